Background: an optimization exercise with open tools, aiming at small area and a short achievable clock period. Do not read the settings as production practice.
Function was checked by simulation only, so behaviour that the tests miss may differ from the original.
Runs are listed by start time; runs that overlapped did not see each other's results, and the first one shown may already differ from the original design.
Some runs may be left out. An edit can pass the tests and still lose a function that they never use.

## flow/run.sh

```bash
#!/bin/bash
# synth_recipe.tcl (not shown) runs the flow's synth.tcl, then flattens the netlist and writes it again
# the make line also repeats each setting of config.mk as NAME=value (left out here)
make -C /OpenROAD-flow-scripts/flow DESIGN_CONFIG=/design/flow/config.mk WORK_HOME=/design/flow/orfs CLKGATE_MAP_FILE= SYNTH_SCRIPT=/design/flow/synth_recipe.tcl finish
```

## flow/config.mk

```make
export PLATFORM = sky130hd
export DESIGN_NAME = backprop_update
export DESIGN_NICKNAME = backprop_update
export VERILOG_FILES = /design/flow/design.v
export SDC_FILE = /design/flow/constraint.sdc
export NUM_CORES = 4
export LEC_CHECK = 0
export CAP_MARGIN = 20
export CORE_MARGIN = 2
export CORE_UTILIZATION = 40
export SLEW_MARGIN = 20
```

## flow/constraint.sdc

```tcl
create_clock -name core_clock -period 10.0 [get_ports {clk}]
set_input_delay 2.0000 -clock core_clock [delete_from_list [all_inputs] [get_ports {clk}]]
set_output_delay 2.0000 -clock core_clock [all_outputs]
set_load 0.01 [all_outputs]
```

## flow/design.v

```verilog
package backprop_pkg;
    localparam int DATA_W = 16;
    localparam int FRAC_W = 8;
    localparam int LANES = 3;
    localparam int MAX_LAYERS = 4;
    localparam int LAYER_W = 2;
    localparam int ROW_W = 2;
    localparam int ENTRIES = MAX_LAYERS * LANES;
    localparam int MAC_LATENCY = 4;
    localparam int VEC_W = DATA_W * LANES;
    localparam int BATCH_W = VEC_W * LANES;
    function automatic logic signed [DATA_W-1:0] fx_mult(input logic signed [DATA_W-1:0] a,
                                                         input logic signed [DATA_W-1:0] b);
        logic signed [31:0] prod;
        prod = a * b;
        fx_mult = prod[FRAC_W +: DATA_W];
    endfunction
    function automatic logic signed [DATA_W-1:0] fx_add(input logic signed [DATA_W-1:0] a,
                                                        input logic signed [DATA_W-1:0] b);
        fx_add = a + b;
    endfunction
endpackage
`timescale 1ns/1ps
module backprop_decoder
(
    input  logic               clk,
    input  logic               arst_n_i,
    input  logic               store_i,
    input  logic [backprop_pkg::LAYER_W-1:0] layer_i,
    input  logic [backprop_pkg::ROW_W-1:0]   row_i,
    input  logic [backprop_pkg::VEC_W-1:0]   diff_cost_i,
    input  logic [backprop_pkg::VEC_W-1:0]   diff_act_i,
    input  logic               read_update_i,
    output logic               wr_en_o,
    output logic [backprop_pkg::LAYER_W-1:0] wr_layer_o,
    output logic [backprop_pkg::ROW_W-1:0]   wr_slot_o,
    output logic [backprop_pkg::VEC_W-1:0]   delta_o,
    output logic               rd_valid_o,
    output logic [backprop_pkg::LAYER_W-1:0] rd_layer_o,
    output logic [backprop_pkg::ROW_W-1:0]   rd_row_o
);
    logic [$clog2(backprop_pkg::ENTRIES)-1:0] count_q;
    assign wr_en_o    = store_i && (row_i < backprop_pkg::LANES);
    assign wr_layer_o = layer_i;
    assign wr_slot_o  = row_i;
    genvar j;
    generate
        for (j = 0; j < backprop_pkg::LANES; j++) begin : g_delta
            assign delta_o[backprop_pkg::VEC_W-1-backprop_pkg::DATA_W*j -: backprop_pkg::DATA_W] =
                backprop_pkg::fx_mult(diff_cost_i[backprop_pkg::VEC_W-1-backprop_pkg::DATA_W*j -: backprop_pkg::DATA_W],
                        diff_act_i[backprop_pkg::VEC_W-1-backprop_pkg::DATA_W*j -: backprop_pkg::DATA_W]);
        end
    endgenerate
    always_ff @(posedge clk or negedge arst_n_i) begin
        if (!arst_n_i) begin
            count_q    <= '0;
            rd_valid_o <= 1'b0;
        end else begin
            rd_valid_o <= read_update_i;
            if (!read_update_i) begin
                count_q <= '0;
            end else if (count_q == backprop_pkg::ENTRIES - 1) begin
                count_q <= '0;
            end else begin
                count_q <= count_q + 1'b1;
            end
        end
    end
    always_ff @(posedge clk) begin
        rd_layer_o <= backprop_pkg::LAYER_W'(count_q / backprop_pkg::LANES);
        rd_row_o   <= backprop_pkg::ROW_W'(count_q % backprop_pkg::LANES);
    end
endmodule
`timescale 1ns/1ps
module gradient_store
(
    input  logic               clk,
    input  logic               arst_n_i,
    input  logic               wr_en_i,
    input  logic [backprop_pkg::LAYER_W-1:0] wr_layer_i,
    input  logic [backprop_pkg::ROW_W-1:0]   wr_slot_i,
    input  logic [backprop_pkg::VEC_W-1:0]   wr_data_i,
    input  logic               rd_valid_i,
    input  logic [backprop_pkg::LAYER_W-1:0] rd_layer_i,
    input  logic [backprop_pkg::ROW_W-1:0]   rd_row_i,
    output logic [backprop_pkg::BATCH_W-1:0] batch_o,
    output logic               valid_o,
    output logic [backprop_pkg::ROW_W-1:0]   row_o,
    output logic [backprop_pkg::LAYER_W-1:0] layer_o
);
    logic [backprop_pkg::BATCH_W-1:0] mem_q [backprop_pkg::MAX_LAYERS];
    always_ff @(posedge clk or negedge arst_n_i) begin
        if (!arst_n_i) begin
            for (int l = 0; l < backprop_pkg::MAX_LAYERS; l++) begin
                mem_q[l] <= '0;
            end
            valid_o <= 1'b0;
        end else begin
            if (wr_en_i) begin
                for (int l = 0; l < backprop_pkg::MAX_LAYERS; l++) begin
                    for (int k = 0; k < backprop_pkg::LANES; k++) begin
                        if (wr_layer_i == l && wr_slot_i == k) begin
                            mem_q[l][backprop_pkg::BATCH_W-1-backprop_pkg::VEC_W*k -: backprop_pkg::VEC_W] <= wr_data_i;
                        end
                    end
                end
            end
            valid_o <= rd_valid_i;
        end
    end
    always_ff @(posedge clk) begin
        batch_o <= mem_q[rd_layer_i];
        row_o   <= rd_row_i;
        layer_o <= rd_layer_i;
    end
endmodule
`timescale 1ns/1ps
module outer_product_mac
(
    input  logic               clk,
    input  logic               arst_n_i,
    input  logic               valid_i,
    input  logic [backprop_pkg::LAYER_W-1:0] layer_i,
    input  logic [backprop_pkg::ROW_W-1:0]   row_i,
    input  logic [backprop_pkg::BATCH_W-1:0] delta_batch_i,
    input  logic [backprop_pkg::BATCH_W-1:0] start_batch_i,
    output logic               valid_o,
    output logic [backprop_pkg::LAYER_W-1:0] layer_o,
    output logic [backprop_pkg::ROW_W-1:0]   row_o,
    output logic [backprop_pkg::VEC_W-1:0]   sum_o
);
    logic [backprop_pkg::VEC_W-1:0] sum_d;
    logic [backprop_pkg::DATA_W-1:0] delta_sel [backprop_pkg::LANES];
    always_comb begin
        for (int k = 0; k < backprop_pkg::LANES; k++) begin
            delta_sel[k] = delta_batch_i[backprop_pkg::BATCH_W-1-backprop_pkg::VEC_W*k-backprop_pkg::DATA_W*row_i -: backprop_pkg::DATA_W];
        end
    end
    always_comb begin
        logic [backprop_pkg::DATA_W-1:0] acc;
        for (int j = 0; j < backprop_pkg::LANES; j++) begin
            acc = '0;
            for (int k = 0; k < backprop_pkg::LANES; k++) begin
                acc = backprop_pkg::fx_add(acc,
                    backprop_pkg::fx_mult(delta_sel[k], start_batch_i[backprop_pkg::BATCH_W-1-backprop_pkg::VEC_W*k-backprop_pkg::DATA_W*j -: backprop_pkg::DATA_W]));
            end
            sum_d[backprop_pkg::VEC_W-1-backprop_pkg::DATA_W*j -: backprop_pkg::DATA_W] = acc;
        end
    end
    always_ff @(posedge clk or negedge arst_n_i) begin
        if (!arst_n_i) begin
            valid_o <= 1'b0;
        end else begin
            valid_o <= valid_i;
        end
    end
    always_ff @(posedge clk) begin
        layer_o <= layer_i;
        row_o   <= row_i;
        sum_o   <= sum_d;
    end
endmodule
`timescale 1ns/1ps
module rate_scaler
(
    input  logic               clk,
    input  logic               arst_n_i,
    input  logic               valid_i,
    input  logic [backprop_pkg::LAYER_W-1:0] layer_i,
    input  logic [backprop_pkg::ROW_W-1:0]   row_i,
    input  logic [backprop_pkg::VEC_W-1:0]   sum_i,
    input  logic [backprop_pkg::DATA_W-1:0]  learning_rate_i,
    output logic               update_valid_o,
    output logic [backprop_pkg::LAYER_W-1:0] update_layer_o,
    output logic [backprop_pkg::ROW_W-1:0]   update_row_o,
    output logic [backprop_pkg::VEC_W-1:0]   update_value_o
);
    logic [backprop_pkg::VEC_W-1:0] scaled;
    genvar j;
    generate
        for (j = 0; j < backprop_pkg::LANES; j++) begin : g_scale
            assign scaled[backprop_pkg::VEC_W-1-backprop_pkg::DATA_W*j -: backprop_pkg::DATA_W] =
                backprop_pkg::fx_mult(learning_rate_i, sum_i[backprop_pkg::VEC_W-1-backprop_pkg::DATA_W*j -: backprop_pkg::DATA_W]);
        end
    endgenerate
    always_ff @(posedge clk or negedge arst_n_i) begin
        if (!arst_n_i) begin
            update_valid_o <= 1'b0;
        end else begin
            update_valid_o <= valid_i;
        end
    end
    always_ff @(posedge clk) begin
        update_layer_o <= layer_i;
        update_row_o   <= row_i;
        update_value_o <= scaled;
    end
endmodule
`timescale 1ns/1ps
module backprop_update
(
    input  logic               clk,
    input  logic               arst_n_i,
    input  logic               store_i,
    input  logic [backprop_pkg::LAYER_W-1:0] layer_i,
    input  logic [backprop_pkg::ROW_W-1:0]   row_i,
    input  logic [backprop_pkg::VEC_W-1:0]   diff_cost_i,
    input  logic [backprop_pkg::VEC_W-1:0]   diff_act_i,
    input  logic [backprop_pkg::VEC_W-1:0]   diff_start_i,
    input  logic               read_update_i,
    input  logic [backprop_pkg::DATA_W-1:0]  learning_rate_i,
    output logic               update_valid_o,
    output logic [backprop_pkg::LAYER_W-1:0] update_layer_o,
    output logic [backprop_pkg::ROW_W-1:0]   update_row_o,
    output logic [backprop_pkg::VEC_W-1:0]   update_value_o
);
    logic                 wr_en;
    logic [backprop_pkg::LAYER_W-1:0] wr_layer;
    logic [backprop_pkg::ROW_W-1:0]   wr_slot;
    logic [backprop_pkg::VEC_W-1:0]   delta;
    logic                 rd_valid;
    logic [backprop_pkg::LAYER_W-1:0] rd_layer;
    logic [backprop_pkg::ROW_W-1:0]   rd_row;
    logic [backprop_pkg::BATCH_W-1:0] delta_batch;
    logic                 delta_valid;
    logic [backprop_pkg::ROW_W-1:0]   delta_row;
    logic [backprop_pkg::LAYER_W-1:0] delta_layer;
    logic [backprop_pkg::BATCH_W-1:0] start_batch;
    logic                 mac_valid;
    logic [backprop_pkg::LAYER_W-1:0] mac_layer;
    logic [backprop_pkg::ROW_W-1:0]   mac_row;
    logic [backprop_pkg::VEC_W-1:0]   mac_sum;
    backprop_decoder u_decoder (
        .clk           (clk),
        .arst_n_i      (arst_n_i),
        .store_i       (store_i),
        .layer_i       (layer_i),
        .row_i         (row_i),
        .diff_cost_i   (diff_cost_i),
        .diff_act_i    (diff_act_i),
        .read_update_i (read_update_i),
        .wr_en_o       (wr_en),
        .wr_layer_o    (wr_layer),
        .wr_slot_o     (wr_slot),
        .delta_o       (delta),
        .rd_valid_o    (rd_valid),
        .rd_layer_o    (rd_layer),
        .rd_row_o      (rd_row)
    );
    gradient_store u_delta_store (
        .clk (clk), .arst_n_i (arst_n_i),
        .wr_en_i (wr_en), .wr_layer_i (wr_layer), .wr_slot_i (wr_slot),
        .wr_data_i (delta),
        .rd_valid_i (rd_valid), .rd_layer_i (rd_layer), .rd_row_i (rd_row),
        .batch_o (delta_batch), .valid_o (delta_valid),
        .row_o (delta_row), .layer_o (delta_layer)
    );
    gradient_store u_start_store (
        .clk (clk), .arst_n_i (arst_n_i),
        .wr_en_i (wr_en), .wr_layer_i (wr_layer), .wr_slot_i (wr_slot),
        .wr_data_i (diff_start_i),
        .rd_valid_i (rd_valid), .rd_layer_i (rd_layer), .rd_row_i (rd_row),
        .batch_o (start_batch), .valid_o (),
        .row_o (), .layer_o ()
    );
    outer_product_mac u_mac (
        .clk (clk), .arst_n_i (arst_n_i),
        .valid_i (delta_valid), .layer_i (delta_layer), .row_i (delta_row),
        .delta_batch_i (delta_batch), .start_batch_i (start_batch),
        .valid_o (mac_valid), .layer_o (mac_layer), .row_o (mac_row),
        .sum_o (mac_sum)
    );
    rate_scaler u_scaler (
        .clk (clk), .arst_n_i (arst_n_i),
        .valid_i (mac_valid), .layer_i (mac_layer), .row_i (mac_row),
        .sum_i (mac_sum), .learning_rate_i (learning_rate_i),
        .update_valid_o (update_valid_o), .update_layer_o (update_layer_o),
        .update_row_o (update_row_o), .update_value_o (update_value_o)
    );
endmodule
```

==> flow_summary.yaml, run 1 <==
global_routing:
  grt_pass1_vias: 123000
  grt_overflow: 0
  antenna_found_initial: 44
  grt_use_total_pct: 22.4
  grt_pass1_wl_um: 745000
  grt_max_degree: 178
cells_and_area:
  postLayoutCoreUtil_pct: 44.1
  layout-drive-gt1-share_pct: 11.1
  area_delta_synth_final_pct: 9.80
  nets: 21000
  stdcell_count: 22700
cts:
  clkSinkCount: 1560
  cts_buffers: 175
  cts_tree: "built"
  htree_num_levels: 4
  clkTransAtPathRegs_ps: 60
  clock_latency_ps: 940
  root_buffer: "clkbuf_16"
  ctsLongestPathBuffers: 4
  hold_buffers: 0
worst_setup_path:
  cp_data_arrival_time_ps: 10410
  cp-startpoint: "u_delta_store.row_o[0]$_DFF_P_"
  r2r_end: "u_mac.sum_o[31]$_DFF_P_"
  path_max_fanout: 6
  cp_top_family: "adder cells"
  rr_worst_depth: 39
  cpPeakStageDelay_ps: 540
  r2r_start: "u_delta_store.row_o[0]$_DFF_P_"
  end_kind: "flip-flop"
  crit_top_cell: "xnor2_1"
  endpoint: "u_mac.sum_o[31]$_DFF_P_"
  cp.depth: 39
  cp_num_buf_inv: 7
  start_kind: "flip-flop"
  critPathKind: "flip-flop to flip-flop"
  cp.required_ps: 10790
  cpMaxStageDelayCell: "fa_1"
  reg2reg_slack_ps: 380
timing:
  slew_headroom_pct: 24.9
  worstMarginPinSlew_ps: 1120
  rsz0062_at_grt: "yes"
  setup_viol: 0
  holdWs_ps: 326
  hold_viol: 0
  slew_viol_final: 0
  post-route-period-util_pct: 96.2
  setup_ws_ps: 376
  skew_ps: 105
  final.min_clock_period_ps: 9620
  fmax_mhz: 104
synth:
  ys_ff_latch: 1560
  synthFlopType: "dfrtp_1"
  netlist.area_leader.share_pct: 33.2
  synthCells: 17000
  synth_area_leaders: "fa_1 33%, dfrtp_1 17%, ha_1 8.0%"
  synth-edff-count: 0
  yosysTopAreaCell: "fa_1"
  synth_area_um2: 171000
  ys_seq_area_share_pct: 21.6
  synth_most_common_cell: "inv_1"
  synth_cell_types: 84
  synth_common_cells: "3,601 x inv_1, 2,838 x fa_1, 2,384 x nand2_1, 1,160 x dfrtp_1, 1,113 x and2_1"
  avgSynthCellArea_um2: 10.1
  synth_fp_nets: 21100
  synth-async-reset-ratio_pct: 74.4
  ys_warn_count: 6
placement:
  place_congestion: 0.949
  post-place-ws_ps: -460
  hpwl_um: 369000
  place_inst: 22400
  port_buffers: 220
floorplanning:
  die_w_um: 659
  ios: 221
  start_util_pct: 40.1
  fp.dieH_um: 659
  placementRows: 240
  core_um2: 427000
  dieArea_um2: 434000
route:
  drt_iter0_drc: 7498
  post_drt_wl_per_cell_um: 21.1
  drt-total-wl_um: 479000
  viasPerCell: 5.05
  firstDrtPassIters: 6
  drc: 0
  vias: 115000
  ant_nets: 0
worst_hold_path:
  hold_class: "flip-flop to flip-flop"
status:
  status: "finished clean"
run:
  cap_violations: 0
## worst min path at each step
stage	cells after the start	slack [ps]	startpoint	to
2_1_floorplan	0	310	u_decoder.rd_row_o[0]$_DFF_P_	u_delta_store.row_o[0]$_DFF_P_
6_report	0	330	u_delta_store.layer_o[1]$_DFF_P_	u_mac.layer_o[1]$_DFF_P_
3_5_place_dp	0	310	u_delta_store.layer_o[0]$_DFF_P_	u_mac.layer_o[0]$_DFF_P_
5_1_grt	0	330	u_delta_store.layer_o[1]$_DFF_P_	u_mac.layer_o[1]$_DFF_P_
3_3_place_gp	0	310	u_mac.layer_o[0]$_DFF_P_	u_scaler.update_layer_o[0]$_DFF_P_
4_1_cts	0	330	u_delta_store.layer_o[1]$_DFF_P_	u_mac.layer_o[1]$_DFF_P_
## area by class of cell
type	instances	area [um2]
diodes	22	55.1
repair buffers	695	6670
clock buffers	255	5070
inverters	3602	13500
multi-input cells	10800	118000
flip-flops and latches	1560	37000
well taps	5687	7120
clock inverters	66	796
fillers	40700	239000
## cell families (layout without fill, tap and decap cells)
kind of cell    Yosys count  in the layout  synth area share [%]
flops                  1560           1560                  21.6
mux                    1027           1027                  8.83
xor+xnor                572            572                  2.96
compound gates          944            944                  3.25
buf+inv                4557           4618                  10.0
other cells               0             22                     0
simple gates           4367           4367                  12.2
fa+ha+maj              3938           3938                  41.2
## layer usage
| layer | vias up | track usage [%] | share of wire (%) |
|---|---|---|---|
| li1 | 51100 | - | - |
| met1 | 60100 | 29.4 | 42 |
| met2 | 2978 | 37.8 | 48 |
| met3 | 712 | 3.41 | 5.9 |
| met4 | 18 | 7.67 | 4.1 |
| met5 | - | 0 | 0.084 |
## per-stage QoR
step                      setup TNS, ps  area [um2]
after global routing               -179      188000
after floorplan                       0      171000
after CTS                             0      187000
final                                 0      188000
after global placement            -1020      181000
after detailed placement          -1150      181000
## placed cells by master, fill, tap and decap left out, types with 12 or more instances in the layout
| cell type | netlist | final |
|---|---|---|
| nand4_1 | 13 | 13 |
| xor2_1 | 126 | 124 |
| o21bai_1 | 23 | 21 |
| dfrtp_1 | 1160 | 1160 |
| o21a_1 | 47 | 43 |
| nand3_1 | 25 | 25 |
| or2_2 | 26 | 26 |
| buf_4 | 3 | 399 |
| a211oi_1 | 13 | 12 |
| a21o_1 | 58 | 58 |
| clkbuf_1 | 876 | 44 |
| clkdlybuf4s50_1 | 0 | 214 |
| buf_12 | 0 | 58 |
| clkbuf_8 | 0 | 33 |
| o21ai_0 | 539 | 536 |
| inv_1 | 3601 | 3599 |
| xnor2_2 | 0 | 17 |
| mux4_2 | 320 | 320 |
| and2_1 | 1113 | 1113 |
| mux2i_1 | 31 | 31 |
| fa_1 | 2838 | 2834 |
| or3_1 | 21 | 21 |
| ha_1 | 1100 | 1097 |
| nand2_4 | 0 | 12 |
| nand2b_1 | 120 | 120 |
| dfxtp_1 | 400 | 395 |
| xnor2_1 | 442 | 425 |
| clkbuf_16 | 0 | 183 |
| mux2_2 | 676 | 676 |
| clkinv_2 | 0 | 28 |
| and3_1 | 346 | 345 |
| diode_2 | 0 | 22 |
| and4_1 | 12 | 12 |
| nor2b_1 | 38 | 38 |
| nand2_1 | 2384 | 2372 |
| a21oi_1 | 131 | 122 |
| nor3_1 | 61 | 59 |
| nor2_1 | 189 | 188 |
## state kept, by name, summed over array words and instances, names as in the netlist, 2 cells and up
signal                   count
u_start_store.batch_o      144
u_scaler.update_value_o     48
u_delta_store.row_o          2
u_delta_store.batch_o      144
u_mac.layer_o                2
u_scaler.update_row_o        2
u_start_store.mem_q        576
u_mac.sum_o                 48
u_delta_store.mem_q        576
u_decoder.rd_row_o           2
u_decoder.count_q            4
u_mac.row_o                  2
u_decoder.rd_layer_o         2
u_scaler.update_layer_o      2
u_delta_store.layer_o        2
## timing repair
item | 4_1_cts | 5_1_grt
endpoints found under the hold margin | 0 | 0
endpoints found under the setup margin | 5 | 9
gates resized for setup | 13 | 58
cloned | 0 | 5
pin swaps | 1 | 27
setup buffers | 4 | 23
Power of run 1 is left out: the tool's default activity adds up to more than one toggle a clock period on the data nets, which glitch-free logic cannot reach.
==> run 2: too many edits to list; what changed since run 1 <==
flow/design.v: 280 -> 2692 lines; modules unchanged: 0
  backprop_decoder: edited, 50 -> 83 lines
  gradient_store: edited, 42 -> 66 lines
  bp_fa: new, 7 lines
  bp_ha: new, 7 lines
  bp_mac3: new, 1782 lines, shown in part
  bp_benc: new, 14 lines
  bp_mul1: new, 561 lines, not shown
  backprop_update: edited, 81 -> 157 lines
  removed: outer_product_mac, rate_scaler
  code outside the modules changed too, not shown
==> module backprop_decoder as of run 2 <==
module backprop_decoder
(
    input  logic        clk,
    input  logic        arst_n_i,
    input  logic        read_update_i,
    input  logic [11:0] valid_i,
    input  logic        w1_i,
    input  logic [1:0]  w1_layer_i,
    input  logic [1:0]  w1_slot_i,
    output logic [11:0] dsel0_o, dsel1_o, dsel2_o,   
    output logic [2:0]  byp_o,                       
    output logic [2:0]  brow_o,                      
    output logic [3:0]  ssel_o,                      
    output logic        update_valid_o,
    output logic [1:0]  update_layer_o,
    output logic [1:0]  update_row_o
);
    logic [1:0] cnt_layer_q, cnt_row_q;
    logic       v1_q, v2_q, v3_q;
    logic [1:0] a1_layer_q, a1_row_q, a2_layer_q, a2_row_q, a3_layer_q, a3_row_q;
    always_ff @(posedge clk or negedge arst_n_i) begin
        if (!arst_n_i) begin
            cnt_layer_q    <= 2'd0;
            cnt_row_q      <= 2'd0;
            v1_q           <= 1'b0;
            v2_q           <= 1'b0;
            v3_q           <= 1'b0;
            update_valid_o <= 1'b0;
        end else begin
            if (!read_update_i) begin
                cnt_layer_q <= 2'd0;
                cnt_row_q   <= 2'd0;
            end else if (cnt_row_q == 2'd2) begin
                cnt_row_q   <= 2'd0;
                cnt_layer_q <= cnt_layer_q + 2'd1;
            end else begin
                cnt_row_q   <= cnt_row_q + 2'd1;
            end
            v1_q           <= read_update_i;
            v2_q           <= v1_q;
            v3_q           <= v2_q;
            update_valid_o <= v3_q;
        end
    end
    logic [2:0]  byp;
    logic [11:0] dsel [0:2];
    always_comb begin
        for (int k = 0; k < 3; k++) begin
            byp[k] = read_update_i && w1_i && w1_layer_i == cnt_layer_q && w1_slot_i == k;
            for (int l = 0; l < 4; l++)
                for (int i = 0; i < 3; i++)
                    dsel[k][l*3+i] = read_update_i && cnt_layer_q == l && cnt_row_q == i &&
                                     valid_i[l*3+k] && !byp[k];
        end
    end
    always_ff @(posedge clk or negedge arst_n_i) begin
        if (!arst_n_i) begin
            dsel0_o <= '0;
            dsel1_o <= '0;
            dsel2_o <= '0;
            byp_o   <= '0;
        end else begin
            dsel0_o <= dsel[0];
            dsel1_o <= dsel[1];
            dsel2_o <= dsel[2];
            byp_o   <= byp;
        end
    end
    always_ff @(posedge clk) begin
        for (int i = 0; i < 3; i++)
            brow_o[i] <= cnt_row_q == i;
        for (int l = 0; l < 4; l++)
            ssel_o[l] <= cnt_layer_q == l;
        a1_layer_q     <= cnt_layer_q;
        a1_row_q       <= cnt_row_q;
        a2_layer_q     <= a1_layer_q;
        a2_row_q       <= a1_row_q;
        a3_layer_q     <= a2_layer_q;
        a3_row_q       <= a2_row_q;
        update_layer_o <= a3_layer_q;
        update_row_o   <= a3_row_q;
    end
endmodule
==> module gradient_store as of run 2 <==
module gradient_store
(
    input  logic        clk,
    input  logic        arst_n_i,
    input  logic        s_wr_i,
    input  logic [1:0]  s_layer_i,
    input  logic [1:0]  s_slot_i,
    input  logic [47:0] s_data_i,
    input  logic        d_wr_i,
    input  logic [1:0]  d_layer_i,
    input  logic [1:0]  d_slot_i,
    input  logic [47:0] d_data_i,
    output logic [11:0] valid_o,
    input  logic [11:0] dsel0_i, dsel1_i, dsel2_i,
    input  logic [2:0]  byp_i,
    input  logic [2:0]  brow_i,
    output logic [47:0] d_rd_o,
    input  logic [3:0]  ssel_i,
    output logic [143:0] s_rd_o
);
    logic [47:0] s_mem [0:11];
    logic [47:0] d_mem [0:11];
    always_ff @(posedge clk) begin
        for (int l = 0; l < 4; l++) begin
            for (int k = 0; k < 3; k++) begin
                if (s_wr_i && s_layer_i == l && s_slot_i == k)
                    s_mem[l*3+k] <= s_data_i;
                if (d_wr_i && d_layer_i == l && d_slot_i == k)
                    d_mem[l*3+k] <= d_data_i;
            end
        end
    end
    always_ff @(posedge clk or negedge arst_n_i) begin
        if (!arst_n_i) begin
            valid_o <= '0;
        end else begin
            for (int l = 0; l < 4; l++)
                for (int k = 0; k < 3; k++)
                    if (s_wr_i && s_layer_i == l && s_slot_i == k)
                        valid_o[l*3+k] <= 1'b1;
        end
    end
    always_comb begin
        for (int k = 0; k < 3; k++) begin
            logic [11:0] sel;
            logic [15:0] e;
            sel = (k == 0) ? dsel0_i : (k == 1) ? dsel1_i : dsel2_i;
            e = '0;
            for (int l = 0; l < 4; l++)
                for (int i = 0; i < 3; i++)
                    e = e | ({16{sel[l*3+i]}} & d_mem[l*3+k][47-16*i -: 16]);
            for (int i = 0; i < 3; i++)
                e = e | ({16{byp_i[k] & brow_i[i]}} & d_data_i[47-16*i -: 16]);
            d_rd_o[47-16*k -: 16] = e;
        end
    end
    always_comb begin
        for (int k = 0; k < 3; k++) begin
            logic [47:0] v;
            v = '0;
            for (int l = 0; l < 4; l++)
                v = v | ({48{ssel_i[l]}} & s_mem[l*3+k]);
            s_rd_o[143-48*k -: 48] = v;
        end
    end
endmodule
==> module bp_fa as of run 2 <==
module bp_fa (
    input  logic a, b, c,
    output logic s, co
);
    assign s = a ^ b ^ c;
    assign co = (a & b) | (c & (a ^ b));
endmodule
==> module bp_ha as of run 2 <==
module bp_ha (
    input  logic a, b,
    output logic s, co
);
    assign s = a ^ b;
    assign co = a & b;
endmodule
==> module bp_mac3 as of run 2, first 101 of 1782 lines <==
module bp_mac3 (
    input  logic [15:0] x0, x1, x2,
    input  logic [7:0]  neg0, one0, two0, neg1, one1, two1, neg2, one2, two2,
    input  logic [15:0] c,
    output logic [15:0] s0, s1
);
    logic a_p1;
    logic a_p2;
    logic a_p3;
    logic a_p4;
    logic a_p5;
    logic a_p6;
    logic a_p7;
    logic a_p8;
    logic a_p9;
    logic a_p10;
    logic a_p11;
    logic a_p12;
    logic a_p13;
    logic a_p14;
    logic a_p15;
    logic a_p16;
    logic a_p17;
    logic a_p18;
    logic a_p19;
    logic a_p20;
    logic a_p21;
    logic a_p22;
    logic a_p23;
    logic a_p24;
    logic a_p25;
    logic a_p26;
    logic a_p27;
    logic a_p28;
    logic a_p29;
    logic a_p30;
    logic a_p31;
    logic a_p32;
    logic a_p33;
    logic a_p34;
    logic a_p35;
    logic a_p36;
    logic a_p37;
    logic a_p38;
    logic a_p39;
    logic a_p40;
    logic a_p41;
    logic a_p42;
    logic a_p43;
    logic a_p44;
    logic a_p45;
    logic a_p46;
    logic a_p47;
    logic a_p48;
    logic a_p49;
    logic a_p50;
    logic a_p51;
    logic a_p52;
    logic a_p53;
    logic a_p54;
    logic a_p55;
    logic a_p56;
    logic a_p57;
    logic a_p58;
    logic a_p59;
    logic a_p60;
    logic a_p61;
    logic a_p62;
    logic a_p63;
    logic a_p64;
    logic a_p65;
    logic a_p66;
    logic a_p67;
    logic a_p68;
    logic a_p69;
    logic a_p70;
    logic a_p71;
    logic a_p72;
    logic a_p73;
    logic a_p74;
    logic a_p75;
    logic a_p76;
    logic a_p77;
    logic a_p78;
    logic a_p79;
    logic a_p80;
    logic a_p81;
    logic a_p82;
    logic a_p83;
    logic a_p84;
    logic a_p85;
    logic a_p86;
    logic a_p87;
    logic a_p88;
    logic a_p89;
    logic a_p90;
    logic a_p91;
    logic a_p92;
    logic a_p93;
    logic a_p94;
    logic a_p95;
==> module bp_benc as of run 2 <==
module bp_benc (
    input  logic [15:0] y,
    output logic [7:0]  neg, one, two
);
    logic [16:0] ye;
    assign ye = {y, 1'b0};
    always_comb begin
        for (int m = 0; m < 8; m++) begin
            neg[m] = ye[2*m+2];
            one[m] = ye[2*m+1] ^ ye[2*m];
            two[m] = (ye[2*m+2] & ~ye[2*m+1] & ~ye[2*m]) | (~ye[2*m+2] & ye[2*m+1] & ye[2*m]);
        end
    end
endmodule
==> module backprop_update as of run 2 <==
module backprop_update
(
    input  logic               clk,
    input  logic               arst_n_i,
    input  logic               store_i,
    input  logic [backprop_pkg::LAYER_W-1:0] layer_i,
    input  logic [backprop_pkg::ROW_W-1:0]   row_i,
    input  logic [backprop_pkg::VEC_W-1:0]   diff_cost_i,
    input  logic [backprop_pkg::VEC_W-1:0]   diff_act_i,
    input  logic [backprop_pkg::VEC_W-1:0]   diff_start_i,
    input  logic               read_update_i,
    input  logic [backprop_pkg::DATA_W-1:0]  learning_rate_i,
    output logic               update_valid_o,
    output logic [backprop_pkg::LAYER_W-1:0] update_layer_o,
    output logic [backprop_pkg::ROW_W-1:0]   update_row_o,
    output logic [backprop_pkg::VEC_W-1:0]   update_value_o
);
    logic [11:0] valid;
    logic [11:0] dsel0, dsel1, dsel2;
    logic [2:0]  byp, brow;
    logic [3:0]  ssel;
    logic       wr_en;
    logic       w1_q, w2_q;
    logic [1:0] w1_layer_q, w1_slot_q, w2_layer_q, w2_slot_q;
    assign wr_en = store_i && (row_i != 2'd3);
    always_ff @(posedge clk or negedge arst_n_i) begin
        if (!arst_n_i) begin
            w1_q <= 1'b0;
            w2_q <= 1'b0;
        end else begin
            w1_q <= wr_en;
            w2_q <= w1_q;
        end
    end
    always_ff @(posedge clk) begin
        w1_layer_q <= layer_i;
        w1_slot_q  <= row_i;
        w2_layer_q <= w1_layer_q;
        w2_slot_q  <= w1_slot_q;
    end
    backprop_decoder u_decoder (
        .clk            (clk),
        .arst_n_i       (arst_n_i),
        .read_update_i  (read_update_i),
        .valid_i        (valid),
        .w1_i           (w1_q),
        .w1_layer_i     (w1_layer_q),
        .w1_slot_i      (w1_slot_q),
        .dsel0_o        (dsel0),
        .dsel1_o        (dsel1),
        .dsel2_o        (dsel2),
        .byp_o          (byp),
        .brow_o         (brow),
        .ssel_o         (ssel),
        .update_valid_o (update_valid_o),
        .update_layer_o (update_layer_o),
        .update_row_o   (update_row_o)
    );
    logic [47:0]  d_new;
    logic [47:0]  d_rd;
    logic [143:0] s_rd;
    gradient_store u_store (
        .clk          (clk),
        .arst_n_i     (arst_n_i),
        .s_wr_i       (wr_en),
        .s_layer_i    (layer_i),
        .s_slot_i     (row_i),
        .s_data_i     (diff_start_i),
        .d_wr_i       (w2_q),
        .d_layer_i    (w2_layer_q),
        .d_slot_i     (w2_slot_q),
        .d_data_i     (d_new),
        .valid_o      (valid),
        .dsel0_i      (dsel0),
        .dsel1_i      (dsel1),
        .dsel2_i      (dsel2),
        .byp_i        (byp),
        .brow_i       (brow),
        .d_rd_o       (d_rd),
        .ssel_i       (ssel),
        .s_rd_o       (s_rd)
    );
    logic [7:0] dn [0:2], d1 [0:2], d2 [0:2];
    logic [7:0] dn_q [0:2], d1_q [0:2], d2_q [0:2];
    genvar k, j;
    generate
        for (k = 0; k < 3; k++) begin : g_denc
            bp_benc u_enc (.y(d_rd[47-16*k -: 16]), .neg(dn[k]), .one(d1[k]), .two(d2[k]));
        end
    endgenerate
    logic [143:0] s_q;
    always_ff @(posedge clk) begin
        s_q <= s_rd;
        for (int i = 0; i < 3; i++) begin
            dn_q[i] <= dn[i];
            d1_q[i] <= d1[i];
            d2_q[i] <= d2[i];
        end
    end
    logic [15:0] g0 [0:2], g1 [0:2];
    logic [15:0] g0_q [0:2], g1_q [0:2];
    logic [7:0] rn [0:2], r1 [0:2], r2 [0:2];
    logic [7:0] rn_q [0:2], r1_q [0:2], r2_q [0:2];
    logic [7:0] ln, l1, l2;
    bp_benc u_lenc (.y(learning_rate_i), .neg(ln), .one(l1), .two(l2));
    generate
        for (j = 0; j < 3; j++) begin : g_lane
            logic [7:0] an, a1, a2;
            bp_mac3 u_mac (
                .x0   (s_q[143-16*j -: 16]),
                .x1   (s_q[95-16*j -: 16]),
                .x2   (s_q[47-16*j -: 16]),
                .neg0 (dn_q[0]), .one0 (d1_q[0]), .two0 (d2_q[0]),
                .neg1 (dn_q[1]), .one1 (d1_q[1]), .two1 (d2_q[1]),
                .neg2 (dn_q[2]), .one2 (d1_q[2]), .two2 (d2_q[2]),
                .c    (diff_cost_i[47-16*j -: 16] & {16{store_i}}),
                .s0   (g0[j]),
                .s1   (g1[j])
            );
            bp_benc u_aenc (.y(diff_act_i[47-16*j -: 16]), .neg(an), .one(a1), .two(a2));
            assign rn[j] = store_i ? an : ln;
            assign r1[j] = store_i ? a1 : l1;
            assign r2[j] = store_i ? a2 : l2;
        end
    endgenerate
    always_ff @(posedge clk) begin
        for (int i = 0; i < 3; i++) begin
            g0_q[i] <= g0[i];
            g1_q[i] <= g1[i];
            rn_q[i] <= rn[i];
            r1_q[i] <= r1[i];
            r2_q[i] <= r2[i];
        end
    end
    logic [15:0] o0 [0:2], o1 [0:2];
    logic [15:0] o0_q [0:2], o1_q [0:2];
    generate
        for (j = 0; j < 3; j++) begin : g_scale
            logic [15:0] gsum;
            assign gsum = g0_q[j] + g1_q[j];
            bp_mul1 u_mul (
                .x0   (gsum),
                .neg0 (rn_q[j]), .one0 (r1_q[j]), .two0 (r2_q[j]),
                .s0   (o0[j]),
                .s1   (o1[j])
            );
            assign update_value_o[47-16*j -: 16] = o0_q[j] + o1_q[j];
        end
    endgenerate
    always_ff @(posedge clk) begin
        for (int i = 0; i < 3; i++) begin
            o0_q[i] <= o0[i];
            o1_q[i] <= o1[i];
        end
    end
    assign d_new = update_value_o;
endmodule
--- a/flow/config.mk
+++ b/flow/config.mk
@@ -10,2 +10,3 @@
 export CORE_UTILIZATION = 40
+export SETUP_SLACK_MARGIN = 5
 export SLEW_MARGIN = 20
==> run 2 against run 1 <==
  * Count of clock-buffer cells in the layout decreased by 1
  * Cell count down 39%
  * Fmax up 83%
  * Critical path depth fell by 27
  * Critical path type is now flip-flop to primary output
  * Highest routed layer unchanged
==> flow_summary.yaml, run 2 <==
synth:
  ys_warn_count: 40
  synthMuxAreaShare_pct: 0.139
  synthCells: 9808
  synthFlopType: "edfxtp_1"
  synth_xor_area_share_pct: 12.0
  synth_cell_types: 80
  synth_comb_area_leader: "adder cells"
  synth_compound_area_share_pct: 15.1
  synth_area_um2: 116000
  ys_seq_area_share_pct: 40.1
  ys_ff_latch: 1724
  synth-async-reset-ratio_pct: 3.54
  synth_most_common_cell: "a22oi_1"
  netlist.area_leader.share_pct: 29.9
  synth_common_cells: "1,663 x a22oi_1, 1,152 x edfxtp_1, 1,129 x fa_1, 1,039 x xor2_1, 825 x inv_1"
  synth_area_leaders: "edfxtp_1 30%, fa_1 20%, a22oi_1 11%"
  yosysTopAreaCell: "edfxtp_1"
  synth_fa_ha_area_share_pct: 23.2
  synth_fp_nets: 11400
  avgSynthCellArea_um2: 11.8
  synth-edff-count: 1152
  yosys.area_share.simple_pct: 3.82
cts:
  clkSinkCount: 1724
  htree_num_levels: 4
  clkTransAtPathRegs_ps: 60
  cts_buffers: 189
  clock_latency_ps: 880
  hold_buffers: 0
  root_buffer: "clkbuf_16"
  ctsLongestPathBuffers: 4
  cts_tree: "built"
placement:
  dpl_cell_area_um2: 122000
  port_buffers: 220
  post-place-ws_ps: 3720
  hpwl_um: 264000
  place_congestion: 0.945
cells_and_area:
  fin_area_um2: 132000
  largestRegisters: "u_store.d_mem x576, u_store.s_mem x576, s_q x144"
  layout-drive-gt1-share_pct: 12.6
  final_common_cell: "a22oi_1"
  n_fill_cell: 25700
  most-common-layout-cells: "1,655 x a22oi_1, 1,152 x edfxtp_1, 1,120 x fa_1, 1,025 x xor2_1, 803 x inv_1"
  nets: 11400
  area_delta_synth_final_pct: 14.6
route:
  drt-total-wl_um: 412000
  vias: 83600
  post_drt_wl_per_cell_um: 30.0
  ant_nets: 0
  drt_iter0_drc: 10700
  viasPerCell: 6.08
  firstDrtPassIters: 7
  drc: 0
worst_setup_path:
  cp_data_arrival_time_ps: 3270
  start_kind: "flip-flop"
  critPathKind: "flip-flop to primary output"
  end_kind: "primary output"
  rr_worst_depth: 12
  path_max_fanout: 3
  reg2reg_slack_ps: 5050
  cp.required_ps: 8000
global_routing:
  grt_pass1_wl_um: 590000
  grt_use_total_pct: 27.2
  grt_max_degree: 94
  grt_pass1_vias: 85200
  antenna_found_initial: 49
  grt_overflow: 0
floorplanning:
  start_util_pct: 40.2
  placementRows: 197
  dieArea_um2: 293000
  die_w_um: 541
  core_um2: 288000
  fp.dieH_um: 541
  ios: 221
timing:
  final.min_clock_period_ps: 5270
  fmax_mhz: 190
  setup_viol: 0
  slew_headroom_pct: 20.9
  skew_ps: 78.2
  rsz0062_at_grt: "yes"
  slew_viol_final: 0
  setup_ws_ps: 4730
  worstMarginPinSlew_ps: 1180
  fin_setup_tns_ps: 0
  post-route-period-util_pct: 52.7
  holdWs_ps: 327
  hold_viol: 0
status:
  status: "finished clean"
worst_hold_path:
  hold_path_depth: 0
  hold_class: "flip-flop to flip-flop"
run:
  cap_violations: 0
## run 2: cell count changes after synthesis, sizes merged, moves of 138 or more
cell    before   now
clkbuf     877   739
fa        2838  1129
ha        1100   331
a22oi        5  1663
xor2       126  1039
mux2       676     0
inv       3602   829
mux4       320     0
nand2     2384   476
edfxtp       0  1152
and3       346    36
o21ai      550   152
and2      1113    61
dfrtp     1160    61
## run 2: routing by layer
metal  vias up  routed length, um  GRT usage, %  part of all wire, %
met2      5716             178000          40.4                   43
met1     42300             160000          36.5                   39
met3      1300              49500          7.96                   12
met4        50              24100          12.3                  5.8
met5         -                312             0                0.076
li1      34300                  -             -                    -
## run 2: worst paths after layout
| check | startpoint | to |
|---|---|---|
| max in group asynchronous | arst_n_i | u_decoder.dsel2_o[4]$_DFF_PN0_ |
| max reg2reg | dn_q[2][7]$_DFF_P_ | g0_q[0][8]$_DFF_P_ |
| min | u_decoder.a2_layer_q[1]$_DFF_P_ | u_decoder.a3_layer_q[1]$_DFF_P_ |
| min in group asynchronous | arst_n_i | u_decoder.v1_q$_DFF_PN0_ |
| min reg2reg | u_decoder.a2_layer_q[1]$_DFF_P_ | u_decoder.a3_layer_q[1]$_DFF_P_ |
| max | o0_q[2][0]$_DFF_P_ | update_value_o[14] |
## run 2: worst max-delay path, stage by stage, from the launching register on
cell      delay (ps)
dfxtp_2          340
ha_4             140
inv_2             40
fa_2             330
nand2b_4         170
a211oi_4         280
nor2_2           100
a31oi_4          250
a21oi_4          100
mux2i_4          240
nor2_4           230
inv_4             80
buf_6            130
## run 2: cell type report
cell class / instances / area, um2 / share of cell area, %
clock buffer: 254 / 5240 / 3.96
sequential: 1724 / 46700 / 35.2
antenna: 8 / 20.0 / 0.0151
inverter: 829 / 3160 / 2.38
timing repair buffer: 697 / 7370 / 5.56
tap: 3781 / 4730 / 3.57
multi-input combinational: 6375 / 64500 / 48.7
timing repair inverter: 1 / 7.51 / 0.00567
clock inverter: 89 / 756 / 0.571
## run 2: per-stage QoR
step	instances	util (%)
global placement	13200	42.2
global route	13800	46.0
finish	13800	46.0
CTS	13600	45.2
floorplan	9808	-
detailed placement	13200	42.3
## run 2: kinds of logic (layout without fill, tap and decap cells)
logic type               count (synthesis)  count (layout)
AO/OA/AOI/OAI                         2360            2360
flip-flops                            1724            1724
buffers and inverters                 1709            1870
other                                    0               8
multiplexers                            16              16
XOR/XNOR                              1585            1585
AND/OR/NAND/NOR                        954             954
adder cells (fa/ha/maj)               1460            1460
## run 2: timing repair
action / 4_1_cts / 5_1_grt
cloned: 1 / 10
pin swaps: 89 / 103
setup endpoints to repair: 175 / 119
setup buffers: 109 / 103
gates resized for setup: 497 / 362
Power of run 2 is left out for the same reason.
==> run 3: changes to the inputs <==
--- a/flow/design.v
+++ b/flow/design.v
@@ -1213,28 +1213,28 @@
     logic a_c1031;
-    logic a_s1032;
-    logic a_c1033;
-    logic a_s1034;
-    logic a_c1035;
-    logic a_s1036;
-    logic a_c1037;
-    logic a_s1038;
-    logic a_c1039;
-    logic a_s1040;
-    logic a_c1041;
-    logic a_s1042;
-    logic a_c1043;
-    logic a_s1044;
-    logic a_c1045;
-    logic a_s1046;
-    logic a_c1047;
-    logic a_s1048;
-    logic a_c1049;
-    logic a_s1050;
-    logic a_c1051;
-    logic a_s1052;
-    logic a_c1053;
-    logic a_s1054;
-    logic a_c1055;
-    logic a_s1056;
-    logic a_c1057;
+    logic a_x1032;
+    logic a_x1033;
+    logic a_x1034;
+    logic a_x1035;
+    logic a_x1036;
+    logic a_x1037;
+    logic a_x1038;
+    logic a_x1039;
+    logic a_x1040;
+    logic a_x1041;
+    logic a_x1042;
+    logic a_x1043;
+    logic a_x1044;
+    logic a_x1045;
+    logic a_x1046;
+    logic a_x1047;
+    logic a_x1048;
+    logic a_x1049;
+    logic a_x1050;
+    logic a_x1051;
+    logic a_x1052;
+    logic a_x1053;
+    logic a_x1054;
+    logic a_x1055;
+    logic a_x1056;
+    logic a_x1057;
     assign a_p1 = (one0[0] & x0[0]) ^ neg0[0];
@@ -1773,175 +1773,188 @@
     bp_fa u_a_s710 (.a(a_p264), .b(a_p358), .c(a_p373), .s(a_s710), .co(a_c711));
-    bp_fa u_a_s712 (.a(a_p84), .b(a_p98), .c(a_p110), .s(a_s712), .co(a_c713));
-    bp_fa u_a_s714 (.a(a_p120), .b(a_p229), .c(a_p243), .s(a_s714), .co(a_c715));
-    bp_fa u_a_s716 (.a(a_c132), .b(a_c277), .c(a_c422), .s(a_s716), .co(a_c717));
-    bp_fa u_a_s718 (.a(a_s546), .b(a_s548), .c(a_s550), .s(a_s718), .co(a_c719));
-    bp_fa u_a_s720 (.a(a_c445), .b(a_c447), .c(a_s450), .s(a_s720), .co(a_c721));
-    bp_fa u_a_s722 (.a(a_s452), .b(a_s552), .c(a_s554), .s(a_s722), .co(a_c723));
-    bp_fa u_a_s724 (.a(a_s556), .b(a_c547), .c(a_s560), .s(a_s724), .co(a_c725));
-    bp_fa u_a_s726 (.a(a_c553), .b(a_c555), .c(a_c557), .s(a_s726), .co(a_c727));
-    bp_fa u_a_s728 (.a(a_s456), .b(a_s562), .c(a_s564), .s(a_s728), .co(a_c729));
-    bp_fa u_a_s730 (.a(a_s566), .b(a_s568), .c(a_c561), .s(a_s730), .co(a_c731));
-    bp_ha u_a_s732 (.a(a_s572), .b(a_s570), .s(a_s732), .co(a_c733));
-    bp_fa u_a_s734 (.a(a_c563), .b(a_c565), .c(a_c567), .s(a_s734), .co(a_c735));
-    bp_fa u_a_s736 (.a(a_c569), .b(a_s574), .c(a_s576), .s(a_s736), .co(a_c737));
-    bp_fa u_a_s738 (.a(a_s578), .b(a_s580), .c(a_c573), .s(a_s738), .co(a_c739));
-    bp_fa u_a_s740 (.a(a_c571), .b(a_s582), .c(a_s584), .s(a_s740), .co(a_c741));
-    bp_fa u_a_s742 (.a(a_c575), .b(a_c577), .c(a_c579), .s(a_s742), .co(a_c743));
-    bp_fa u_a_s744 (.a(a_c581), .b(a_s586), .c(a_s588), .s(a_s744), .co(a_c745));
-    bp_fa u_a_s746 (.a(a_s590), .b(a_s592), .c(a_c583), .s(a_s746), .co(a_c747));
-    bp_fa u_a_s748 (.a(a_s594), .b(a_c585), .c(a_s596), .s(a_s748), .co(a_c749));
-    bp_fa u_a_s750 (.a(a_c587), .b(a_c589), .c(a_c591), .s(a_s750), .co(a_c751));
-    bp_fa u_a_s752 (.a(a_c593), .b(a_s598), .c(a_s600), .s(a_s752), .co(a_c753));
-    bp_fa u_a_s754 (.a(a_s602), .b(a_s604), .c(a_c595), .s(a_s754), .co(a_c755));
-    bp_fa u_a_s756 (.a(a_s606), .b(a_c597), .c(a_s608), .s(a_s756), .co(a_c757));
-    bp_fa u_a_s758 (.a(a_c599), .b(a_c601), .c(a_c603), .s(a_s758), .co(a_c759));
-    bp_fa u_a_s760 (.a(a_s610), .b(a_s612), .c(a_c605), .s(a_s760), .co(a_c761));
-    bp_fa u_a_s762 (.a(a_s614), .b(a_c607), .c(a_s616), .s(a_s762), .co(a_c763));
-    bp_fa u_a_s764 (.a(a_c609), .b(a_s618), .c(a_s620), .s(a_s764), .co(a_c765));
-    bp_fa u_a_s766 (.a(a_c611), .b(a_c613), .c(a_s622), .s(a_s766), .co(a_c767));
-    bp_fa u_a_s768 (.a(a_c615), .b(a_s624), .c(a_c617), .s(a_s768), .co(a_c769));
-    bp_fa u_a_s770 (.a(a_s626), .b(a_s628), .c(a_c619), .s(a_s770), .co(a_c771));
-    bp_fa u_a_s772 (.a(a_c621), .b(a_s630), .c(a_s632), .s(a_s772), .co(a_c773));
-    bp_fa u_a_s774 (.a(a_c623), .b(a_s634), .c(a_c625), .s(a_s774), .co(a_c775));
-    bp_fa u_a_s776 (.a(a_c627), .b(a_c629), .c(a_s636), .s(a_s776), .co(a_c777));
-    bp_fa u_a_s778 (.a(a_s638), .b(a_c631), .c(a_c633), .s(a_s778), .co(a_c779));
-    bp_fa u_a_s780 (.a(a_s640), .b(a_s642), .c(a_s644), .s(a_s780), .co(a_c781));
-    bp_fa u_a_s782 (.a(a_c635), .b(a_s646), .c(a_s648), .s(a_s782), .co(a_c783));
-    bp_fa u_a_s784 (.a(a_c637), .b(a_c639), .c(a_s650), .s(a_s784), .co(a_c785));
-    bp_fa u_a_s786 (.a(a_s652), .b(a_c641), .c(a_c643), .s(a_s786), .co(a_c787));
-    bp_fa u_a_s788 (.a(a_c645), .b(a_s654), .c(a_s656), .s(a_s788), .co(a_c789));
-    bp_fa u_a_s790 (.a(a_c647), .b(a_c649), .c(a_s658), .s(a_s790), .co(a_c791));
-    bp_fa u_a_s792 (.a(a_s660), .b(a_s662), .c(a_c651), .s(a_s792), .co(a_c793));
-    bp_fa u_a_s794 (.a(a_c653), .b(a_s664), .c(a_c655), .s(a_s794), .co(a_c795));
-    bp_fa u_a_s796 (.a(a_c657), .b(a_s666), .c(a_s668), .s(a_s796), .co(a_c797));
-    bp_fa u_a_s798 (.a(a_c659), .b(a_c661), .c(a_c663), .s(a_s798), .co(a_c799));
-    bp_fa u_a_s800 (.a(a_s670), .b(a_s672), .c(a_s674), .s(a_s800), .co(a_c801));
-    bp_fa u_a_s802 (.a(a_s676), .b(a_c665), .c(a_s678), .s(a_s802), .co(a_c803));
-    bp_fa u_a_s804 (.a(a_c667), .b(a_c669), .c(a_s680), .s(a_s804), .co(a_c805));
-    bp_fa u_a_s806 (.a(a_c671), .b(a_c673), .c(a_c675), .s(a_s806), .co(a_c807));
-    bp_fa u_a_s808 (.a(a_c677), .b(a_s682), .c(a_s684), .s(a_s808), .co(a_c809));
-    bp_fa u_a_s810 (.a(a_s686), .b(a_s688), .c(a_s690), .s(a_s810), .co(a_c811));
-    bp_fa u_a_s812 (.a(a_c679), .b(a_c681), .c(a_s692), .s(a_s812), .co(a_c813));
-    bp_fa u_a_s814 (.a(a_c545), .b(a_c683), .c(a_c685), .s(a_s814), .co(a_c815));
-    bp_fa u_a_s816 (.a(a_c687), .b(a_c689), .c(a_c691), .s(a_s816), .co(a_c817));
-    bp_fa u_a_s818 (.a(a_s694), .b(a_s696), .c(a_s698), .s(a_s818), .co(a_c819));
-    bp_fa u_a_s820 (.a(a_s700), .b(a_s702), .c(a_c693), .s(a_s820), .co(a_c821));
-    bp_fa u_a_s822 (.a(a_p387), .b(a_p399), .c(a_p409), .s(a_s822), .co(a_c823));
-    bp_fa u_a_s824 (.a(a_c695), .b(a_c697), .c(a_c699), .s(a_s824), .co(a_c825));
-    bp_fa u_a_s826 (.a(a_c701), .b(a_c703), .c(a_s704), .s(a_s826), .co(a_c827));
-    bp_fa u_a_s828 (.a(a_s706), .b(a_s708), .c(a_s710), .s(a_s828), .co(a_c829));
-    bp_fa u_a_s830 (.a(a_p255), .b(a_p265), .c(a_p374), .s(a_s830), .co(a_c831));
-    bp_fa u_a_s832 (.a(a_p388), .b(a_p400), .c(a_p410), .s(a_s832), .co(a_c833));
-    bp_fa u_a_s834 (.a(a_c705), .b(a_c707), .c(a_c709), .s(a_s834), .co(a_c835));
-    bp_fa u_a_s836 (.a(a_c711), .b(a_s712), .c(a_s714), .s(a_s836), .co(a_c837));
-    bp_fa u_a_s838 (.a(a_c144), .b(a_c289), .c(a_c434), .s(a_s838), .co(a_c839));
-    bp_ha u_a_s840 (.a(a_s716), .b(a_s718), .s(a_s840), .co(a_c841));
-    bp_fa u_a_s842 (.a(a_s558), .b(a_c549), .c(a_c551), .s(a_s842), .co(a_c843));
-    bp_fa u_a_s844 (.a(a_s720), .b(a_s722), .c(a_c717), .s(a_s844), .co(a_c845));
-    bp_ha u_a_s846 (.a(a_s724), .b(a_c719), .s(a_s846), .co(a_c847));
-    bp_fa u_a_s848 (.a(a_c559), .b(a_s726), .c(a_c721), .s(a_s848), .co(a_c849));
-    bp_fa u_a_s850 (.a(a_c723), .b(a_s728), .c(a_s732), .s(a_s850), .co(a_c851));
-    bp_fa u_a_s852 (.a(a_c725), .b(a_s730), .c(c[2]), .s(a_s852), .co(a_c853));
-    bp_fa u_a_s854 (.a(a_c727), .b(a_s734), .c(a_c729), .s(a_s854), .co(a_c855));
-    bp_fa u_a_s856 (.a(a_s736), .b(a_c731), .c(a_c733), .s(a_s856), .co(a_c857));
-    bp_fa u_a_s858 (.a(a_s738), .b(a_s740), .c(c[3]), .s(a_s858), .co(a_c859));
-    bp_fa u_a_s860 (.a(a_c735), .b(a_s742), .c(a_c737), .s(a_s860), .co(a_c861));
-    bp_fa u_a_s862 (.a(a_s744), .b(a_c739), .c(a_s746), .s(a_s862), .co(a_c863));
-    bp_fa u_a_s864 (.a(a_c741), .b(a_s748), .c(c[4]), .s(a_s864), .co(a_c865));
-    bp_fa u_a_s866 (.a(a_c743), .b(a_s750), .c(a_c745), .s(a_s866), .co(a_c867));
-    bp_fa u_a_s868 (.a(a_s752), .b(a_c747), .c(a_s754), .s(a_s868), .co(a_c869));
-    bp_fa u_a_s870 (.a(a_c749), .b(a_s756), .c(c[5]), .s(a_s870), .co(a_c871));
-    bp_fa u_a_s872 (.a(a_c751), .b(a_s758), .c(a_c753), .s(a_s872), .co(a_c873));
-    bp_fa u_a_s874 (.a(a_s760), .b(a_c755), .c(a_s762), .s(a_s874), .co(a_c875));
-    bp_fa u_a_s876 (.a(a_c757), .b(a_s764), .c(c[6]), .s(a_s876), .co(a_c877));
-    bp_fa u_a_s878 (.a(a_c759), .b(a_s766), .c(a_c761), .s(a_s878), .co(a_c879));
-    bp_fa u_a_s880 (.a(a_s768), .b(a_c763), .c(a_s770), .s(a_s880), .co(a_c881));
-    bp_fa u_a_s882 (.a(a_c765), .b(a_s772), .c(c[7]), .s(a_s882), .co(a_c883));
-    bp_fa u_a_s884 (.a(a_c767), .b(a_s774), .c(a_c769), .s(a_s884), .co(a_c885));
-    bp_fa u_a_s886 (.a(a_c771), .b(a_s776), .c(a_s778), .s(a_s886), .co(a_c887));
-    bp_fa u_a_s888 (.a(a_c773), .b(a_s780), .c(c[8]), .s(a_s888), .co(a_c889));
-    bp_fa u_a_s890 (.a(a_s782), .b(a_c775), .c(a_c777), .s(a_s890), .co(a_c891));
-    bp_fa u_a_s892 (.a(a_c779), .b(a_s784), .c(a_s786), .s(a_s892), .co(a_c893));
-    bp_fa u_a_s894 (.a(a_c781), .b(a_s788), .c(c[9]), .s(a_s894), .co(a_c895));
-    bp_fa u_a_s896 (.a(a_c783), .b(a_s790), .c(a_s792), .s(a_s896), .co(a_c897));
-    bp_fa u_a_s898 (.a(a_c785), .b(a_c787), .c(a_s794), .s(a_s898), .co(a_c899));
-    bp_fa u_a_s900 (.a(a_c789), .b(a_s796), .c(c[10]), .s(a_s900), .co(a_c901));
-    bp_fa u_a_s902 (.a(a_s798), .b(a_c791), .c(a_s800), .s(a_s902), .co(a_c903));
-    bp_fa u_a_s904 (.a(a_c793), .b(a_c795), .c(a_s802), .s(a_s904), .co(a_c905));
-    bp_fa u_a_s906 (.a(a_c797), .b(a_s804), .c(c[11]), .s(a_s906), .co(a_c907));
-    bp_fa u_a_s908 (.a(a_c799), .b(a_s806), .c(a_c801), .s(a_s908), .co(a_c909));
-    bp_fa u_a_s910 (.a(a_s808), .b(a_s810), .c(a_c803), .s(a_s910), .co(a_c911));
-    bp_fa u_a_s912 (.a(a_c805), .b(a_s812), .c(c[12]), .s(a_s912), .co(a_c913));
-    bp_fa u_a_s914 (.a(a_c807), .b(a_s814), .c(a_s816), .s(a_s914), .co(a_c915));
-    bp_fa u_a_s916 (.a(a_c809), .b(a_c811), .c(a_s818), .s(a_s916), .co(a_c917));
-    bp_fa u_a_s918 (.a(a_s820), .b(a_c813), .c(c[13]), .s(a_s918), .co(a_c919));
-    bp_fa u_a_s920 (.a(a_s822), .b(a_c815), .c(a_c817), .s(a_s920), .co(a_c921));
-    bp_fa u_a_s922 (.a(a_s824), .b(a_c819), .c(a_s826), .s(a_s922), .co(a_c923));
-    bp_fa u_a_s924 (.a(a_s828), .b(a_c821), .c(c[14]), .s(a_s924), .co(a_c925));
-    bp_fa u_a_s926 (.a(a_c823), .b(a_s830), .c(a_s832), .s(a_s926), .co(a_c927));
-    bp_fa u_a_s928 (.a(a_c825), .b(a_s834), .c(a_c827), .s(a_s928), .co(a_c929));
-    bp_fa u_a_s930 (.a(a_c829), .b(a_s836), .c(c[15]), .s(a_s930), .co(a_c931));
-    bp_fa u_a_s932 (.a(a_s838), .b(c[0]), .c(a_s840), .s(a_s932), .co(a_c933));
-    bp_fa u_a_s934 (.a(a_s842), .b(a_s844), .c(a_c839), .s(a_s934), .co(a_c935));
-    bp_ha u_a_s936 (.a(a_s846), .b(c[1]), .s(a_s936), .co(a_c937));
-    bp_fa u_a_s938 (.a(a_c843), .b(a_s848), .c(a_c845), .s(a_s938), .co(a_c939));
-    bp_fa u_a_s940 (.a(a_s850), .b(a_c847), .c(a_s852), .s(a_s940), .co(a_c941));
-    bp_fa u_a_s942 (.a(a_c849), .b(a_s854), .c(a_c851), .s(a_s942), .co(a_c943));
-    bp_fa u_a_s944 (.a(a_s856), .b(a_c853), .c(a_s858), .s(a_s944), .co(a_c945));
-    bp_fa u_a_s946 (.a(a_c855), .b(a_s860), .c(a_c857), .s(a_s946), .co(a_c947));
-    bp_fa u_a_s948 (.a(a_s862), .b(a_c859), .c(a_s864), .s(a_s948), .co(a_c949));
-    bp_fa u_a_s950 (.a(a_c861), .b(a_s866), .c(a_c863), .s(a_s950), .co(a_c951));
-    bp_fa u_a_s952 (.a(a_s868), .b(a_c865), .c(a_s870), .s(a_s952), .co(a_c953));
-    bp_fa u_a_s954 (.a(a_c867), .b(a_s872), .c(a_c869), .s(a_s954), .co(a_c955));
-    bp_fa u_a_s956 (.a(a_s874), .b(a_c871), .c(a_s876), .s(a_s956), .co(a_c957));
-    bp_fa u_a_s958 (.a(a_c873), .b(a_s878), .c(a_c875), .s(a_s958), .co(a_c959));
-    bp_fa u_a_s960 (.a(a_s880), .b(a_c877), .c(a_s882), .s(a_s960), .co(a_c961));
-    bp_fa u_a_s962 (.a(a_c879), .b(a_s884), .c(a_c881), .s(a_s962), .co(a_c963));
-    bp_fa u_a_s964 (.a(a_s886), .b(a_c883), .c(a_s888), .s(a_s964), .co(a_c965));
-    bp_fa u_a_s966 (.a(a_c885), .b(a_s890), .c(a_c887), .s(a_s966), .co(a_c967));
-    bp_fa u_a_s968 (.a(a_s892), .b(a_c889), .c(a_s894), .s(a_s968), .co(a_c969));
-    bp_fa u_a_s970 (.a(a_c891), .b(a_s896), .c(a_c893), .s(a_s970), .co(a_c971));
-    bp_fa u_a_s972 (.a(a_s898), .b(a_c895), .c(a_s900), .s(a_s972), .co(a_c973));
-    bp_fa u_a_s974 (.a(a_s902), .b(a_c897), .c(a_c899), .s(a_s974), .co(a_c975));
-    bp_fa u_a_s976 (.a(a_s904), .b(a_c901), .c(a_s906), .s(a_s976), .co(a_c977));
-    bp_fa u_a_s978 (.a(a_s908), .b(a_c903), .c(a_s910), .s(a_s978), .co(a_c979));
-    bp_fa u_a_s980 (.a(a_c905), .b(a_c907), .c(a_s912), .s(a_s980), .co(a_c981));
-    bp_fa u_a_s982 (.a(a_c909), .b(a_s914), .c(a_s916), .s(a_s982), .co(a_c983));
-    bp_fa u_a_s984 (.a(a_c911), .b(a_c913), .c(a_s918), .s(a_s984), .co(a_c985));
-    bp_fa u_a_s986 (.a(a_s920), .b(a_c915), .c(a_c917), .s(a_s986), .co(a_c987));
-    bp_fa u_a_s988 (.a(a_s922), .b(a_c919), .c(a_s924), .s(a_s988), .co(a_c989));
-    bp_fa u_a_s990 (.a(a_s926), .b(a_c921), .c(a_s928), .s(a_s990), .co(a_c991));
-    bp_fa u_a_s992 (.a(a_c923), .b(a_c925), .c(a_s930), .s(a_s992), .co(a_c993));
-    bp_ha u_a_s994 (.a(a_lc145), .b(a_lc290), .s(a_s994), .co(a_c995));
-    bp_fa u_a_s996 (.a(a_c841), .b(a_s934), .c(a_s936), .s(a_s996), .co(a_c997));
-    bp_fa u_a_s998 (.a(a_s938), .b(a_c935), .c(a_c937), .s(a_s998), .co(a_c999));
-    bp_fa u_a_s1000 (.a(a_c939), .b(a_s942), .c(a_c941), .s(a_s1000), .co(a_c1001));
-    bp_fa u_a_s1002 (.a(a_c943), .b(a_s946), .c(a_c945), .s(a_s1002), .co(a_c1003));
-    bp_fa u_a_s1004 (.a(a_c947), .b(a_s950), .c(a_c949), .s(a_s1004), .co(a_c1005));
-    bp_fa u_a_s1006 (.a(a_c951), .b(a_s954), .c(a_c953), .s(a_s1006), .co(a_c1007));
-    bp_fa u_a_s1008 (.a(a_c955), .b(a_s958), .c(a_c957), .s(a_s1008), .co(a_c1009));
-    bp_fa u_a_s1010 (.a(a_c959), .b(a_s962), .c(a_c961), .s(a_s1010), .co(a_c1011));
-    bp_fa u_a_s1012 (.a(a_c963), .b(a_s966), .c(a_c965), .s(a_s1012), .co(a_c1013));
-    bp_fa u_a_s1014 (.a(a_c967), .b(a_s970), .c(a_c969), .s(a_s1014), .co(a_c1015));
-    bp_fa u_a_s1016 (.a(a_c971), .b(a_s974), .c(a_c973), .s(a_s1016), .co(a_c1017));
-    bp_fa u_a_s1018 (.a(a_c975), .b(a_s978), .c(a_c977), .s(a_s1018), .co(a_c1019));
-    bp_fa u_a_s1020 (.a(a_s982), .b(a_c979), .c(a_c981), .s(a_s1020), .co(a_c1021));
-    bp_fa u_a_s1022 (.a(a_s986), .b(a_c983), .c(a_c985), .s(a_s1022), .co(a_c1023));
-    bp_fa u_a_s1024 (.a(a_c987), .b(a_s990), .c(a_c989), .s(a_s1024), .co(a_c1025));
-    bp_ha u_a_s1026 (.a(a_lc435), .b(a_s932), .s(a_s1026), .co(a_c1027));
-    bp_fa u_a_s1028 (.a(a_c933), .b(a_c995), .c(a_s996), .s(a_s1028), .co(a_c1029));
-    bp_fa u_a_s1030 (.a(a_c997), .b(a_s998), .c(a_s940), .s(a_s1030), .co(a_c1031));
-    bp_fa u_a_s1032 (.a(a_c999), .b(a_s944), .c(a_s1000), .s(a_s1032), .co(a_c1033));
-    bp_fa u_a_s1034 (.a(a_s948), .b(a_c1001), .c(a_s1002), .s(a_s1034), .co(a_c1035));
-    bp_fa u_a_s1036 (.a(a_s952), .b(a_c1003), .c(a_s1004), .s(a_s1036), .co(a_c1037));
-    bp_fa u_a_s1038 (.a(a_s956), .b(a_c1005), .c(a_s1006), .s(a_s1038), .co(a_c1039));
-    bp_fa u_a_s1040 (.a(a_s960), .b(a_c1007), .c(a_s1008), .s(a_s1040), .co(a_c1041));
-    bp_fa u_a_s1042 (.a(a_s964), .b(a_c1009), .c(a_s1010), .s(a_s1042), .co(a_c1043));
-    bp_fa u_a_s1044 (.a(a_s968), .b(a_c1011), .c(a_s1012), .s(a_s1044), .co(a_c1045));
-    bp_fa u_a_s1046 (.a(a_s972), .b(a_c1013), .c(a_s1014), .s(a_s1046), .co(a_c1047));
-    bp_fa u_a_s1048 (.a(a_s976), .b(a_c1015), .c(a_s1016), .s(a_s1048), .co(a_c1049));
-    bp_fa u_a_s1050 (.a(a_s980), .b(a_c1017), .c(a_s1018), .s(a_s1050), .co(a_c1051));
-    bp_fa u_a_s1052 (.a(a_s984), .b(a_c1019), .c(a_s1020), .s(a_s1052), .co(a_c1053));
-    bp_fa u_a_s1054 (.a(a_s988), .b(a_c1021), .c(a_s1022), .s(a_s1054), .co(a_c1055));
-    bp_fa u_a_s1056 (.a(a_s992), .b(a_c1023), .c(a_s1024), .s(a_s1056), .co(a_c1057));
+    bp_fa u_a_s712 (.a(a_c132), .b(a_c277), .c(a_c422), .s(a_s712), .co(a_c713));
+    bp_fa u_a_s714 (.a(a_s546), .b(a_s548), .c(a_s550), .s(a_s714), .co(a_c715));
+    bp_fa u_a_s716 (.a(a_c445), .b(a_c447), .c(a_s450), .s(a_s716), .co(a_c717));
+    bp_fa u_a_s718 (.a(a_s452), .b(a_s552), .c(a_s554), .s(a_s718), .co(a_c719));
+    bp_fa u_a_s720 (.a(a_s556), .b(a_c547), .c(a_s560), .s(a_s720), .co(a_c721));
+    bp_fa u_a_s722 (.a(a_c553), .b(a_c555), .c(a_c557), .s(a_s722), .co(a_c723));
+    bp_fa u_a_s724 (.a(a_s456), .b(a_s562), .c(a_s564), .s(a_s724), .co(a_c725));
+    bp_fa u_a_s726 (.a(a_s566), .b(a_s568), .c(a_c561), .s(a_s726), .co(a_c727));
+    bp_ha u_a_s728 (.a(a_s572), .b(a_s570), .s(a_s728), .co(a_c729));
+    bp_fa u_a_s730 (.a(a_c563), .b(a_c565), .c(a_c567), .s(a_s730), .co(a_c731));
+    bp_fa u_a_s732 (.a(a_c569), .b(a_s574), .c(a_s576), .s(a_s732), .co(a_c733));
+    bp_fa u_a_s734 (.a(a_s578), .b(a_s580), .c(a_c573), .s(a_s734), .co(a_c735));
+    bp_fa u_a_s736 (.a(a_c571), .b(a_s582), .c(a_s584), .s(a_s736), .co(a_c737));
+    bp_fa u_a_s738 (.a(a_c575), .b(a_c577), .c(a_c579), .s(a_s738), .co(a_c739));
+    bp_fa u_a_s740 (.a(a_c581), .b(a_s586), .c(a_s588), .s(a_s740), .co(a_c741));
+    bp_fa u_a_s742 (.a(a_s590), .b(a_s592), .c(a_c583), .s(a_s742), .co(a_c743));
+    bp_fa u_a_s744 (.a(a_s594), .b(a_c585), .c(a_s596), .s(a_s744), .co(a_c745));
+    bp_fa u_a_s746 (.a(a_c587), .b(a_c589), .c(a_c591), .s(a_s746), .co(a_c747));
+    bp_fa u_a_s748 (.a(a_c593), .b(a_s598), .c(a_s600), .s(a_s748), .co(a_c749));
+    bp_fa u_a_s750 (.a(a_s602), .b(a_s604), .c(a_c595), .s(a_s750), .co(a_c751));
+    bp_fa u_a_s752 (.a(a_s606), .b(a_c597), .c(a_s608), .s(a_s752), .co(a_c753));
+    bp_fa u_a_s754 (.a(a_c599), .b(a_c601), .c(a_c603), .s(a_s754), .co(a_c755));
+    bp_fa u_a_s756 (.a(a_s610), .b(a_s612), .c(a_c605), .s(a_s756), .co(a_c757));
+    bp_fa u_a_s758 (.a(a_s614), .b(a_c607), .c(a_s616), .s(a_s758), .co(a_c759));
+    bp_fa u_a_s760 (.a(a_c609), .b(a_s618), .c(a_s620), .s(a_s760), .co(a_c761));
+    bp_fa u_a_s762 (.a(a_c611), .b(a_c613), .c(a_s622), .s(a_s762), .co(a_c763));
+    bp_fa u_a_s764 (.a(a_c615), .b(a_s624), .c(a_c617), .s(a_s764), .co(a_c765));
+    bp_fa u_a_s766 (.a(a_s626), .b(a_s628), .c(a_c619), .s(a_s766), .co(a_c767));
+    bp_fa u_a_s768 (.a(a_c621), .b(a_s630), .c(a_s632), .s(a_s768), .co(a_c769));
+    bp_fa u_a_s770 (.a(a_c623), .b(a_s634), .c(a_c625), .s(a_s770), .co(a_c771));
+    bp_fa u_a_s772 (.a(a_c627), .b(a_c629), .c(a_s636), .s(a_s772), .co(a_c773));
+    bp_fa u_a_s774 (.a(a_s638), .b(a_c631), .c(a_c633), .s(a_s774), .co(a_c775));
+    bp_fa u_a_s776 (.a(a_s640), .b(a_s642), .c(a_s644), .s(a_s776), .co(a_c777));
+    bp_fa u_a_s778 (.a(a_c635), .b(a_s646), .c(a_s648), .s(a_s778), .co(a_c779));
+    bp_fa u_a_s780 (.a(a_c637), .b(a_c639), .c(a_s650), .s(a_s780), .co(a_c781));
+    bp_fa u_a_s782 (.a(a_s652), .b(a_c641), .c(a_c643), .s(a_s782), .co(a_c783));
+    bp_fa u_a_s784 (.a(a_c645), .b(a_s654), .c(a_s656), .s(a_s784), .co(a_c785));
+    bp_fa u_a_s786 (.a(a_c647), .b(a_c649), .c(a_s658), .s(a_s786), .co(a_c787));
+    bp_fa u_a_s788 (.a(a_s660), .b(a_s662), .c(a_c651), .s(a_s788), .co(a_c789));
+    bp_fa u_a_s790 (.a(a_c653), .b(a_s664), .c(a_c655), .s(a_s790), .co(a_c791));
+    bp_fa u_a_s792 (.a(a_c657), .b(a_s666), .c(a_s668), .s(a_s792), .co(a_c793));
+    bp_fa u_a_s794 (.a(a_c659), .b(a_c661), .c(a_c663), .s(a_s794), .co(a_c795));
+    bp_fa u_a_s796 (.a(a_s670), .b(a_s672), .c(a_s674), .s(a_s796), .co(a_c797));
+    bp_fa u_a_s798 (.a(a_s676), .b(a_c665), .c(a_s678), .s(a_s798), .co(a_c799));
+    bp_fa u_a_s800 (.a(a_c667), .b(a_c669), .c(a_s680), .s(a_s800), .co(a_c801));
+    bp_fa u_a_s802 (.a(a_c671), .b(a_c673), .c(a_c675), .s(a_s802), .co(a_c803));
+    bp_fa u_a_s804 (.a(a_c677), .b(a_s682), .c(a_s684), .s(a_s804), .co(a_c805));
+    bp_fa u_a_s806 (.a(a_s686), .b(a_s688), .c(a_s690), .s(a_s806), .co(a_c807));
+    bp_fa u_a_s808 (.a(a_c679), .b(a_c681), .c(a_s692), .s(a_s808), .co(a_c809));
+    bp_fa u_a_s810 (.a(a_c545), .b(a_c683), .c(a_c685), .s(a_s810), .co(a_c811));
+    bp_fa u_a_s812 (.a(a_c687), .b(a_c689), .c(a_c691), .s(a_s812), .co(a_c813));
+    bp_fa u_a_s814 (.a(a_s694), .b(a_s696), .c(a_s698), .s(a_s814), .co(a_c815));
+    bp_fa u_a_s816 (.a(a_s700), .b(a_s702), .c(a_c693), .s(a_s816), .co(a_c817));
+    bp_fa u_a_s818 (.a(a_p387), .b(a_p399), .c(a_p409), .s(a_s818), .co(a_c819));
+    bp_fa u_a_s820 (.a(a_c695), .b(a_c697), .c(a_c699), .s(a_s820), .co(a_c821));
+    bp_fa u_a_s822 (.a(a_c701), .b(a_c703), .c(a_s704), .s(a_s822), .co(a_c823));
+    bp_fa u_a_s824 (.a(a_s706), .b(a_s708), .c(a_s710), .s(a_s824), .co(a_c825));
+    bp_fa u_a_s826 (.a(a_c144), .b(a_c289), .c(a_c434), .s(a_s826), .co(a_c827));
+    bp_ha u_a_s828 (.a(a_s712), .b(a_s714), .s(a_s828), .co(a_c829));
+    bp_fa u_a_s830 (.a(a_s558), .b(a_c549), .c(a_c551), .s(a_s830), .co(a_c831));
+    bp_fa u_a_s832 (.a(a_s716), .b(a_s718), .c(a_c713), .s(a_s832), .co(a_c833));
+    bp_ha u_a_s834 (.a(a_s720), .b(a_c715), .s(a_s834), .co(a_c835));
+    bp_fa u_a_s836 (.a(a_c559), .b(a_s722), .c(a_c717), .s(a_s836), .co(a_c837));
+    bp_fa u_a_s838 (.a(a_c719), .b(a_s724), .c(a_s728), .s(a_s838), .co(a_c839));
+    bp_fa u_a_s840 (.a(a_c721), .b(a_s726), .c(c[2]), .s(a_s840), .co(a_c841));
+    bp_fa u_a_s842 (.a(a_c723), .b(a_s730), .c(a_c725), .s(a_s842), .co(a_c843));
+    bp_fa u_a_s844 (.a(a_s732), .b(a_c727), .c(a_c729), .s(a_s844), .co(a_c845));
+    bp_fa u_a_s846 (.a(a_s734), .b(a_s736), .c(c[3]), .s(a_s846), .co(a_c847));
+    bp_fa u_a_s848 (.a(a_c731), .b(a_s738), .c(a_c733), .s(a_s848), .co(a_c849));
+    bp_fa u_a_s850 (.a(a_s740), .b(a_c735), .c(a_s742), .s(a_s850), .co(a_c851));
+    bp_fa u_a_s852 (.a(a_c737), .b(a_s744), .c(c[4]), .s(a_s852), .co(a_c853));
+    bp_fa u_a_s854 (.a(a_c739), .b(a_s746), .c(a_c741), .s(a_s854), .co(a_c855));
+    bp_fa u_a_s856 (.a(a_s748), .b(a_c743), .c(a_s750), .s(a_s856), .co(a_c857));
+    bp_fa u_a_s858 (.a(a_c745), .b(a_s752), .c(c[5]), .s(a_s858), .co(a_c859));
+    bp_fa u_a_s860 (.a(a_c747), .b(a_s754), .c(a_c749), .s(a_s860), .co(a_c861));
+    bp_fa u_a_s862 (.a(a_s756), .b(a_c751), .c(a_s758), .s(a_s862), .co(a_c863));
+    bp_fa u_a_s864 (.a(a_c753), .b(a_s760), .c(c[6]), .s(a_s864), .co(a_c865));
+    bp_fa u_a_s866 (.a(a_c755), .b(a_s762), .c(a_c757), .s(a_s866), .co(a_c867));
+    bp_fa u_a_s868 (.a(a_s764), .b(a_c759), .c(a_s766), .s(a_s868), .co(a_c869));
+    bp_fa u_a_s870 (.a(a_c761), .b(a_s768), .c(c[7]), .s(a_s870), .co(a_c871));
+    bp_fa u_a_s872 (.a(a_c763), .b(a_s770), .c(a_c765), .s(a_s872), .co(a_c873));
+    bp_fa u_a_s874 (.a(a_c767), .b(a_s772), .c(a_s774), .s(a_s874), .co(a_c875));
+    bp_fa u_a_s876 (.a(a_c769), .b(a_s776), .c(c[8]), .s(a_s876), .co(a_c877));
+    bp_fa u_a_s878 (.a(a_s778), .b(a_c771), .c(a_c773), .s(a_s878), .co(a_c879));
+    bp_fa u_a_s880 (.a(a_c775), .b(a_s780), .c(a_s782), .s(a_s880), .co(a_c881));
+    bp_fa u_a_s882 (.a(a_c777), .b(a_s784), .c(c[9]), .s(a_s882), .co(a_c883));
+    bp_fa u_a_s884 (.a(a_c779), .b(a_s786), .c(a_s788), .s(a_s884), .co(a_c885));
+    bp_fa u_a_s886 (.a(a_c781), .b(a_c783), .c(a_s790), .s(a_s886), .co(a_c887));
+    bp_fa u_a_s888 (.a(a_c785), .b(a_s792), .c(c[10]), .s(a_s888), .co(a_c889));
+    bp_fa u_a_s890 (.a(a_s794), .b(a_c787), .c(a_s796), .s(a_s890), .co(a_c891));
+    bp_fa u_a_s892 (.a(a_c789), .b(a_c791), .c(a_s798), .s(a_s892), .co(a_c893));
+    bp_fa u_a_s894 (.a(a_c793), .b(a_s800), .c(c[11]), .s(a_s894), .co(a_c895));
+    bp_fa u_a_s896 (.a(a_c795), .b(a_s802), .c(a_c797), .s(a_s896), .co(a_c897));
+    bp_fa u_a_s898 (.a(a_s804), .b(a_s806), .c(a_c799), .s(a_s898), .co(a_c899));
+    bp_fa u_a_s900 (.a(a_c801), .b(a_s808), .c(c[12]), .s(a_s900), .co(a_c901));
+    bp_fa u_a_s902 (.a(a_c803), .b(a_s810), .c(a_s812), .s(a_s902), .co(a_c903));
+    bp_fa u_a_s904 (.a(a_c805), .b(a_c807), .c(a_s814), .s(a_s904), .co(a_c905));
+    bp_fa u_a_s906 (.a(a_s816), .b(a_c809), .c(c[13]), .s(a_s906), .co(a_c907));
+    bp_fa u_a_s908 (.a(a_s818), .b(a_c811), .c(a_c813), .s(a_s908), .co(a_c909));
+    bp_fa u_a_s910 (.a(a_s820), .b(a_c815), .c(a_s822), .s(a_s910), .co(a_c911));
+    bp_fa u_a_s912 (.a(a_s824), .b(a_c817), .c(c[14]), .s(a_s912), .co(a_c913));
+    bp_fa u_a_s914 (.a(a_s826), .b(c[0]), .c(a_s828), .s(a_s914), .co(a_c915));
+    bp_fa u_a_s916 (.a(a_s830), .b(a_s832), .c(a_c827), .s(a_s916), .co(a_c917));
+    bp_ha u_a_s918 (.a(a_s834), .b(c[1]), .s(a_s918), .co(a_c919));
+    bp_fa u_a_s920 (.a(a_c831), .b(a_s836), .c(a_c833), .s(a_s920), .co(a_c921));
+    bp_fa u_a_s922 (.a(a_s838), .b(a_c835), .c(a_s840), .s(a_s922), .co(a_c923));
+    bp_fa u_a_s924 (.a(a_c837), .b(a_s842), .c(a_c839), .s(a_s924), .co(a_c925));
+    bp_fa u_a_s926 (.a(a_s844), .b(a_c841), .c(a_s846), .s(a_s926), .co(a_c927));
+    bp_fa u_a_s928 (.a(a_c843), .b(a_s848), .c(a_c845), .s(a_s928), .co(a_c929));
+    bp_fa u_a_s930 (.a(a_s850), .b(a_c847), .c(a_s852), .s(a_s930), .co(a_c931));
+    bp_fa u_a_s932 (.a(a_c849), .b(a_s854), .c(a_c851), .s(a_s932), .co(a_c933));
+    bp_fa u_a_s934 (.a(a_s856), .b(a_c853), .c(a_s858), .s(a_s934), .co(a_c935));
+    bp_fa u_a_s936 (.a(a_c855), .b(a_s860), .c(a_c857), .s(a_s936), .co(a_c937));
+    bp_fa u_a_s938 (.a(a_s862), .b(a_c859), .c(a_s864), .s(a_s938), .co(a_c939));
+    bp_fa u_a_s940 (.a(a_c861), .b(a_s866), .c(a_c863), .s(a_s940), .co(a_c941));
+    bp_fa u_a_s942 (.a(a_s868), .b(a_c865), .c(a_s870), .s(a_s942), .co(a_c943));
+    bp_fa u_a_s944 (.a(a_c867), .b(a_s872), .c(a_c869), .s(a_s944), .co(a_c945));
+    bp_fa u_a_s946 (.a(a_s874), .b(a_c871), .c(a_s876), .s(a_s946), .co(a_c947));
+    bp_fa u_a_s948 (.a(a_c873), .b(a_s878), .c(a_c875), .s(a_s948), .co(a_c949));
+    bp_fa u_a_s950 (.a(a_s880), .b(a_c877), .c(a_s882), .s(a_s950), .co(a_c951));
+    bp_fa u_a_s952 (.a(a_c879), .b(a_s884), .c(a_c881), .s(a_s952), .co(a_c953));
+    bp_fa u_a_s954 (.a(a_s886), .b(a_c883), .c(a_s888), .s(a_s954), .co(a_c955));
+    bp_fa u_a_s956 (.a(a_s890), .b(a_c885), .c(a_c887), .s(a_s956), .co(a_c957));
+    bp_fa u_a_s958 (.a(a_s892), .b(a_c889), .c(a_s894), .s(a_s958), .co(a_c959));
+    bp_fa u_a_s960 (.a(a_s896), .b(a_c891), .c(a_s898), .s(a_s960), .co(a_c961));
+    bp_fa u_a_s962 (.a(a_c893), .b(a_c895), .c(a_s900), .s(a_s962), .co(a_c963));
+    bp_fa u_a_s964 (.a(a_c897), .b(a_s902), .c(a_s904), .s(a_s964), .co(a_c965));
+    bp_fa u_a_s966 (.a(a_c899), .b(a_c901), .c(a_s906), .s(a_s966), .co(a_c967));
+    bp_fa u_a_s968 (.a(a_s908), .b(a_c903), .c(a_c905), .s(a_s968), .co(a_c969));
+    bp_fa u_a_s970 (.a(a_s910), .b(a_c907), .c(a_s912), .s(a_s970), .co(a_c971));
+    bp_ha u_a_s972 (.a(a_lc145), .b(a_lc290), .s(a_s972), .co(a_c973));
+    bp_fa u_a_s974 (.a(a_c829), .b(a_s916), .c(a_s918), .s(a_s974), .co(a_c975));
+    bp_fa u_a_s976 (.a(a_s920), .b(a_c917), .c(a_c919), .s(a_s976), .co(a_c977));
+    bp_fa u_a_s978 (.a(a_c921), .b(a_s924), .c(a_c923), .s(a_s978), .co(a_c979));
+    bp_fa u_a_s980 (.a(a_c925), .b(a_s928), .c(a_c927), .s(a_s980), .co(a_c981));
+    bp_fa u_a_s982 (.a(a_c929), .b(a_s932), .c(a_c931), .s(a_s982), .co(a_c983));
+    bp_fa u_a_s984 (.a(a_c933), .b(a_s936), .c(a_c935), .s(a_s984), .co(a_c985));
+    bp_fa u_a_s986 (.a(a_c937), .b(a_s940), .c(a_c939), .s(a_s986), .co(a_c987));
+    bp_fa u_a_s988 (.a(a_c941), .b(a_s944), .c(a_c943), .s(a_s988), .co(a_c989));
+    bp_fa u_a_s990 (.a(a_c945), .b(a_s948), .c(a_c947), .s(a_s990), .co(a_c991));
+    bp_fa u_a_s992 (.a(a_c949), .b(a_s952), .c(a_c951), .s(a_s992), .co(a_c993));
+    bp_fa u_a_s994 (.a(a_c953), .b(a_s956), .c(a_c955), .s(a_s994), .co(a_c995));
+    bp_fa u_a_s996 (.a(a_c957), .b(a_s960), .c(a_c959), .s(a_s996), .co(a_c997));
+    bp_fa u_a_s998 (.a(a_s964), .b(a_c961), .c(a_c963), .s(a_s998), .co(a_c999));
+    bp_fa u_a_s1000 (.a(a_s968), .b(a_c965), .c(a_c967), .s(a_s1000), .co(a_c1001));
+    bp_ha u_a_s1002 (.a(a_lc435), .b(a_s914), .s(a_s1002), .co(a_c1003));
+    bp_fa u_a_s1004 (.a(a_c915), .b(a_c973), .c(a_s974), .s(a_s1004), .co(a_c1005));
+    bp_fa u_a_s1006 (.a(a_c975), .b(a_s976), .c(a_s922), .s(a_s1006), .co(a_c1007));
+    bp_fa u_a_s1008 (.a(a_c977), .b(a_s926), .c(a_s978), .s(a_s1008), .co(a_c1009));
+    bp_fa u_a_s1010 (.a(a_s930), .b(a_c979), .c(a_s980), .s(a_s1010), .co(a_c1011));
+    bp_fa u_a_s1012 (.a(a_s934), .b(a_c981), .c(a_s982), .s(a_s1012), .co(a_c1013));
+    bp_fa u_a_s1014 (.a(a_s938), .b(a_c983), .c(a_s984), .s(a_s1014), .co(a_c1015));
+    bp_fa u_a_s1016 (.a(a_s942), .b(a_c985), .c(a_s986), .s(a_s1016), .co(a_c1017));
+    bp_fa u_a_s1018 (.a(a_s946), .b(a_c987), .c(a_s988), .s(a_s1018), .co(a_c1019));
+    bp_fa u_a_s1020 (.a(a_s950), .b(a_c989), .c(a_s990), .s(a_s1020), .co(a_c1021));
+    bp_fa u_a_s1022 (.a(a_s954), .b(a_c991), .c(a_s992), .s(a_s1022), .co(a_c1023));
+    bp_fa u_a_s1024 (.a(a_s958), .b(a_c993), .c(a_s994), .s(a_s1024), .co(a_c1025));
+    bp_fa u_a_s1026 (.a(a_s962), .b(a_c995), .c(a_s996), .s(a_s1026), .co(a_c1027));
+    bp_fa u_a_s1028 (.a(a_s966), .b(a_c997), .c(a_s998), .s(a_s1028), .co(a_c1029));
+    bp_fa u_a_s1030 (.a(a_s970), .b(a_c999), .c(a_s1000), .s(a_s1030), .co(a_c1031));
+    assign a_x1032 = a_p84 ^ a_p98;
+    assign a_x1033 = a_p110 ^ a_p120;
+    assign a_x1034 = a_p229 ^ a_p243;
+    assign a_x1035 = a_p255 ^ a_p265;
+    assign a_x1036 = a_p374 ^ a_p388;
+    assign a_x1037 = a_p400 ^ a_p410;
+    assign a_x1038 = a_x1032 ^ a_x1033;
+    assign a_x1039 = a_x1034 ^ a_x1035;
+    assign a_x1040 = a_x1036 ^ a_x1037;
+    assign a_x1041 = a_c705 ^ a_c707;
+    assign a_x1042 = a_c709 ^ a_c711;
+    assign a_x1043 = a_c819 ^ a_x1038;
+    assign a_x1044 = a_x1039 ^ a_x1040;
+    assign a_x1045 = a_x1041 ^ a_x1042;
+    assign a_x1046 = a_x1043 ^ a_x1044;
+    assign a_x1047 = a_c821 ^ a_x1045;
+    assign a_x1048 = a_x1046 ^ a_c823;
+    assign a_x1049 = a_c825 ^ a_x1047;
+    assign a_x1050 = a_x1048 ^ a_c909;
+    assign a_x1051 = a_x1049 ^ a_x1050;
+    assign a_x1052 = a_c911 ^ a_x1051;
+    assign a_x1053 = c[15] ^ a_c969;
+    assign a_x1054 = a_x1052 ^ a_x1053;
+    assign a_x1055 = a_c913 ^ a_x1054;
+    assign a_x1056 = a_x1055 ^ a_c971;
+    assign a_x1057 = a_x1056 ^ a_c1001;
     logic [8:0] ls0;
@@ -1955,4 +1968,4 @@
     assign a_lc435 = ls2[8];
-    assign s0 = {a_s1056, a_s1054, a_s1052, a_s1050, a_s1048, a_s1046, a_s1044, a_s1042, a_s1040, a_s1038, a_s1036, a_s1034, a_s1032, a_s1030, a_s1028, a_s994};
-    assign s1 = {a_c1055, a_c1053, a_c1051, a_c1049, a_c1047, a_c1045, a_c1043, a_c1041, a_c1039, a_c1037, a_c1035, a_c1033, a_c1031, a_c1029, a_c1027, a_s1026};
+    assign s0 = {a_x1057, a_s1030, a_s1028, a_s1026, a_s1024, a_s1022, a_s1020, a_s1018, a_s1016, a_s1014, a_s1012, a_s1010, a_s1008, a_s1006, a_s1004, a_s972};
+    assign s1 = {a_c1031, a_c1029, a_c1027, a_c1025, a_c1023, a_c1021, a_c1019, a_c1017, a_c1015, a_c1013, a_c1011, a_c1009, a_c1007, a_c1005, a_c1003, a_s1002};
 endmodule
@@ -1976,3 +1989,4 @@
     input  logic [7:0]  neg0, one0, two0,
-    output logic [15:0] s0, s1
+    output logic [15:0] s0, s1,
+    output logic        t
 );
@@ -2297,10 +2311,8 @@
     logic m_c319;
-    logic m_s320;
-    logic m_c321;
-    logic m_s322;
-    logic m_c323;
-    logic m_s324;
-    logic m_c325;
-    logic m_s326;
-    logic m_c327;
+    logic m_x320;
+    logic m_x321;
+    logic m_x322;
+    logic m_x323;
+    logic m_x324;
+    logic m_x325;
     assign m_p1 = (one0[0] & x0[0]) ^ neg0[0];
@@ -2494,36 +2506,38 @@
     bp_fa u_m_s258 (.a(m_p109), .b(m_p119), .c(m_c201), .s(m_s258), .co(m_c259));
-    bp_fa u_m_s260 (.a(1'b1), .b(m_p84), .c(m_p98), .s(m_s260), .co(m_c261));
-    bp_ha u_m_s262 (.a(m_p110), .b(m_p120), .s(m_s262), .co(m_c263));
-    bp_ha u_m_s264 (.a(m_c132), .b(m_s202), .s(m_s264), .co(m_c265));
-    bp_fa u_m_s266 (.a(m_c151), .b(m_s204), .c(m_s206), .s(m_s266), .co(m_c267));
-    bp_fa u_m_s268 (.a(m_s208), .b(m_c205), .c(m_c207), .s(m_s268), .co(m_c269));
-    bp_fa u_m_s270 (.a(m_c209), .b(m_s212), .c(m_s214), .s(m_s270), .co(m_c271));
-    bp_fa u_m_s272 (.a(m_c213), .b(m_s216), .c(m_c215), .s(m_s272), .co(m_c273));
-    bp_fa u_m_s274 (.a(m_c217), .b(m_s220), .c(m_c219), .s(m_s274), .co(m_c275));
-    bp_fa u_m_s276 (.a(m_c221), .b(m_s224), .c(m_c223), .s(m_s276), .co(m_c277));
-    bp_fa u_m_s278 (.a(m_c225), .b(m_s228), .c(m_c227), .s(m_s278), .co(m_c279));
-    bp_fa u_m_s280 (.a(m_c229), .b(m_s232), .c(m_c231), .s(m_s280), .co(m_c281));
-    bp_fa u_m_s282 (.a(m_c233), .b(m_s236), .c(m_c235), .s(m_s282), .co(m_c283));
-    bp_fa u_m_s284 (.a(m_c237), .b(m_s240), .c(m_c239), .s(m_s284), .co(m_c285));
-    bp_fa u_m_s286 (.a(m_s244), .b(m_c241), .c(m_c243), .s(m_s286), .co(m_c287));
-    bp_fa u_m_s288 (.a(m_s248), .b(m_c245), .c(m_c247), .s(m_s288), .co(m_c289));
-    bp_fa u_m_s290 (.a(m_c249), .b(m_s252), .c(m_s254), .s(m_s290), .co(m_c291));
-    bp_fa u_m_s292 (.a(m_c253), .b(m_s256), .c(m_s258), .s(m_s292), .co(m_c293));
-    bp_fa u_m_s294 (.a(m_s262), .b(m_c257), .c(m_s260), .s(m_s294), .co(m_c295));
-    bp_ha u_m_s296 (.a(m_c144), .b(m_s264), .s(m_s296), .co(m_c297));
-    bp_fa u_m_s298 (.a(m_c203), .b(m_s266), .c(m_c265), .s(m_s298), .co(m_c299));
-    bp_fa u_m_s300 (.a(m_s210), .b(m_c267), .c(m_s268), .s(m_s300), .co(m_c301));
-    bp_fa u_m_s302 (.a(m_c211), .b(m_c269), .c(m_s270), .s(m_s302), .co(m_c303));
-    bp_fa u_m_s304 (.a(m_s218), .b(m_s272), .c(m_c271), .s(m_s304), .co(m_c305));
-    bp_fa u_m_s306 (.a(m_s222), .b(m_c273), .c(m_s274), .s(m_s306), .co(m_c307));
-    bp_fa u_m_s308 (.a(m_s226), .b(m_c275), .c(m_s276), .s(m_s308), .co(m_c309));
-    bp_fa u_m_s310 (.a(m_s230), .b(m_c277), .c(m_s278), .s(m_s310), .co(m_c311));
-    bp_fa u_m_s312 (.a(m_s234), .b(m_c279), .c(m_s280), .s(m_s312), .co(m_c313));
-    bp_fa u_m_s314 (.a(m_s238), .b(m_c281), .c(m_s282), .s(m_s314), .co(m_c315));
-    bp_fa u_m_s316 (.a(m_s242), .b(m_c283), .c(m_s284), .s(m_s316), .co(m_c317));
-    bp_fa u_m_s318 (.a(m_s246), .b(m_c285), .c(m_s286), .s(m_s318), .co(m_c319));
-    bp_fa u_m_s320 (.a(m_s250), .b(m_c287), .c(m_s288), .s(m_s320), .co(m_c321));
-    bp_fa u_m_s322 (.a(m_c251), .b(m_c289), .c(m_s290), .s(m_s322), .co(m_c323));
-    bp_fa u_m_s324 (.a(m_c255), .b(m_s292), .c(m_c291), .s(m_s324), .co(m_c325));
-    bp_fa u_m_s326 (.a(m_c259), .b(m_s294), .c(m_c293), .s(m_s326), .co(m_c327));
+    bp_ha u_m_s260 (.a(m_c132), .b(m_s202), .s(m_s260), .co(m_c261));
+    bp_fa u_m_s262 (.a(m_c151), .b(m_s204), .c(m_s206), .s(m_s262), .co(m_c263));
+    bp_fa u_m_s264 (.a(m_s208), .b(m_c205), .c(m_c207), .s(m_s264), .co(m_c265));
+    bp_fa u_m_s266 (.a(m_c209), .b(m_s212), .c(m_s214), .s(m_s266), .co(m_c267));
+    bp_fa u_m_s268 (.a(m_c213), .b(m_s216), .c(m_c215), .s(m_s268), .co(m_c269));
+    bp_fa u_m_s270 (.a(m_c217), .b(m_s220), .c(m_c219), .s(m_s270), .co(m_c271));
+    bp_fa u_m_s272 (.a(m_c221), .b(m_s224), .c(m_c223), .s(m_s272), .co(m_c273));
+    bp_fa u_m_s274 (.a(m_c225), .b(m_s228), .c(m_c227), .s(m_s274), .co(m_c275));
+    bp_fa u_m_s276 (.a(m_c229), .b(m_s232), .c(m_c231), .s(m_s276), .co(m_c277));
+    bp_fa u_m_s278 (.a(m_c233), .b(m_s236), .c(m_c235), .s(m_s278), .co(m_c279));
+    bp_fa u_m_s280 (.a(m_c237), .b(m_s240), .c(m_c239), .s(m_s280), .co(m_c281));
+    bp_fa u_m_s282 (.a(m_s244), .b(m_c241), .c(m_c243), .s(m_s282), .co(m_c283));
+    bp_fa u_m_s284 (.a(m_s248), .b(m_c245), .c(m_c247), .s(m_s284), .co(m_c285));
+    bp_fa u_m_s286 (.a(m_c249), .b(m_s252), .c(m_s254), .s(m_s286), .co(m_c287));
+    bp_fa u_m_s288 (.a(m_c253), .b(m_s256), .c(m_s258), .s(m_s288), .co(m_c289));
+    bp_ha u_m_s290 (.a(m_c144), .b(m_s260), .s(m_s290), .co(m_c291));
+    bp_fa u_m_s292 (.a(m_c203), .b(m_s262), .c(m_c261), .s(m_s292), .co(m_c293));
+    bp_fa u_m_s294 (.a(m_s210), .b(m_c263), .c(m_s264), .s(m_s294), .co(m_c295));
+    bp_fa u_m_s296 (.a(m_c211), .b(m_c265), .c(m_s266), .s(m_s296), .co(m_c297));
+    bp_fa u_m_s298 (.a(m_s218), .b(m_s268), .c(m_c267), .s(m_s298), .co(m_c299));
+    bp_fa u_m_s300 (.a(m_s222), .b(m_c269), .c(m_s270), .s(m_s300), .co(m_c301));
+    bp_fa u_m_s302 (.a(m_s226), .b(m_c271), .c(m_s272), .s(m_s302), .co(m_c303));
+    bp_fa u_m_s304 (.a(m_s230), .b(m_c273), .c(m_s274), .s(m_s304), .co(m_c305));
+    bp_fa u_m_s306 (.a(m_s234), .b(m_c275), .c(m_s276), .s(m_s306), .co(m_c307));
+    bp_fa u_m_s308 (.a(m_s238), .b(m_c277), .c(m_s278), .s(m_s308), .co(m_c309));
+    bp_fa u_m_s310 (.a(m_s242), .b(m_c279), .c(m_s280), .s(m_s310), .co(m_c311));
+    bp_fa u_m_s312 (.a(m_s246), .b(m_c281), .c(m_s282), .s(m_s312), .co(m_c313));
+    bp_fa u_m_s314 (.a(m_s250), .b(m_c283), .c(m_s284), .s(m_s314), .co(m_c315));
+    bp_fa u_m_s316 (.a(m_c251), .b(m_c285), .c(m_s286), .s(m_s316), .co(m_c317));
+    bp_fa u_m_s318 (.a(m_c255), .b(m_s288), .c(m_c287), .s(m_s318), .co(m_c319));
+    assign m_x320 = 1'b1 ^ m_p84;
+    assign m_x321 = m_p98 ^ m_p110;
+    assign m_x322 = m_p120 ^ m_x320;
+    assign m_x323 = m_x321 ^ m_c257;
+    assign m_x324 = m_x322 ^ m_x323;
+    assign m_x325 = m_c259 ^ m_x324;
     logic [8:0] ls0;
@@ -2531,4 +2545,5 @@
     assign m_lc145 = ls0[8];
-    assign s0 = {m_s326, m_s324, m_s322, m_s320, m_s318, m_s316, m_s314, m_s312, m_s310, m_s308, m_s306, m_s304, m_s302, m_s300, m_s298, m_lc145};
-    assign s1 = {m_c325, m_c323, m_c321, m_c319, m_c317, m_c315, m_c313, m_c311, m_c309, m_c307, m_c305, m_c303, m_c301, m_c299, m_c297, m_s296};
+    assign t = m_c319;
+    assign s0 = {m_x325, m_s318, m_s316, m_s314, m_s312, m_s310, m_s308, m_s306, m_s304, m_s302, m_s300, m_s298, m_s296, m_s294, m_s292, m_lc145};
+    assign s1 = {m_c289, m_c317, m_c315, m_c313, m_c311, m_c309, m_c307, m_c305, m_c303, m_c301, m_c299, m_c297, m_c295, m_c293, m_c291, m_s290};
 endmodule
@@ -2670,3 +2685,4 @@
     logic [15:0] o0 [0:2], o1 [0:2];
-    logic [15:0] o0_q [0:2], o1_q [0:2];
+    logic [15:0] op_q [0:2], og_q [0:2];
+    logic [2:0]  ot, ot_q;
     generate
@@ -2674,3 +2690,3 @@
             logic [15:0] gsum;
-            assign gsum = g0_q[j] + g1_q[j];
+            bp_pfx_add u_gadd (.p(g0_q[j] ^ g1_q[j]), .g(g0_q[j] & g1_q[j]), .sum(gsum));
             bp_mul1 u_mul (
@@ -2679,5 +2695,8 @@
                 .s0   (o0[j]),
-                .s1   (o1[j])
+                .s1   (o1[j]),
+                .t    (ot[j])
             );
-            assign update_value_o[47-16*j -: 16] = o0_q[j] + o1_q[j];
+            logic [15:0] osum;
+            bp_pfx_add u_add (.p(op_q[j]), .g(og_q[j]), .sum(osum));
+            assign update_value_o[47-16*j -: 16] = osum ^ {ot_q[j], 15'd0};
         end
@@ -2686,4 +2705,5 @@
         for (int i = 0; i < 3; i++) begin
-            o0_q[i] <= o0[i];
-            o1_q[i] <= o1[i];
+            op_q[i] <= o0[i] ^ o1[i];
+            ot_q[i] <= ot[i];
+            og_q[i] <= o0[i] & o1[i];
         end
@@ -2692 +2712,26 @@
 endmodule
+module bp_pfx_add (
+    input  logic [15:0] p,
+    input  logic [15:0] g,
+    output logic [15:0] sum
+);
+    logic [15:0] gg [0:4];
+    logic [15:0] pp [0:4];
+    assign gg[0] = g;
+    assign pp[0] = p;
+    genvar l, i;
+    generate
+        for (l = 0; l < 4; l++) begin : g_lvl
+            for (i = 0; i < 16; i++) begin : g_bit
+                if (i >= (1 << l)) begin : g_c
+                    assign gg[l+1][i] = gg[l][i] | (pp[l][i] & gg[l][i-(1<<l)]);
+                    assign pp[l+1][i] = pp[l][i] & pp[l][i-(1<<l)];
+                end else begin : g_n
+                    assign gg[l+1][i] = gg[l][i];
+                    assign pp[l+1][i] = pp[l][i];
+                end
+            end
+        end
+    endgenerate
+    assign sum = p ^ {gg[4][14:0], 1'b0};
+endmodule
==> run 3 against run 2 <==
  * Still clean on timing, DRC and antenna
  * Die area grew 0.29%
  * Utilization grew 0.54 points
  * Global-route usage grew 0.43 points
  * Sequential share of layout area shrank 0.41 points
  * Worst setup slack gained 170 ps
  * Wire length grew 2.8%
  * Hold slack gained 2.9 ps
  * Design area grew 1.4%
  * Synthesized area grew 0.29%
  * Critical path depth grew 9
  * Clock skew grew 20 ps
==> flow_summary.yaml, run 3 <==
cts:
  cts_tree: "built"
  clkTransAtPathRegs_ps: 60
  clkSinkCount: 1724
  clock_latency_ps: 900
  hold_buffers: 0
  root_buffer: "clkbuf_16"
  ctsLongestPathBuffers: 4
  htree_num_levels: 4
  cts_buffers: 187
synth:
  netlist.area_leader.share_pct: 29.9
  synth_fp_nets: 11500
  ys_seq_area_share_pct: 40.0
  yosysTopAreaCell: "edfxtp_1"
  ys_ff_latch: 1724
  avgSynthCellArea_um2: 11.7
  synthFlopType: "edfxtp_1"
  synth_area_leaders: "edfxtp_1 30%, fa_1 19%, a22oi_1 11%"
  synth_most_common_cell: "a22oi_1"
  synthCells: 9902
  synth-edff-count: 1152
  ys_warn_count: 43
  synth-async-reset-ratio_pct: 3.54
  synth_area_um2: 116000
  synth_common_cells: "1,736 x a22oi_1, 1,152 x edfxtp_1, 1,126 x fa_1, 918 x inv_1, 808 x xnor2_1"
  synth_cell_types: 76
timing:
  hold_viol: 0
  setup_ws_ps: 4890
  fin_setup_tns_ps: 0
  worstMarginPinSlew_ps: 1180
  fmax_mhz: 196
  setup_viol: 0
  rsz0062_at_grt: "yes"
  slew_viol_final: 0
  skew_ps: 97.8
  slew_headroom_pct: 20.9
  final.min_clock_period_ps: 5110
  post-route-period-util_pct: 51.1
worst_setup_path:
  end_kind: "flip-flop"
  cp.required_ps: 10740
  critPathKind: "flip-flop to flip-flop"
  cpPeakStageDelay_ps: 570
  cp_top_family: "adder cells"
  cp_num_buf_inv: 5
  path_max_fanout: 4
  cpMaxStageDelayCell: "fa_2"
  start_kind: "flip-flop"
  cp_data_arrival_time_ps: 5850
  crit_chain: "ha_4, fa_2, a211oi_4, o21ai_2, a2111oi_4, nor3_2, a21o_1, a21oi_4, xnor2_4, buf_12, a22oi_2, xnor2_2, fa_2, inv_1, fa_2, inv_2, fa_1, inv_1, fa_1, inv_1, ha_2"
placement:
  place_congestion: 0.985
  dpl_cell_area_um2: 122000
  post-place-ws_ps: 4240
  port_buffers: 220
  hpwl_um: 273000
global_routing:
  grt_overflow: 0
  grt_use_total_pct: 27.6
  grt_pass1_wl_um: 598000
  grt_max_degree: 97
  antenna_found_initial: 53
  grt_pass1_vias: 84600
cells_and_area:
  fin_area_um2: 134000
  multi_input_area_um2: 64800
  layout-drive-gt1-share_pct: 14.1
  area_delta_synth_final_pct: 15.8
  largestRegisters: "u_store.d_mem x576, u_store.s_mem x576, s_q x144"
  regArea_um2: 46800
  nets: 11600
  most-common-layout-cells: "1,699 x a22oi_1, 1,152 x edfxtp_1, 1,080 x fa_1, 881 x inv_1"
  n_fill_cell: 25600
  final_common_cell: "a22oi_1"
floorplanning:
  ios: 221
  placementRows: 197
  start_util_pct: 40.2
  core_um2: 288000
  fp.dieH_um: 542
  dieArea_um2: 294000
  die_w_um: 542
route:
  drt-total-wl_um: 424000
  firstDrtPassIters: 9
  vias: 84600
  viasPerCell: 6.09
  ant_nets: 0
  post_drt_wl_per_cell_um: 30.5
  drc: 0
  drt_iter0_drc: 11300
status:
  status: "finished clean"
worst_hold_path:
  hold_class: "flip-flop to flip-flop"
run:
  cap_violations: 0
==> run 3: changes by cell type after synthesis, sizes merged, moves of 18 or more <==
cell | before | now
a22o | 99 | 63
nand4 | 34 | 15
a22oi | 1663 | 1737
xor2 | 1039 | 781
a221oi | 111 | 83
and3 | 36 | 54
inv | 829 | 918
nor2 | 129 | 108
o21ai | 152 | 134
xnor2 | 544 | 808
==> run 3: path summary, 6_finish.rpt <==
check,startpoint,endpoint,slack (ps),depth (start not counted)
worst max-delay path,g1_q[1][0]$_DFF_P_,op_q[1][7]$_DFF_P_,4890,21
worst min-delay path,u_decoder.a2_row_q[0]$_DFF_P_,u_decoder.a3_row_q[0]$_DFF_P_,330,0
worst max register to register,g1_q[1][0]$_DFF_P_,op_q[1][7]$_DFF_P_,4890,21
worst min register to register,u_decoder.a2_row_q[0]$_DFF_P_,u_decoder.a3_row_q[0]$_DFF_P_,330,0
max in group asynchronous,arst_n_i,u_decoder.dsel2_o[6]$_DFF_PN0_,8100,2
min in group asynchronous,arst_n_i,u_decoder.v1_q$_DFF_PN0_,1290,2
==> run 3: repair_timing <==
item                       CTS  global route
pin swaps                  129           214
setup endpoints to repair  196           156
setup buffers              106           134
resized for setup          503           473
gates cloned                 2            24
==> run 3: cell families after synthesis <==
logic type                 synth area share (%)
AOI/OAI and AO/OA                          15.0
xor gates and xnor gates                   12.1
adders and majority gates                  23.1
buffers and inverters                      5.86
DFF                                        40.0
muxes                                     0.130
and+or+nand+nor                            3.88
==> run 3: area by class of cell <==
cell class / instances / area share (%)
inverter: 918 / 2.59
clock inverter: 92 / 0.787
multi-input combinational: 6374 / 48.3
antenna: 18 / 0.0336
sequential: 1724 / 34.8
tap: 3781 / 3.53
clock buffer: 248 / 3.95
timing repair buffer: 741 / 5.95
==> run 3: per-stage QoR <==
| step | util, % | std cells | hold WS, ps |
|---|---|---|---|
| 6_report | 46.6 | 13900 | 330 |
| 2_1_floorplan | - | 9902 | 310 |
| 4_1_cts | 45.4 | 13700 | 333 |
| 3_5_place_dp | 42.3 | 13300 | 314 |
| 3_3_place_gp | 42.3 | 13300 | 323 |
| 5_1_grt | 46.6 | 13900 | 334 |
==> run 3: metal layers <==
metal	global-route usage [%]	part of all wire [%]	up-vias
met2	40.5	43	5764
met1	36.8	38	43000
li1	-	-	34500
met4	12.1	5.8	54
met5	0	0.10	-
met3	9.50	13	1161
==> run 3: worst register-to-register path: cells and delay by family (launching register included) <==
kind / cells / cell delay (ps)
AO/OA/AOI/OAI: 6 / 1300
XOR/XNOR: 2 / 380
adder cells (fa/ha/maj): 7 / 2530
buffers and inverters: 5 / 440
flip-flops: 1 / 330
AND/OR/NAND/NOR: 1 / 80
Power of run 3 is left out for the same reason.
==> run 4: changes to the inputs <==
--- a/flow/design.v
+++ b/flow/design.v
@@ -1211,4 +1211,4 @@
     logic a_c1029;
-    logic a_s1030;
-    logic a_c1031;
+    logic a_x1030;
+    logic a_x1031;
     logic a_x1032;
@@ -1237,4 +1237,2 @@
     logic a_x1055;
-    logic a_x1056;
-    logic a_x1057;
     assign a_p1 = (one0[0] & x0[0]) ^ neg0[0];
@@ -1636,325 +1634,324 @@
     bp_fa u_a_s436 (.a(neg0[4]), .b(neg1[4]), .c(neg2[4]), .s(a_s436), .co(a_c437));
-    bp_ha u_a_s438 (.a(a_p9), .b(a_p24), .s(a_s438), .co(a_c439));
-    bp_fa u_a_s440 (.a(a_p39), .b(a_p54), .c(a_p69), .s(a_s440), .co(a_c441));
-    bp_fa u_a_s442 (.a(a_p154), .b(a_p169), .c(a_p184), .s(a_s442), .co(a_c443));
-    bp_fa u_a_s444 (.a(a_p199), .b(a_p214), .c(a_p299), .s(a_s444), .co(a_c445));
-    bp_fa u_a_s446 (.a(a_p314), .b(a_p329), .c(a_p344), .s(a_s446), .co(a_c447));
-    bp_ha u_a_s448 (.a(a_p359), .b(a_s436), .s(a_s448), .co(a_c449));
-    bp_fa u_a_s450 (.a(a_p10), .b(a_p25), .c(a_p40), .s(a_s450), .co(a_c451));
-    bp_fa u_a_s452 (.a(a_p55), .b(a_p70), .c(a_p155), .s(a_s452), .co(a_c453));
-    bp_fa u_a_s454 (.a(neg0[5]), .b(neg1[5]), .c(neg2[5]), .s(a_s454), .co(a_c455));
-    bp_fa u_a_s456 (.a(a_p11), .b(a_p26), .c(a_p41), .s(a_s456), .co(a_c457));
-    bp_ha u_a_s458 (.a(a_p56), .b(a_p71), .s(a_s458), .co(a_c459));
-    bp_fa u_a_s460 (.a(a_p12), .b(a_p27), .c(a_p42), .s(a_s460), .co(a_c461));
-    bp_ha u_a_s462 (.a(a_p57), .b(a_p72), .s(a_s462), .co(a_c463));
-    bp_fa u_a_s464 (.a(neg0[6]), .b(neg1[6]), .c(neg2[6]), .s(a_s464), .co(a_c465));
-    bp_fa u_a_s466 (.a(a_p13), .b(a_p28), .c(a_p43), .s(a_s466), .co(a_c467));
-    bp_fa u_a_s468 (.a(a_p58), .b(a_p73), .c(a_p87), .s(a_s468), .co(a_c469));
-    bp_fa u_a_s470 (.a(a_p99), .b(a_p158), .c(a_p173), .s(a_s470), .co(a_c471));
-    bp_fa u_a_s472 (.a(a_p14), .b(a_p29), .c(a_p44), .s(a_s472), .co(a_c473));
-    bp_fa u_a_s474 (.a(a_p59), .b(a_p74), .c(a_p88), .s(a_s474), .co(a_c475));
-    bp_fa u_a_s476 (.a(a_p100), .b(a_p159), .c(a_p174), .s(a_s476), .co(a_c477));
-    bp_ha u_a_s478 (.a(a_p189), .b(a_p204), .s(a_s478), .co(a_c479));
-    bp_fa u_a_s480 (.a(neg0[7]), .b(neg1[7]), .c(neg2[7]), .s(a_s480), .co(a_c481));
-    bp_fa u_a_s482 (.a(a_p15), .b(a_p30), .c(a_p45), .s(a_s482), .co(a_c483));
-    bp_fa u_a_s484 (.a(a_p60), .b(a_p75), .c(a_p89), .s(a_s484), .co(a_c485));
-    bp_fa u_a_s486 (.a(a_p101), .b(a_p111), .c(a_p160), .s(a_s486), .co(a_c487));
-    bp_fa u_a_s488 (.a(a_p175), .b(a_p190), .c(a_p205), .s(a_s488), .co(a_c489));
-    bp_fa u_a_s490 (.a(a_p220), .b(a_p234), .c(a_p246), .s(a_s490), .co(a_c491));
-    bp_ha u_a_s492 (.a(a_p256), .b(a_p305), .s(a_s492), .co(a_c493));
-    bp_fa u_a_s494 (.a(a_p16), .b(a_p31), .c(a_p46), .s(a_s494), .co(a_c495));
-    bp_fa u_a_s496 (.a(a_p61), .b(a_p76), .c(a_p90), .s(a_s496), .co(a_c497));
-    bp_fa u_a_s498 (.a(a_p102), .b(a_p112), .c(a_p161), .s(a_s498), .co(a_c499));
-    bp_fa u_a_s500 (.a(a_p176), .b(a_p191), .c(a_p206), .s(a_s500), .co(a_c501));
-    bp_fa u_a_s502 (.a(a_p221), .b(a_p235), .c(a_p247), .s(a_s502), .co(a_c503));
-    bp_fa u_a_s504 (.a(a_p257), .b(a_p306), .c(a_p321), .s(a_s504), .co(a_c505));
-    bp_ha u_a_s506 (.a(a_p336), .b(a_p351), .s(a_s506), .co(a_c507));
-    bp_fa u_a_s508 (.a(1'b1), .b(a_p17), .c(a_p32), .s(a_s508), .co(a_c509));
-    bp_fa u_a_s510 (.a(a_p47), .b(a_p62), .c(a_p77), .s(a_s510), .co(a_c511));
-    bp_fa u_a_s512 (.a(a_p91), .b(a_p103), .c(a_p113), .s(a_s512), .co(a_c513));
-    bp_fa u_a_s514 (.a(a_p162), .b(a_p177), .c(a_p192), .s(a_s514), .co(a_c515));
-    bp_fa u_a_s516 (.a(a_p207), .b(a_p222), .c(a_p236), .s(a_s516), .co(a_c517));
-    bp_fa u_a_s518 (.a(a_p248), .b(a_p258), .c(a_p307), .s(a_s518), .co(a_c519));
-    bp_fa u_a_s520 (.a(a_p322), .b(a_p337), .c(a_p352), .s(a_s520), .co(a_c521));
-    bp_fa u_a_s522 (.a(a_p33), .b(a_p48), .c(a_p63), .s(a_s522), .co(a_c523));
-    bp_fa u_a_s524 (.a(a_p78), .b(a_p92), .c(a_p104), .s(a_s524), .co(a_c525));
-    bp_fa u_a_s526 (.a(a_p114), .b(a_p178), .c(a_p193), .s(a_s526), .co(a_c527));
-    bp_fa u_a_s528 (.a(a_p208), .b(a_p223), .c(a_p237), .s(a_s528), .co(a_c529));
-    bp_fa u_a_s530 (.a(a_p249), .b(a_p259), .c(a_p323), .s(a_s530), .co(a_c531));
-    bp_fa u_a_s532 (.a(a_p34), .b(a_p49), .c(a_p64), .s(a_s532), .co(a_c533));
-    bp_fa u_a_s534 (.a(a_p79), .b(a_p93), .c(a_p105), .s(a_s534), .co(a_c535));
-    bp_fa u_a_s536 (.a(a_p115), .b(a_p179), .c(a_p194), .s(a_s536), .co(a_c537));
-    bp_fa u_a_s538 (.a(a_p209), .b(a_p224), .c(a_p238), .s(a_s538), .co(a_c539));
-    bp_fa u_a_s540 (.a(a_p50), .b(a_p65), .c(a_p80), .s(a_s540), .co(a_c541));
-    bp_fa u_a_s542 (.a(a_p94), .b(a_p106), .c(a_p116), .s(a_s542), .co(a_c543));
-    bp_fa u_a_s544 (.a(a_p51), .b(a_p66), .c(a_p81), .s(a_s544), .co(a_c545));
-    bp_fa u_a_s546 (.a(a_c124), .b(a_c269), .c(a_c414), .s(a_s546), .co(a_c547));
-    bp_fa u_a_s548 (.a(a_s438), .b(a_s448), .c(a_s440), .s(a_s548), .co(a_c549));
-    bp_fa u_a_s550 (.a(a_s442), .b(a_s444), .c(a_s446), .s(a_s550), .co(a_c551));
-    bp_fa u_a_s552 (.a(a_p170), .b(a_p185), .c(a_p200), .s(a_s552), .co(a_c553));
-    bp_fa u_a_s554 (.a(a_p215), .b(a_p300), .c(a_p315), .s(a_s554), .co(a_c555));
-    bp_fa u_a_s556 (.a(a_p330), .b(a_p345), .c(a_p360), .s(a_s556), .co(a_c557));
-    bp_fa u_a_s558 (.a(a_c437), .b(a_c439), .c(a_c449), .s(a_s558), .co(a_c559));
-    bp_ha u_a_s560 (.a(a_c441), .b(a_c443), .s(a_s560), .co(a_c561));
-    bp_fa u_a_s562 (.a(a_p85), .b(a_p156), .c(a_p171), .s(a_s562), .co(a_c563));
-    bp_fa u_a_s564 (.a(a_p186), .b(a_p201), .c(a_p216), .s(a_s564), .co(a_c565));
-    bp_fa u_a_s566 (.a(a_p230), .b(a_p301), .c(a_p316), .s(a_s566), .co(a_c567));
-    bp_fa u_a_s568 (.a(a_p331), .b(a_p346), .c(a_p361), .s(a_s568), .co(a_c569));
-    bp_fa u_a_s570 (.a(a_p375), .b(a_s454), .c(a_s458), .s(a_s570), .co(a_c571));
-    bp_ha u_a_s572 (.a(a_c451), .b(a_c453), .s(a_s572), .co(a_c573));
-    bp_fa u_a_s574 (.a(a_p86), .b(a_p157), .c(a_p172), .s(a_s574), .co(a_c575));
-    bp_fa u_a_s576 (.a(a_p187), .b(a_p202), .c(a_p217), .s(a_s576), .co(a_c577));
-    bp_fa u_a_s578 (.a(a_p231), .b(a_p302), .c(a_p317), .s(a_s578), .co(a_c579));
-    bp_fa u_a_s580 (.a(a_p332), .b(a_p347), .c(a_p362), .s(a_s580), .co(a_c581));
-    bp_fa u_a_s582 (.a(a_p376), .b(a_c455), .c(a_c459), .s(a_s582), .co(a_c583));
-    bp_fa u_a_s584 (.a(a_s462), .b(a_c457), .c(a_s460), .s(a_s584), .co(a_c585));
-    bp_fa u_a_s586 (.a(a_p188), .b(a_p203), .c(a_p218), .s(a_s586), .co(a_c587));
-    bp_fa u_a_s588 (.a(a_p232), .b(a_p244), .c(a_p303), .s(a_s588), .co(a_c589));
-    bp_fa u_a_s590 (.a(a_p318), .b(a_p333), .c(a_p348), .s(a_s590), .co(a_c591));
-    bp_fa u_a_s592 (.a(a_p363), .b(a_p377), .c(a_p389), .s(a_s592), .co(a_c593));
-    bp_fa u_a_s594 (.a(a_s464), .b(a_c463), .c(a_c461), .s(a_s594), .co(a_c595));
-    bp_fa u_a_s596 (.a(a_s466), .b(a_s468), .c(a_s470), .s(a_s596), .co(a_c597));
-    bp_fa u_a_s598 (.a(a_p219), .b(a_p233), .c(a_p245), .s(a_s598), .co(a_c599));
-    bp_fa u_a_s600 (.a(a_p304), .b(a_p319), .c(a_p334), .s(a_s600), .co(a_c601));
-    bp_fa u_a_s602 (.a(a_p349), .b(a_p364), .c(a_p378), .s(a_s602), .co(a_c603));
-    bp_fa u_a_s604 (.a(a_p390), .b(a_c465), .c(a_s478), .s(a_s604), .co(a_c605));
-    bp_fa u_a_s606 (.a(a_c467), .b(a_c469), .c(a_c471), .s(a_s606), .co(a_c607));
-    bp_fa u_a_s608 (.a(a_s472), .b(a_s474), .c(a_s476), .s(a_s608), .co(a_c609));
-    bp_fa u_a_s610 (.a(a_p320), .b(a_p335), .c(a_p350), .s(a_s610), .co(a_c611));
-    bp_fa u_a_s612 (.a(a_p365), .b(a_p379), .c(a_p391), .s(a_s612), .co(a_c613));
-    bp_fa u_a_s614 (.a(a_p401), .b(a_s480), .c(a_c479), .s(a_s614), .co(a_c615));
-    bp_fa u_a_s616 (.a(a_s492), .b(a_c473), .c(a_c475), .s(a_s616), .co(a_c617));
-    bp_fa u_a_s618 (.a(a_c477), .b(a_s482), .c(a_s484), .s(a_s618), .co(a_c619));
-    bp_fa u_a_s620 (.a(a_s486), .b(a_s488), .c(a_s490), .s(a_s620), .co(a_c621));
-    bp_fa u_a_s622 (.a(a_p366), .b(a_p380), .c(a_p392), .s(a_s622), .co(a_c623));
-    bp_fa u_a_s624 (.a(a_p402), .b(a_c481), .c(a_c493), .s(a_s624), .co(a_c625));
-    bp_fa u_a_s626 (.a(a_s506), .b(a_c483), .c(a_c485), .s(a_s626), .co(a_c627));
-    bp_fa u_a_s628 (.a(a_c487), .b(a_c489), .c(a_c491), .s(a_s628), .co(a_c629));
-    bp_fa u_a_s630 (.a(a_s494), .b(a_s496), .c(a_s498), .s(a_s630), .co(a_c631));
-    bp_fa u_a_s632 (.a(a_s500), .b(a_s502), .c(a_s504), .s(a_s632), .co(a_c633));
-    bp_fa u_a_s634 (.a(a_p367), .b(a_p381), .c(a_p393), .s(a_s634), .co(a_c635));
-    bp_fa u_a_s636 (.a(a_p403), .b(a_c507), .c(a_c495), .s(a_s636), .co(a_c637));
-    bp_fa u_a_s638 (.a(a_c497), .b(a_c499), .c(a_c501), .s(a_s638), .co(a_c639));
-    bp_fa u_a_s640 (.a(a_c503), .b(a_c505), .c(a_s508), .s(a_s640), .co(a_c641));
-    bp_fa u_a_s642 (.a(a_s510), .b(a_s512), .c(a_s514), .s(a_s642), .co(a_c643));
-    bp_fa u_a_s644 (.a(a_s516), .b(a_s518), .c(a_s520), .s(a_s644), .co(a_c645));
-    bp_fa u_a_s646 (.a(a_p338), .b(a_p353), .c(a_p368), .s(a_s646), .co(a_c647));
-    bp_fa u_a_s648 (.a(a_p382), .b(a_p394), .c(a_p404), .s(a_s648), .co(a_c649));
-    bp_fa u_a_s650 (.a(a_c509), .b(a_c511), .c(a_c513), .s(a_s650), .co(a_c651));
-    bp_fa u_a_s652 (.a(a_c515), .b(a_c517), .c(a_c519), .s(a_s652), .co(a_c653));
-    bp_fa u_a_s654 (.a(a_c521), .b(a_s522), .c(a_s524), .s(a_s654), .co(a_c655));
-    bp_fa u_a_s656 (.a(a_s526), .b(a_s528), .c(a_s530), .s(a_s656), .co(a_c657));
-    bp_fa u_a_s658 (.a(a_p250), .b(a_p260), .c(a_p324), .s(a_s658), .co(a_c659));
-    bp_fa u_a_s660 (.a(a_p339), .b(a_p354), .c(a_p369), .s(a_s660), .co(a_c661));
-    bp_fa u_a_s662 (.a(a_p383), .b(a_p395), .c(a_p405), .s(a_s662), .co(a_c663));
-    bp_fa u_a_s664 (.a(a_c523), .b(a_c525), .c(a_c527), .s(a_s664), .co(a_c665));
-    bp_fa u_a_s666 (.a(a_c529), .b(a_c531), .c(a_s532), .s(a_s666), .co(a_c667));
-    bp_fa u_a_s668 (.a(a_s534), .b(a_s536), .c(a_s538), .s(a_s668), .co(a_c669));
-    bp_fa u_a_s670 (.a(a_p195), .b(a_p210), .c(a_p225), .s(a_s670), .co(a_c671));
-    bp_fa u_a_s672 (.a(a_p239), .b(a_p251), .c(a_p261), .s(a_s672), .co(a_c673));
-    bp_fa u_a_s674 (.a(a_p340), .b(a_p355), .c(a_p370), .s(a_s674), .co(a_c675));
-    bp_fa u_a_s676 (.a(a_p384), .b(a_p396), .c(a_p406), .s(a_s676), .co(a_c677));
-    bp_fa u_a_s678 (.a(a_c533), .b(a_c535), .c(a_c537), .s(a_s678), .co(a_c679));
-    bp_fa u_a_s680 (.a(a_c539), .b(a_s540), .c(a_s542), .s(a_s680), .co(a_c681));
-    bp_fa u_a_s682 (.a(a_p95), .b(a_p107), .c(a_p117), .s(a_s682), .co(a_c683));
-    bp_fa u_a_s684 (.a(a_p196), .b(a_p211), .c(a_p226), .s(a_s684), .co(a_c685));
-    bp_fa u_a_s686 (.a(a_p240), .b(a_p252), .c(a_p262), .s(a_s686), .co(a_c687));
-    bp_fa u_a_s688 (.a(a_p341), .b(a_p356), .c(a_p371), .s(a_s688), .co(a_c689));
-    bp_fa u_a_s690 (.a(a_p385), .b(a_p397), .c(a_p407), .s(a_s690), .co(a_c691));
-    bp_fa u_a_s692 (.a(a_c541), .b(a_c543), .c(a_s544), .s(a_s692), .co(a_c693));
-    bp_fa u_a_s694 (.a(a_p67), .b(a_p82), .c(a_p96), .s(a_s694), .co(a_c695));
-    bp_fa u_a_s696 (.a(a_p108), .b(a_p118), .c(a_p212), .s(a_s696), .co(a_c697));
-    bp_fa u_a_s698 (.a(a_p227), .b(a_p241), .c(a_p253), .s(a_s698), .co(a_c699));
-    bp_fa u_a_s700 (.a(a_p263), .b(a_p357), .c(a_p372), .s(a_s700), .co(a_c701));
-    bp_fa u_a_s702 (.a(a_p386), .b(a_p398), .c(a_p408), .s(a_s702), .co(a_c703));
-    bp_fa u_a_s704 (.a(a_p68), .b(a_p83), .c(a_p97), .s(a_s704), .co(a_c705));
-    bp_fa u_a_s706 (.a(a_p109), .b(a_p119), .c(a_p213), .s(a_s706), .co(a_c707));
-    bp_fa u_a_s708 (.a(a_p228), .b(a_p242), .c(a_p254), .s(a_s708), .co(a_c709));
-    bp_fa u_a_s710 (.a(a_p264), .b(a_p358), .c(a_p373), .s(a_s710), .co(a_c711));
-    bp_fa u_a_s712 (.a(a_c132), .b(a_c277), .c(a_c422), .s(a_s712), .co(a_c713));
-    bp_fa u_a_s714 (.a(a_s546), .b(a_s548), .c(a_s550), .s(a_s714), .co(a_c715));
-    bp_fa u_a_s716 (.a(a_c445), .b(a_c447), .c(a_s450), .s(a_s716), .co(a_c717));
-    bp_fa u_a_s718 (.a(a_s452), .b(a_s552), .c(a_s554), .s(a_s718), .co(a_c719));
-    bp_fa u_a_s720 (.a(a_s556), .b(a_c547), .c(a_s560), .s(a_s720), .co(a_c721));
-    bp_fa u_a_s722 (.a(a_c553), .b(a_c555), .c(a_c557), .s(a_s722), .co(a_c723));
-    bp_fa u_a_s724 (.a(a_s456), .b(a_s562), .c(a_s564), .s(a_s724), .co(a_c725));
-    bp_fa u_a_s726 (.a(a_s566), .b(a_s568), .c(a_c561), .s(a_s726), .co(a_c727));
-    bp_ha u_a_s728 (.a(a_s572), .b(a_s570), .s(a_s728), .co(a_c729));
-    bp_fa u_a_s730 (.a(a_c563), .b(a_c565), .c(a_c567), .s(a_s730), .co(a_c731));
-    bp_fa u_a_s732 (.a(a_c569), .b(a_s574), .c(a_s576), .s(a_s732), .co(a_c733));
-    bp_fa u_a_s734 (.a(a_s578), .b(a_s580), .c(a_c573), .s(a_s734), .co(a_c735));
-    bp_fa u_a_s736 (.a(a_c571), .b(a_s582), .c(a_s584), .s(a_s736), .co(a_c737));
-    bp_fa u_a_s738 (.a(a_c575), .b(a_c577), .c(a_c579), .s(a_s738), .co(a_c739));
-    bp_fa u_a_s740 (.a(a_c581), .b(a_s586), .c(a_s588), .s(a_s740), .co(a_c741));
-    bp_fa u_a_s742 (.a(a_s590), .b(a_s592), .c(a_c583), .s(a_s742), .co(a_c743));
-    bp_fa u_a_s744 (.a(a_s594), .b(a_c585), .c(a_s596), .s(a_s744), .co(a_c745));
-    bp_fa u_a_s746 (.a(a_c587), .b(a_c589), .c(a_c591), .s(a_s746), .co(a_c747));
-    bp_fa u_a_s748 (.a(a_c593), .b(a_s598), .c(a_s600), .s(a_s748), .co(a_c749));
-    bp_fa u_a_s750 (.a(a_s602), .b(a_s604), .c(a_c595), .s(a_s750), .co(a_c751));
-    bp_fa u_a_s752 (.a(a_s606), .b(a_c597), .c(a_s608), .s(a_s752), .co(a_c753));
-    bp_fa u_a_s754 (.a(a_c599), .b(a_c601), .c(a_c603), .s(a_s754), .co(a_c755));
-    bp_fa u_a_s756 (.a(a_s610), .b(a_s612), .c(a_c605), .s(a_s756), .co(a_c757));
-    bp_fa u_a_s758 (.a(a_s614), .b(a_c607), .c(a_s616), .s(a_s758), .co(a_c759));
-    bp_fa u_a_s760 (.a(a_c609), .b(a_s618), .c(a_s620), .s(a_s760), .co(a_c761));
-    bp_fa u_a_s762 (.a(a_c611), .b(a_c613), .c(a_s622), .s(a_s762), .co(a_c763));
-    bp_fa u_a_s764 (.a(a_c615), .b(a_s624), .c(a_c617), .s(a_s764), .co(a_c765));
-    bp_fa u_a_s766 (.a(a_s626), .b(a_s628), .c(a_c619), .s(a_s766), .co(a_c767));
-    bp_fa u_a_s768 (.a(a_c621), .b(a_s630), .c(a_s632), .s(a_s768), .co(a_c769));
-    bp_fa u_a_s770 (.a(a_c623), .b(a_s634), .c(a_c625), .s(a_s770), .co(a_c771));
-    bp_fa u_a_s772 (.a(a_c627), .b(a_c629), .c(a_s636), .s(a_s772), .co(a_c773));
-    bp_fa u_a_s774 (.a(a_s638), .b(a_c631), .c(a_c633), .s(a_s774), .co(a_c775));
-    bp_fa u_a_s776 (.a(a_s640), .b(a_s642), .c(a_s644), .s(a_s776), .co(a_c777));
-    bp_fa u_a_s778 (.a(a_c635), .b(a_s646), .c(a_s648), .s(a_s778), .co(a_c779));
-    bp_fa u_a_s780 (.a(a_c637), .b(a_c639), .c(a_s650), .s(a_s780), .co(a_c781));
-    bp_fa u_a_s782 (.a(a_s652), .b(a_c641), .c(a_c643), .s(a_s782), .co(a_c783));
-    bp_fa u_a_s784 (.a(a_c645), .b(a_s654), .c(a_s656), .s(a_s784), .co(a_c785));
-    bp_fa u_a_s786 (.a(a_c647), .b(a_c649), .c(a_s658), .s(a_s786), .co(a_c787));
-    bp_fa u_a_s788 (.a(a_s660), .b(a_s662), .c(a_c651), .s(a_s788), .co(a_c789));
-    bp_fa u_a_s790 (.a(a_c653), .b(a_s664), .c(a_c655), .s(a_s790), .co(a_c791));
-    bp_fa u_a_s792 (.a(a_c657), .b(a_s666), .c(a_s668), .s(a_s792), .co(a_c793));
-    bp_fa u_a_s794 (.a(a_c659), .b(a_c661), .c(a_c663), .s(a_s794), .co(a_c795));
-    bp_fa u_a_s796 (.a(a_s670), .b(a_s672), .c(a_s674), .s(a_s796), .co(a_c797));
-    bp_fa u_a_s798 (.a(a_s676), .b(a_c665), .c(a_s678), .s(a_s798), .co(a_c799));
-    bp_fa u_a_s800 (.a(a_c667), .b(a_c669), .c(a_s680), .s(a_s800), .co(a_c801));
-    bp_fa u_a_s802 (.a(a_c671), .b(a_c673), .c(a_c675), .s(a_s802), .co(a_c803));
-    bp_fa u_a_s804 (.a(a_c677), .b(a_s682), .c(a_s684), .s(a_s804), .co(a_c805));
-    bp_fa u_a_s806 (.a(a_s686), .b(a_s688), .c(a_s690), .s(a_s806), .co(a_c807));
-    bp_fa u_a_s808 (.a(a_c679), .b(a_c681), .c(a_s692), .s(a_s808), .co(a_c809));
-    bp_fa u_a_s810 (.a(a_c545), .b(a_c683), .c(a_c685), .s(a_s810), .co(a_c811));
-    bp_fa u_a_s812 (.a(a_c687), .b(a_c689), .c(a_c691), .s(a_s812), .co(a_c813));
-    bp_fa u_a_s814 (.a(a_s694), .b(a_s696), .c(a_s698), .s(a_s814), .co(a_c815));
-    bp_fa u_a_s816 (.a(a_s700), .b(a_s702), .c(a_c693), .s(a_s816), .co(a_c817));
-    bp_fa u_a_s818 (.a(a_p387), .b(a_p399), .c(a_p409), .s(a_s818), .co(a_c819));
-    bp_fa u_a_s820 (.a(a_c695), .b(a_c697), .c(a_c699), .s(a_s820), .co(a_c821));
-    bp_fa u_a_s822 (.a(a_c701), .b(a_c703), .c(a_s704), .s(a_s822), .co(a_c823));
-    bp_fa u_a_s824 (.a(a_s706), .b(a_s708), .c(a_s710), .s(a_s824), .co(a_c825));
-    bp_fa u_a_s826 (.a(a_c144), .b(a_c289), .c(a_c434), .s(a_s826), .co(a_c827));
-    bp_ha u_a_s828 (.a(a_s712), .b(a_s714), .s(a_s828), .co(a_c829));
-    bp_fa u_a_s830 (.a(a_s558), .b(a_c549), .c(a_c551), .s(a_s830), .co(a_c831));
-    bp_fa u_a_s832 (.a(a_s716), .b(a_s718), .c(a_c713), .s(a_s832), .co(a_c833));
-    bp_ha u_a_s834 (.a(a_s720), .b(a_c715), .s(a_s834), .co(a_c835));
-    bp_fa u_a_s836 (.a(a_c559), .b(a_s722), .c(a_c717), .s(a_s836), .co(a_c837));
-    bp_fa u_a_s838 (.a(a_c719), .b(a_s724), .c(a_s728), .s(a_s838), .co(a_c839));
-    bp_fa u_a_s840 (.a(a_c721), .b(a_s726), .c(c[2]), .s(a_s840), .co(a_c841));
-    bp_fa u_a_s842 (.a(a_c723), .b(a_s730), .c(a_c725), .s(a_s842), .co(a_c843));
-    bp_fa u_a_s844 (.a(a_s732), .b(a_c727), .c(a_c729), .s(a_s844), .co(a_c845));
-    bp_fa u_a_s846 (.a(a_s734), .b(a_s736), .c(c[3]), .s(a_s846), .co(a_c847));
-    bp_fa u_a_s848 (.a(a_c731), .b(a_s738), .c(a_c733), .s(a_s848), .co(a_c849));
-    bp_fa u_a_s850 (.a(a_s740), .b(a_c735), .c(a_s742), .s(a_s850), .co(a_c851));
-    bp_fa u_a_s852 (.a(a_c737), .b(a_s744), .c(c[4]), .s(a_s852), .co(a_c853));
-    bp_fa u_a_s854 (.a(a_c739), .b(a_s746), .c(a_c741), .s(a_s854), .co(a_c855));
-    bp_fa u_a_s856 (.a(a_s748), .b(a_c743), .c(a_s750), .s(a_s856), .co(a_c857));
-    bp_fa u_a_s858 (.a(a_c745), .b(a_s752), .c(c[5]), .s(a_s858), .co(a_c859));
-    bp_fa u_a_s860 (.a(a_c747), .b(a_s754), .c(a_c749), .s(a_s860), .co(a_c861));
-    bp_fa u_a_s862 (.a(a_s756), .b(a_c751), .c(a_s758), .s(a_s862), .co(a_c863));
-    bp_fa u_a_s864 (.a(a_c753), .b(a_s760), .c(c[6]), .s(a_s864), .co(a_c865));
-    bp_fa u_a_s866 (.a(a_c755), .b(a_s762), .c(a_c757), .s(a_s866), .co(a_c867));
-    bp_fa u_a_s868 (.a(a_s764), .b(a_c759), .c(a_s766), .s(a_s868), .co(a_c869));
-    bp_fa u_a_s870 (.a(a_c761), .b(a_s768), .c(c[7]), .s(a_s870), .co(a_c871));
-    bp_fa u_a_s872 (.a(a_c763), .b(a_s770), .c(a_c765), .s(a_s872), .co(a_c873));
-    bp_fa u_a_s874 (.a(a_c767), .b(a_s772), .c(a_s774), .s(a_s874), .co(a_c875));
-    bp_fa u_a_s876 (.a(a_c769), .b(a_s776), .c(c[8]), .s(a_s876), .co(a_c877));
-    bp_fa u_a_s878 (.a(a_s778), .b(a_c771), .c(a_c773), .s(a_s878), .co(a_c879));
-    bp_fa u_a_s880 (.a(a_c775), .b(a_s780), .c(a_s782), .s(a_s880), .co(a_c881));
-    bp_fa u_a_s882 (.a(a_c777), .b(a_s784), .c(c[9]), .s(a_s882), .co(a_c883));
-    bp_fa u_a_s884 (.a(a_c779), .b(a_s786), .c(a_s788), .s(a_s884), .co(a_c885));
-    bp_fa u_a_s886 (.a(a_c781), .b(a_c783), .c(a_s790), .s(a_s886), .co(a_c887));
-    bp_fa u_a_s888 (.a(a_c785), .b(a_s792), .c(c[10]), .s(a_s888), .co(a_c889));
-    bp_fa u_a_s890 (.a(a_s794), .b(a_c787), .c(a_s796), .s(a_s890), .co(a_c891));
-    bp_fa u_a_s892 (.a(a_c789), .b(a_c791), .c(a_s798), .s(a_s892), .co(a_c893));
-    bp_fa u_a_s894 (.a(a_c793), .b(a_s800), .c(c[11]), .s(a_s894), .co(a_c895));
-    bp_fa u_a_s896 (.a(a_c795), .b(a_s802), .c(a_c797), .s(a_s896), .co(a_c897));
-    bp_fa u_a_s898 (.a(a_s804), .b(a_s806), .c(a_c799), .s(a_s898), .co(a_c899));
-    bp_fa u_a_s900 (.a(a_c801), .b(a_s808), .c(c[12]), .s(a_s900), .co(a_c901));
-    bp_fa u_a_s902 (.a(a_c803), .b(a_s810), .c(a_s812), .s(a_s902), .co(a_c903));
-    bp_fa u_a_s904 (.a(a_c805), .b(a_c807), .c(a_s814), .s(a_s904), .co(a_c905));
-    bp_fa u_a_s906 (.a(a_s816), .b(a_c809), .c(c[13]), .s(a_s906), .co(a_c907));
-    bp_fa u_a_s908 (.a(a_s818), .b(a_c811), .c(a_c813), .s(a_s908), .co(a_c909));
-    bp_fa u_a_s910 (.a(a_s820), .b(a_c815), .c(a_s822), .s(a_s910), .co(a_c911));
-    bp_fa u_a_s912 (.a(a_s824), .b(a_c817), .c(c[14]), .s(a_s912), .co(a_c913));
-    bp_fa u_a_s914 (.a(a_s826), .b(c[0]), .c(a_s828), .s(a_s914), .co(a_c915));
-    bp_fa u_a_s916 (.a(a_s830), .b(a_s832), .c(a_c827), .s(a_s916), .co(a_c917));
-    bp_ha u_a_s918 (.a(a_s834), .b(c[1]), .s(a_s918), .co(a_c919));
-    bp_fa u_a_s920 (.a(a_c831), .b(a_s836), .c(a_c833), .s(a_s920), .co(a_c921));
-    bp_fa u_a_s922 (.a(a_s838), .b(a_c835), .c(a_s840), .s(a_s922), .co(a_c923));
-    bp_fa u_a_s924 (.a(a_c837), .b(a_s842), .c(a_c839), .s(a_s924), .co(a_c925));
-    bp_fa u_a_s926 (.a(a_s844), .b(a_c841), .c(a_s846), .s(a_s926), .co(a_c927));
-    bp_fa u_a_s928 (.a(a_c843), .b(a_s848), .c(a_c845), .s(a_s928), .co(a_c929));
-    bp_fa u_a_s930 (.a(a_s850), .b(a_c847), .c(a_s852), .s(a_s930), .co(a_c931));
-    bp_fa u_a_s932 (.a(a_c849), .b(a_s854), .c(a_c851), .s(a_s932), .co(a_c933));
-    bp_fa u_a_s934 (.a(a_s856), .b(a_c853), .c(a_s858), .s(a_s934), .co(a_c935));
-    bp_fa u_a_s936 (.a(a_c855), .b(a_s860), .c(a_c857), .s(a_s936), .co(a_c937));
-    bp_fa u_a_s938 (.a(a_s862), .b(a_c859), .c(a_s864), .s(a_s938), .co(a_c939));
-    bp_fa u_a_s940 (.a(a_c861), .b(a_s866), .c(a_c863), .s(a_s940), .co(a_c941));
-    bp_fa u_a_s942 (.a(a_s868), .b(a_c865), .c(a_s870), .s(a_s942), .co(a_c943));
-    bp_fa u_a_s944 (.a(a_c867), .b(a_s872), .c(a_c869), .s(a_s944), .co(a_c945));
-    bp_fa u_a_s946 (.a(a_s874), .b(a_c871), .c(a_s876), .s(a_s946), .co(a_c947));
-    bp_fa u_a_s948 (.a(a_c873), .b(a_s878), .c(a_c875), .s(a_s948), .co(a_c949));
-    bp_fa u_a_s950 (.a(a_s880), .b(a_c877), .c(a_s882), .s(a_s950), .co(a_c951));
-    bp_fa u_a_s952 (.a(a_c879), .b(a_s884), .c(a_c881), .s(a_s952), .co(a_c953));
-    bp_fa u_a_s954 (.a(a_s886), .b(a_c883), .c(a_s888), .s(a_s954), .co(a_c955));
-    bp_fa u_a_s956 (.a(a_s890), .b(a_c885), .c(a_c887), .s(a_s956), .co(a_c957));
-    bp_fa u_a_s958 (.a(a_s892), .b(a_c889), .c(a_s894), .s(a_s958), .co(a_c959));
-    bp_fa u_a_s960 (.a(a_s896), .b(a_c891), .c(a_s898), .s(a_s960), .co(a_c961));
-    bp_fa u_a_s962 (.a(a_c893), .b(a_c895), .c(a_s900), .s(a_s962), .co(a_c963));
-    bp_fa u_a_s964 (.a(a_c897), .b(a_s902), .c(a_s904), .s(a_s964), .co(a_c965));
-    bp_fa u_a_s966 (.a(a_c899), .b(a_c901), .c(a_s906), .s(a_s966), .co(a_c967));
-    bp_fa u_a_s968 (.a(a_s908), .b(a_c903), .c(a_c905), .s(a_s968), .co(a_c969));
-    bp_fa u_a_s970 (.a(a_s910), .b(a_c907), .c(a_s912), .s(a_s970), .co(a_c971));
-    bp_ha u_a_s972 (.a(a_lc145), .b(a_lc290), .s(a_s972), .co(a_c973));
-    bp_fa u_a_s974 (.a(a_c829), .b(a_s916), .c(a_s918), .s(a_s974), .co(a_c975));
-    bp_fa u_a_s976 (.a(a_s920), .b(a_c917), .c(a_c919), .s(a_s976), .co(a_c977));
-    bp_fa u_a_s978 (.a(a_c921), .b(a_s924), .c(a_c923), .s(a_s978), .co(a_c979));
-    bp_fa u_a_s980 (.a(a_c925), .b(a_s928), .c(a_c927), .s(a_s980), .co(a_c981));
-    bp_fa u_a_s982 (.a(a_c929), .b(a_s932), .c(a_c931), .s(a_s982), .co(a_c983));
-    bp_fa u_a_s984 (.a(a_c933), .b(a_s936), .c(a_c935), .s(a_s984), .co(a_c985));
-    bp_fa u_a_s986 (.a(a_c937), .b(a_s940), .c(a_c939), .s(a_s986), .co(a_c987));
-    bp_fa u_a_s988 (.a(a_c941), .b(a_s944), .c(a_c943), .s(a_s988), .co(a_c989));
-    bp_fa u_a_s990 (.a(a_c945), .b(a_s948), .c(a_c947), .s(a_s990), .co(a_c991));
-    bp_fa u_a_s992 (.a(a_c949), .b(a_s952), .c(a_c951), .s(a_s992), .co(a_c993));
-    bp_fa u_a_s994 (.a(a_c953), .b(a_s956), .c(a_c955), .s(a_s994), .co(a_c995));
-    bp_fa u_a_s996 (.a(a_c957), .b(a_s960), .c(a_c959), .s(a_s996), .co(a_c997));
-    bp_fa u_a_s998 (.a(a_s964), .b(a_c961), .c(a_c963), .s(a_s998), .co(a_c999));
-    bp_fa u_a_s1000 (.a(a_s968), .b(a_c965), .c(a_c967), .s(a_s1000), .co(a_c1001));
-    bp_ha u_a_s1002 (.a(a_lc435), .b(a_s914), .s(a_s1002), .co(a_c1003));
-    bp_fa u_a_s1004 (.a(a_c915), .b(a_c973), .c(a_s974), .s(a_s1004), .co(a_c1005));
-    bp_fa u_a_s1006 (.a(a_c975), .b(a_s976), .c(a_s922), .s(a_s1006), .co(a_c1007));
-    bp_fa u_a_s1008 (.a(a_c977), .b(a_s926), .c(a_s978), .s(a_s1008), .co(a_c1009));
-    bp_fa u_a_s1010 (.a(a_s930), .b(a_c979), .c(a_s980), .s(a_s1010), .co(a_c1011));
-    bp_fa u_a_s1012 (.a(a_s934), .b(a_c981), .c(a_s982), .s(a_s1012), .co(a_c1013));
-    bp_fa u_a_s1014 (.a(a_s938), .b(a_c983), .c(a_s984), .s(a_s1014), .co(a_c1015));
-    bp_fa u_a_s1016 (.a(a_s942), .b(a_c985), .c(a_s986), .s(a_s1016), .co(a_c1017));
-    bp_fa u_a_s1018 (.a(a_s946), .b(a_c987), .c(a_s988), .s(a_s1018), .co(a_c1019));
-    bp_fa u_a_s1020 (.a(a_s950), .b(a_c989), .c(a_s990), .s(a_s1020), .co(a_c1021));
-    bp_fa u_a_s1022 (.a(a_s954), .b(a_c991), .c(a_s992), .s(a_s1022), .co(a_c1023));
-    bp_fa u_a_s1024 (.a(a_s958), .b(a_c993), .c(a_s994), .s(a_s1024), .co(a_c1025));
-    bp_fa u_a_s1026 (.a(a_s962), .b(a_c995), .c(a_s996), .s(a_s1026), .co(a_c1027));
-    bp_fa u_a_s1028 (.a(a_s966), .b(a_c997), .c(a_s998), .s(a_s1028), .co(a_c1029));
-    bp_fa u_a_s1030 (.a(a_s970), .b(a_c999), .c(a_s1000), .s(a_s1030), .co(a_c1031));
-    assign a_x1032 = a_p84 ^ a_p98;
-    assign a_x1033 = a_p110 ^ a_p120;
-    assign a_x1034 = a_p229 ^ a_p243;
-    assign a_x1035 = a_p255 ^ a_p265;
-    assign a_x1036 = a_p374 ^ a_p388;
-    assign a_x1037 = a_p400 ^ a_p410;
-    assign a_x1038 = a_x1032 ^ a_x1033;
-    assign a_x1039 = a_x1034 ^ a_x1035;
-    assign a_x1040 = a_x1036 ^ a_x1037;
-    assign a_x1041 = a_c705 ^ a_c707;
-    assign a_x1042 = a_c709 ^ a_c711;
-    assign a_x1043 = a_c819 ^ a_x1038;
-    assign a_x1044 = a_x1039 ^ a_x1040;
-    assign a_x1045 = a_x1041 ^ a_x1042;
-    assign a_x1046 = a_x1043 ^ a_x1044;
-    assign a_x1047 = a_c821 ^ a_x1045;
-    assign a_x1048 = a_x1046 ^ a_c823;
-    assign a_x1049 = a_c825 ^ a_x1047;
-    assign a_x1050 = a_x1048 ^ a_c909;
-    assign a_x1051 = a_x1049 ^ a_x1050;
-    assign a_x1052 = a_c911 ^ a_x1051;
-    assign a_x1053 = c[15] ^ a_c969;
-    assign a_x1054 = a_x1052 ^ a_x1053;
-    assign a_x1055 = a_c913 ^ a_x1054;
-    assign a_x1056 = a_x1055 ^ a_c971;
-    assign a_x1057 = a_x1056 ^ a_c1001;
+    bp_fa u_a_s438 (.a(a_p9), .b(a_p24), .c(a_p39), .s(a_s438), .co(a_c439));
+    bp_fa u_a_s440 (.a(a_p54), .b(a_p69), .c(a_p154), .s(a_s440), .co(a_c441));
+    bp_fa u_a_s442 (.a(a_p169), .b(a_p184), .c(a_p199), .s(a_s442), .co(a_c443));
+    bp_fa u_a_s444 (.a(a_p214), .b(a_p299), .c(a_p314), .s(a_s444), .co(a_c445));
+    bp_fa u_a_s446 (.a(a_p329), .b(a_p344), .c(a_p359), .s(a_s446), .co(a_c447));
+    bp_fa u_a_s448 (.a(a_p10), .b(a_p25), .c(a_p40), .s(a_s448), .co(a_c449));
+    bp_ha u_a_s450 (.a(a_p55), .b(a_p70), .s(a_s450), .co(a_c451));
+    bp_fa u_a_s452 (.a(neg0[5]), .b(neg1[5]), .c(neg2[5]), .s(a_s452), .co(a_c453));
+    bp_fa u_a_s454 (.a(a_p11), .b(a_p26), .c(a_p41), .s(a_s454), .co(a_c455));
+    bp_ha u_a_s456 (.a(a_p56), .b(a_p71), .s(a_s456), .co(a_c457));
+    bp_fa u_a_s458 (.a(a_p12), .b(a_p27), .c(a_p42), .s(a_s458), .co(a_c459));
+    bp_ha u_a_s460 (.a(a_p57), .b(a_p72), .s(a_s460), .co(a_c461));
+    bp_fa u_a_s462 (.a(neg0[6]), .b(neg1[6]), .c(neg2[6]), .s(a_s462), .co(a_c463));
+    bp_fa u_a_s464 (.a(a_p13), .b(a_p28), .c(a_p43), .s(a_s464), .co(a_c465));
+    bp_fa u_a_s466 (.a(a_p58), .b(a_p73), .c(a_p87), .s(a_s466), .co(a_c467));
+    bp_fa u_a_s468 (.a(a_p99), .b(a_p158), .c(a_p173), .s(a_s468), .co(a_c469));
+    bp_fa u_a_s470 (.a(a_p14), .b(a_p29), .c(a_p44), .s(a_s470), .co(a_c471));
+    bp_fa u_a_s472 (.a(a_p59), .b(a_p74), .c(a_p88), .s(a_s472), .co(a_c473));
+    bp_fa u_a_s474 (.a(a_p100), .b(a_p159), .c(a_p174), .s(a_s474), .co(a_c475));
+    bp_ha u_a_s476 (.a(a_p189), .b(a_p204), .s(a_s476), .co(a_c477));
+    bp_fa u_a_s478 (.a(neg0[7]), .b(neg1[7]), .c(neg2[7]), .s(a_s478), .co(a_c479));
+    bp_fa u_a_s480 (.a(a_p15), .b(a_p30), .c(a_p45), .s(a_s480), .co(a_c481));
+    bp_fa u_a_s482 (.a(a_p60), .b(a_p75), .c(a_p89), .s(a_s482), .co(a_c483));
+    bp_fa u_a_s484 (.a(a_p101), .b(a_p111), .c(a_p160), .s(a_s484), .co(a_c485));
+    bp_fa u_a_s486 (.a(a_p175), .b(a_p190), .c(a_p205), .s(a_s486), .co(a_c487));
+    bp_fa u_a_s488 (.a(a_p220), .b(a_p234), .c(a_p246), .s(a_s488), .co(a_c489));
+    bp_ha u_a_s490 (.a(a_p256), .b(a_p305), .s(a_s490), .co(a_c491));
+    bp_fa u_a_s492 (.a(a_p16), .b(a_p31), .c(a_p46), .s(a_s492), .co(a_c493));
+    bp_fa u_a_s494 (.a(a_p61), .b(a_p76), .c(a_p90), .s(a_s494), .co(a_c495));
+    bp_fa u_a_s496 (.a(a_p102), .b(a_p112), .c(a_p161), .s(a_s496), .co(a_c497));
+    bp_fa u_a_s498 (.a(a_p176), .b(a_p191), .c(a_p206), .s(a_s498), .co(a_c499));
+    bp_fa u_a_s500 (.a(a_p221), .b(a_p235), .c(a_p247), .s(a_s500), .co(a_c501));
+    bp_fa u_a_s502 (.a(a_p257), .b(a_p306), .c(a_p321), .s(a_s502), .co(a_c503));
+    bp_ha u_a_s504 (.a(a_p336), .b(a_p351), .s(a_s504), .co(a_c505));
+    bp_fa u_a_s506 (.a(1'b1), .b(a_p17), .c(a_p32), .s(a_s506), .co(a_c507));
+    bp_fa u_a_s508 (.a(a_p47), .b(a_p62), .c(a_p77), .s(a_s508), .co(a_c509));
+    bp_fa u_a_s510 (.a(a_p91), .b(a_p103), .c(a_p113), .s(a_s510), .co(a_c511));
+    bp_fa u_a_s512 (.a(a_p162), .b(a_p177), .c(a_p192), .s(a_s512), .co(a_c513));
+    bp_fa u_a_s514 (.a(a_p207), .b(a_p222), .c(a_p236), .s(a_s514), .co(a_c515));
+    bp_fa u_a_s516 (.a(a_p248), .b(a_p258), .c(a_p307), .s(a_s516), .co(a_c517));
+    bp_fa u_a_s518 (.a(a_p322), .b(a_p337), .c(a_p352), .s(a_s518), .co(a_c519));
+    bp_fa u_a_s520 (.a(a_p33), .b(a_p48), .c(a_p63), .s(a_s520), .co(a_c521));
+    bp_fa u_a_s522 (.a(a_p78), .b(a_p92), .c(a_p104), .s(a_s522), .co(a_c523));
+    bp_fa u_a_s524 (.a(a_p114), .b(a_p178), .c(a_p193), .s(a_s524), .co(a_c525));
+    bp_fa u_a_s526 (.a(a_p208), .b(a_p223), .c(a_p237), .s(a_s526), .co(a_c527));
+    bp_fa u_a_s528 (.a(a_p249), .b(a_p259), .c(a_p323), .s(a_s528), .co(a_c529));
+    bp_fa u_a_s530 (.a(a_p34), .b(a_p49), .c(a_p64), .s(a_s530), .co(a_c531));
+    bp_fa u_a_s532 (.a(a_p79), .b(a_p93), .c(a_p105), .s(a_s532), .co(a_c533));
+    bp_fa u_a_s534 (.a(a_p115), .b(a_p179), .c(a_p194), .s(a_s534), .co(a_c535));
+    bp_fa u_a_s536 (.a(a_p209), .b(a_p224), .c(a_p238), .s(a_s536), .co(a_c537));
+    bp_fa u_a_s538 (.a(a_p50), .b(a_p65), .c(a_p80), .s(a_s538), .co(a_c539));
+    bp_fa u_a_s540 (.a(a_p94), .b(a_p106), .c(a_p116), .s(a_s540), .co(a_c541));
+    bp_fa u_a_s542 (.a(a_p51), .b(a_p66), .c(a_p81), .s(a_s542), .co(a_c543));
+    bp_fa u_a_s544 (.a(a_s436), .b(a_c124), .c(a_c269), .s(a_s544), .co(a_c545));
+    bp_fa u_a_s546 (.a(a_c414), .b(a_s438), .c(a_s440), .s(a_s546), .co(a_c547));
+    bp_fa u_a_s548 (.a(a_s442), .b(a_s444), .c(a_s446), .s(a_s548), .co(a_c549));
+    bp_fa u_a_s550 (.a(a_p155), .b(a_p170), .c(a_p185), .s(a_s550), .co(a_c551));
+    bp_fa u_a_s552 (.a(a_p200), .b(a_p215), .c(a_p300), .s(a_s552), .co(a_c553));
+    bp_fa u_a_s554 (.a(a_p315), .b(a_p330), .c(a_p345), .s(a_s554), .co(a_c555));
+    bp_fa u_a_s556 (.a(a_p360), .b(a_c437), .c(a_s450), .s(a_s556), .co(a_c557));
+    bp_ha u_a_s558 (.a(a_c439), .b(a_c441), .s(a_s558), .co(a_c559));
+    bp_fa u_a_s560 (.a(a_p85), .b(a_p156), .c(a_p171), .s(a_s560), .co(a_c561));
+    bp_fa u_a_s562 (.a(a_p186), .b(a_p201), .c(a_p216), .s(a_s562), .co(a_c563));
+    bp_fa u_a_s564 (.a(a_p230), .b(a_p301), .c(a_p316), .s(a_s564), .co(a_c565));
+    bp_fa u_a_s566 (.a(a_p331), .b(a_p346), .c(a_p361), .s(a_s566), .co(a_c567));
+    bp_fa u_a_s568 (.a(a_p375), .b(a_s452), .c(a_c451), .s(a_s568), .co(a_c569));
+    bp_ha u_a_s570 (.a(a_s456), .b(a_c449), .s(a_s570), .co(a_c571));
+    bp_fa u_a_s572 (.a(a_p86), .b(a_p157), .c(a_p172), .s(a_s572), .co(a_c573));
+    bp_fa u_a_s574 (.a(a_p187), .b(a_p202), .c(a_p217), .s(a_s574), .co(a_c575));
+    bp_fa u_a_s576 (.a(a_p231), .b(a_p302), .c(a_p317), .s(a_s576), .co(a_c577));
+    bp_fa u_a_s578 (.a(a_p332), .b(a_p347), .c(a_p362), .s(a_s578), .co(a_c579));
+    bp_fa u_a_s580 (.a(a_p376), .b(a_c453), .c(a_c457), .s(a_s580), .co(a_c581));
+    bp_fa u_a_s582 (.a(a_s460), .b(a_c455), .c(a_s458), .s(a_s582), .co(a_c583));
+    bp_fa u_a_s584 (.a(a_p188), .b(a_p203), .c(a_p218), .s(a_s584), .co(a_c585));
+    bp_fa u_a_s586 (.a(a_p232), .b(a_p244), .c(a_p303), .s(a_s586), .co(a_c587));
+    bp_fa u_a_s588 (.a(a_p318), .b(a_p333), .c(a_p348), .s(a_s588), .co(a_c589));
+    bp_fa u_a_s590 (.a(a_p363), .b(a_p377), .c(a_p389), .s(a_s590), .co(a_c591));
+    bp_fa u_a_s592 (.a(a_s462), .b(a_c461), .c(a_c459), .s(a_s592), .co(a_c593));
+    bp_fa u_a_s594 (.a(a_s464), .b(a_s466), .c(a_s468), .s(a_s594), .co(a_c595));
+    bp_fa u_a_s596 (.a(a_p219), .b(a_p233), .c(a_p245), .s(a_s596), .co(a_c597));
+    bp_fa u_a_s598 (.a(a_p304), .b(a_p319), .c(a_p334), .s(a_s598), .co(a_c599));
+    bp_fa u_a_s600 (.a(a_p349), .b(a_p364), .c(a_p378), .s(a_s600), .co(a_c601));
+    bp_fa u_a_s602 (.a(a_p390), .b(a_c463), .c(a_s476), .s(a_s602), .co(a_c603));
+    bp_fa u_a_s604 (.a(a_c465), .b(a_c467), .c(a_c469), .s(a_s604), .co(a_c605));
+    bp_fa u_a_s606 (.a(a_s470), .b(a_s472), .c(a_s474), .s(a_s606), .co(a_c607));
+    bp_fa u_a_s608 (.a(a_p320), .b(a_p335), .c(a_p350), .s(a_s608), .co(a_c609));
+    bp_fa u_a_s610 (.a(a_p365), .b(a_p379), .c(a_p391), .s(a_s610), .co(a_c611));
+    bp_fa u_a_s612 (.a(a_p401), .b(a_s478), .c(a_c477), .s(a_s612), .co(a_c613));
+    bp_fa u_a_s614 (.a(a_s490), .b(a_c471), .c(a_c473), .s(a_s614), .co(a_c615));
+    bp_fa u_a_s616 (.a(a_c475), .b(a_s480), .c(a_s482), .s(a_s616), .co(a_c617));
+    bp_fa u_a_s618 (.a(a_s484), .b(a_s486), .c(a_s488), .s(a_s618), .co(a_c619));
+    bp_fa u_a_s620 (.a(a_p366), .b(a_p380), .c(a_p392), .s(a_s620), .co(a_c621));
+    bp_fa u_a_s622 (.a(a_p402), .b(a_c479), .c(a_c491), .s(a_s622), .co(a_c623));
+    bp_fa u_a_s624 (.a(a_s504), .b(a_c481), .c(a_c483), .s(a_s624), .co(a_c625));
+    bp_fa u_a_s626 (.a(a_c485), .b(a_c487), .c(a_c489), .s(a_s626), .co(a_c627));
+    bp_fa u_a_s628 (.a(a_s492), .b(a_s494), .c(a_s496), .s(a_s628), .co(a_c629));
+    bp_fa u_a_s630 (.a(a_s498), .b(a_s500), .c(a_s502), .s(a_s630), .co(a_c631));
+    bp_fa u_a_s632 (.a(a_p367), .b(a_p381), .c(a_p393), .s(a_s632), .co(a_c633));
+    bp_fa u_a_s634 (.a(a_p403), .b(a_c505), .c(a_c493), .s(a_s634), .co(a_c635));
+    bp_fa u_a_s636 (.a(a_c495), .b(a_c497), .c(a_c499), .s(a_s636), .co(a_c637));
+    bp_fa u_a_s638 (.a(a_c501), .b(a_c503), .c(a_s506), .s(a_s638), .co(a_c639));
+    bp_fa u_a_s640 (.a(a_s508), .b(a_s510), .c(a_s512), .s(a_s640), .co(a_c641));
+    bp_fa u_a_s642 (.a(a_s514), .b(a_s516), .c(a_s518), .s(a_s642), .co(a_c643));
+    bp_fa u_a_s644 (.a(a_p338), .b(a_p353), .c(a_p368), .s(a_s644), .co(a_c645));
+    bp_fa u_a_s646 (.a(a_p382), .b(a_p394), .c(a_p404), .s(a_s646), .co(a_c647));
+    bp_fa u_a_s648 (.a(a_c507), .b(a_c509), .c(a_c511), .s(a_s648), .co(a_c649));
+    bp_fa u_a_s650 (.a(a_c513), .b(a_c515), .c(a_c517), .s(a_s650), .co(a_c651));
+    bp_fa u_a_s652 (.a(a_c519), .b(a_s520), .c(a_s522), .s(a_s652), .co(a_c653));
+    bp_fa u_a_s654 (.a(a_s524), .b(a_s526), .c(a_s528), .s(a_s654), .co(a_c655));
+    bp_fa u_a_s656 (.a(a_p250), .b(a_p260), .c(a_p324), .s(a_s656), .co(a_c657));
+    bp_fa u_a_s658 (.a(a_p339), .b(a_p354), .c(a_p369), .s(a_s658), .co(a_c659));
+    bp_fa u_a_s660 (.a(a_p383), .b(a_p395), .c(a_p405), .s(a_s660), .co(a_c661));
+    bp_fa u_a_s662 (.a(a_c521), .b(a_c523), .c(a_c525), .s(a_s662), .co(a_c663));
+    bp_fa u_a_s664 (.a(a_c527), .b(a_c529), .c(a_s530), .s(a_s664), .co(a_c665));
+    bp_fa u_a_s666 (.a(a_s532), .b(a_s534), .c(a_s536), .s(a_s666), .co(a_c667));
+    bp_fa u_a_s668 (.a(a_p195), .b(a_p210), .c(a_p225), .s(a_s668), .co(a_c669));
+    bp_fa u_a_s670 (.a(a_p239), .b(a_p251), .c(a_p261), .s(a_s670), .co(a_c671));
+    bp_fa u_a_s672 (.a(a_p340), .b(a_p355), .c(a_p370), .s(a_s672), .co(a_c673));
+    bp_fa u_a_s674 (.a(a_p384), .b(a_p396), .c(a_p406), .s(a_s674), .co(a_c675));
+    bp_fa u_a_s676 (.a(a_c531), .b(a_c533), .c(a_c535), .s(a_s676), .co(a_c677));
+    bp_fa u_a_s678 (.a(a_c537), .b(a_s538), .c(a_s540), .s(a_s678), .co(a_c679));
+    bp_fa u_a_s680 (.a(a_p95), .b(a_p107), .c(a_p117), .s(a_s680), .co(a_c681));
+    bp_fa u_a_s682 (.a(a_p196), .b(a_p211), .c(a_p226), .s(a_s682), .co(a_c683));
+    bp_fa u_a_s684 (.a(a_p240), .b(a_p252), .c(a_p262), .s(a_s684), .co(a_c685));
+    bp_fa u_a_s686 (.a(a_p341), .b(a_p356), .c(a_p371), .s(a_s686), .co(a_c687));
+    bp_fa u_a_s688 (.a(a_p385), .b(a_p397), .c(a_p407), .s(a_s688), .co(a_c689));
+    bp_fa u_a_s690 (.a(a_c539), .b(a_c541), .c(a_s542), .s(a_s690), .co(a_c691));
+    bp_fa u_a_s692 (.a(a_p67), .b(a_p82), .c(a_p96), .s(a_s692), .co(a_c693));
+    bp_fa u_a_s694 (.a(a_p108), .b(a_p118), .c(a_p212), .s(a_s694), .co(a_c695));
+    bp_fa u_a_s696 (.a(a_p227), .b(a_p241), .c(a_p253), .s(a_s696), .co(a_c697));
+    bp_fa u_a_s698 (.a(a_p263), .b(a_p357), .c(a_p372), .s(a_s698), .co(a_c699));
+    bp_fa u_a_s700 (.a(a_p386), .b(a_p398), .c(a_p408), .s(a_s700), .co(a_c701));
+    bp_fa u_a_s702 (.a(a_p68), .b(a_p83), .c(a_p97), .s(a_s702), .co(a_c703));
+    bp_fa u_a_s704 (.a(a_p109), .b(a_p119), .c(a_p213), .s(a_s704), .co(a_c705));
+    bp_fa u_a_s706 (.a(a_p228), .b(a_p242), .c(a_p254), .s(a_s706), .co(a_c707));
+    bp_fa u_a_s708 (.a(a_p264), .b(a_p358), .c(a_p373), .s(a_s708), .co(a_c709));
+    bp_fa u_a_s710 (.a(a_c132), .b(a_c277), .c(a_c422), .s(a_s710), .co(a_c711));
+    bp_fa u_a_s712 (.a(a_s544), .b(a_s546), .c(a_s548), .s(a_s712), .co(a_c713));
+    bp_fa u_a_s714 (.a(a_c443), .b(a_c445), .c(a_c447), .s(a_s714), .co(a_c715));
+    bp_fa u_a_s716 (.a(a_s448), .b(a_s550), .c(a_s552), .s(a_s716), .co(a_c717));
+    bp_fa u_a_s718 (.a(a_s554), .b(a_c545), .c(a_s558), .s(a_s718), .co(a_c719));
+    bp_fa u_a_s720 (.a(a_c551), .b(a_c553), .c(a_c555), .s(a_s720), .co(a_c721));
+    bp_fa u_a_s722 (.a(a_s454), .b(a_s560), .c(a_s562), .s(a_s722), .co(a_c723));
+    bp_fa u_a_s724 (.a(a_s564), .b(a_s566), .c(a_c559), .s(a_s724), .co(a_c725));
+    bp_ha u_a_s726 (.a(a_c557), .b(a_s570), .s(a_s726), .co(a_c727));
+    bp_fa u_a_s728 (.a(a_c561), .b(a_c563), .c(a_c565), .s(a_s728), .co(a_c729));
+    bp_fa u_a_s730 (.a(a_c567), .b(a_s572), .c(a_s574), .s(a_s730), .co(a_c731));
+    bp_fa u_a_s732 (.a(a_s576), .b(a_s578), .c(a_c569), .s(a_s732), .co(a_c733));
+    bp_fa u_a_s734 (.a(a_c571), .b(a_s580), .c(a_s582), .s(a_s734), .co(a_c735));
+    bp_fa u_a_s736 (.a(a_c573), .b(a_c575), .c(a_c577), .s(a_s736), .co(a_c737));
+    bp_fa u_a_s738 (.a(a_c579), .b(a_s584), .c(a_s586), .s(a_s738), .co(a_c739));
+    bp_fa u_a_s740 (.a(a_s588), .b(a_s590), .c(a_c581), .s(a_s740), .co(a_c741));
+    bp_fa u_a_s742 (.a(a_s592), .b(a_c583), .c(a_s594), .s(a_s742), .co(a_c743));
+    bp_fa u_a_s744 (.a(a_c585), .b(a_c587), .c(a_c589), .s(a_s744), .co(a_c745));
+    bp_fa u_a_s746 (.a(a_c591), .b(a_s596), .c(a_s598), .s(a_s746), .co(a_c747));
+    bp_fa u_a_s748 (.a(a_s600), .b(a_s602), .c(a_c593), .s(a_s748), .co(a_c749));
+    bp_fa u_a_s750 (.a(a_s604), .b(a_c595), .c(a_s606), .s(a_s750), .co(a_c751));
+    bp_fa u_a_s752 (.a(a_c597), .b(a_c599), .c(a_c601), .s(a_s752), .co(a_c753));
+    bp_fa u_a_s754 (.a(a_s608), .b(a_s610), .c(a_c603), .s(a_s754), .co(a_c755));
+    bp_fa u_a_s756 (.a(a_s612), .b(a_c605), .c(a_s614), .s(a_s756), .co(a_c757));
+    bp_fa u_a_s758 (.a(a_c607), .b(a_s616), .c(a_s618), .s(a_s758), .co(a_c759));
+    bp_fa u_a_s760 (.a(a_c609), .b(a_c611), .c(a_s620), .s(a_s760), .co(a_c761));
+    bp_fa u_a_s762 (.a(a_c613), .b(a_s622), .c(a_c615), .s(a_s762), .co(a_c763));
+    bp_fa u_a_s764 (.a(a_s624), .b(a_s626), .c(a_c617), .s(a_s764), .co(a_c765));
+    bp_fa u_a_s766 (.a(a_c619), .b(a_s628), .c(a_s630), .s(a_s766), .co(a_c767));
+    bp_fa u_a_s768 (.a(a_c621), .b(a_s632), .c(a_c623), .s(a_s768), .co(a_c769));
+    bp_fa u_a_s770 (.a(a_c625), .b(a_c627), .c(a_s634), .s(a_s770), .co(a_c771));
+    bp_fa u_a_s772 (.a(a_s636), .b(a_c629), .c(a_c631), .s(a_s772), .co(a_c773));
+    bp_fa u_a_s774 (.a(a_s638), .b(a_s640), .c(a_s642), .s(a_s774), .co(a_c775));
+    bp_fa u_a_s776 (.a(a_c633), .b(a_s644), .c(a_s646), .s(a_s776), .co(a_c777));
+    bp_fa u_a_s778 (.a(a_c635), .b(a_c637), .c(a_s648), .s(a_s778), .co(a_c779));
+    bp_fa u_a_s780 (.a(a_s650), .b(a_c639), .c(a_c641), .s(a_s780), .co(a_c781));
+    bp_fa u_a_s782 (.a(a_c643), .b(a_s652), .c(a_s654), .s(a_s782), .co(a_c783));
+    bp_fa u_a_s784 (.a(a_c645), .b(a_c647), .c(a_s656), .s(a_s784), .co(a_c785));
+    bp_fa u_a_s786 (.a(a_s658), .b(a_s660), .c(a_c649), .s(a_s786), .co(a_c787));
+    bp_fa u_a_s788 (.a(a_c651), .b(a_s662), .c(a_c653), .s(a_s788), .co(a_c789));
+    bp_fa u_a_s790 (.a(a_c655), .b(a_s664), .c(a_s666), .s(a_s790), .co(a_c791));
+    bp_fa u_a_s792 (.a(a_c657), .b(a_c659), .c(a_c661), .s(a_s792), .co(a_c793));
+    bp_fa u_a_s794 (.a(a_s668), .b(a_s670), .c(a_s672), .s(a_s794), .co(a_c795));
+    bp_fa u_a_s796 (.a(a_s674), .b(a_c663), .c(a_s676), .s(a_s796), .co(a_c797));
+    bp_fa u_a_s798 (.a(a_c665), .b(a_c667), .c(a_s678), .s(a_s798), .co(a_c799));
+    bp_fa u_a_s800 (.a(a_c669), .b(a_c671), .c(a_c673), .s(a_s800), .co(a_c801));
+    bp_fa u_a_s802 (.a(a_c675), .b(a_s680), .c(a_s682), .s(a_s802), .co(a_c803));
+    bp_fa u_a_s804 (.a(a_s684), .b(a_s686), .c(a_s688), .s(a_s804), .co(a_c805));
+    bp_fa u_a_s806 (.a(a_c677), .b(a_c679), .c(a_s690), .s(a_s806), .co(a_c807));
+    bp_fa u_a_s808 (.a(a_c543), .b(a_c681), .c(a_c683), .s(a_s808), .co(a_c809));
+    bp_fa u_a_s810 (.a(a_c685), .b(a_c687), .c(a_c689), .s(a_s810), .co(a_c811));
+    bp_fa u_a_s812 (.a(a_s692), .b(a_s694), .c(a_s696), .s(a_s812), .co(a_c813));
+    bp_fa u_a_s814 (.a(a_s698), .b(a_s700), .c(a_c691), .s(a_s814), .co(a_c815));
+    bp_fa u_a_s816 (.a(a_p387), .b(a_p399), .c(a_p409), .s(a_s816), .co(a_c817));
+    bp_fa u_a_s818 (.a(a_c693), .b(a_c695), .c(a_c697), .s(a_s818), .co(a_c819));
+    bp_fa u_a_s820 (.a(a_c699), .b(a_c701), .c(a_s702), .s(a_s820), .co(a_c821));
+    bp_fa u_a_s822 (.a(a_s704), .b(a_s706), .c(a_s708), .s(a_s822), .co(a_c823));
+    bp_fa u_a_s824 (.a(a_c144), .b(a_c289), .c(a_c434), .s(a_s824), .co(a_c825));
+    bp_ha u_a_s826 (.a(a_s710), .b(a_s712), .s(a_s826), .co(a_c827));
+    bp_fa u_a_s828 (.a(a_s556), .b(a_c547), .c(a_c549), .s(a_s828), .co(a_c829));
+    bp_fa u_a_s830 (.a(a_s714), .b(a_s716), .c(a_c711), .s(a_s830), .co(a_c831));
+    bp_ha u_a_s832 (.a(a_s718), .b(a_c713), .s(a_s832), .co(a_c833));
+    bp_fa u_a_s834 (.a(a_s568), .b(a_c715), .c(a_s720), .s(a_s834), .co(a_c835));
+    bp_fa u_a_s836 (.a(a_c717), .b(a_s722), .c(a_s726), .s(a_s836), .co(a_c837));
+    bp_fa u_a_s838 (.a(a_c719), .b(a_s724), .c(c[2]), .s(a_s838), .co(a_c839));
+    bp_fa u_a_s840 (.a(a_c721), .b(a_s728), .c(a_c723), .s(a_s840), .co(a_c841));
+    bp_fa u_a_s842 (.a(a_c727), .b(a_s730), .c(a_c725), .s(a_s842), .co(a_c843));
+    bp_fa u_a_s844 (.a(a_s732), .b(a_s734), .c(c[3]), .s(a_s844), .co(a_c845));
+    bp_fa u_a_s846 (.a(a_c729), .b(a_s736), .c(a_c731), .s(a_s846), .co(a_c847));
+    bp_fa u_a_s848 (.a(a_s738), .b(a_c733), .c(a_s740), .s(a_s848), .co(a_c849));
+    bp_fa u_a_s850 (.a(a_c735), .b(a_s742), .c(c[4]), .s(a_s850), .co(a_c851));
+    bp_fa u_a_s852 (.a(a_c737), .b(a_s744), .c(a_c739), .s(a_s852), .co(a_c853));
+    bp_fa u_a_s854 (.a(a_s746), .b(a_c741), .c(a_s748), .s(a_s854), .co(a_c855));
+    bp_fa u_a_s856 (.a(a_c743), .b(a_s750), .c(c[5]), .s(a_s856), .co(a_c857));
+    bp_fa u_a_s858 (.a(a_c745), .b(a_s752), .c(a_c747), .s(a_s858), .co(a_c859));
+    bp_fa u_a_s860 (.a(a_s754), .b(a_c749), .c(a_s756), .s(a_s860), .co(a_c861));
+    bp_fa u_a_s862 (.a(a_c751), .b(a_s758), .c(c[6]), .s(a_s862), .co(a_c863));
+    bp_fa u_a_s864 (.a(a_c753), .b(a_s760), .c(a_c755), .s(a_s864), .co(a_c865));
+    bp_fa u_a_s866 (.a(a_s762), .b(a_c757), .c(a_s764), .s(a_s866), .co(a_c867));
+    bp_fa u_a_s868 (.a(a_c759), .b(a_s766), .c(c[7]), .s(a_s868), .co(a_c869));
+    bp_fa u_a_s870 (.a(a_c761), .b(a_s768), .c(a_c763), .s(a_s870), .co(a_c871));
+    bp_fa u_a_s872 (.a(a_c765), .b(a_s770), .c(a_s772), .s(a_s872), .co(a_c873));
+    bp_fa u_a_s874 (.a(a_c767), .b(a_s774), .c(c[8]), .s(a_s874), .co(a_c875));
+    bp_fa u_a_s876 (.a(a_s776), .b(a_c769), .c(a_c771), .s(a_s876), .co(a_c877));
+    bp_fa u_a_s878 (.a(a_c773), .b(a_s778), .c(a_s780), .s(a_s878), .co(a_c879));
+    bp_fa u_a_s880 (.a(a_c775), .b(a_s782), .c(c[9]), .s(a_s880), .co(a_c881));
+    bp_fa u_a_s882 (.a(a_c777), .b(a_s784), .c(a_s786), .s(a_s882), .co(a_c883));
+    bp_fa u_a_s884 (.a(a_c779), .b(a_c781), .c(a_s788), .s(a_s884), .co(a_c885));
+    bp_fa u_a_s886 (.a(a_c783), .b(a_s790), .c(c[10]), .s(a_s886), .co(a_c887));
+    bp_fa u_a_s888 (.a(a_s792), .b(a_c785), .c(a_s794), .s(a_s888), .co(a_c889));
+    bp_fa u_a_s890 (.a(a_c787), .b(a_c789), .c(a_s796), .s(a_s890), .co(a_c891));
+    bp_fa u_a_s892 (.a(a_c791), .b(a_s798), .c(c[11]), .s(a_s892), .co(a_c893));
+    bp_fa u_a_s894 (.a(a_c793), .b(a_s800), .c(a_c795), .s(a_s894), .co(a_c895));
+    bp_fa u_a_s896 (.a(a_s802), .b(a_s804), .c(a_c797), .s(a_s896), .co(a_c897));
+    bp_fa u_a_s898 (.a(a_c799), .b(a_s806), .c(c[12]), .s(a_s898), .co(a_c899));
+    bp_fa u_a_s900 (.a(a_c801), .b(a_s808), .c(a_s810), .s(a_s900), .co(a_c901));
+    bp_fa u_a_s902 (.a(a_c803), .b(a_c805), .c(a_s812), .s(a_s902), .co(a_c903));
+    bp_fa u_a_s904 (.a(a_s814), .b(a_c807), .c(c[13]), .s(a_s904), .co(a_c905));
+    bp_fa u_a_s906 (.a(a_s816), .b(a_c809), .c(a_c811), .s(a_s906), .co(a_c907));
+    bp_fa u_a_s908 (.a(a_s818), .b(a_c813), .c(a_s820), .s(a_s908), .co(a_c909));
+    bp_fa u_a_s910 (.a(a_s822), .b(a_c815), .c(c[14]), .s(a_s910), .co(a_c911));
+    bp_fa u_a_s912 (.a(a_s824), .b(c[0]), .c(a_s826), .s(a_s912), .co(a_c913));
+    bp_fa u_a_s914 (.a(a_s828), .b(a_s830), .c(a_c825), .s(a_s914), .co(a_c915));
+    bp_ha u_a_s916 (.a(a_s832), .b(c[1]), .s(a_s916), .co(a_c917));
+    bp_fa u_a_s918 (.a(a_c829), .b(a_s834), .c(a_c831), .s(a_s918), .co(a_c919));
+    bp_fa u_a_s920 (.a(a_s836), .b(a_c833), .c(a_s838), .s(a_s920), .co(a_c921));
+    bp_fa u_a_s922 (.a(a_c835), .b(a_s840), .c(a_c837), .s(a_s922), .co(a_c923));
+    bp_fa u_a_s924 (.a(a_s842), .b(a_c839), .c(a_s844), .s(a_s924), .co(a_c925));
+    bp_fa u_a_s926 (.a(a_c841), .b(a_s846), .c(a_c843), .s(a_s926), .co(a_c927));
+    bp_fa u_a_s928 (.a(a_s848), .b(a_c845), .c(a_s850), .s(a_s928), .co(a_c929));
+    bp_fa u_a_s930 (.a(a_c847), .b(a_s852), .c(a_c849), .s(a_s930), .co(a_c931));
+    bp_fa u_a_s932 (.a(a_s854), .b(a_c851), .c(a_s856), .s(a_s932), .co(a_c933));
+    bp_fa u_a_s934 (.a(a_c853), .b(a_s858), .c(a_c855), .s(a_s934), .co(a_c935));
+    bp_fa u_a_s936 (.a(a_s860), .b(a_c857), .c(a_s862), .s(a_s936), .co(a_c937));
+    bp_fa u_a_s938 (.a(a_c859), .b(a_s864), .c(a_c861), .s(a_s938), .co(a_c939));
+    bp_fa u_a_s940 (.a(a_s866), .b(a_c863), .c(a_s868), .s(a_s940), .co(a_c941));
+    bp_fa u_a_s942 (.a(a_c865), .b(a_s870), .c(a_c867), .s(a_s942), .co(a_c943));
+    bp_fa u_a_s944 (.a(a_s872), .b(a_c869), .c(a_s874), .s(a_s944), .co(a_c945));
+    bp_fa u_a_s946 (.a(a_c871), .b(a_s876), .c(a_c873), .s(a_s946), .co(a_c947));
+    bp_fa u_a_s948 (.a(a_s878), .b(a_c875), .c(a_s880), .s(a_s948), .co(a_c949));
+    bp_fa u_a_s950 (.a(a_c877), .b(a_s882), .c(a_c879), .s(a_s950), .co(a_c951));
+    bp_fa u_a_s952 (.a(a_s884), .b(a_c881), .c(a_s886), .s(a_s952), .co(a_c953));
+    bp_fa u_a_s954 (.a(a_s888), .b(a_c883), .c(a_c885), .s(a_s954), .co(a_c955));
+    bp_fa u_a_s956 (.a(a_s890), .b(a_c887), .c(a_s892), .s(a_s956), .co(a_c957));
+    bp_fa u_a_s958 (.a(a_s894), .b(a_c889), .c(a_s896), .s(a_s958), .co(a_c959));
+    bp_fa u_a_s960 (.a(a_c891), .b(a_c893), .c(a_s898), .s(a_s960), .co(a_c961));
+    bp_fa u_a_s962 (.a(a_c895), .b(a_s900), .c(a_s902), .s(a_s962), .co(a_c963));
+    bp_fa u_a_s964 (.a(a_c897), .b(a_c899), .c(a_s904), .s(a_s964), .co(a_c965));
+    bp_fa u_a_s966 (.a(a_s906), .b(a_c901), .c(a_c903), .s(a_s966), .co(a_c967));
+    bp_fa u_a_s968 (.a(a_s908), .b(a_c905), .c(a_s910), .s(a_s968), .co(a_c969));
+    bp_ha u_a_s970 (.a(a_lc145), .b(a_lc290), .s(a_s970), .co(a_c971));
+    bp_fa u_a_s972 (.a(a_c827), .b(a_s914), .c(a_s916), .s(a_s972), .co(a_c973));
+    bp_fa u_a_s974 (.a(a_s918), .b(a_c915), .c(a_c917), .s(a_s974), .co(a_c975));
+    bp_fa u_a_s976 (.a(a_c919), .b(a_s922), .c(a_c921), .s(a_s976), .co(a_c977));
+    bp_fa u_a_s978 (.a(a_c923), .b(a_s926), .c(a_c925), .s(a_s978), .co(a_c979));
+    bp_fa u_a_s980 (.a(a_c927), .b(a_s930), .c(a_c929), .s(a_s980), .co(a_c981));
+    bp_fa u_a_s982 (.a(a_c931), .b(a_s934), .c(a_c933), .s(a_s982), .co(a_c983));
+    bp_fa u_a_s984 (.a(a_c935), .b(a_s938), .c(a_c937), .s(a_s984), .co(a_c985));
+    bp_fa u_a_s986 (.a(a_c939), .b(a_s942), .c(a_c941), .s(a_s986), .co(a_c987));
+    bp_fa u_a_s988 (.a(a_c943), .b(a_s946), .c(a_c945), .s(a_s988), .co(a_c989));
+    bp_fa u_a_s990 (.a(a_c947), .b(a_s950), .c(a_c949), .s(a_s990), .co(a_c991));
+    bp_fa u_a_s992 (.a(a_c951), .b(a_s954), .c(a_c953), .s(a_s992), .co(a_c993));
+    bp_fa u_a_s994 (.a(a_c955), .b(a_s958), .c(a_c957), .s(a_s994), .co(a_c995));
+    bp_fa u_a_s996 (.a(a_s962), .b(a_c959), .c(a_c961), .s(a_s996), .co(a_c997));
+    bp_fa u_a_s998 (.a(a_s966), .b(a_c963), .c(a_c965), .s(a_s998), .co(a_c999));
+    bp_ha u_a_s1000 (.a(a_lc435), .b(a_s912), .s(a_s1000), .co(a_c1001));
+    bp_fa u_a_s1002 (.a(a_c913), .b(a_c971), .c(a_s972), .s(a_s1002), .co(a_c1003));
+    bp_fa u_a_s1004 (.a(a_c973), .b(a_s974), .c(a_s920), .s(a_s1004), .co(a_c1005));
+    bp_fa u_a_s1006 (.a(a_c975), .b(a_s924), .c(a_s976), .s(a_s1006), .co(a_c1007));
+    bp_fa u_a_s1008 (.a(a_s928), .b(a_c977), .c(a_s978), .s(a_s1008), .co(a_c1009));
+    bp_fa u_a_s1010 (.a(a_s932), .b(a_c979), .c(a_s980), .s(a_s1010), .co(a_c1011));
+    bp_fa u_a_s1012 (.a(a_s936), .b(a_c981), .c(a_s982), .s(a_s1012), .co(a_c1013));
+    bp_fa u_a_s1014 (.a(a_s940), .b(a_c983), .c(a_s984), .s(a_s1014), .co(a_c1015));
+    bp_fa u_a_s1016 (.a(a_s944), .b(a_c985), .c(a_s986), .s(a_s1016), .co(a_c1017));
+    bp_fa u_a_s1018 (.a(a_s948), .b(a_c987), .c(a_s988), .s(a_s1018), .co(a_c1019));
+    bp_fa u_a_s1020 (.a(a_s952), .b(a_c989), .c(a_s990), .s(a_s1020), .co(a_c1021));
+    bp_fa u_a_s1022 (.a(a_s956), .b(a_c991), .c(a_s992), .s(a_s1022), .co(a_c1023));
+    bp_fa u_a_s1024 (.a(a_s960), .b(a_c993), .c(a_s994), .s(a_s1024), .co(a_c1025));
+    bp_fa u_a_s1026 (.a(a_s964), .b(a_c995), .c(a_s996), .s(a_s1026), .co(a_c1027));
+    bp_fa u_a_s1028 (.a(a_s968), .b(a_c997), .c(a_s998), .s(a_s1028), .co(a_c1029));
+    assign a_x1030 = a_p84 ^ a_p98;
+    assign a_x1031 = a_p110 ^ a_p120;
+    assign a_x1032 = a_p229 ^ a_p243;
+    assign a_x1033 = a_p255 ^ a_p265;
+    assign a_x1034 = a_p374 ^ a_p388;
+    assign a_x1035 = a_p400 ^ a_p410;
+    assign a_x1036 = a_x1030 ^ a_x1031;
+    assign a_x1037 = a_x1032 ^ a_x1033;
+    assign a_x1038 = a_x1034 ^ a_x1035;
+    assign a_x1039 = a_c703 ^ a_c705;
+    assign a_x1040 = a_c707 ^ a_c709;
+    assign a_x1041 = a_c817 ^ a_x1036;
+    assign a_x1042 = a_x1037 ^ a_x1038;
+    assign a_x1043 = a_x1039 ^ a_x1040;
+    assign a_x1044 = a_x1041 ^ a_x1042;
+    assign a_x1045 = a_c819 ^ a_x1043;
+    assign a_x1046 = a_x1044 ^ a_c821;
+    assign a_x1047 = a_c823 ^ a_x1045;
+    assign a_x1048 = a_x1046 ^ a_c907;
+    assign a_x1049 = a_x1047 ^ a_x1048;
+    assign a_x1050 = a_c909 ^ a_x1049;
+    assign a_x1051 = c[15] ^ a_c967;
+    assign a_x1052 = a_x1050 ^ a_x1051;
+    assign a_x1053 = a_c911 ^ a_x1052;
+    assign a_x1054 = a_x1053 ^ a_c969;
+    assign a_x1055 = a_x1054 ^ a_c999;
     logic [8:0] ls0;
@@ -1968,4 +1965,4 @@
     assign a_lc435 = ls2[8];
-    assign s0 = {a_x1057, a_s1030, a_s1028, a_s1026, a_s1024, a_s1022, a_s1020, a_s1018, a_s1016, a_s1014, a_s1012, a_s1010, a_s1008, a_s1006, a_s1004, a_s972};
-    assign s1 = {a_c1031, a_c1029, a_c1027, a_c1025, a_c1023, a_c1021, a_c1019, a_c1017, a_c1015, a_c1013, a_c1011, a_c1009, a_c1007, a_c1005, a_c1003, a_s1002};
+    assign s0 = {a_x1055, a_s1028, a_s1026, a_s1024, a_s1022, a_s1020, a_s1018, a_s1016, a_s1014, a_s1012, a_s1010, a_s1008, a_s1006, a_s1004, a_s1002, a_s970};
+    assign s1 = {a_c1029, a_c1027, a_c1025, a_c1023, a_c1021, a_c1019, a_c1017, a_c1015, a_c1013, a_c1011, a_c1009, a_c1007, a_c1005, a_c1003, a_c1001, a_s1000};
 endmodule
@@ -2309,4 +2306,4 @@
     logic m_c317;
-    logic m_s318;
-    logic m_c319;
+    logic m_x318;
+    logic m_x319;
     logic m_x320;
@@ -2315,4 +2312,2 @@
     logic m_x323;
-    logic m_x324;
-    logic m_x325;
     assign m_p1 = (one0[0] & x0[0]) ^ neg0[0];
@@ -2449,95 +2444,94 @@
     bp_fa u_m_s143 (.a(m_s123), .b(m_c130), .c(m_s131), .s(m_s143), .co(m_c144));
-    bp_ha u_m_s146 (.a(neg0[4]), .b(m_p9), .s(m_s146), .co(m_c147));
-    bp_fa u_m_s148 (.a(m_p24), .b(m_p39), .c(m_p54), .s(m_s148), .co(m_c149));
-    bp_ha u_m_s150 (.a(m_p69), .b(m_c124), .s(m_s150), .co(m_c151));
-    bp_fa u_m_s152 (.a(m_p10), .b(m_p25), .c(m_p40), .s(m_s152), .co(m_c153));
-    bp_fa u_m_s154 (.a(neg0[5]), .b(m_p11), .c(m_p26), .s(m_s154), .co(m_c155));
-    bp_ha u_m_s156 (.a(m_p12), .b(m_p27), .s(m_s156), .co(m_c157));
-    bp_fa u_m_s158 (.a(neg0[6]), .b(m_p13), .c(m_p28), .s(m_s158), .co(m_c159));
-    bp_ha u_m_s160 (.a(m_p43), .b(m_p58), .s(m_s160), .co(m_c161));
-    bp_fa u_m_s162 (.a(m_p14), .b(m_p29), .c(m_p44), .s(m_s162), .co(m_c163));
-    bp_ha u_m_s164 (.a(m_p59), .b(m_p74), .s(m_s164), .co(m_c165));
-    bp_fa u_m_s166 (.a(neg0[7]), .b(m_p15), .c(m_p30), .s(m_s166), .co(m_c167));
-    bp_fa u_m_s168 (.a(m_p45), .b(m_p60), .c(m_p75), .s(m_s168), .co(m_c169));
-    bp_ha u_m_s170 (.a(m_p89), .b(m_p101), .s(m_s170), .co(m_c171));
-    bp_fa u_m_s172 (.a(m_p16), .b(m_p31), .c(m_p46), .s(m_s172), .co(m_c173));
-    bp_fa u_m_s174 (.a(m_p61), .b(m_p76), .c(m_p90), .s(m_s174), .co(m_c175));
-    bp_ha u_m_s176 (.a(m_p102), .b(m_p112), .s(m_s176), .co(m_c177));
-    bp_fa u_m_s178 (.a(1'b1), .b(m_p17), .c(m_p32), .s(m_s178), .co(m_c179));
-    bp_fa u_m_s180 (.a(m_p47), .b(m_p62), .c(m_p77), .s(m_s180), .co(m_c181));
-    bp_fa u_m_s182 (.a(m_p91), .b(m_p103), .c(m_p113), .s(m_s182), .co(m_c183));
-    bp_fa u_m_s184 (.a(1'b1), .b(m_p33), .c(m_p48), .s(m_s184), .co(m_c185));
-    bp_fa u_m_s186 (.a(m_p63), .b(m_p78), .c(m_p92), .s(m_s186), .co(m_c187));
-    bp_ha u_m_s188 (.a(m_p104), .b(m_p114), .s(m_s188), .co(m_c189));
-    bp_fa u_m_s190 (.a(m_p34), .b(m_p49), .c(m_p64), .s(m_s190), .co(m_c191));
-    bp_fa u_m_s192 (.a(m_p79), .b(m_p93), .c(m_p105), .s(m_s192), .co(m_c193));
-    bp_fa u_m_s194 (.a(1'b1), .b(m_p50), .c(m_p65), .s(m_s194), .co(m_c195));
-    bp_ha u_m_s196 (.a(m_p80), .b(m_p94), .s(m_s196), .co(m_c197));
-    bp_fa u_m_s198 (.a(m_p51), .b(m_p66), .c(m_p81), .s(m_s198), .co(m_c199));
-    bp_ha u_m_s200 (.a(1'b1), .b(m_p67), .s(m_s200), .co(m_c201));
-    bp_fa u_m_s202 (.a(m_s146), .b(m_s148), .c(m_s150), .s(m_s202), .co(m_c203));
-    bp_fa u_m_s204 (.a(m_p55), .b(m_p70), .c(m_c147), .s(m_s204), .co(m_c205));
-    bp_ha u_m_s206 (.a(m_c149), .b(m_s152), .s(m_s206), .co(m_c207));
-    bp_fa u_m_s208 (.a(m_p41), .b(m_p56), .c(m_p71), .s(m_s208), .co(m_c209));
-    bp_fa u_m_s210 (.a(m_p85), .b(m_c153), .c(m_s154), .s(m_s210), .co(m_c211));
-    bp_fa u_m_s212 (.a(m_p42), .b(m_p57), .c(m_p72), .s(m_s212), .co(m_c213));
-    bp_fa u_m_s214 (.a(m_p86), .b(m_s156), .c(m_c155), .s(m_s214), .co(m_c215));
-    bp_fa u_m_s216 (.a(m_p73), .b(m_p87), .c(m_p99), .s(m_s216), .co(m_c217));
-    bp_fa u_m_s218 (.a(m_c157), .b(m_s160), .c(m_s158), .s(m_s218), .co(m_c219));
-    bp_fa u_m_s220 (.a(m_p88), .b(m_p100), .c(m_c161), .s(m_s220), .co(m_c221));
-    bp_fa u_m_s222 (.a(m_s164), .b(m_c159), .c(m_s162), .s(m_s222), .co(m_c223));
-    bp_fa u_m_s224 (.a(m_p111), .b(m_c165), .c(m_s170), .s(m_s224), .co(m_c225));
-    bp_fa u_m_s226 (.a(m_c163), .b(m_s166), .c(m_s168), .s(m_s226), .co(m_c227));
-    bp_fa u_m_s228 (.a(m_c171), .b(m_s176), .c(m_c167), .s(m_s228), .co(m_c229));
-    bp_fa u_m_s230 (.a(m_c169), .b(m_s172), .c(m_s174), .s(m_s230), .co(m_c231));
-    bp_fa u_m_s232 (.a(m_c177), .b(m_c173), .c(m_c175), .s(m_s232), .co(m_c233));
-    bp_fa u_m_s234 (.a(m_s178), .b(m_s180), .c(m_s182), .s(m_s234), .co(m_c235));
-    bp_fa u_m_s236 (.a(m_s188), .b(m_c179), .c(m_c181), .s(m_s236), .co(m_c237));
-    bp_fa u_m_s238 (.a(m_c183), .b(m_s184), .c(m_s186), .s(m_s238), .co(m_c239));
-    bp_fa u_m_s240 (.a(m_p115), .b(m_c189), .c(m_c185), .s(m_s240), .co(m_c241));
-    bp_fa u_m_s242 (.a(m_c187), .b(m_s190), .c(m_s192), .s(m_s242), .co(m_c243));
-    bp_fa u_m_s244 (.a(m_p106), .b(m_p116), .c(m_s196), .s(m_s244), .co(m_c245));
-    bp_fa u_m_s246 (.a(m_c191), .b(m_c193), .c(m_s194), .s(m_s246), .co(m_c247));
-    bp_fa u_m_s248 (.a(m_p95), .b(m_p107), .c(m_p117), .s(m_s248), .co(m_c249));
-    bp_fa u_m_s250 (.a(m_c197), .b(m_c195), .c(m_s198), .s(m_s250), .co(m_c251));
-    bp_fa u_m_s252 (.a(m_p82), .b(m_p96), .c(m_p108), .s(m_s252), .co(m_c253));
-    bp_fa u_m_s254 (.a(m_p118), .b(m_s200), .c(m_c199), .s(m_s254), .co(m_c255));
-    bp_fa u_m_s256 (.a(m_p68), .b(m_p83), .c(m_p97), .s(m_s256), .co(m_c257));
-    bp_fa u_m_s258 (.a(m_p109), .b(m_p119), .c(m_c201), .s(m_s258), .co(m_c259));
-    bp_ha u_m_s260 (.a(m_c132), .b(m_s202), .s(m_s260), .co(m_c261));
-    bp_fa u_m_s262 (.a(m_c151), .b(m_s204), .c(m_s206), .s(m_s262), .co(m_c263));
-    bp_fa u_m_s264 (.a(m_s208), .b(m_c205), .c(m_c207), .s(m_s264), .co(m_c265));
-    bp_fa u_m_s266 (.a(m_c209), .b(m_s212), .c(m_s214), .s(m_s266), .co(m_c267));
-    bp_fa u_m_s268 (.a(m_c213), .b(m_s216), .c(m_c215), .s(m_s268), .co(m_c269));
-    bp_fa u_m_s270 (.a(m_c217), .b(m_s220), .c(m_c219), .s(m_s270), .co(m_c271));
-    bp_fa u_m_s272 (.a(m_c221), .b(m_s224), .c(m_c223), .s(m_s272), .co(m_c273));
-    bp_fa u_m_s274 (.a(m_c225), .b(m_s228), .c(m_c227), .s(m_s274), .co(m_c275));
-    bp_fa u_m_s276 (.a(m_c229), .b(m_s232), .c(m_c231), .s(m_s276), .co(m_c277));
-    bp_fa u_m_s278 (.a(m_c233), .b(m_s236), .c(m_c235), .s(m_s278), .co(m_c279));
-    bp_fa u_m_s280 (.a(m_c237), .b(m_s240), .c(m_c239), .s(m_s280), .co(m_c281));
-    bp_fa u_m_s282 (.a(m_s244), .b(m_c241), .c(m_c243), .s(m_s282), .co(m_c283));
-    bp_fa u_m_s284 (.a(m_s248), .b(m_c245), .c(m_c247), .s(m_s284), .co(m_c285));
-    bp_fa u_m_s286 (.a(m_c249), .b(m_s252), .c(m_s254), .s(m_s286), .co(m_c287));
-    bp_fa u_m_s288 (.a(m_c253), .b(m_s256), .c(m_s258), .s(m_s288), .co(m_c289));
-    bp_ha u_m_s290 (.a(m_c144), .b(m_s260), .s(m_s290), .co(m_c291));
-    bp_fa u_m_s292 (.a(m_c203), .b(m_s262), .c(m_c261), .s(m_s292), .co(m_c293));
-    bp_fa u_m_s294 (.a(m_s210), .b(m_c263), .c(m_s264), .s(m_s294), .co(m_c295));
-    bp_fa u_m_s296 (.a(m_c211), .b(m_c265), .c(m_s266), .s(m_s296), .co(m_c297));
-    bp_fa u_m_s298 (.a(m_s218), .b(m_s268), .c(m_c267), .s(m_s298), .co(m_c299));
-    bp_fa u_m_s300 (.a(m_s222), .b(m_c269), .c(m_s270), .s(m_s300), .co(m_c301));
-    bp_fa u_m_s302 (.a(m_s226), .b(m_c271), .c(m_s272), .s(m_s302), .co(m_c303));
-    bp_fa u_m_s304 (.a(m_s230), .b(m_c273), .c(m_s274), .s(m_s304), .co(m_c305));
-    bp_fa u_m_s306 (.a(m_s234), .b(m_c275), .c(m_s276), .s(m_s306), .co(m_c307));
-    bp_fa u_m_s308 (.a(m_s238), .b(m_c277), .c(m_s278), .s(m_s308), .co(m_c309));
-    bp_fa u_m_s310 (.a(m_s242), .b(m_c279), .c(m_s280), .s(m_s310), .co(m_c311));
-    bp_fa u_m_s312 (.a(m_s246), .b(m_c281), .c(m_s282), .s(m_s312), .co(m_c313));
-    bp_fa u_m_s314 (.a(m_s250), .b(m_c283), .c(m_s284), .s(m_s314), .co(m_c315));
-    bp_fa u_m_s316 (.a(m_c251), .b(m_c285), .c(m_s286), .s(m_s316), .co(m_c317));
-    bp_fa u_m_s318 (.a(m_c255), .b(m_s288), .c(m_c287), .s(m_s318), .co(m_c319));
-    assign m_x320 = 1'b1 ^ m_p84;
-    assign m_x321 = m_p98 ^ m_p110;
-    assign m_x322 = m_p120 ^ m_x320;
-    assign m_x323 = m_x321 ^ m_c257;
-    assign m_x324 = m_x322 ^ m_x323;
-    assign m_x325 = m_c259 ^ m_x324;
+    bp_fa u_m_s146 (.a(neg0[4]), .b(m_p9), .c(m_p24), .s(m_s146), .co(m_c147));
+    bp_fa u_m_s148 (.a(m_p39), .b(m_p54), .c(m_p69), .s(m_s148), .co(m_c149));
+    bp_ha u_m_s150 (.a(m_p10), .b(m_p25), .s(m_s150), .co(m_c151));
+    bp_fa u_m_s152 (.a(neg0[5]), .b(m_p11), .c(m_p26), .s(m_s152), .co(m_c153));
+    bp_ha u_m_s154 (.a(m_p12), .b(m_p27), .s(m_s154), .co(m_c155));
+    bp_fa u_m_s156 (.a(neg0[6]), .b(m_p13), .c(m_p28), .s(m_s156), .co(m_c157));
+    bp_ha u_m_s158 (.a(m_p43), .b(m_p58), .s(m_s158), .co(m_c159));
+    bp_fa u_m_s160 (.a(m_p14), .b(m_p29), .c(m_p44), .s(m_s160), .co(m_c161));
+    bp_ha u_m_s162 (.a(m_p59), .b(m_p74), .s(m_s162), .co(m_c163));
+    bp_fa u_m_s164 (.a(neg0[7]), .b(m_p15), .c(m_p30), .s(m_s164), .co(m_c165));
+    bp_fa u_m_s166 (.a(m_p45), .b(m_p60), .c(m_p75), .s(m_s166), .co(m_c167));
+    bp_ha u_m_s168 (.a(m_p89), .b(m_p101), .s(m_s168), .co(m_c169));
+    bp_fa u_m_s170 (.a(m_p16), .b(m_p31), .c(m_p46), .s(m_s170), .co(m_c171));
+    bp_fa u_m_s172 (.a(m_p61), .b(m_p76), .c(m_p90), .s(m_s172), .co(m_c173));
+    bp_ha u_m_s174 (.a(m_p102), .b(m_p112), .s(m_s174), .co(m_c175));
+    bp_fa u_m_s176 (.a(1'b1), .b(m_p17), .c(m_p32), .s(m_s176), .co(m_c177));
+    bp_fa u_m_s178 (.a(m_p47), .b(m_p62), .c(m_p77), .s(m_s178), .co(m_c179));
+    bp_fa u_m_s180 (.a(m_p91), .b(m_p103), .c(m_p113), .s(m_s180), .co(m_c181));
+    bp_fa u_m_s182 (.a(1'b1), .b(m_p33), .c(m_p48), .s(m_s182), .co(m_c183));
+    bp_fa u_m_s184 (.a(m_p63), .b(m_p78), .c(m_p92), .s(m_s184), .co(m_c185));
+    bp_ha u_m_s186 (.a(m_p104), .b(m_p114), .s(m_s186), .co(m_c187));
+    bp_fa u_m_s188 (.a(m_p34), .b(m_p49), .c(m_p64), .s(m_s188), .co(m_c189));
+    bp_fa u_m_s190 (.a(m_p79), .b(m_p93), .c(m_p105), .s(m_s190), .co(m_c191));
+    bp_fa u_m_s192 (.a(1'b1), .b(m_p50), .c(m_p65), .s(m_s192), .co(m_c193));
+    bp_ha u_m_s194 (.a(m_p80), .b(m_p94), .s(m_s194), .co(m_c195));
+    bp_fa u_m_s196 (.a(m_p51), .b(m_p66), .c(m_p81), .s(m_s196), .co(m_c197));
+    bp_ha u_m_s198 (.a(1'b1), .b(m_p67), .s(m_s198), .co(m_c199));
+    bp_fa u_m_s200 (.a(m_c124), .b(m_s146), .c(m_s148), .s(m_s200), .co(m_c201));
+    bp_fa u_m_s202 (.a(m_p40), .b(m_p55), .c(m_p70), .s(m_s202), .co(m_c203));
+    bp_ha u_m_s204 (.a(m_s150), .b(m_c147), .s(m_s204), .co(m_c205));
+    bp_fa u_m_s206 (.a(m_p41), .b(m_p56), .c(m_p71), .s(m_s206), .co(m_c207));
+    bp_fa u_m_s208 (.a(m_p85), .b(m_c151), .c(m_s152), .s(m_s208), .co(m_c209));
+    bp_fa u_m_s210 (.a(m_p42), .b(m_p57), .c(m_p72), .s(m_s210), .co(m_c211));
+    bp_fa u_m_s212 (.a(m_p86), .b(m_s154), .c(m_c153), .s(m_s212), .co(m_c213));
+    bp_fa u_m_s214 (.a(m_p73), .b(m_p87), .c(m_p99), .s(m_s214), .co(m_c215));
+    bp_fa u_m_s216 (.a(m_c155), .b(m_s158), .c(m_s156), .s(m_s216), .co(m_c217));
+    bp_fa u_m_s218 (.a(m_p88), .b(m_p100), .c(m_c159), .s(m_s218), .co(m_c219));
+    bp_fa u_m_s220 (.a(m_s162), .b(m_c157), .c(m_s160), .s(m_s220), .co(m_c221));
+    bp_fa u_m_s222 (.a(m_p111), .b(m_c163), .c(m_s168), .s(m_s222), .co(m_c223));
+    bp_fa u_m_s224 (.a(m_c161), .b(m_s164), .c(m_s166), .s(m_s224), .co(m_c225));
+    bp_fa u_m_s226 (.a(m_c169), .b(m_s174), .c(m_c165), .s(m_s226), .co(m_c227));
+    bp_fa u_m_s228 (.a(m_c167), .b(m_s170), .c(m_s172), .s(m_s228), .co(m_c229));
+    bp_fa u_m_s230 (.a(m_c175), .b(m_c171), .c(m_c173), .s(m_s230), .co(m_c231));
+    bp_fa u_m_s232 (.a(m_s176), .b(m_s178), .c(m_s180), .s(m_s232), .co(m_c233));
+    bp_fa u_m_s234 (.a(m_s186), .b(m_c177), .c(m_c179), .s(m_s234), .co(m_c235));
+    bp_fa u_m_s236 (.a(m_c181), .b(m_s182), .c(m_s184), .s(m_s236), .co(m_c237));
+    bp_fa u_m_s238 (.a(m_p115), .b(m_c187), .c(m_c183), .s(m_s238), .co(m_c239));
+    bp_fa u_m_s240 (.a(m_c185), .b(m_s188), .c(m_s190), .s(m_s240), .co(m_c241));
+    bp_fa u_m_s242 (.a(m_p106), .b(m_p116), .c(m_s194), .s(m_s242), .co(m_c243));
+    bp_fa u_m_s244 (.a(m_c189), .b(m_c191), .c(m_s192), .s(m_s244), .co(m_c245));
+    bp_fa u_m_s246 (.a(m_p95), .b(m_p107), .c(m_p117), .s(m_s246), .co(m_c247));
+    bp_fa u_m_s248 (.a(m_c195), .b(m_c193), .c(m_s196), .s(m_s248), .co(m_c249));
+    bp_fa u_m_s250 (.a(m_p82), .b(m_p96), .c(m_p108), .s(m_s250), .co(m_c251));
+    bp_fa u_m_s252 (.a(m_p118), .b(m_s198), .c(m_c197), .s(m_s252), .co(m_c253));
+    bp_fa u_m_s254 (.a(m_p68), .b(m_p83), .c(m_p97), .s(m_s254), .co(m_c255));
+    bp_fa u_m_s256 (.a(m_p109), .b(m_p119), .c(m_c199), .s(m_s256), .co(m_c257));
+    bp_ha u_m_s258 (.a(m_c132), .b(m_s200), .s(m_s258), .co(m_c259));
+    bp_fa u_m_s260 (.a(m_c149), .b(m_s202), .c(m_s204), .s(m_s260), .co(m_c261));
+    bp_fa u_m_s262 (.a(m_c203), .b(m_s206), .c(m_c205), .s(m_s262), .co(m_c263));
+    bp_fa u_m_s264 (.a(m_c207), .b(m_s210), .c(m_s212), .s(m_s264), .co(m_c265));
+    bp_fa u_m_s266 (.a(m_c211), .b(m_s214), .c(m_c213), .s(m_s266), .co(m_c267));
+    bp_fa u_m_s268 (.a(m_c215), .b(m_s218), .c(m_c217), .s(m_s268), .co(m_c269));
+    bp_fa u_m_s270 (.a(m_c219), .b(m_s222), .c(m_c221), .s(m_s270), .co(m_c271));
+    bp_fa u_m_s272 (.a(m_c223), .b(m_s226), .c(m_c225), .s(m_s272), .co(m_c273));
+    bp_fa u_m_s274 (.a(m_c227), .b(m_s230), .c(m_c229), .s(m_s274), .co(m_c275));
+    bp_fa u_m_s276 (.a(m_c231), .b(m_s234), .c(m_c233), .s(m_s276), .co(m_c277));
+    bp_fa u_m_s278 (.a(m_c235), .b(m_s238), .c(m_c237), .s(m_s278), .co(m_c279));
+    bp_fa u_m_s280 (.a(m_s242), .b(m_c239), .c(m_c241), .s(m_s280), .co(m_c281));
+    bp_fa u_m_s282 (.a(m_s246), .b(m_c243), .c(m_c245), .s(m_s282), .co(m_c283));
+    bp_fa u_m_s284 (.a(m_c247), .b(m_s250), .c(m_s252), .s(m_s284), .co(m_c285));
+    bp_fa u_m_s286 (.a(m_c251), .b(m_s254), .c(m_s256), .s(m_s286), .co(m_c287));
+    bp_ha u_m_s288 (.a(m_c144), .b(m_s258), .s(m_s288), .co(m_c289));
+    bp_fa u_m_s290 (.a(m_c201), .b(m_s260), .c(m_c259), .s(m_s290), .co(m_c291));
+    bp_fa u_m_s292 (.a(m_s208), .b(m_c261), .c(m_s262), .s(m_s292), .co(m_c293));
+    bp_fa u_m_s294 (.a(m_c209), .b(m_c263), .c(m_s264), .s(m_s294), .co(m_c295));
+    bp_fa u_m_s296 (.a(m_s216), .b(m_s266), .c(m_c265), .s(m_s296), .co(m_c297));
+    bp_fa u_m_s298 (.a(m_s220), .b(m_c267), .c(m_s268), .s(m_s298), .co(m_c299));
+    bp_fa u_m_s300 (.a(m_s224), .b(m_c269), .c(m_s270), .s(m_s300), .co(m_c301));
+    bp_fa u_m_s302 (.a(m_s228), .b(m_c271), .c(m_s272), .s(m_s302), .co(m_c303));
+    bp_fa u_m_s304 (.a(m_s232), .b(m_c273), .c(m_s274), .s(m_s304), .co(m_c305));
+    bp_fa u_m_s306 (.a(m_s236), .b(m_c275), .c(m_s276), .s(m_s306), .co(m_c307));
+    bp_fa u_m_s308 (.a(m_s240), .b(m_c277), .c(m_s278), .s(m_s308), .co(m_c309));
+    bp_fa u_m_s310 (.a(m_s244), .b(m_c279), .c(m_s280), .s(m_s310), .co(m_c311));
+    bp_fa u_m_s312 (.a(m_s248), .b(m_c281), .c(m_s282), .s(m_s312), .co(m_c313));
+    bp_fa u_m_s314 (.a(m_c249), .b(m_c283), .c(m_s284), .s(m_s314), .co(m_c315));
+    bp_fa u_m_s316 (.a(m_c253), .b(m_s286), .c(m_c285), .s(m_s316), .co(m_c317));
+    assign m_x318 = 1'b1 ^ m_p84;
+    assign m_x319 = m_p98 ^ m_p110;
+    assign m_x320 = m_p120 ^ m_x318;
+    assign m_x321 = m_x319 ^ m_c255;
+    assign m_x322 = m_x320 ^ m_x321;
+    assign m_x323 = m_c257 ^ m_x322;
     logic [8:0] ls0;
@@ -2545,5 +2539,5 @@
     assign m_lc145 = ls0[8];
-    assign t = m_c319;
-    assign s0 = {m_x325, m_s318, m_s316, m_s314, m_s312, m_s310, m_s308, m_s306, m_s304, m_s302, m_s300, m_s298, m_s296, m_s294, m_s292, m_lc145};
-    assign s1 = {m_c289, m_c317, m_c315, m_c313, m_c311, m_c309, m_c307, m_c305, m_c303, m_c301, m_c299, m_c297, m_c295, m_c293, m_c291, m_s290};
+    assign t = m_c317;
+    assign s0 = {m_x323, m_s316, m_s314, m_s312, m_s310, m_s308, m_s306, m_s304, m_s302, m_s300, m_s298, m_s296, m_s294, m_s292, m_s290, m_lc145};
+    assign s1 = {m_c287, m_c315, m_c313, m_c311, m_c309, m_c307, m_c305, m_c303, m_c301, m_c299, m_c297, m_c295, m_c293, m_c291, m_c289, m_s288};
 endmodule
--- a/flow/config.mk
+++ b/flow/config.mk
@@ -10,2 +10,4 @@
 export CORE_UTILIZATION = 40
+export CTS_CLUSTER_DIAMETER = 120
+export CTS_CLUSTER_SIZE = 30
 export SETUP_SLACK_MARGIN = 5
==> run 4 against run 3 <==
  * Count of clock-buffer cells in the layout fell by 136
  * Fmax is 0.67% lower
  * Sequential cell count unchanged
  * Wire length fell by 1.6%
  * Die area is essentially flat
  * Via count fell by 1.4%
  * Register-to-register slack worse by 30 ps
  * First-iteration DRC count up 0.95%
  * Design area shrank 3.3%
  * Critical path depth decreased by 2
  * Critical path type unchanged
  * Critical endpoint is now op_q[0][8]$_DFF_P_
  * Largest cell class unchanged
==> flow_summary.yaml, run 4 <==
cts:
  cts_buffers: 77
  clock_latency_ps: 800
  clkTransAtPathRegs_ps: 100
  hold_buffers: 0
  clkSinkCount: 1724
  ctsLongestPathBuffers: 3
  cts_tree: "built"
  htree_num_levels: 3
  root_buffer: "clkbuf_16"
cells_and_area:
  regArea_um2: 46700
  multi_input_area_um2: 64800
  most-common-layout-cells: "1,762 x a22oi_1, 1,152 x edfxtp_1, 1,093 x fa_1, 864 x inv_1, 802 x xnor2_1"
  nets: 11400
  area_delta_synth_final_pct: 12.1
  layout-drive-gt1-share_pct: 11.7
  n_fill_cell: 26100
  largestRegisters: "u_store.d_mem x576, u_store.s_mem x576, s_q x144"
  final_common_cell: "a22oi_1"
global_routing:
  antenna_found_initial: 33
  grt_pass1_vias: 82700
  grt_use_total_pct: 27.1
  grt_max_degree: 91
  grt_pass1_wl_um: 586000
  grt_overflow: 0
timing:
  hold_viol: 0
  rsz0062_at_grt: "yes"
  setup_viol: 0
  post-route-period-util_pct: 51.4
  fin_setup_tns_ps: 0
  slew_viol_final: 0
  final.min_clock_period_ps: 5140
  fmax_mhz: 195
  worstMarginPinSlew_ps: 1290
  skew_ps: 59.9
  slew_headroom_pct: 14.1
placement:
  hpwl_um: 270000
  port_buffers: 220
  place_congestion: 0.967
route:
  firstDrtPassIters: 7
  drt-total-wl_um: 417000
  ant_nets: 0
  drt_iter0_drc: 11400
  drc: 0
  post_drt_wl_per_cell_um: 30.6
  viasPerCell: 6.11
  vias: 83400
worst_setup_path:
  r2r_start: "g0_q[0][0]$_DFF_P_"
  start_kind: "flip-flop"
  end_kind: "flip-flop"
  cp-startpoint: "g0_q[0][0]$_DFF_P_"
  cp.required_ps: 10670
  cp_data_arrival_time_ps: 5810
  path_max_fanout: 7
  critPathKind: "flip-flop to flip-flop"
synth:
  yosysTopAreaCell: "edfxtp_1"
  netlist.area_leader.share_pct: 29.9
  synthCells: 9875
  synth-async-reset-ratio_pct: 3.54
  synth_fp_nets: 11500
  ys_seq_area_share_pct: 40.0
  synth_area_um2: 116000
  synth_most_common_cell: "a22oi_1"
  ys_warn_count: 43
  ys_ff_latch: 1724
  synthFlopType: "edfxtp_1"
  synth_cell_types: 80
  avgSynthCellArea_um2: 11.7
  synth-edff-count: 1152
  synth_area_leaders: "edfxtp_1 30%, fa_1 19%, a22oi_1 12%"
  synth_common_cells: "1,795 x a22oi_1, 1,152 x edfxtp_1, 1,126 x fa_1, 884 x inv_1, 841 x xnor2_1"
floorplanning:
  dieArea_um2: 294000
  start_util_pct: 40.2
  placementRows: 197
  core_um2: 288000
  ios: 221
  die_w_um: 542
  fp.dieH_um: 542
worst_hold_path:
  hp-start: "u_decoder.a2_row_q[1]$_DFF_P_"
  hold_class: "flip-flop to flip-flop"
status:
  status: "finished clean"
run:
  cap_violations: 0
run 4: area by class of cell:
| type | instances | area share, % |
|---|---|---|
| antenna | 6 | 0.0116 |
| clock buffer | 112 | 1.60 |
| clock inverter | 22 | 0.312 |
| inverter | 890 | 2.59 |
| multi-input combinational | 6387 | 49.9 |
| sequential | 1724 | 36.0 |
| tap | 3781 | 3.65 |
| timing repair buffer | 717 | 5.92 |
run 4: kinds of logic (layout without fill, tap and decap cells):
kind of cell | Yosys count | in the layout | share of synthesized area [%]
simple gates | 961 | 963 | 3.91
flops | 1724 | 1724 | 40.0
other cells | 0 | 6 | 0
buf+inv | 1767 | 1741 | 5.74
compound gates | 2368 | 2368 | 15.1
xor+xnor | 1584 | 1585 | 12.0
fa+ha+maj | 1454 | 1454 | 23.0
mux | 17 | 17 | 0.147
run 4: final timing paths:
path | slack (ps) | end | depth (start not counted)
max reg2reg | 4860 | op_q[0][8]$_DFF_P_ | 19
min in group asynchronous | 1380 | u_decoder.v1_q$_DFF_PN0_ | 2
max | 4860 | op_q[0][8]$_DFF_P_ | 19
min | 340 | u_decoder.a3_row_q[1]$_DFF_P_ | 0
max in group asynchronous | 8100 | u_store.valid_o[2]$_DFFE_PN0P_ | 2
min reg2reg | 340 | u_decoder.a3_row_q[1]$_DFF_P_ | 0
run 4: worst max-delay path, stage by stage (launching register included):
cell,delay (ps)
dfxtp_2,340
ha_4,160
fa_2,370
a211oi_4,250
o21ai_2,140
a311oi_2,330
o21ai_2,100
a31o_2,260
a21oi_4,180
xnor2_4,170
buf_6,160
buf_6,100
a22oi_2,160
xor2_2,210
fa_2,470
fa_2,370
inv_2,70
fa_1,440
fa_1,480
ha_1,280
run 4: timing repair:
action                     in CTS  in global routing
hold endpoints to repair        0                  0
setup endpoints to repair     188                150
cloned                          3                 24
gates resized for setup       448                385
pin swaps                     108                143
setup buffers                  97                124
run 4: metal layers:
metal	GRT usage, %	wire length, um	up-vias
li1	-	-	34100
met4	11.3	24000	46
met5	0.0986	290	-
met2	40.8	180000	5617
met1	37.0	163000	42400
met3	6.86	49600	1164
run 4: per-stage QoR:
stage	hold slack, ps	utilization, %	cells	cell area, um2	worst slack, ps
final	338	45.1	13600	130000	4860
after global routing	352	45.1	13600	130000	4660
after CTS	344	44.0	13500	127000	4840
after detailed placement	312	42.3	13300	122000	4320
after global placement	320	42.3	13300	122000	4170
after floorplan	310	-	9875	116000	4490
Power of run 4 is left out for the same reason.
==> run 5: changes to the inputs <==
--- a/flow/config.mk
+++ b/flow/config.mk
@@ -9,5 +9,3 @@
 export CORE_MARGIN = 2
-export CORE_UTILIZATION = 40
-export CTS_CLUSTER_DIAMETER = 120
-export CTS_CLUSTER_SIZE = 30
+export CORE_UTILIZATION = 50
 export SETUP_SLACK_MARGIN = 5
==> run 5 against run 4 <==
  * Wire length shrank 1.2%
  * Largest cell class unchanged
  * Synthesized area is the same
  * Sequential share of layout area shrank 0.82 points
  * Count of clock-buffer cells in the layout grew 151
==> flow_summary.yaml, run 5 <==
worst_setup_path:
  crit_top_cell: "buf_6"
  cp_top_family: "compound AO/OA/AOI/OAI gates"
  r2r_end: "op_q[0][7]$_DFF_P_"
  cp.required_ps: 8000
  cp-startpoint: "og_q[2][0]$_DFF_P_"
  cpMaxStageDelayCell: "dfxtp_2"
  reg2reg_slack_ps: 4970
  end_kind: "primary output"
  endpoint: "update_value_o[15]"
  cp.depth: 9
  critPathKind: "flip-flop to primary output"
  path_max_fanout: 2
  start_kind: "flip-flop"
  rr_worst_depth: 20
  cp_data_arrival_time_ps: 3140
  cp_num_buf_inv: 3
  r2r_start: "g0_q[0][0]$_DFF_P_"
  crit_chain: "a21o_1, a311o_1, o31a_1, buf_6, o41ai_4, a21oi_2, xnor2_2, buf_6, buf_6"
  cpPeakStageDelay_ps: 330
floorplanning:
  die_w_um: 485
  ios: 221
  fp.dieH_um: 485
  start_util_pct: 50.3
  dieArea_um2: 235000
  placementRows: 176
  core_um2: 230000
timing:
  worstMarginPinSlew_ps: 1240
  rsz0062_at_grt: "yes"
  fin_setup_tns_ps: 0
  slew_headroom_pct: 17.2
  setup_ws_ps: 4860
  slew_viol_final: 0
  post-route-period-util_pct: 51.4
  setup_viol: 0
  final.min_clock_period_ps: 5140
  hold_viol: 0
  skew_ps: 93.6
  fmax_mhz: 194
synth:
  synth_cell_types: 80
  synth_area_leaders: "edfxtp_1 30%, fa_1 19%, a22oi_1 12%"
  synth_fp_nets: 11500
  ys_ff_latch: 1724
  synth_most_common_cell: "a22oi_1"
  avgSynthCellArea_um2: 11.7
  yosysTopAreaCell: "edfxtp_1"
  ys_warn_count: 43
  synth_area_um2: 116000
  synth_common_cells: "1,795 x a22oi_1, 1,152 x edfxtp_1, 1,126 x fa_1, 884 x inv_1, 841 x xnor2_1"
  synthFlopType: "edfxtp_1"
  synth-async-reset-ratio_pct: 3.54
  netlist.area_leader.share_pct: 29.9
  synth-edff-count: 1152
  ys_seq_area_share_pct: 40.0
  synthCells: 9875
cts:
  ctsLongestPathBuffers: 3
  htree_num_levels: 4
  cts_buffers: 184
  root_buffer: "clkbuf_16"
  clkTransAtPathRegs_ps: 60
  clock_latency_ps: 910
  clkSinkCount: 1724
  cts_tree: "built"
cells_and_area:
  layout-drive-gt1-share_pct: 13.9
  regArea_um2: 46700
  stdcell_count: 13100
  multi_input_area_um2: 64900
  area_delta_synth_final_pct: 14.7
  final_common_cell: "a22oi_1"
  largestRegisters: "u_store.d_mem x576, u_store.s_mem x576, s_q x144"
  nets: 11600
  n_fill_cell: 18700
  most-common-layout-cells: "1,765 x a22oi_1, 1,152 x edfxtp_1, 1,092 x fa_1, 855 x inv_1, 801 x xnor2_1"
  fin_area_um2: 133000
placement:
  port_buffers: 220
  place_congestion: 0.970
  dpl_cell_area_um2: 121000
  place_inst: 12500
  post-place-ws_ps: 4330
  hpwl_um: 265000
route:
  vias: 84200
  drt-total-wl_um: 412000
  firstDrtPassIters: 9
  post_drt_wl_per_cell_um: 31.3
  drt_iter0_drc: 11700
  ant_nets: 0
  drc: 0
  viasPerCell: 6.41
global_routing:
  antenna_found_initial: 14
  grt_max_degree: 98
  grt_use_total_pct: 34.1
  grt_pass1_wl_um: 590000
  grt_pass1_vias: 84600
  grt_overflow: 0
run:
  cap_violations: 0
worst_hold_path:
  hold_class: "flip-flop to flip-flop"
status:
  status: "finished clean"
run 5: kinds of logic (layout without fill, tap and decap cells):
kind of cell,after synthesis,in the layout,share of synthesized area (%)
flops,1724,1724,40.0
simple gates,961,962,3.91
buf+inv,1767,1998,5.74
mux,17,17,0.147
compound gates,2368,2368,15.1
fa+ha+maj,1454,1454,23.0
xor+xnor,1584,1586,12.0
other cells,0,7,0
run 5: metal layers:
layer	share of wire, %	GRT usage, %
met1	39	46.5
met2	43	50.2
met3	13	10.0
met4	5.9	15.7
met5	0.065	0.633
run 5: cell type report:
cell class                 instances  share of cell area [%]
antenna                            7                  0.0132
clock buffer                     263                    3.91
clock inverter                    82                   0.759
inverter                         890                    2.54
multi-input combinational       6387                    48.8
sequential                      1724                    35.2
tap                             3026                    2.85
timing repair buffer             763                    5.89
run 5: worst min path at each step:
stage | startpoint | end | slack [ps] | cells after the start
6_report | u_decoder.a2_layer_q[1]$_DFF_P_ | u_decoder.a3_layer_q[1]$_DFF_P_ | 330 | 0
5_1_grt | u_decoder.a3_row_q[1]$_DFF_P_ | u_decoder.update_row_o[1]$_DFF_P_ | 330 | 0
4_1_cts | u_decoder.a2_layer_q[1]$_DFF_P_ | u_decoder.a3_layer_q[1]$_DFF_P_ | 330 | 0
3_5_place_dp | u_decoder.a1_row_q[1]$_DFF_P_ | u_decoder.a2_row_q[1]$_DFF_P_ | 310 | 0
3_3_place_gp | u_decoder.a1_row_q[0]$_DFF_P_ | u_decoder.a2_row_q[0]$_DFF_P_ | 320 | 0
2_1_floorplan | u_decoder.a1_layer_q[0]$_DFF_P_ | u_decoder.a2_layer_q[0]$_DFF_P_ | 310 | 0
run 5: per-stage QoR:
step           hold slack [ps]  util (%)
3_3_place_gp               317      52.5
4_1_cts                    327      56.3
6_report                   325      57.7
2_1_floorplan              310         -
3_5_place_dp               314      52.6
5_1_grt                    332      57.7
run 5: worst reg2reg max path, delay by kind of cell, from the launching register on:
| kind | cells | cell delay [ps] |
|---|---|---|
| adders and majority gates | 7 | 2570 |
| AOI/OAI and AO/OA | 7 | 1340 |
| buffers and inverters | 4 | 260 |
| DFF | 1 | 330 |
| xor gates and xnor gates | 2 | 410 |
run 5: repair_timing:
| item | CTS | global route |
|---|---|---|
| setup buffers | 107 | 172 |
| hold buffers | 0 | 0 |
| endpoints found under the setup margin | 186 | 162 |
| pin swaps | 96 | 154 |
| gates resized for setup | 457 | 447 |
| hold endpoints to repair | 0 | 0 |
| cloned | 1 | 13 |
Power of run 5 is left out for the same reason.
==> run 6: changes to the inputs <==
--- a/flow/config.mk
+++ b/flow/config.mk
@@ -9,3 +9,5 @@
 export CORE_MARGIN = 2
-export CORE_UTILIZATION = 50
+export CORE_UTILIZATION = 40
+export CTS_CLUSTER_DIAMETER = 90
+export CTS_CLUSTER_SIZE = 30
 export SETUP_SLACK_MARGIN = 5
==> run 6 against run 5 <==
  * Cell count increased by 4.2%
  * Count of clock-buffer cells in the layout decreased by 147
  * Via count decreased by 0.79%
  * Hold slack improved by 11 ps
  * Highest routed layer unchanged
  * Synthesized area unchanged
  * Sequential share of layout area increased by 0.55 points
  * Worst setup slack improved by 85 ps
  * Non-clock buffer count decreased by 14
  * Critical path depth decreased by 1
==> flow_summary.yaml, run 6 <==
status:
  status: "finished clean"
worst_setup_path:
  end_kind: "primary output"
  reg2reg_slack_ps: 5040
  cp_top_family: "compound AO/OA/AOI/OAI gates"
  r2r_end: "op_q[1][10]$_DFF_P_"
  start_kind: "flip-flop"
  cp-startpoint: "op_q[2][1]$_DFF_P_"
  crit_chain: "a21o_1, a311o_1, o31a_1, or3_4, xnor2_4, buf_12, clkinvlp_4, buf_6"
  rr_worst_depth: 21
  cp.required_ps: 8000
  cp_data_arrival_time_ps: 3060
  path_max_fanout: 3
  cp_num_buf_inv: 3
  critPathKind: "flip-flop to primary output"
  cpPeakStageDelay_ps: 430
  r2r_start: "g1_q[1][0]$_DFF_P_"
  cpMaxStageDelayCell: "or3_4"
worst_hold_path:
  hp-start: "u_decoder.a2_row_q[1]$_DFF_P_"
  min_to: "u_decoder.a3_row_q[1]$_DFF_P_"
  hold_path_depth: 0
  hold_class: "flip-flop to flip-flop"
route:
  drt_iter0_drc: 11500
  viasPerCell: 6.10
  vias: 83500
  drt-total-wl_um: 419000
  post_drt_wl_per_cell_um: 30.6
  drc: 0
  firstDrtPassIters: 8
  ant_nets: 0
synth:
  synth_common_cells: "1,795 x a22oi_1, 1,152 x edfxtp_1, 1,126 x fa_1, 884 x inv_1, 841 x xnor2_1"
  synth_fa_ha_area_share_pct: 23.0
  ys_warn_count: 43
  yosysTopAreaCell: "edfxtp_1"
  synthMuxAreaShare_pct: 0.147
  synth_fp_nets: 11500
  synth_compound_area_share_pct: 15.1
  synth_comb_area_leader: "adder cells"
  netlist.area_leader.share_pct: 29.9
  synth_most_common_cell: "a22oi_1"
  synthFlopType: "edfxtp_1"
  avgSynthCellArea_um2: 11.7
  synth-edff-count: 1152
  ys_seq_area_share_pct: 40.0
  synth-async-reset-ratio_pct: 3.54
  ys_ff_latch: 1724
  synthCells: 9875
  yosys.area_share.simple_pct: 3.91
  synth_area_leaders: "edfxtp_1 30%, fa_1 19%, a22oi_1 12%"
  synth_cell_types: 80
  synth_xor_area_share_pct: 12.0
  synth_area_um2: 116000
global_routing:
  grt_overflow: 0
  antenna_found_initial: 35
  grt_max_degree: 91
  grt_pass1_vias: 82800
  grt_use_total_pct: 27.1
  grt_pass1_wl_um: 587000
floorplanning:
  ios: 221
  dieArea_um2: 294000
  die_w_um: 542
  core_um2: 288000
  fp.dieH_um: 542
  start_util_pct: 40.2
  placementRows: 197
cells_and_area:
  final_common_cell: "a22oi_1"
  fin_area_um2: 131000
  n_fill_cell: 26000
  nets: 11500
  multi_input_area_um2: 64800
  area_delta_synth_final_pct: 13.0
  largestRegisters: "u_store.d_mem x576, u_store.s_mem x576, s_q x144"
  regArea_um2: 46800
  layout-drive-gt1-share_pct: 12.5
  most-common-layout-cells: "1,762 x a22oi_1, 1,152 x edfxtp_1, 1,087 x fa_1, 861 x inv_1, 798 x xnor2_1"
timing:
  worstMarginPinSlew_ps: 1170
  setup_viol: 0
  final.min_clock_period_ps: 5060
  slew_viol_final: 0
  fin_setup_tns_ps: 0
  slew_headroom_pct: 22.1
  hold_viol: 0
  skew_ps: 80.5
  fmax_mhz: 198
  post-route-period-util_pct: 50.6
  rsz0062_at_grt: "yes"
cts:
  cts_buffers: 89
  hold_buffers: 0
  ctsLongestPathBuffers: 3
  root_buffer: "clkbuf_16"
  htree_num_levels: 3
  cts_tree: "built"
  clkSinkCount: 1724
  clock_latency_ps: 800
  clkTransAtPathRegs_ps: 90
placement:
  port_buffers: 220
  dpl_cell_area_um2: 122000
  hpwl_um: 270000
  place_congestion: 0.967
run:
  cap_violations: 0
run 6: changes by cell type in the layout (fill, tap and decap cells not counted), moves of 7 or more:
cell	previous run	this run
clkbuf_16	194	115
buf_4	370	346
clkbuf_1	53	25
clkinv_2	21	0
clkinv_8	2	9
bufinv_16	8	1
ha_1	296	304
buf_6	74	65
dfxtp_1	320	312
clkinvlp_4	17	6
clkbuf_8	31	2
clkinv_1	15	2
run 6: worst register-to-register path, delay by kind of cell, from the launching register on:
kind	cells	cell delay, ps
DFF	1	340
adders and majority gates	7	2510
buffers and inverters	5	400
xor gates and xnor gates	2	400
AOI/OAI and AO/OA	7	1220
run 6: per-layer routing:
layer / wire [um] / global-route usage [%]
met1: 163000 / 36.9
met4: 25100 / 11.7
met3: 50000 / 7.30
met5: 322 / 0
met2: 181000 / 40.5
run 6: cell type report:
| class | instances | share of cell area [%] |
|---|---|---|
| Timing Repair Buffer | 749 | 6.12 |
| Sequential cell | 1724 | 35.7 |
| Clock buffer | 116 | 1.81 |
| Clock inverter | 46 | 0.577 |
| Inverter | 890 | 2.57 |
| Multi-Input combinational cell | 6386 | 49.6 |
| Antenna cell | 6 | 0.0115 |
| Tap cell | 3781 | 3.62 |
run 6: what timing repair did:
action	CTS	global route
gates resized for setup	464	427
setup buffers	99	153
setup endpoints to repair	188	150
pin swaps	103	167
cloned	3	24
run 6: cells by family (layout without fill, tap and decap cells):
| logic type | count (synthesis) | count (layout) |
|---|---|---|
| AOI/OAI and AO/OA | 2368 | 2368 |
| buffers and inverters | 1767 | 1801 |
| DFF | 1724 | 1724 |
| xor gates and xnor gates | 1584 | 1585 |
| adders and majority gates | 1454 | 1454 |
| and+or+nand+nor | 961 | 962 |
| muxes | 17 | 17 |
| other | 0 | 6 |
run 6: per-stage QoR:
stage / setup slack [ps] / instances / hold WS (ps) / util [%]
2_1_floorplan: 4490 / 9875 / 310 / -
4_1_cts: 4820 / 13500 / 341 / 44.3
6_report: 4940 / 13700 / 336 / 45.4
3_3_place_gp: 4170 / 13300 / 320 / 42.3
3_5_place_dp: 4320 / 13300 / 312 / 42.3
5_1_grt: 4830 / 13700 / 348 / 45.4
run 6: how the worst max path moves through the flow:
stage | depth (start not counted) | endpoint
2_1_floorplan | 3 | u_store.s_mem[2][0]$_DFFE_PP_
3_3_place_gp | 18 | op_q[0][6]$_DFF_P_
3_5_place_dp | 18 | op_q[0][7]$_DFF_P_
4_1_cts | 10 | update_value_o[47]
5_1_grt | 22 | op_q[0][15]$_DFF_P_
6_report | 8 | update_value_o[11]
Power of run 6 is left out for the same reason.

separate check: timing with driven ports:
In the flow no input, the clock included, has a driving cell. The finished layouts below were timed again as built, in two steps.
Step 1, drivers: a clkbuf_16 drives clk and a buf_2 each remaining input, both assumed.
Step 2 times the ports against the registers' clock, not the clock port: input delays grow and output delays shrink by t, the midpoint of the rising clock arrivals with the driver on.
a / b / c = ideal / step 1 / step 2; a / b = the first two.
run | shift t [ns] | setup WS [ns] | hold slack, ns | slew at the worst register clock pin (ns)
run 1 | 0.990 | 0.376 / 0.376 / 0.376 | 0.326 / 0.326 / 0.326 | 0.08 / 0.08
run 2 | 0.944 | 4.730 / 4.630 / 4.213 | 0.327 / 0.327 / 0.327 | 0.09 / 0.09
run 3 | 0.946 | 4.895 / 4.796 / 4.475 | 0.330 / 0.330 / 0.330 | 0.07 / 0.07
run 4 | 0.875 | 4.860 / 4.816 / 4.346 | 0.338 / 0.338 / 0.338 | 0.12 / 0.12
run 5 | 0.960 | 4.856 / 4.760 / 4.448 | 0.325 / 0.325 / 0.325 | 0.07 / 0.07
run 6 | 0.869 | 4.941 / 4.841 / 4.403 | 0.336 / 0.336 / 0.336 | 0.12 / 0.12
After both steps every run listed still meets setup and hold. For run 6, which loses most, drivers alone change the setup slack by -0.100 ns; drivers and shift together by -0.538 ns.
